This design comes from an exercise in tuning for a short achievable clock period and few clock cycles on the open sky130 flow, not from production work. At most, simulation tests tie the RTL to the original design; equivalence was not proved. Order is by start time. A run may have started before the one above it ended, and the first run may already hold edits. Some runs may be left out. An edit can pass the tests and still lose a function that they never use. Only the layout flow was run in runs 1 to 4, 7 and 9; the RTL was not checked for function there.

===== design/flow/design.v =====
package acc_pkg;
  localparam int WORD_BITS = 32;
  localparam int LANE_BITS = 8;
  localparam int LANES     = WORD_BITS / LANE_BITS;
  localparam int ADDR_WIDTH_DEF = 32;
  localparam int CNT_WIDTH_DEF  = 8;
  typedef logic [WORD_BITS-1:0]        word_t;
  typedef logic signed [LANE_BITS-1:0] lane_t;
  typedef enum logic [2:0] {
    ST_IDLE,
    ST_FETCH,
    ST_MAC,
    ST_WRITE,
    ST_DONE
  } acc_state_e;
  function automatic word_t byte_rev(input word_t w);
    word_t r;
    for (int b = 0; b < LANES; b++) begin
      r[b*LANE_BITS +: LANE_BITS] = w[(LANES-1-b)*LANE_BITS +: LANE_BITS];
    end
    byte_rev = r;
  endfunction
endpackage
`timescale 1ns/100ps
module acc_top #(
  parameter int ADDR_WIDTH = acc_pkg::ADDR_WIDTH_DEF,
  parameter int CNT_WIDTH  = acc_pkg::CNT_WIDTH_DEF
) (
  input  logic                  ap_clk,
  input  logic                  ap_rst_n,
  input  logic                  ap_start,
  output logic                  ap_idle,
  output logic                  ap_ready,
  output logic                  ap_done,
  input  logic [ADDR_WIDTH-1:0] ifm_addr_base,
  input  logic [ADDR_WIDTH-1:0] wgt_addr_base,
  input  logic [ADDR_WIDTH-1:0] ofm_addr_base,
  input  logic [CNT_WIDTH-1:0]  cfg_ci,
  input  logic [CNT_WIDTH-1:0]  cfg_co,
  output logic                  ifm_rd_req,
  output logic [ADDR_WIDTH-1:0] ifm_rd_addr,
  input  logic                  ifm_rd_valid,
  input  acc_pkg::word_t        ifm_rd_data,
  output logic                  wgt_rd_req,
  output logic [ADDR_WIDTH-1:0] wgt_rd_addr,
  input  logic                  wgt_rd_valid,
  input  acc_pkg::word_t        wgt_rd_data,
  output logic                  ofm_wr_req,
  output logic [ADDR_WIDTH-1:0] ofm_wr_addr,
  output acc_pkg::word_t        ofm_wr_data,
  input  logic                  ofm_wr_ack
);
  localparam int CW    = CNT_WIDTH;
  localparam int IDEP  = 32;             
  localparam int IPW   = $clog2(IDEP);
  localparam int WDEP  = 8;              
  localparam int WPW   = $clog2(WDEP);
  localparam int RDEP  = 8;              
  localparam int RPW   = $clog2(RDEP);
  logic            busy_q;
  logic            lastw_q;              
  logic [CW-1:0]   ci_q, co_q;
  logic            cached_q;             
  logic [ADDR_WIDTH-1:0] ifm_base_q;
  assign ap_done  = lastw_q && ofm_wr_ack;
  assign ap_idle  = !busy_q || ap_done;
  assign ap_ready = ap_start && ap_idle;
  logic [ADDR_WIDTH-1:0] w_addr_q;
  logic [CW-1:0]   wk_q, wc_q;           
  logic            wk_last_q, wc_last_q;
  logic            wr_all_q;             
  logic            w_out_q, w_go_q, w_kick_q;
  logic [WPW:0]    w_cred_q;             
  logic [WPW:0]    w_av_q;               
  logic [RPW:0]    r_cred_q;             
  logic            wreq;
  assign wreq        = (wgt_rd_valid && w_go_q) || w_kick_q;
  assign wgt_rd_req  = wreq;
  assign wgt_rd_addr = w_addr_q;
  logic [ADDR_WIDTH-1:0] i_addr_q;
  logic [CW-1:0]   ik_q, ic_q;
  logic            ik_last_q, ic_last_q;
  logic            ir_all_q;
  logic            i_out_q, i_go_q, i_kick_q;
  logic [IPW:0]    i_cred_q;             
  logic [IPW:0]    i_av_q;               
  logic [IPW-1:0]  i_wp_q, i_rp_q;
  logic            ireq;
  assign ireq        = (ifm_rd_valid && i_go_q) || i_kick_q;
  assign ifm_rd_req  = ireq;
  assign ifm_rd_addr = i_addr_q;
  acc_pkg::word_t  icache [IDEP];
  acc_pkg::word_t  wq     [WDEP];
  acc_pkg::word_t  rq     [RDEP];
  logic [WPW-1:0]  w_wp_q, w_rp_q;
  logic [RPW-1:0]  r_wp_q, r_rp_q;
  always_ff @(posedge ap_clk) begin
    if (ifm_rd_valid) icache[i_wp_q] <= ifm_rd_data;
    if (wgt_rd_valid) wq[w_wp_q]     <= wgt_rd_data;
  end
  logic [CW-1:0]   kc_q;                 
  logic [CW-1:0]   cc_q;
  logic            kc_first_q, kc_last_q, cc_first_q;
  logic            i_have, w_have, fire, i_dec;
  assign i_have = (i_av_q != '0) || (cached_q && !cc_first_q);
  assign w_have = (w_av_q != '0);
  assign fire   = (w_have || wgt_rd_valid) && (i_have || ifm_rd_valid);
  assign i_dec  = fire && (!cached_q || cc_first_q);
  acc_pkg::word_t  op_i_q, op_w_q;
  logic            s1_v_q, s1_first_q, s1_last_q;
  logic signed [15:0] prod_q [acc_pkg::LANES];
  logic            s2_v_q, s2_first_q, s2_last_q;
  acc_pkg::word_t  acc_q;
  always_ff @(posedge ap_clk) begin
    if (fire) begin
      op_i_q <= i_have ? icache[i_rp_q] : ifm_rd_data;
      op_w_q <= w_have ? wq[w_rp_q]     : wgt_rd_data;
    end
    s1_first_q <= kc_first_q;
    s1_last_q  <= kc_last_q;
    if (s1_v_q) begin
      for (int l = 0; l < acc_pkg::LANES; l++) begin
        prod_q[l] <= $signed(op_i_q[l*8 +: 8]) * $signed(op_w_q[l*8 +: 8]);
      end
    end
    s2_first_q <= s1_first_q;
    s2_last_q  <= s1_last_q;
  end
  logic signed [17:0] dot;
  acc_pkg::word_t     acc_d;
  always_comb begin
    dot = 18'(prod_q[0]) + 18'(prod_q[1]) + 18'(prod_q[2]) + 18'(prod_q[3]);
    acc_d = (s2_first_q ? '0 : acc_q) + acc_pkg::word_t'(32'(dot));
  end
  always_ff @(posedge ap_clk) begin
    if (s2_v_q) acc_q <= acc_d;
    if (s2_v_q && s2_last_q) rq[r_wp_q] <= acc_d;
  end
  logic [ADDR_WIDTH-1:0] o_addr_q;
  logic [CW-1:0]   oc_q;
  logic            oc_last_q;
  logic            o_out_q, o_go_q, o_kick_q;
  logic [RPW:0]    r_av_q;               
  logic            wissue, rpush;
  assign rpush       = s2_v_q && s2_last_q;
  assign wissue      = (ofm_wr_ack && o_go_q) || o_kick_q;
  assign ofm_wr_req  = wissue;
  assign ofm_wr_addr = o_addr_q;
  assign ofm_wr_data = acc_pkg::byte_rev(rq[r_rp_q]);
  logic            wr_all_d, w_out_d, wk_last_d, w_cond;
  logic [CW-1:0]   wk_d, wc_d;
  logic [WPW:0]    w_cred_d;
  logic [RPW:0]    r_cred_d, r_av_d;
  logic            ir_all_d, i_out_d, i_cond;
  logic [IPW:0]    i_cred_d;
  logic            o_out_d, o_cond;
  always_comb begin
    wk_d = wk_q; wc_d = wc_q; wr_all_d = wr_all_q;
    if (wreq) begin
      if (wk_last_q) begin
        wk_d = '0;
        wc_d = wc_q + 1'b1;
        if (wc_last_q) wr_all_d = 1'b1;
      end else begin
        wk_d = wk_q + 1'b1;
      end
    end
    wk_last_d = (wk_d == ci_q - 1'b1);
    w_out_d   = wreq || (w_out_q && !wgt_rd_valid);
    w_cred_d  = w_cred_q + (WPW+1)'(wreq) - (WPW+1)'(fire);
    r_av_d    = r_av_q + (RPW+1)'(rpush) - (RPW+1)'(wissue);
    r_cred_d  = r_cred_q + (RPW+1)'(wreq && wk_last_q) - (RPW+1)'(wissue);
    w_cond    = !wr_all_d && (w_cred_d < (WPW+1)'(WDEP)) &&
                (!wk_last_d || (r_cred_d < (RPW+1)'(RDEP)));
    ir_all_d = ir_all_q;
    if (ireq && ik_last_q && (cached_q || ic_last_q)) ir_all_d = 1'b1;
    i_out_d  = ireq || (i_out_q && !ifm_rd_valid);
    i_cred_d = i_cred_q + (IPW+1)'(ireq) - (IPW+1)'(i_dec);
    i_cond   = !ir_all_d && (cached_q || (i_cred_d < (IPW+1)'(IDEP)));
    o_out_d  = wissue || (o_out_q && !ofm_wr_ack);
    o_cond   = (r_av_d != '0);
  end
  logic cached_in;
  assign cached_in = (cfg_ci != '0) && (cfg_ci <= CW'(IDEP));
  always_ff @(posedge ap_clk or negedge ap_rst_n) begin
    if (!ap_rst_n) begin
      busy_q    <= 1'b0;
      lastw_q   <= 1'b0;
      w_out_q   <= 1'b0; w_go_q <= 1'b0; w_kick_q <= 1'b0;
      i_out_q   <= 1'b0; i_go_q <= 1'b0; i_kick_q <= 1'b0;
      o_out_q   <= 1'b0; o_go_q <= 1'b0; o_kick_q <= 1'b0;
      wr_all_q  <= 1'b0; ir_all_q <= 1'b0;
      w_cred_q  <= '0; w_av_q <= '0; r_cred_q <= '0; r_av_q <= '0;
      i_cred_q  <= '0; i_av_q <= '0;
      w_wp_q    <= '0; w_rp_q <= '0; r_wp_q <= '0; r_rp_q <= '0;
      i_wp_q    <= '0; i_rp_q <= '0;
      wk_q      <= '0; wc_q <= '0; wk_last_q <= 1'b0; wc_last_q <= 1'b0;
      ik_q      <= '0; ic_q <= '0; ik_last_q <= 1'b0; ic_last_q <= 1'b0;
      kc_q      <= '0; cc_q <= '0;
      kc_first_q <= 1'b0; kc_last_q <= 1'b0; cc_first_q <= 1'b0;
      oc_q      <= '0; oc_last_q <= 1'b0;
      s1_v_q    <= 1'b0; s2_v_q <= 1'b0;
      cached_q  <= 1'b0;
      ci_q      <= '0; co_q <= '0;
    end else if (ap_idle) begin
      busy_q    <= ap_start;
      lastw_q   <= 1'b0;
      ci_q      <= cfg_ci;
      co_q      <= cfg_co;
      cached_q  <= cached_in;
      w_out_q   <= 1'b0; w_go_q <= 1'b0; w_kick_q <= ap_start;
      i_out_q   <= 1'b0; i_go_q <= 1'b0; i_kick_q <= ap_start;
      o_out_q   <= 1'b0; o_go_q <= 1'b0; o_kick_q <= 1'b0;
      wr_all_q  <= 1'b0; ir_all_q <= 1'b0;
      w_cred_q  <= '0; w_av_q <= '0; r_cred_q <= '0; r_av_q <= '0;
      i_cred_q  <= '0; i_av_q <= '0;
      w_wp_q    <= '0; w_rp_q <= '0; r_wp_q <= '0; r_rp_q <= '0;
      i_wp_q    <= '0; i_rp_q <= '0;
      wk_q      <= '0; wc_q <= '0;
      wk_last_q <= (cfg_ci == CW'(1)); wc_last_q <= (cfg_co == CW'(1));
      ik_q      <= '0; ic_q <= '0;
      ik_last_q <= (cfg_ci == CW'(1)); ic_last_q <= (cfg_co == CW'(1));
      kc_q      <= '0; cc_q <= '0;
      kc_first_q <= 1'b1; kc_last_q <= (cfg_ci == CW'(1)); cc_first_q <= 1'b1;
      oc_q      <= '0; oc_last_q <= (cfg_co == CW'(1));
      s1_v_q    <= 1'b0; s2_v_q <= 1'b0;
    end else begin
      w_out_q  <= w_out_d;
      w_go_q   <= w_cond;
      w_kick_q <= w_cond && !w_out_d;
      wr_all_q <= wr_all_d;
      wk_q     <= wk_d;
      wc_q     <= wc_d;
      wk_last_q <= wk_last_d;
      if (wreq && wk_last_q) wc_last_q <= (wc_q + 1'b1 == co_q - 1'b1);
      w_cred_q <= w_cred_d;
      r_cred_q <= r_cred_d;
      w_av_q   <= w_av_q + (WPW+1)'(wgt_rd_valid) - (WPW+1)'(fire);
      if (wgt_rd_valid) w_wp_q <= w_wp_q + 1'b1;
      i_out_q  <= i_out_d;
      i_go_q   <= i_cond;
      i_kick_q <= i_cond && !i_out_d;
      ir_all_q <= ir_all_d;
      if (ireq) begin
        if (ik_last_q) begin
          ik_q      <= '0;
          ic_q      <= ic_q + 1'b1;
          ik_last_q <= (ci_q == CW'(1));
          ic_last_q <= (ic_q + 1'b1 == co_q - 1'b1);
        end else begin
          ik_q      <= ik_q + 1'b1;
          ik_last_q <= (ik_q + 1'b1 == ci_q - 1'b1);
        end
      end
      i_cred_q <= i_cred_d;
      i_av_q   <= i_av_q + (IPW+1)'(ifm_rd_valid) - (IPW+1)'(i_dec);
      if (ifm_rd_valid) i_wp_q <= i_wp_q + 1'b1;
      s1_v_q <= fire;
      s2_v_q <= s1_v_q;
      if (fire) begin
        w_rp_q <= w_rp_q + 1'b1;
        if (kc_last_q) begin
          kc_q       <= '0;
          cc_q       <= cc_q + 1'b1;
          kc_first_q <= 1'b1;
          kc_last_q  <= (ci_q == CW'(1));
          cc_first_q <= 1'b0;
          i_rp_q     <= cached_q ? '0 : i_rp_q + 1'b1;
        end else begin
          kc_q       <= kc_q + 1'b1;
          kc_first_q <= 1'b0;
          kc_last_q  <= (kc_q + 1'b1 == ci_q - 1'b1);
          i_rp_q     <= i_rp_q + 1'b1;
        end
      end
      o_out_q  <= o_out_d;
      o_go_q   <= o_cond;
      o_kick_q <= o_cond && !o_out_d;
      r_av_q   <= r_av_d;
      if (rpush) r_wp_q <= r_wp_q + 1'b1;
      if (wissue) begin
        r_rp_q    <= r_rp_q + 1'b1;
        oc_q      <= oc_q + 1'b1;
        oc_last_q <= (oc_q + 1'b1 == co_q - 1'b1);
        lastw_q   <= oc_last_q;
      end else if (ofm_wr_ack) begin
        lastw_q   <= 1'b0;
      end
    end
  end
  always_ff @(posedge ap_clk) begin
    if (ap_idle) begin
      w_addr_q   <= wgt_addr_base;
      i_addr_q   <= ifm_addr_base;
      ifm_base_q <= ifm_addr_base;
      o_addr_q   <= ofm_addr_base;
    end else begin
      if (wreq) w_addr_q <= w_addr_q + ADDR_WIDTH'(4);
      if (ireq) i_addr_q <= (ik_last_q && !cached_q) ? ifm_base_q : i_addr_q + ADDR_WIDTH'(4);
      if (wissue) o_addr_q <= o_addr_q + ADDR_WIDTH'(4);
    end
  end
endmodule

===== design/flow/run.sh =====
#!/bin/bash
# synth_recipe.tcl (not shown) runs the flow's synth.tcl, then flattens the netlist and writes it again
# the make line also repeats each setting of config.mk as NAME=value (left out here)
make -C /OpenROAD-flow-scripts/flow DESIGN_CONFIG=/design/flow/config.mk WORK_HOME=/design/flow/orfs CLKGATE_MAP_FILE= SYNTH_SCRIPT=/design/flow/synth_recipe.tcl finish

===== design/flow/constraint.sdc =====
create_clock -name core_clock -period 12.5 [get_ports {ap_clk}]
set_input_delay 2.5000 -clock core_clock [delete_from_list [all_inputs] [get_ports {ap_clk}]]
set_output_delay 2.5000 -clock core_clock [all_outputs]
set_load 0.01 [all_outputs]

===== design/flow/config.mk =====
export PLATFORM = sky130hd
export DESIGN_NAME = acc_top
export DESIGN_NICKNAME = acc_top
export VERILOG_FILES = /design/flow/design.v
export SDC_FILE = /design/flow/constraint.sdc
export NUM_CORES = 4
export LEC_CHECK = 0
export ABC_CLOCK_PERIOD_IN_PS = 5000
export CAP_MARGIN = 20
export CORE_MARGIN = 2
export CORE_UTILIZATION = 40
export SETUP_SLACK_MARGIN = 5
export SLEW_MARGIN = 20

==> results of run 1 <==
[path summary, 6_finish.rpt]
check	start	endpoint	slack (ns)	cells after the start
max	ofm_wr_ack	ap_ready	5.12	8
min	s1_first_q	s2_first_q	0.33	0
max reg2reg	prod_q[1][2]	rq[3][30]	5.87	24
min reg2reg	s1_first_q	s2_first_q	0.33	0
max in group asynchronous	ap_rst_n	r_rp_q[0]	9.44	2
min in group asynchronous	ap_rst_n	i_wp_q[2]	1.74	1
[kinds of logic after synthesis]
| group | synth area share (%) |
|---|---|
| fa+ha+maj | 8.66 |
| simple gates | 6.04 |
| xor+xnor | 3.22 |
| mux | 12.3 |
| compound gates | 3.12 |
| flops | 64.0 |
| buf+inv | 2.69 |
[worst max-delay path, delay by kind of cell]
kind,cells,cell delay [ns]
buffers and inverters,5,1.68
and+or+nand+nor,3,0.61
[registers in the layout, summed over array words and instances (netlist names), 64 cells and up]
| name | count |
|---|---|
| icache | 1024 |
| rq | 256 |
| wq | 256 |
| prod_q | 64 |
[cells in the mapped netlist, drive strengths merged, types with 46 or more instances]
cell type / instances / area (um2)
and2: 169 / 1060
inv: 451 / 1690
nand2: 385 / 1450
mux2i: 73 / 731
clkbuf: 146 / 548
mux4: 448 / 10100
fa: 260 / 5200
and3: 48 / 300
nor2: 256 / 968
a21o: 46 / 353
ha: 215 / 2690
xnor2: 205 / 1800
buf: 52 / 203
xor2: 125 / 1090
dfrtp: 138 / 3450
o21ai: 196 / 992
edfxtp: 1824 / 54800
nand3: 78 / 390
a21oi: 162 / 818
[metrics by stage]
stage / util, % / worst slack [ns] / cell area, um2 / instances
after global placement: 43.4 / 4.78 / 98500 / 8844
final: 46.3 / 5.12 / 105000 / 9223
after global routing: 46.3 / 4.97 / 105000 / 9223
after CTS: 46.3 / 5.01 / 105000 / 9220
after detailed placement: 43.4 / 4.78 / 98500 / 8844
after floorplan: - / 5.23 / 91200 / 5618
[layout make-up]
cell class / count / area (um2)
fill: 19382 / 122000
sequential: 1966 / 58300
multi-input combinational: 3001 / 30700
clock buffer: 257 / 5440
timing repair buffer: 415 / 3920
tap: 3009 / 3760
inverter: 453 / 1730
clock inverter: 119 / 1170
antenna: 3 / 7.51
[per-layer routing]
metal,GRT usage [%],vias up
met5,0,-
met4,4.38,12
met3,2.73,251
met2,30.6,1062
met1,24.4,25053
li1,-,21727
[what timing repair did]
item                       4_1_cts  5_1_grt
setup endpoints to repair        1        2
hold buffers                     0        0
gates cloned                     0        0
resized for setup                3        5
==> impl_metrics.ini, run 1 <==
[clocking]
cts_made_buffers = 204
h-tree-depth = 4
cts_buffer_depth = 3
cts_tree = done
root_buffer = clkbuf_16
clk_pin_slew_ns = 0.06
numClockSinks = 1966
clk-insertion-delay-late_ns = 0.85
cts_setup_buffers = 0

[die]
start_util_pct = 40.1
die_area_mm2 = 0.232
io_pins = 316
die_w_um = 481
die_h_um = 481
core_area_mm2 = 0.227
row_count = 175

[detailed_routing]
avgViaCountPerCell = 5.22
antenna_left = 0
dr_total_vias = 48105
post_drt_wl_per_cell_um = 22.5
wl_met2_mm = 105
drt_iter0_drc = 3756
dr_wl_met3_mm = 9.41
wl_met1_mm = 89.5
wl_mm = 208
first_pass_iters = 5
drc = 0
maxUsedRoutingLayer = met5

[sta]
max_freq_mhz = 136
setup_viol_count_final = 0
hold_viol_final = 0
finClkSkew_ns = 0.0352
fin_crit_sh_pct = 59.0
finalMaxSlewViolations = 0
tns_ns = 0
finalCriticalPeriod_ns = 7.38
worst_pin_slew_ns = 1.05
worst_hold_slack_ns = 0.330
rsz0062_at_grt = yes
max_slew_margin_pct = 30.2

[global_route]
antenna_found_initial = 19
grt_max_degree = 109
grt_pass1_vias = 49385
grt_pass1_wl_mm = 315
grt_usage_pct = 18.0
overflow = 0

[cells_and_area]
layout_commonest_cell = edfxtp_1
area_growth_pct = 15.3
layout_common_cells = 1,824 x edfxtp_1, 448 x inv_1, 448 x mux4_2
drive_gt1_share_pct = 15.6
nets = 6698

[yosys]
synth_area_mm2 = 0.0912
synthArstFlopShare_pct = 7.02
syn_nets = 6275
yosysWarnings = 2
ys.flop_type = edfxtp_1
yosysUniqueCellTypes = 75
synth.avg_cell_area_um2 = 16.2
yosysSeqAreaShare_pct = 64.0
synth_edf_count = 1824
syn_inst = 5618
yosys_register_bits = 1966

[setup_path]
critPathSlowestCell = clkdlybuf4s50_1
end_kind = primary output
cp_cell_sequence = clkdlybuf4s50_1 -> nand2_1 -> buf_4 -> and2_2 -> buf_12 -> clkinv_16 -> and2_1 -> clkdlybuf4s50_1
crit_required_ns = 10.00
cp-start-kind = input port
max_stage_delay_ns = 0.50
crit_top_cell = clkdlybuf4s50_1
worstPathArrival_ns = 4.88
crit_type = in2out
worstPathMaxFanout = 87

[placement]
numPortBuffers = 315
dpl.hpwl_mm = 125
gp_congestion = 0.837

[run_status]
status = no timing/DRC/antenna violations

[min_path]
hold_class = reg2reg

[flow_run]
drv_cap = 0
Power of run 1 is not shown: default switching activity piles up to over one toggle a cycle in this logic, so the estimate is an artifact.
==> run 2, diff against run 1 <==
--- a/design/flow/config.mk
+++ b/design/flow/config.mk
@@ -7,3 +7,2 @@
 export LEC_CHECK = 0
-export ABC_CLOCK_PERIOD_IN_PS = 5000
 export CAP_MARGIN = 20
@@ -11,3 +10,2 @@
 export CORE_UTILIZATION = 40
-export SETUP_SLACK_MARGIN = 5
 export SLEW_MARGIN = 20
==> run 2 against run 1 <==
  * Non-clock buffer count is the same
  * Clock-buffer cell count is the same
  * Synthesized cell count is the same
  * Sequential cell count is the same
  * Final area is essentially flat
  * Area after synthesis is the same
  * Maximum frequency shrank 4.3%
  * Worst setup slack lost 0.33 ns
  * Final cell count is the same
  * Register-to-register slack is essentially flat
  * Core utilization is essentially flat
  * Critical path depth is the same
  * Highest routed layer unchanged
==> impl_metrics.ini, run 2 <==
[run_status]
status = no timing/DRC/antenna violations

[die]
die_w_um = 481
io_pins = 316
die_h_um = 481
row_count = 175
start_util_pct = 40.1
die_area_mm2 = 0.232
core_area_mm2 = 0.227

[setup_path]
worstPathArrival_ns = 5.21
cp-start-kind = input port
end_kind = primary output
crit_required_ns = 10.00
rr_worst_depth = 24
worstPathMaxFanout = 87
critPathLaunch = ofm_wr_ack
crit_type = in2out
r2r_slack_ns = 5.88
r2r-start = prod_q[1][2]

[clocking]
root_buffer = clkbuf_16
numClockSinks = 1966
clk_pin_slew_ns = 0.06
cts_made_buffers = 204
cts_tree = done
clk-insertion-delay-late_ns = 0.86
h-tree-depth = 4
ctsResizeCount = 0
cts_buffer_depth = 3
cts_setup_buffers = 0
hold_buffers = 0

[placement]
dpl.hpwl_mm = 125
placedCellCount = 8844
numPortBuffers = 315
gp_congestion = 0.837

[sta]
finalMaxSlewViolations = 0
rsz0062_at_grt = no
worst_pin_slew_ns = 1.04
max_slew_margin_pct = 30.2
hold_viol_final = 0
worst_hold_slack_ns = 0.331
max_freq_mhz = 130
setup_viol_count_final = 0
fin_crit_sh_pct = 61.7
tns_ns = 0
finalCriticalPeriod_ns = 7.71
finClkSkew_ns = 0.0352

[yosys]
synth_xor_area_share_pct = 3.22
yosys.area_share.adder_pct = 8.66
yosysWarnings = 2
synth.most_common_cell = edfxtp_1
yosysTopAreaCellShare_pct = 60.1
yosys_register_bits = 1966
syn_nets = 6275
syn_inst = 5618
netlist.top_cell.by_area = edfxtp_1
synthTopCellsByCount = 1,824 x edfxtp_1, 449 x inv_1, 448 x mux4_2, 385 x nand2_1, 260 x fa_1
synth.avg_cell_area_um2 = 16.2
synth_comb_area_leader = multiplexers
yosysSeqAreaShare_pct = 64.0
synth_area_mm2 = 0.0912
yosys.area_share.simple_pct = 6.04
synthArstFlopShare_pct = 7.02
ys.flop_type = edfxtp_1
synth_edf_count = 1824
yosys-top-cells-area = edfxtp_1 60%, mux4_2 11%, fa_1 5.7%, dfrtp_1 3.8%, ha_1 3.0%
yosysUniqueCellTypes = 75
synth_mux_area_share_pct = 12.3
synth_compound_gate_area_share_pct = 3.12

[global_route]
overflow = 0
grt_usage_pct = 18.0
grt_pass1_wl_mm = 315
grt_pass1_vias = 49375
grt_max_degree = 109
antenna_found_initial = 19

[cells_and_area]
nets = 6698
fin_cells = 9223
largest_reg_flops = 1024
layout_commonest_cell = edfxtp_1
reg_top3 = icache (1024), rq (256), wq (256)
layout_common_cells = 1,824 x edfxtp_1, 448 x inv_1, 448 x mux4_2
largest_register = icache
drive_gt1_share_pct = 15.6
area_growth_pct = 15.3

[detailed_routing]
post_drt_wl_per_cell_um = 22.5
drc = 0
dr_total_vias = 48077
first_pass_iters = 5
antenna_left = 0
wl_mm = 208
drt_iter0_drc = 4016
avgViaCountPerCell = 5.21

[min_path]
holdCritStartpoint = s1_first_q
holdPathStages = 0
hold_class = reg2reg

[flow_run]
drv_cap = 0
==> run 2: cell counts after synthesis <==
Identical to the previous run, type by type.
==> run 2: cell type report <==
class / count / area [um2]
Antenna cell: 3 / 7.51
Clock buffer: 257 / 5440
Multi-Input combinational cell: 3001 / 30700
Clock inverter: 119 / 1170
Fill cell: 19387 / 122000
Tap cell: 3009 / 3760
Sequential cell: 1966 / 58300
Timing Repair Buffer: 415 / 3910
Inverter: 453 / 1710
==> run 2: final timing paths <==
| path | endpoint |
|---|---|
| max | ap_ready |
| min | s2_first_q |
| max reg2reg | rq[3][30] |
| min reg2reg | s2_first_q |
| max in group asynchronous | r_rp_q[0] |
| min in group asynchronous | i_wp_q[2] |
==> run 2: per-layer routing <==
layer  vias to the layer above  track usage [%]  wire length (um)
met2                      1119             30.6            104000
met5                         -                0                75
met3                       257             2.73              9960
li1                      21732                -                 -
met4                        12             4.38              4030
met1                     24957             24.4             89000
==> run 2: kinds of logic (layout without fill, tap and decap cells) <==
logic type      Yosys count  after routing
fa+ha+maj               475            475
other cells               0              3
buf+inv                 651           1244
simple gates           1151           1151
mux                     557            557
flops                  1966           1966
compound gates          486            486
xor+xnor                332            332
==> run 2: through the flow <==
| stage | worst slack, ns | area [um2] | utilization [%] |
|---|---|---|---|
| after floorplan | 5.23 | 91200 | - |
| after global placement | 4.78 | 98500 | 43.4 |
| after detailed placement | 4.78 | 98500 | 43.4 |
| after CTS | 4.77 | 105000 | 46.3 |
| after global routing | 4.61 | 105000 | 46.3 |
| final | 4.79 | 105000 | 46.3 |
==> run 2: critical path: stages <==
cell and delay (ns):
clkdlybuf4s50_1 0.53, nand2_1 0.08, buf_4 0.19, and2_2 0.20, buf_4 0.33, inv_8 0.42
and2_1 0.31, clkdlybuf4s50_1 0.58
Power of run 2 is left out for the same reason.
==> run 3, diff against run 2 <==
==> design/flow/flow/run.sh (new file) <==
#!/bin/bash
set -euo pipefail
MARGIN=${MARGIN:-7}
bash standard.sh SETUP_SLACK_MARGIN=$MARGIN ABC_CLOCK_PERIOD_IN_PS=5000 finish > standard.log 2>&1
==> design/flow/standard.sh (new file) <==
#!/bin/bash
# synth_recipe.tcl (not shown) runs the flow's synth.tcl, then flattens the netlist and writes it again
# the make line also repeats each setting of config.mk as NAME=value (left out here)
make -C /OpenROAD-flow-scripts/flow DESIGN_CONFIG=/design/flow/config.mk WORK_HOME=/design/flow/orfs CLKGATE_MAP_FILE= SYNTH_SCRIPT=/design/flow/synth_recipe.tcl "${@:-finish}"
removed: design/flow/run.sh
==> run 3 against run 2 <==
  * Final area up 1.2%
  * Worst hold slack worse by 0.0035 ns
  * Highest routed layer unchanged
  * Clock-buffer cell count unchanged
  * Core utilization up 0.56 points
  * Critical endpoint is now rq[5][28]
  * Sequential cell count unchanged
  * Register-to-register slack better by 0.76 ns
==> impl_metrics.ini, run 3 <==
[setup_path]
crit_type = reg2reg
worstPathArrival_ns = 6.37
cp_top_family = compound AO/OA/AOI/OAI gates
cp-start-kind = flop
worstPathMaxFanout = 5
max_stage_delay_ns = 0.56
critPathBufInv = 3
crit_required_ns = 13.01
critPathSlowestCell = fa_1
end_kind = flop
crit_top_cell = o21bai_1

[die]
row_count = 175
die_h_um = 481
start_util_pct = 40.1
core_area_mm2 = 0.227
io_pins = 316
die_area_mm2 = 0.232
die_w_um = 481

[global_route]
grt_pass1_vias = 49800
antenna_found_initial = 27
grt_max_degree = 112
grt_pass1_wl_mm = 317
grt_usage_pct = 18.2
overflow = 0

[yosys]
syn_inst = 5618
synth.avg_cell_area_um2 = 16.2
yosys-top-cells-area = edfxtp_1 60%, mux4_2 11%, fa_1 5.7%, dfrtp_1 3.8%, ha_1 3.0%
syn_nets = 6275
synthArstFlopShare_pct = 7.02
yosys_register_bits = 1966
netlist.top_cell.by_area = edfxtp_1
yosysUniqueCellTypes = 75
ys.flop_type = edfxtp_1
synth_area_mm2 = 0.0912
yosysTopAreaCellShare_pct = 60.1
synth_edf_count = 1824
synth.most_common_cell = edfxtp_1
yosysWarnings = 2
synthTopCellsByCount = 1,824 x edfxtp_1, 449 x inv_1, 448 x mux4_2, 385 x nand2_1, 260 x fa_1
yosysSeqAreaShare_pct = 64.0

[detailed_routing]
dr_total_vias = 48725
drt_iter0_drc = 4169
antenna_left = 0
avgViaCountPerCell = 5.23
wl_mm = 212
first_pass_iters = 6
drc = 0
post_drt_wl_per_cell_um = 22.8

[run_status]
status = no timing/DRC/antenna violations

[sta]
finalMaxSlewViolations = 0
max_freq_mhz = 171
tns_ns = 0
hold_viol_final = 0
fin_crit_sh_pct = 46.9
setup_viol_count_final = 0
finalCriticalPeriod_ns = 5.86
max_slew_margin_pct = 24.0
rsz0062_at_grt = yes
worst_pin_slew_ns = 1.14
finClkSkew_ns = 0.0811

[cells_and_area]
area_growth_pct = 16.7
seq_area_mm2 = 0.0583
reg_top3 = icache (1024), rq (256), wq (256)
nets = 6776
largest_register = icache
fin_cells = 9310
drive_gt1_share_pct = 17.7
layout_common_cells = 1,824 x edfxtp_1, 448 x mux4_2, 444 x inv_1
multi_input_area_mm2 = 0.0316
layout_commonest_cell = edfxtp_1
fillCellCount = 19282
largest_reg_flops = 1024

[clocking]
clk_pin_slew_ns = 0.06
cts_tree = done
root_buffer = clkbuf_16
h-tree-depth = 4
numClockSinks = 1966
cts_made_buffers = 200
clk-insertion-delay-late_ns = 0.86
cts_buffer_depth = 3

[min_path]
hold_class = reg2reg

[placement]
numPortBuffers = 315
placedCellCount = 8835
dpl.hpwl_mm = 126
gp_congestion = 0.822

[flow_run]
drv_cap = 0
run 3: changes by cell type in the layout (fill, tap and decap cells not counted), sizes merged, moves of 2 or more:
cell / before / now
inv: 453 / 463
xnor2: 205 / 208
clkinvlp: 5 / 2
bufinv: 16 / 5
dlygate4sd2: 0 / 18
xor2: 125 / 127
and2: 169 / 171
clkinv: 98 / 100
clkdlybuf4s50: 304 / 271
dlymetal6s2s: 0 / 4
bufbuf: 0 / 3
diode: 3 / 14
buf: 111 / 187
run 3: worst paths after layout:
kind	slack, ns	depth (start not counted)	from	end
max	6.64	25	prod_q[1][2]	rq[5][28]
min	0.33	0	s1_first_q	s2_first_q
max reg2reg	6.64	25	prod_q[1][2]	rq[5][28]
min reg2reg	0.33	0	s1_first_q	s2_first_q
max in group asynchronous	9.34	2	ap_rst_n	i_rp_q[4]
min in group asynchronous	1.68	1	ap_rst_n	co_q[4]
run 3: logic make-up after synthesis:
kind of cell,share of synthesized area [%]
adders and majority gates,8.66
and+or+nand+nor,6.04
buffers and inverters,2.69
DFF,64.0
AOI/OAI and AO/OA,3.12
muxes,12.3
xor gates and xnor gates,3.22
run 3: through the flow:
| stage | area, um2 | hold slack [ns] | util (%) | setup WS, ns |
|---|---|---|---|---|
| 3_3_place_gp | 98600 | 0.318 | 43.4 | 4.39 |
| 2_1_floorplan | 91300 | 0.310 | - | 6.58 |
| 4_1_cts | 106000 | 0.334 | 46.6 | 6.61 |
| 6_report | 106000 | 0.327 | 46.8 | 6.64 |
| 3_5_place_dp | 98600 | 0.320 | 43.4 | 4.36 |
| 5_1_grt | 106000 | 0.339 | 46.8 | 6.43 |
run 3: what timing repair did:
| action | 4_1_cts | 5_1_grt |
|---|---|---|
| setup endpoints to repair | 191 | 192 |
| gates cloned | 16 | 4 |
| resized for setup | 146 | 58 |
| hold buffers | 0 | 0 |
| pin swaps | 37 | 39 |
| setup buffers | 42 | 28 |
run 3: per-layer routing:
metal | vias up | GRT usage (%) | share of wire, %
met2 | 1070 | 30.4 | 50
met3 | 271 | 2.94 | 4.8
li1 | 21930 | - | -
met5 | - | 0 | 0.056
met4 | 20 | 4.62 | 1.9
met1 | 25434 | 25.0 | 43
run 3: area by class of cell:
cell class / instances / area share (%)
flip-flops and latches: 1966 / 54.8
clock inverters: 113 / 0.848
inverters: 453 / 1.63
repair buffers: 484 / 4.40
well taps: 3009 / 3.54
diodes: 14 / 0.0329
clock buffers: 257 / 4.97
repair inverters: 4 / 0.0329
multi-input cells: 3010 / 29.7
Power of run 3 is left out for the same reason.
==> run 4, diff against run 3 <==
--- a/design/flow/design.v
+++ b/design/flow/design.v
@@ -59,10 +59,14 @@
   localparam int RPW   = $clog2(RDEP);
-  logic            busy_q;
+  logic            idle_q, done_q, init_q;
   logic            lastw_q;              
-  logic [CW-1:0]   ci_q, co_q;
+  logic            accept, done_d;
+  assign ap_idle  = idle_q;
+  assign ap_done  = done_q;
+  assign ap_ready = ap_start && idle_q;
+  assign accept   = ap_ready;
+  assign done_d   = lastw_q && ofm_wr_ack;
+  logic [CW-1:0]   ci_m1_q, co_m1_q;     
+  logic            ci_one_q, co_one_q;
   logic            cached_q;             
   logic [ADDR_WIDTH-1:0] ifm_base_q;
-  assign ap_done  = lastw_q && ofm_wr_ack;
-  assign ap_idle  = !busy_q || ap_done;
-  assign ap_ready = ap_start && ap_idle;
   logic [ADDR_WIDTH-1:0] w_addr_q;
@@ -101,9 +105,7 @@
   logic [CW-1:0]   kc_q;                 
-  logic [CW-1:0]   cc_q;
   logic            kc_first_q, kc_last_q, cc_first_q;
-  logic            i_have, w_have, fire, i_dec;
-  assign i_have = (i_av_q != '0) || (cached_q && !cc_first_q);
-  assign w_have = (w_av_q != '0);
-  assign fire   = (w_have || wgt_rd_valid) && (i_have || ifm_rd_valid);
-  assign i_dec  = fire && (!cached_q || cc_first_q);
+  logic            i_have_q, w_have_q;
+  logic            fire, i_dec;
+  assign fire  = (w_have_q || wgt_rd_valid) && (i_have_q || ifm_rd_valid);
+  assign i_dec = fire && (!cached_q || cc_first_q);
   acc_pkg::word_t  op_i_q, op_w_q;
@@ -115,4 +117,4 @@
     if (fire) begin
-      op_i_q <= i_have ? icache[i_rp_q] : ifm_rd_data;
-      op_w_q <= w_have ? wq[w_rp_q]     : wgt_rd_data;
+      op_i_q <= i_have_q ? icache[i_rp_q] : ifm_rd_data;
+      op_w_q <= w_have_q ? wq[w_rp_q]     : wgt_rd_data;
     end
@@ -128,8 +130,5 @@
   end
-  logic signed [17:0] dot;
-  acc_pkg::word_t     acc_d;
-  always_comb begin
-    dot = 18'(prod_q[0]) + 18'(prod_q[1]) + 18'(prod_q[2]) + 18'(prod_q[3]);
-    acc_d = (s2_first_q ? '0 : acc_q) + acc_pkg::word_t'(32'(dot));
-  end
+  acc_pkg::word_t acc_d;
+  assign acc_d = (s2_first_q ? '0 : acc_q) + 32'(prod_q[0]) + 32'(prod_q[1]) +
+                 32'(prod_q[2]) + 32'(prod_q[3]);
   always_ff @(posedge ap_clk) begin
@@ -150,22 +149,13 @@
   logic            wr_all_d, w_out_d, wk_last_d, w_cond;
-  logic [CW-1:0]   wk_d, wc_d;
-  logic [WPW:0]    w_cred_d;
+  logic [WPW:0]    w_cred_d, w_av_d;
   logic [RPW:0]    r_cred_d, r_av_d;
   logic            ir_all_d, i_out_d, i_cond;
-  logic [IPW:0]    i_cred_d;
+  logic [IPW:0]    i_cred_d, i_av_d;
   logic            o_out_d, o_cond;
   always_comb begin
-    wk_d = wk_q; wc_d = wc_q; wr_all_d = wr_all_q;
-    if (wreq) begin
-      if (wk_last_q) begin
-        wk_d = '0;
-        wc_d = wc_q + 1'b1;
-        if (wc_last_q) wr_all_d = 1'b1;
-      end else begin
-        wk_d = wk_q + 1'b1;
-      end
-    end
-    wk_last_d = (wk_d == ci_q - 1'b1);
+    wr_all_d  = wr_all_q || (wreq && wk_last_q && wc_last_q);
+    wk_last_d = wreq ? (wk_last_q ? ci_one_q : (wk_q == CW'(1))) : wk_last_q;
     w_out_d   = wreq || (w_out_q && !wgt_rd_valid);
     w_cred_d  = w_cred_q + (WPW+1)'(wreq) - (WPW+1)'(fire);
+    w_av_d    = w_av_q + (WPW+1)'(wgt_rd_valid) - (WPW+1)'(fire);
     r_av_d    = r_av_q + (RPW+1)'(rpush) - (RPW+1)'(wissue);
@@ -174,6 +164,6 @@
                 (!wk_last_d || (r_cred_d < (RPW+1)'(RDEP)));
-    ir_all_d = ir_all_q;
-    if (ireq && ik_last_q && (cached_q || ic_last_q)) ir_all_d = 1'b1;
+    ir_all_d = ir_all_q || (ireq && ik_last_q && (cached_q || ic_last_q));
     i_out_d  = ireq || (i_out_q && !ifm_rd_valid);
     i_cred_d = i_cred_q + (IPW+1)'(ireq) - (IPW+1)'(i_dec);
+    i_av_d   = i_av_q + (IPW+1)'(ifm_rd_valid) - (IPW+1)'(i_dec);
     i_cond   = !ir_all_d && (cached_q || (i_cred_d < (IPW+1)'(IDEP)));
@@ -186,7 +176,20 @@
     if (!ap_rst_n) begin
-      busy_q    <= 1'b0;
-      lastw_q   <= 1'b0;
+      idle_q  <= 1'b1;
+      done_q  <= 1'b0;
+      init_q  <= 1'b1;
+      lastw_q <= 1'b0;
+      o_out_q <= 1'b0;
+    end else begin
+      idle_q  <= !accept && (idle_q || done_d);
+      done_q  <= done_d;
+      init_q  <= !accept && (idle_q || done_d || (lastw_q && !ofm_wr_ack) || (wissue && oc_last_q));
+      lastw_q <= (wissue && oc_last_q) || (lastw_q && !ofm_wr_ack);
+      o_out_q <= o_out_d;
+    end
+  end
+  always_ff @(posedge ap_clk or negedge ap_rst_n) begin
+    if (!ap_rst_n) begin
       w_out_q   <= 1'b0; w_go_q <= 1'b0; w_kick_q <= 1'b0;
       i_out_q   <= 1'b0; i_go_q <= 1'b0; i_kick_q <= 1'b0;
-      o_out_q   <= 1'b0; o_go_q <= 1'b0; o_kick_q <= 1'b0;
+      o_go_q    <= 1'b0; o_kick_q <= 1'b0;
       wr_all_q  <= 1'b0; ir_all_q <= 1'b0;
@@ -194,2 +197,3 @@
       i_cred_q  <= '0; i_av_q <= '0;
+      w_have_q  <= 1'b0; i_have_q <= 1'b0;
       w_wp_q    <= '0; w_rp_q <= '0; r_wp_q <= '0; r_rp_q <= '0;
@@ -198,3 +202,3 @@
       ik_q      <= '0; ic_q <= '0; ik_last_q <= 1'b0; ic_last_q <= 1'b0;
-      kc_q      <= '0; cc_q <= '0;
+      kc_q      <= '0;
       kc_first_q <= 1'b0; kc_last_q <= 1'b0; cc_first_q <= 1'b0;
@@ -203,12 +207,12 @@
       cached_q  <= 1'b0;
-      ci_q      <= '0; co_q <= '0;
-    end else if (ap_idle) begin
-      busy_q    <= ap_start;
-      lastw_q   <= 1'b0;
-      ci_q      <= cfg_ci;
-      co_q      <= cfg_co;
+      ci_m1_q   <= '0; co_m1_q <= '0; ci_one_q <= 1'b0; co_one_q <= 1'b0;
+    end else if (init_q) begin
+      ci_m1_q   <= cfg_ci - 1'b1;
+      co_m1_q   <= cfg_co - 1'b1;
+      ci_one_q  <= (cfg_ci == CW'(1));
+      co_one_q  <= (cfg_co == CW'(1));
       cached_q  <= cached_in;
-      w_out_q   <= 1'b0; w_go_q <= 1'b0; w_kick_q <= ap_start;
-      i_out_q   <= 1'b0; i_go_q <= 1'b0; i_kick_q <= ap_start;
-      o_out_q   <= 1'b0; o_go_q <= 1'b0; o_kick_q <= 1'b0;
+      w_out_q   <= 1'b0; w_go_q <= 1'b0; w_kick_q <= accept;
+      i_out_q   <= 1'b0; i_go_q <= 1'b0; i_kick_q <= accept;
+      o_go_q    <= 1'b0; o_kick_q <= 1'b0;
       wr_all_q  <= 1'b0; ir_all_q <= 1'b0;
@@ -216,11 +220,12 @@
       i_cred_q  <= '0; i_av_q <= '0;
+      w_have_q  <= 1'b0; i_have_q <= 1'b0;
       w_wp_q    <= '0; w_rp_q <= '0; r_wp_q <= '0; r_rp_q <= '0;
       i_wp_q    <= '0; i_rp_q <= '0;
-      wk_q      <= '0; wc_q <= '0;
+      wk_q      <= cfg_ci - 1'b1; wc_q <= cfg_co - 1'b1;
       wk_last_q <= (cfg_ci == CW'(1)); wc_last_q <= (cfg_co == CW'(1));
-      ik_q      <= '0; ic_q <= '0;
+      ik_q      <= cfg_ci - 1'b1; ic_q <= cfg_co - 1'b1;
       ik_last_q <= (cfg_ci == CW'(1)); ic_last_q <= (cfg_co == CW'(1));
-      kc_q      <= '0; cc_q <= '0;
+      kc_q      <= cfg_ci - 1'b1;
       kc_first_q <= 1'b1; kc_last_q <= (cfg_ci == CW'(1)); cc_first_q <= 1'b1;
-      oc_q      <= '0; oc_last_q <= (cfg_co == CW'(1));
+      oc_q      <= cfg_co - 1'b1; oc_last_q <= (cfg_co == CW'(1));
       s1_v_q    <= 1'b0; s2_v_q <= 1'b0;
@@ -231,9 +236,16 @@
       wr_all_q <= wr_all_d;
-      wk_q     <= wk_d;
-      wc_q     <= wc_d;
       wk_last_q <= wk_last_d;
-      if (wreq && wk_last_q) wc_last_q <= (wc_q + 1'b1 == co_q - 1'b1);
+      if (wreq) begin
+        if (wk_last_q) begin
+          wk_q      <= ci_m1_q;
+          wc_q      <= wc_q - 1'b1;
+          wc_last_q <= (wc_q == CW'(1));
+        end else begin
+          wk_q      <= wk_q - 1'b1;
+        end
+      end
       w_cred_q <= w_cred_d;
       r_cred_q <= r_cred_d;
-      w_av_q   <= w_av_q + (WPW+1)'(wgt_rd_valid) - (WPW+1)'(fire);
+      w_av_q   <= w_av_d;
+      w_have_q <= (w_av_d != '0);
       if (wgt_rd_valid) w_wp_q <= w_wp_q + 1'b1;
@@ -245,9 +257,9 @@
         if (ik_last_q) begin
-          ik_q      <= '0;
-          ic_q      <= ic_q + 1'b1;
-          ik_last_q <= (ci_q == CW'(1));
-          ic_last_q <= (ic_q + 1'b1 == co_q - 1'b1);
+          ik_q      <= ci_m1_q;
+          ik_last_q <= ci_one_q;
+          ic_q      <= ic_q - 1'b1;
+          ic_last_q <= (ic_q == CW'(1));
         end else begin
-          ik_q      <= ik_q + 1'b1;
-          ik_last_q <= (ik_q + 1'b1 == ci_q - 1'b1);
+          ik_q      <= ik_q - 1'b1;
+          ik_last_q <= (ik_q == CW'(1));
         end
@@ -255,3 +267,3 @@
       i_cred_q <= i_cred_d;
-      i_av_q   <= i_av_q + (IPW+1)'(ifm_rd_valid) - (IPW+1)'(i_dec);
+      i_av_q   <= i_av_d;
       if (ifm_rd_valid) i_wp_q <= i_wp_q + 1'b1;
@@ -262,16 +274,18 @@
         if (kc_last_q) begin
-          kc_q       <= '0;
-          cc_q       <= cc_q + 1'b1;
+          kc_q       <= ci_m1_q;
           kc_first_q <= 1'b1;
-          kc_last_q  <= (ci_q == CW'(1));
+          kc_last_q  <= ci_one_q;
           cc_first_q <= 1'b0;
           i_rp_q     <= cached_q ? '0 : i_rp_q + 1'b1;
+          i_have_q   <= (i_av_d != '0) || cached_q;
         end else begin
-          kc_q       <= kc_q + 1'b1;
+          kc_q       <= kc_q - 1'b1;
           kc_first_q <= 1'b0;
-          kc_last_q  <= (kc_q + 1'b1 == ci_q - 1'b1);
+          kc_last_q  <= (kc_q == CW'(1));
           i_rp_q     <= i_rp_q + 1'b1;
+          i_have_q   <= (i_av_d != '0) || (cached_q && !cc_first_q);
         end
+      end else begin
+        i_have_q <= (i_av_d != '0) || (cached_q && !cc_first_q);
       end
-      o_out_q  <= o_out_d;
       o_go_q   <= o_cond;
@@ -282,7 +296,4 @@
         r_rp_q    <= r_rp_q + 1'b1;
-        oc_q      <= oc_q + 1'b1;
-        oc_last_q <= (oc_q + 1'b1 == co_q - 1'b1);
-        lastw_q   <= oc_last_q;
-      end else if (ofm_wr_ack) begin
-        lastw_q   <= 1'b0;
+        oc_q      <= oc_q - 1'b1;
+        oc_last_q <= (oc_q == CW'(1));
       end
@@ -291,3 +302,3 @@
   always_ff @(posedge ap_clk) begin
-    if (ap_idle) begin
+    if (init_q) begin
       w_addr_q   <= wgt_addr_base;
==> run 4 against run 3 <==
  * Worst setup slack better by 0.34 ns
  * Core utilization shrank 0.36 points
  * Sequential share of layout area rose by 0.31 points
  * Die area is 0.20% higher
  * Final cell count barely moved
  * Critical endpoint is now ofm_wr_req
  * Maximum frequency up 6.2%
  * First-iteration DRC count decreased by 2.5%
  * Wire length decreased by 0.66%
  * Sequential cell count shrank 3
  * Area after synthesis increased by 0.20%
==> impl_metrics.ini, run 4 <==
[sta]
tns_ns = 0
finalCriticalPeriod_ns = 5.51
worst_pin_slew_ns = 1.08
finalMaxSlewViolations = 0
fin_crit_sh_pct = 44.1
finClkSkew_ns = 0.0374
rsz0062_at_grt = yes
max_freq_mhz = 181
hold_viol_final = 0
max_slew_margin_pct = 27.6
setup_viol_count_final = 0

[detailed_routing]
first_pass_iters = 5
dr_total_vias = 48841
wl_mm = 211
drc = 0
post_drt_wl_per_cell_um = 22.7
avgViaCountPerCell = 5.25
drt_iter0_drc = 4063
antenna_left = 0

[cells_and_area]
layout_common_cells = 1,824 x edfxtp_1, 531 x inv_1, 416 x mux4_2
seq_area_mm2 = 0.0583
layout_commonest_cell = edfxtp_1
design_area_mm2 = 0.106
multi_input_area_mm2 = 0.0306
nets = 6804
reg_top3 = icache (1024), rq (256), wq (256)
fillCellCount = 19538
largest_register = icache
fin_cells = 9311
area_growth_pct = 15.6
drive_gt1_share_pct = 15.7
largest_reg_flops = 1024

[yosys]
synth_edf_count = 1824
synth.avg_cell_area_um2 = 16.0
yosysWarnings = 2
yosysTopAreaCellShare_pct = 60.0
synthArstFlopShare_pct = 6.88
synth.most_common_cell = edfxtp_1
yosys-top-cells-area = edfxtp_1 60%, mux4_2 10%, fa_1 6.3%, dfrtp_1 3.6%, ha_1 2.8%
ys.flop_type = edfxtp_1
netlist.top_cell.by_area = edfxtp_1
yosys_register_bits = 1963
syn_nets = 6369
yosysUniqueCellTypes = 75
synthTopCellsByCount = 1,824 x edfxtp_1, 533 x inv_1, 416 x mux4_2, 289 x fa_1, 270 x nor2_1
yosysSeqAreaShare_pct = 63.8
syn_inst = 5693
synth_area_mm2 = 0.0913

[die]
io_pins = 316
die_area_mm2 = 0.232
die_h_um = 482
start_util_pct = 40.2
row_count = 175
die_w_um = 482
core_area_mm2 = 0.227

[clocking]
numClockSinks = 1963
hold_buffers = 0
clk-insertion-delay-late_ns = 0.84
clk_pin_slew_ns = 0.06
h-tree-depth = 4
cts_buffer_depth = 3
cts_tree = done
cts_made_buffers = 203
root_buffer = clkbuf_16

[setup_path]
r2r-start = prod_q[0][1]
worstPathMaxFanout = 4
critPathSlowestCell = a21oi_4
max_stage_delay_ns = 0.15
cp_cell_sequence = buf_8 -> a21oi_4 -> clkinvlp_4 -> buf_6
crit_type = in2out
cp-start-kind = input port
r2r_slack_ns = 7.41
crit_required_ns = 10.00
rr_worst_depth = 15
end_kind = primary output
r2r-end = rq[1][25]
worstPathArrival_ns = 3.01

[global_route]
antenna_found_initial = 26
overflow = 0
grt_pass1_wl_mm = 316
grt_usage_pct = 18.1
grt_pass1_vias = 50067
grt_max_degree = 223

[placement]
placedCellCount = 8907
placed_area_mm2 = 0.0986
gp_congestion = 0.821
numPortBuffers = 315
dpl.hpwl_mm = 129

[min_path]
holdPathStages = 0
holdCritStartpoint = s1_last_q
hold_class = reg2reg
holdPathEnd = s2_last_q

[flow_run]
drv_cap = 0

[run_status]
status = no timing/DRC/antenna violations
run 4: cell types whose count changed in the layout (fill, tap and decap cells not counted), moves of 61 or more:
cell,change
nand2_1,-115
a21oi_1,+98
o21ai_0,-83
nor2b_1,+65
inv_1,+87
o21ai_1,+61
run 4: timing repair:
item	4_1_cts	5_1_grt
setup buffers	10	11
setup endpoints to repair	45	38
resized for setup	69	28
cloned	1	3
pin swaps	4	1
run 4: cells by family after synthesis:
kind of cell / count (synthesis) / synth area share (%)
buffers and inverters: 749 / 3.22
XOR/XNOR: 234 / 2.24
multiplexers: 545 / 11.7
AO/OA/AOI/OAI: 610 / 3.94
flip-flops: 1963 / 63.8
adder cells (fa/ha/maj): 494 / 9.14
AND/OR/NAND/NOR: 1098 / 5.98
run 4: layer usage:
layer | vias to the layer above | wire [um] | track usage [%]
met4 | 26 | 5240 | 5.26
met1 | 25303 | 90100 | 24.8
met2 | 1215 | 102000 | 29.2
li1 | 21985 | - | -
met5 | - | 166 | 0
met3 | 312 | 13200 | 3.86
run 4: worst max-delay path, delay by kind of cell:
family	cells	cell delay, ns
compound gates	1	0.15
buf+inv	3	0.36
run 4: metrics by stage:
step | setup WS (ns) | util, % | hold WS, ns
after CTS | 6.92 | 46.4 | 0.370
final | 6.99 | 46.5 | 0.370
after global placement | 5.42 | 43.4 | 0.364
after global routing | 6.96 | 46.5 | 0.378
after floorplan | 6.75 | - | 0.310
after detailed placement | 5.39 | 43.4 | 0.365
run 4: worst max path at each step:
stage,start,to,slack [ns],cells past startpoint
after floorplan,ifm_rd_valid,icache[10][0],6.75,3
after global placement,ifm_rd_valid,ifm_rd_req,5.42,3
after detailed placement,ifm_rd_valid,ifm_rd_req,5.39,3
after CTS,r_rp_q[0],ofm_wr_data[27],6.92,5
after global routing,ofm_wr_ack,ofm_wr_req,6.96,4
final,ofm_wr_ack,ofm_wr_req,6.99,4
run 4: layout make-up:
class	count	area share, %
diodes	9	0.0213
clock buffers	250	5.04
clock inverters	120	1.28
inverters	533	1.90
multi-input cells	2981	28.9
flip-flops and latches	1963	55.2
well taps	3009	3.56
repair buffers	446	4.11
Power of run 4 is left out for the same reason.
==> run 5, diff against run 4 <==
--- a/design/flow/design.v
+++ b/design/flow/design.v
@@ -54,7 +54,7 @@
   localparam int IDEP  = 32;             
-  localparam int IPW   = $clog2(IDEP);
+  localparam int IPW   = 5;              
   localparam int WDEP  = 8;              
-  localparam int WPW   = $clog2(WDEP);
+  localparam int WPW   = 3;              
   localparam int RDEP  = 8;              
-  localparam int RPW   = $clog2(RDEP);
+  localparam int RPW   = 3;              
   logic            idle_q, done_q, init_q;
==> run 5 against run 4 <==
  * Wire length is the same
  * Die area stayed put
  * Via count unchanged
  * Critical path depth did not move
  * Clock skew did not move
  * Largest cell class unchanged
  * Still clean on timing, DRC and antenna
  * Critical path type unchanged
  * Global-route usage unchanged
  * Worst hold slack unchanged
  * Area after synthesis unchanged
  * Non-clock buffer count is the same
  * Final cell count unchanged
  * Synthesized cell count unchanged
  * Sequential share of layout area did not move
==> impl_metrics.ini, run 5 <==
[run_status]
status = no timing/DRC/antenna violations

[detailed_routing]
antenna_left = 0
drc = 0
first_pass_iters = 5
avgViaCountPerCell = 5.25
wl_mm = 211
post_drt_wl_per_cell_um = 22.7
drt_iter0_drc = 4063
dr_total_vias = 48841

[sta]
setup_viol_count_final = 0
rsz0062_at_grt = yes
finalCriticalPeriod_ns = 5.51
tns_ns = 0
fin_crit_sh_pct = 44.1
hold_viol_final = 0
finalMaxSlewViolations = 0
finClkSkew_ns = 0.0374
max_slew_margin_pct = 27.6
max_freq_mhz = 181
worst_pin_slew_ns = 1.08
fin_ws_ns = 6.99

[setup_path]
r2r-end = rq[1][25]
rr_worst_depth = 15
crit_required_ns = 10.00
r2r-start = prod_q[0][1]
end_kind = primary output
worstPathArrival_ns = 3.01
cp-start-kind = input port
worstPathMaxFanout = 4
r2r_slack_ns = 7.41
crit_type = in2out

[die]
start_util_pct = 40.2
die_w_um = 482
die_h_um = 482
io_pins = 316
core_area_mm2 = 0.227
row_count = 175
die_area_mm2 = 0.232

[placement]
gp_congestion = 0.821
place_ws_ns = 5.39
numPortBuffers = 315
placedCellCount = 8907
dpl.hpwl_mm = 129

[yosys]
yosys_register_bits = 1963
synth.avg_cell_area_um2 = 16.0
synth_area_mm2 = 0.0913
yosysTopAreaCellShare_pct = 60.0
synth_edf_count = 1824
syn_nets = 6369
yosysSeqAreaShare_pct = 63.8
synthArstFlopShare_pct = 6.88
synthTopCellsByCount = 1,824 x edfxtp_1, 533 x inv_1, 416 x mux4_2, 289 x fa_1, 270 x nor2_1
yosys-top-cells-area = edfxtp_1 60%, mux4_2 10%, fa_1 6.3%, dfrtp_1 3.6%, ha_1 2.8%
ys.flop_type = edfxtp_1
netlist.top_cell.by_area = edfxtp_1
yosysUniqueCellTypes = 75
syn_inst = 5693
synth.most_common_cell = edfxtp_1
yosysWarnings = 2

[min_path]
hold_class = reg2reg
holdCritStartpoint = s1_last_q
holdPathEnd = s2_last_q
holdPathStages = 0

[global_route]
antenna_found_initial = 26
grt_usage_pct = 18.1
grt_pass1_wl_mm = 316
overflow = 0
grt_pass1_vias = 50067
grt_max_degree = 223

[clocking]
cts_buffer_depth = 3
hold_buffers = 0
clk_pin_slew_ns = 0.06
h-tree-depth = 4
clk-insertion-delay-late_ns = 0.84
cts_tree = done
numClockSinks = 1963
cts_made_buffers = 203
root_buffer = clkbuf_16

[cells_and_area]
layout_common_cells = 1,824 x edfxtp_1, 531 x inv_1, 416 x mux4_2
area_growth_pct = 15.6
drive_gt1_share_pct = 15.7
largest_register = icache
nets = 6804
reg_top3 = icache (1024), rq (256), wq (256)
fin_cells = 9311
layout_commonest_cell = edfxtp_1
largest_reg_flops = 1024

[flow_run]
drv_cap = 0
==> run 5: cell counts in the layout (fill, tap and decap cells not counted) <==
No cell type changed its count.
==> run 5: worst max-delay path by stage <==
stage                 start               to  slack, ns  cells past startpoint
3_5_place_dp   ifm_rd_valid       ifm_rd_req       5.39                      3
3_3_place_gp   ifm_rd_valid       ifm_rd_req       5.42                      3
2_1_floorplan  ifm_rd_valid    icache[10][0]       6.75                      3
5_1_grt          ofm_wr_ack       ofm_wr_req       6.96                      4
4_1_cts           r_rp_q[0]  ofm_wr_data[27]       6.92                      5
6_report         ofm_wr_ack       ofm_wr_req       6.99                      4
==> run 5: logic make-up (layout without fill, tap and decap cells) <==
group / count (synthesis) / count (layout) / share of synthesized area [%]
AOI/OAI and AO/OA: 610 / 610 / 3.94
xor gates and xnor gates: 234 / 234 / 2.24
adders and majority gates: 494 / 494 / 9.14
buffers and inverters: 749 / 1349 / 3.22
DFF: 1963 / 1963 / 63.8
muxes: 545 / 545 / 11.7
other: 0 / 9 / 0
and+or+nand+nor: 1098 / 1098 / 5.98
==> run 5: area by class of cell <==
type                    count  area, um2
fillers                 19538     122000
flip-flops and latches   1963      58300
multi-input cells        2981      30600
clock buffers             250       5330
repair buffers            446       4340
well taps                3009       3760
inverters                 533       2010
clock inverters           120       1350
diodes                      9       22.5
==> run 5: worst max-delay path, stage by stage <==
cell	delay, ns
buf_8	0.10
a21oi_4	0.15
clkinvlp_4	0.13
buf_6	0.13
==> run 5: layer usage <==
metal | global-route usage, % | share of wire (%)
met5 | 0 | 0.079
met4 | 5.26 | 2.5
met3 | 3.86 | 6.3
met2 | 29.2 | 48
met1 | 24.8 | 43
==> run 5: repair_timing <==
item | in CTS | in global routing
gates resized for setup | 69 | 28
setup buffers | 10 | 11
pin swaps | 4 | 1
setup endpoints to repair | 45 | 38
cloned | 1 | 3
==> run 5: through the flow <==
step	utilization [%]	area [um2]	hold slack [ns]
floorplan	-	91400	0.310
global placement	43.4	98500	0.364
detailed placement	43.4	98600	0.365
CTS	46.4	105000	0.370
global route	46.5	106000	0.378
finish	46.5	106000	0.370
Testbench counts for the RTL of run 5, summed over its fixed seeds: cycles 49,003.
Power of run 5 is left out for the same reason.
==> run 6, diff against run 5 <==
==> design/flow/flow/run.sh (replaced) <==
#!/bin/bash
set -euo pipefail
MARGIN=${MARGIN:-7.6}
bash standard.sh SETUP_SLACK_MARGIN=$MARGIN ABC_CLOCK_PERIOD_IN_PS=5000 finish > standard.log 2>&1
==> run 6 against run 5 <==
  * Still clean on timing, DRC and antenna
  * Sequential cell count unchanged
  * Final area up 1.2%
  * Worst setup slack better by 0.063 ns
  * Critical path type unchanged
  * Critical endpoint is now wgt_rd_req
  * Highest routed layer unchanged
==> impl_metrics.ini, run 6 <==
[detailed_routing]
wl_mm = 215
first_pass_iters = 5
post_drt_wl_per_cell_um = 22.8
drt_iter0_drc = 3830
avgViaCountPerCell = 5.23
dr_total_vias = 49243
antenna_left = 0
drc = 0

[cells_and_area]
layout_common_cells = 1,824 x edfxtp_1, 531 x inv_1, 416 x mux4_2
nets = 6896
fin_cells = 9420
largest_register = icache
drive_gt1_share_pct = 17.9
reg_top3 = icache (1024), rq (256), wq (256)
layout_commonest_cell = edfxtp_1
design_area_mm2 = 0.107
multi_input_area_mm2 = 0.0309
fillCellCount = 19392
largest_reg_flops = 1024
area_growth_pct = 17.1
seq_area_mm2 = 0.0583

[die]
die_h_um = 482
row_count = 175
die_area_mm2 = 0.232
start_util_pct = 40.2
core_area_mm2 = 0.227
io_pins = 316
die_w_um = 482

[setup_path]
critPathSlowestCell = a21o_4
worstPathArrival_ns = 2.95
cp-start-kind = input port
crit_type = in2out
crit_required_ns = 10.00
end_kind = primary output
cp_cell_sequence = buf_12 -> a21o_4 -> buf_6
max_stage_delay_ns = 0.20
critPathBufInv = 2
cp_top_family = buffers and inverters
worstPathMaxFanout = 2

[min_path]
hold_class = reg2reg

[yosys]
synth_edf_count = 1824
synthTopCellsByCount = 1,824 x edfxtp_1, 533 x inv_1, 416 x mux4_2, 289 x fa_1, 270 x nor2_1
synthArstFlopShare_pct = 6.88
ys.flop_type = edfxtp_1
synth_area_mm2 = 0.0913
synth.avg_cell_area_um2 = 16.0
syn_nets = 6369
yosys_register_bits = 1963
yosysWarnings = 2
synth.most_common_cell = edfxtp_1
yosysSeqAreaShare_pct = 63.8
syn_inst = 5693
yosys-top-cells-area = edfxtp_1 60%, mux4_2 10%, fa_1 6.3%, dfrtp_1 3.6%, ha_1 2.8%
yosysUniqueCellTypes = 75
yosysTopAreaCellShare_pct = 60.0
netlist.top_cell.by_area = edfxtp_1

[global_route]
grt_pass1_vias = 50282
grt_max_degree = 222
grt_pass1_wl_mm = 323
overflow = 0
grt_usage_pct = 18.5
antenna_found_initial = 29

[sta]
max_slew_margin_pct = 27.6
tns_ns = 0
max_freq_mhz = 183
finalCriticalPeriod_ns = 5.45
finalMaxSlewViolations = 0
finClkSkew_ns = 0.0605
fin_ws_ns = 7.05
setup_viol_count_final = 0
hold_viol_final = 0
rsz0062_at_grt = yes
fin_crit_sh_pct = 43.6
worst_pin_slew_ns = 1.08

[clocking]
hold_buffers = 0
root_buffer = clkbuf_16
clk_pin_slew_ns = 0.06
clk-insertion-delay-late_ns = 0.88
h-tree-depth = 4
cts_made_buffers = 204
cts_buffer_depth = 3
numClockSinks = 1963
cts_tree = done

[placement]
place_ws_ns = 5.29
placedCellCount = 8907
numPortBuffers = 315
dpl.hpwl_mm = 131
gp_congestion = 0.808
placed_area_mm2 = 0.0986

[flow_run]
drv_cap = 0

[run_status]
status = no timing/DRC/antenna violations
==> run 6: worst reg2reg max path: stages (launching register included) <==
cell and delay [ns]:
dfrtp_4 0.74, buf_4 0.69, buf_4 0.87, buf_4 0.64, mux4_2 0.36, mux4_2 0.23, mux2i_1 0.07, a21oi_1 0.82
==> run 6: cell families after synthesis <==
logic type | synth area share (%)
DFF | 63.8
and+or+nand+nor | 5.98
buffers and inverters | 3.22
AOI/OAI and AO/OA | 3.94
muxes | 11.7
adders and majority gates | 9.14
xor gates and xnor gates | 2.24
==> run 6: cell type report <==
type                    instances  area share, %
repair buffers                537           4.98
flip-flops and latches       1963           54.5
clock buffers                 256           5.05
inverters                     533           1.88
multi-input cells            2981           28.9
clock inverters               124           1.12
diodes                         17         0.0398
well taps                    3009           3.52
==> run 6: stage by stage <==
step | util, % | hold WS, ns
floorplan | - | 0.310
global placement | 43.4 | 0.318
CTS | 46.8 | 0.329
detailed placement | 43.4 | 0.315
global route | 47.0 | 0.332
finish | 47.0 | 0.330
==> run 6: worst paths after layout <==
check / start / endpoint / slack, ns / cells after the start
worst max-delay path: wgt_rd_valid / wgt_rd_req / 7.05 / 3
worst min register to register: s1_first_q / s2_first_q / 0.33 / 0
max in group asynchronous: ap_rst_n / i_rp_q[0] / 9.36 / 2
worst max register to register: i_rp_q[1] / op_i_q[22] / 7.71 / 7
worst min-delay path: s1_first_q / s2_first_q / 0.33 / 0
min in group asynchronous: ap_rst_n / done_q / 1.68 / 1
==> run 6: repair_timing <==
item,4_1_cts,5_1_grt
cloned,5,1
pin swaps,9,19
hold endpoints to repair,0,0
setup endpoints to repair,265,126
setup buffers,70,40
resized for setup,283,54
==> run 6: metal layers <==
metal  track usage (%)  part of all wire (%)  routed length (um)
met5                 0                 0.072                 154
met1              25.6                    43               93400
met3              3.02                   5.1               11000
met4              4.92                   2.4                5070
met2              30.4                    49              105000
Power of run 6 is left out for the same reason.
==> run 7, diff against run 6 <==
--- a/design/flow/design.v
+++ b/design/flow/design.v
@@ -110,11 +110,30 @@
   assign i_dec = fire && (!cached_q || cc_first_q);
-  acc_pkg::word_t  op_i_q, op_w_q;
+  localparam int NROW = 4;               
+  localparam acc_pkg::word_t BOOTH_K = 32'hFFFD_5800;   
+  acc_pkg::word_t  op_i, op_w;
+  logic [9:0]      pp_q  [acc_pkg::LANES][NROW];
+  logic            neg_q [acc_pkg::LANES][NROW];
   logic            s1_v_q, s1_first_q, s1_last_q;
-  logic signed [15:0] prod_q [acc_pkg::LANES];
-  logic            s2_v_q, s2_first_q, s2_last_q;
   acc_pkg::word_t  acc_q;
+  assign op_i = i_have_q ? icache[i_rp_q] : ifm_rd_data;
+  assign op_w = w_have_q ? wq[w_rp_q]     : wgt_rd_data;
   always_ff @(posedge ap_clk) begin
     if (fire) begin
-      op_i_q <= i_have_q ? icache[i_rp_q] : ifm_rd_data;
-      op_w_q <= w_have_q ? wq[w_rp_q]     : wgt_rd_data;
+      for (int l = 0; l < acc_pkg::LANES; l++) begin
+        for (int j = 0; j < NROW; j++) begin
+          logic [9:0] a10, m;
+          logic       bl, b0, b1, one, two, neg;
+          a10 = {{2{op_i[l*8+7]}}, op_i[l*8 +: 8]};
+          b1  = op_w[l*8 + 2*j + 1];
+          b0  = op_w[l*8 + 2*j];
+          bl  = (j == 0) ? 1'b0 : op_w[l*8 + 2*j - 1];
+          one = b0 ^ bl;
+          two = (b1 && !b0 && !bl) || (!b1 && b0 && bl);
+          neg = b1 && !(b0 && bl);
+          m   = two ? {a10[8:0], 1'b0} : (one ? a10 : 10'd0);
+          m   = m ^ {10{neg}};
+          pp_q[l][j]  <= {~m[9], m[8:0]};
+          neg_q[l][j] <= neg;
+        end
+      end
     end
@@ -122,16 +141,15 @@
     s1_last_q  <= kc_last_q;
-    if (s1_v_q) begin
-      for (int l = 0; l < acc_pkg::LANES; l++) begin
-        prod_q[l] <= $signed(op_i_q[l*8 +: 8]) * $signed(op_w_q[l*8 +: 8]);
+  end
+  acc_pkg::word_t acc_d;
+  always_comb begin
+    acc_d = (s1_first_q ? '0 : acc_q) + BOOTH_K;
+    for (int l = 0; l < acc_pkg::LANES; l++) begin
+      for (int j = 0; j < NROW; j++) begin
+        acc_d = acc_d + (32'(pp_q[l][j]) << (2*j)) + (32'(neg_q[l][j]) << (2*j));
       end
     end
-    s2_first_q <= s1_first_q;
-    s2_last_q  <= s1_last_q;
   end
-  acc_pkg::word_t acc_d;
-  assign acc_d = (s2_first_q ? '0 : acc_q) + 32'(prod_q[0]) + 32'(prod_q[1]) +
-                 32'(prod_q[2]) + 32'(prod_q[3]);
   always_ff @(posedge ap_clk) begin
-    if (s2_v_q) acc_q <= acc_d;
-    if (s2_v_q && s2_last_q) rq[r_wp_q] <= acc_d;
+    if (s1_v_q) acc_q <= acc_d;
+    if (s1_v_q && s1_last_q) rq[r_wp_q] <= acc_d;
   end
@@ -143,3 +161,3 @@
   logic            wissue, rpush;
-  assign rpush       = s2_v_q && s2_last_q;
+  assign rpush       = s1_v_q && s1_last_q;
   assign wissue      = (ofm_wr_ack && o_go_q) || o_kick_q;
@@ -205,3 +223,3 @@
       oc_q      <= '0; oc_last_q <= 1'b0;
-      s1_v_q    <= 1'b0; s2_v_q <= 1'b0;
+      s1_v_q    <= 1'b0;
       cached_q  <= 1'b0;
@@ -230,3 +248,3 @@
       oc_q      <= cfg_co - 1'b1; oc_last_q <= (cfg_co == CW'(1));
-      s1_v_q    <= 1'b0; s2_v_q <= 1'b0;
+      s1_v_q    <= 1'b0;
     end else begin
@@ -270,3 +288,2 @@
       s1_v_q <= fire;
-      s2_v_q <= s1_v_q;
       if (fire) begin
==> design/flow/flow/run.sh (replaced) <==
#!/bin/bash
set -euo pipefail
MARGIN=${MARGIN:-7}
bash standard.sh SETUP_SLACK_MARGIN=$MARGIN ABC_CLOCK_PERIOD_IN_PS=5000 finish > standard.log 2>&1
==> run 7 against run 6 <==
  * Wire length increased by 7.2%
  * Synthesized cell count decreased by 4.1%
  * Die area decreased by 0.76%
  * Sequential share of layout area increased by 1.4 points
  * Critical path type is now reg2reg
  * Critical endpoint is now rq[5][31]
  * Largest cell class unchanged
  * Highest routed layer unchanged
==> impl_metrics.ini, run 7 <==
[run_status]
status = no timing/DRC/antenna violations

[clocking]
root_buffer = clkbuf_16
cts_tree = done
clk_pin_slew_ns = 0.06
cts_buffer_depth = 3
clk-insertion-delay-late_ns = 0.85
cts_made_buffers = 213
hold_buffers = 0
numClockSinks = 2008
h-tree-depth = 4

[cells_and_area]
layout_commonest_cell = edfxtp_1
area_growth_pct = 17.8
layout_common_cells = 1,872 x edfxtp_1, 384 x mux4_2, 342 x inv_1
largest_reg_flops = 1024
seq_area_mm2 = 0.0596
nets = 6560
fillCellCount = 19238
drive_gt1_share_pct = 19.2
reg_top3 = icache (1024), rq (256), wq (256)
multi_input_area_mm2 = 0.0300
largest_register = icache

[setup_path]
crit_type = reg2reg
worstPathMaxFanout = 4
end_kind = flop
worstPathArrival_ns = 6.92
cp-start-kind = flop
crit_required_ns = 13.19

[yosys]
syn_nets = 6033
yosys.area_share.simple_pct = 5.30
yosysSeqAreaShare_pct = 65.8
ys.flop_type = edfxtp_1
syn_inst = 5461
yosys_register_bits = 2008
yosys-top-cells-area = edfxtp_1 62%, mux4_2 9.5%, dfrtp_1 3.6%, fa_1 3.6%, ha_1 3.1%
synthTopCellsByCount = 1,872 x edfxtp_1, 384 x mux4_2, 351 x inv_1, 303 x nand2_1, 245 x nor2_1
synthArstFlopShare_pct = 6.67
synth_edf_count = 1872
yosys.area_share.adder_pct = 6.75
yosysTopAreaCellShare_pct = 62.0
synth.avg_cell_area_um2 = 16.6
synth_area_mm2 = 0.0906
synth_compound_gate_area_share_pct = 4.76
netlist.top_cell.by_area = edfxtp_1
synth.most_common_cell = edfxtp_1
synth_mux_area_share_pct = 12.0
synth_comb_area_leader = multiplexers
synth_xor_area_share_pct = 2.83
yosysWarnings = 3
yosysUniqueCellTypes = 77

[global_route]
overflow = 0
antenna_found_initial = 14
grt_pass1_vias = 50917
grt_max_degree = 111
grt_pass1_wl_mm = 339
grt_usage_pct = 19.8

[sta]
tns_ns = 0
rsz0062_at_grt = yes
setup_viol_count_final = 0
max_freq_mhz = 161
finalMaxSlewViolations = 0
finClkSkew_ns = 0.0627
worst_pin_slew_ns = 1.20
fin_crit_sh_pct = 49.8
finalCriticalPeriod_ns = 6.22
max_slew_margin_pct = 20.2
hold_viol_final = 0

[placement]
dpl.hpwl_mm = 138
numPortBuffers = 315
gp_congestion = 0.836

[detailed_routing]
avgViaCountPerCell = 5.41
dr_total_vias = 49657
drc = 0
wl_mm = 231
first_pass_iters = 5
post_drt_wl_per_cell_um = 25.1
drt_iter0_drc = 4398
antenna_left = 0

[min_path]
hold_class = reg2reg

[die]
die_w_um = 480
row_count = 174
io_pins = 316
die_h_um = 480
core_area_mm2 = 0.225
die_area_mm2 = 0.230
start_util_pct = 40.3

[flow_run]
drv_cap = 0
## run 7: area by class of cell
class	count	share of cell area, %
flip-flops and latches	2008	55.9
repair buffers	532	4.76
clock inverters	127	1.25
diodes	15	0.0352
inverters	358	1.27
multi-input cells	2875	28.1
well taps	2992	3.51
clock buffers	268	5.27
## run 7: logic make-up (layout without fill, tap and decap cells)
family	count (synthesis)	after routing
AOI/OAI and AO/OA	598	599
xor gates and xnor gates	293	301
adders and majority gates	390	390
buffers and inverters	587	1285
DFF	2008	2008
muxes	585	585
other	0	15
and+or+nand+nor	1000	1000
## run 7: metal layers
metal,track usage [%],part of all wire [%],vias to the layer above
met3,2.80,5.3,289
met5,0,0.020,-
met4,5.09,2.1,6
met1,27.2,42,26035
met2,33.3,50,1438
li1,-,-,21889
## run 7: path summary, 6_finish.rpt
check | from | endpoint | slack [ns] | cells after the start
worst max-delay path | pp_q[0][5] | rq[5][31] | 6.28 | 19
worst min-delay path | kc_first_q | s1_first_q | 0.38 | 0
worst max register to register | pp_q[0][5] | rq[5][31] | 6.28 | 19
worst min register to register | kc_first_q | s1_first_q | 0.38 | 0
max in group asynchronous | ap_rst_n | s1_v_q | 9.27 | 2
min in group asynchronous | ap_rst_n | ic_q[3] | 1.72 | 1
## run 7: worst max-delay path, stage by stage (launching register included)
cell and delay [ns]:
edfxtp_1 0.40, fa_1 0.56, inv_2 0.05, fa_1 0.59
fa_1 0.48, fa_1 0.53, fa_1 0.43, fa_1 0.51
inv_2 0.05, ha_4 0.21, ha_4 0.16, fa_2 0.40
a21o_1 0.18, a21oi_2 0.16, nand3b_1 0.19, nand2_2 0.08
a221o_1 0.40, o2111a_1 0.31, a211oi_4 0.21, buf_2 0.18
## run 7: what timing repair did
action                                  CTS  global route
pin swaps                                30            21
endpoints found under the setup margin  262           262
setup buffers                            31            23
endpoints found under the hold margin     0             0
cloned                                    9             4
resized for setup                       137            57
## run 7: through the flow
step,std cells,setup slack [ns],area [um2],util (%),hold WS [ns]
floorplan,5461,6.65,90900,-,0.345
global placement,8694,5.68,98400,43.7,0.398
detailed placement,8695,5.65,98400,43.7,0.383
CTS,9130,6.30,106000,47.2,0.389
global route,9170,6.14,107000,47.4,0.396
finish,9175,6.28,107000,47.4,0.382
Power of run 7 is left out for the same reason.
==> run 8, diff against run 7 <==
--- a/design/flow/design.v
+++ b/design/flow/design.v
@@ -55,4 +55,4 @@
   localparam int IPW   = 5;              
-  localparam int WDEP  = 8;              
-  localparam int WPW   = 3;              
+  localparam int WDEP  = 16;             
+  localparam int WPW   = 4;              
   localparam int RDEP  = 8;              
@@ -110,30 +110,11 @@
   assign i_dec = fire && (!cached_q || cc_first_q);
-  localparam int NROW = 4;               
-  localparam acc_pkg::word_t BOOTH_K = 32'hFFFD_5800;   
-  acc_pkg::word_t  op_i, op_w;
-  logic [9:0]      pp_q  [acc_pkg::LANES][NROW];
-  logic            neg_q [acc_pkg::LANES][NROW];
+  acc_pkg::word_t  op_i_q, op_w_q;
   logic            s1_v_q, s1_first_q, s1_last_q;
+  logic signed [15:0] prod_q [acc_pkg::LANES];
+  logic            s2_v_q, s2_first_q, s2_last_q;
   acc_pkg::word_t  acc_q;
-  assign op_i = i_have_q ? icache[i_rp_q] : ifm_rd_data;
-  assign op_w = w_have_q ? wq[w_rp_q]     : wgt_rd_data;
   always_ff @(posedge ap_clk) begin
     if (fire) begin
-      for (int l = 0; l < acc_pkg::LANES; l++) begin
-        for (int j = 0; j < NROW; j++) begin
-          logic [9:0] a10, m;
-          logic       bl, b0, b1, one, two, neg;
-          a10 = {{2{op_i[l*8+7]}}, op_i[l*8 +: 8]};
-          b1  = op_w[l*8 + 2*j + 1];
-          b0  = op_w[l*8 + 2*j];
-          bl  = (j == 0) ? 1'b0 : op_w[l*8 + 2*j - 1];
-          one = b0 ^ bl;
-          two = (b1 && !b0 && !bl) || (!b1 && b0 && bl);
-          neg = b1 && !(b0 && bl);
-          m   = two ? {a10[8:0], 1'b0} : (one ? a10 : 10'd0);
-          m   = m ^ {10{neg}};
-          pp_q[l][j]  <= {~m[9], m[8:0]};
-          neg_q[l][j] <= neg;
-        end
-      end
+      op_i_q <= i_have_q ? icache[i_rp_q] : ifm_rd_data;
+      op_w_q <= w_have_q ? wq[w_rp_q]     : wgt_rd_data;
     end
@@ -141,15 +122,16 @@
     s1_last_q  <= kc_last_q;
-  end
-  acc_pkg::word_t acc_d;
-  always_comb begin
-    acc_d = (s1_first_q ? '0 : acc_q) + BOOTH_K;
-    for (int l = 0; l < acc_pkg::LANES; l++) begin
-      for (int j = 0; j < NROW; j++) begin
-        acc_d = acc_d + (32'(pp_q[l][j]) << (2*j)) + (32'(neg_q[l][j]) << (2*j));
+    if (s1_v_q) begin
+      for (int l = 0; l < acc_pkg::LANES; l++) begin
+        prod_q[l] <= $signed(op_i_q[l*8 +: 8]) * $signed(op_w_q[l*8 +: 8]);
       end
     end
+    s2_first_q <= s1_first_q;
+    s2_last_q  <= s1_last_q;
   end
+  acc_pkg::word_t acc_d;
+  assign acc_d = (s2_first_q ? '0 : acc_q) + 32'(prod_q[0]) + 32'(prod_q[1]) +
+                 32'(prod_q[2]) + 32'(prod_q[3]);
   always_ff @(posedge ap_clk) begin
-    if (s1_v_q) acc_q <= acc_d;
-    if (s1_v_q && s1_last_q) rq[r_wp_q] <= acc_d;
+    if (s2_v_q) acc_q <= acc_d;
+    if (s2_v_q && s2_last_q) rq[r_wp_q] <= acc_d;
   end
@@ -161,3 +143,3 @@
   logic            wissue, rpush;
-  assign rpush       = s1_v_q && s1_last_q;
+  assign rpush       = s2_v_q && s2_last_q;
   assign wissue      = (ofm_wr_ack && o_go_q) || o_kick_q;
@@ -223,3 +205,3 @@
       oc_q      <= '0; oc_last_q <= 1'b0;
-      s1_v_q    <= 1'b0;
+      s1_v_q    <= 1'b0; s2_v_q <= 1'b0;
       cached_q  <= 1'b0;
@@ -248,3 +230,3 @@
       oc_q      <= cfg_co - 1'b1; oc_last_q <= (cfg_co == CW'(1));
-      s1_v_q    <= 1'b0;
+      s1_v_q    <= 1'b0; s2_v_q <= 1'b0;
     end else begin
@@ -288,2 +270,3 @@
       s1_v_q <= fire;
+      s2_v_q <= s1_v_q;
       if (fire) begin
==> design/flow/flow/run.sh (replaced) <==
#!/bin/bash
set -euo pipefail
MARGIN=${MARGIN:-7.6}
bash standard.sh SETUP_SLACK_MARGIN=$MARGIN ABC_CLOCK_PERIOD_IN_PS=5000 finish > standard.log 2>&1
==> run 8 against run 7 <==
  * Still clean
  * Non-clock buffer count increased by 20
  * Worst hold slack got worse by 0.046 ns
  * Register-to-register slack improved by 1.5 ns
  * Clock skew increased by 0.023 ns
  * Area after synthesis increased by 12%
  * Maximum frequency increased by 11%
  * Via count increased by 9.2%
  * Worst setup slack improved by 0.63 ns
  * Highest routed layer unchanged
==> impl_metrics.ini, run 8 <==
[run_status]
status = no timing/DRC/antenna violations

[setup_path]
worstPathMaxFanout = 2
cp-start-kind = input port
critPathSlowestCell = a21o_4
crit_top_cell = buf_6
crit_required_ns = 10.00
end_kind = primary output
worstPathArrival_ns = 3.09
max_stage_delay_ns = 0.22
crit_type = in2out
cp_cell_sequence = buf_6 -> buf_12 -> a21o_4 -> buf_6

[cells_and_area]
fillCellCount = 21318
final_util_pct = 47.0
layout_commonest_cell = edfxtp_1
largest_reg_flops = 1024
nets = 7331
drive_gt1_share_pct = 18.9
largest_register = icache
area_growth_pct = 16.9
reg_top3 = icache (1024), wq (512), rq (256)
layout_common_cells = 2,080 x edfxtp_1, 549 x inv_1, 480 x mux4_2
design_area_mm2 = 0.118

[min_path]
hold_class = reg2reg

[clocking]
cts_tree = done
hold_buffers = 0
cts_made_buffers = 229
h-tree-depth = 4
clk-insertion-delay-late_ns = 0.89
numClockSinks = 2223
root_buffer = clkbuf_16
cts_buffer_depth = 3
clk_pin_slew_ns = 0.06

[yosys]
synth.most_common_cell = edfxtp_1
ys.flop_type = edfxtp_1
syn_nets = 6771
yosys-top-cells-area = edfxtp_1 62%, mux4_2 11%, fa_1 5.7%, dfrtp_1 3.4%, ha_1 2.6%
yosys_register_bits = 2223
yosysTopAreaCellShare_pct = 61.7
synth_area_mm2 = 0.101
yosysSeqAreaShare_pct = 65.2
synth.avg_cell_area_um2 = 16.6
yosysUniqueCellTypes = 69
synthTopCellsByCount = 2,080 x edfxtp_1, 550 x inv_1, 480 x mux4_2, 293 x nand2_1, 289 x fa_1
yosysWarnings = 2
netlist.top_cell.by_area = edfxtp_1
synthArstFlopShare_pct = 6.25
synth_edf_count = 2080
syn_inst = 6090

[die]
die_w_um = 507
die_area_mm2 = 0.257
row_count = 184
die_h_um = 507
core_area_mm2 = 0.252
start_util_pct = 40.2
io_pins = 316

[global_route]
antenna_found_initial = 19
grt_usage_pct = 18.5
grt_pass1_vias = 55464
overflow = 0
grt_max_degree = 117
grt_pass1_wl_mm = 358

[placement]
place_ws_ns = 5.26
gp_congestion = 0.818
numPortBuffers = 315
dpl.hpwl_mm = 145
placed_area_mm2 = 0.109

[detailed_routing]
drc = 0
antenna_left = 0
dr_total_vias = 54228
first_pass_iters = 5
post_drt_wl_per_cell_um = 23.5
drt_iter0_drc = 4538
avgViaCountPerCell = 5.31
wl_mm = 240

[sta]
finClkSkew_ns = 0.0853
rsz0062_at_grt = yes
hold_viol_final = 0
worst_pin_slew_ns = 1.28
fin_ws_ns = 6.91
finalCriticalPeriod_ns = 5.59
tns_ns = 0
max_freq_mhz = 179
setup_viol_count_final = 0
max_slew_margin_pct = 13.9
finalMaxSlewViolations = 0
fin_crit_sh_pct = 44.8

[flow_run]
drv_cap = 0
[run 8: kinds of logic (layout without fill, tap and decap cells)]
logic type / count (synthesis) / after routing / share of synthesized area (%)
mux: 664 / 664 / 12.6
simple gates: 1076 / 1076 / 5.20
xor+xnor: 239 / 239 / 2.07
fa+ha+maj: 499 / 499 / 8.31
buf+inv: 776 / 1537 / 3.01
flops: 2223 / 2223 / 65.2
other cells: 0 / 5 / 0
compound gates: 613 / 613 / 3.63
[run 8: cell type report]
type	instances	area [um2]	area share (%)
antenna	5	12.5	0.0106
sequential	2223	66100	55.8
timing repair buffer	552	5460	4.61
tap	3348	4190	3.54
clock buffer	288	6110	5.16
multi-input combinational	3091	33000	27.9
inverter	553	2080	1.76
clock inverter	144	1460	1.23
[run 8: path summary, 6_finish.rpt]
check | from | endpoint | slack (ns) | depth (start not counted)
max | wgt_rd_valid | wgt_rd_req | 6.91 | 4
min | s1_first_q | s2_first_q | 0.34 | 0
max reg2reg | op_i_q[23] | prod_q[2][15] | 7.79 | 15
min reg2reg | s1_first_q | s2_first_q | 0.34 | 0
max in group asynchronous | ap_rst_n | i_rp_q[2] | 9.07 | 3
min in group asynchronous | ap_rst_n | w_rp_q[2] | 1.56 | 1
[run 8: what timing repair did]
| item | 4_1_cts | 5_1_grt |
|---|---|---|
| hold endpoints to repair | 0 | 0 |
| endpoints found under the setup margin | 223 | 147 |
| gates cloned | 5 | 1 |
| pin swaps | 4 | 13 |
| resized for setup | 265 | 79 |
| setup buffers | 54 | 46 |
[run 8: worst max-delay path: cells and delay by family]
kind / cells / cell delay [ns]
AO/OA/AOI/OAI: 1 / 0.22
buffers and inverters: 3 / 0.36
[run 8: layer usage]
| layer | global-route usage [%] | wire [um] |
|---|---|---|
| met4 | 4.13 | 4650 |
| met5 | 0 | 55 |
| met1 | 25.9 | 105000 |
| met3 | 2.67 | 12100 |
| met2 | 30.7 | 118000 |
[run 8: metrics by stage]
step	instances	hold WS, ns
floorplan	6090	0.310
finish	10204	0.336
global route	10204	0.345
detailed placement	9661	0.322
CTS	10152	0.335
global placement	9661	0.315
Testbench counts for the RTL of run 8, summed over its fixed seeds: cycles 48,957.
Power of run 8 is left out for the same reason.
==> run 9, diff against run 8 <==
--- a/design/flow/design.v
+++ b/design/flow/design.v
@@ -110,28 +110,67 @@
   assign i_dec = fire && (!cached_q || cc_first_q);
-  acc_pkg::word_t  op_i_q, op_w_q;
+  localparam int NROW = 4;               
+  localparam acc_pkg::word_t BOOTH_K = 32'hFFFD_5800;   
+  acc_pkg::word_t  op_i, op_w;
+  acc_pkg::word_t  cs_s_q [acc_pkg::LANES];
+  acc_pkg::word_t  cs_c_q [acc_pkg::LANES];
   logic            s1_v_q, s1_first_q, s1_last_q;
-  logic signed [15:0] prod_q [acc_pkg::LANES];
-  logic            s2_v_q, s2_first_q, s2_last_q;
   acc_pkg::word_t  acc_q;
+  assign op_i = i_have_q ? icache[i_rp_q] : ifm_rd_data;
+  assign op_w = w_have_q ? wq[w_rp_q]     : wgt_rd_data;
+  function automatic acc_pkg::word_t csa_s(input acc_pkg::word_t x, input acc_pkg::word_t y,
+                                           input acc_pkg::word_t z);
+    csa_s = x ^ y ^ z;
+  endfunction
+  function automatic acc_pkg::word_t csa_c(input acc_pkg::word_t x, input acc_pkg::word_t y,
+                                           input acc_pkg::word_t z);
+    csa_c = ((x & y) | (x & z) | (y & z)) << 1;
+  endfunction
+  acc_pkg::word_t  lane_s [acc_pkg::LANES];
+  acc_pkg::word_t  lane_c [acc_pkg::LANES];
+  always_comb begin
+    for (int l = 0; l < acc_pkg::LANES; l++) begin
+      acc_pkg::word_t x [NROW+1];
+      acc_pkg::word_t s1, c1, s2, c2;
+      logic [9:0] a10, m;
+      logic       bl, b0, b1, one, two, neg, negp;
+      a10  = {{2{op_i[l*8+7]}}, op_i[l*8 +: 8]};
+      negp = 1'b0;
+      for (int j = 0; j < NROW; j++) begin
+        b1  = op_w[l*8 + 2*j + 1];
+        b0  = op_w[l*8 + 2*j];
+        bl  = (j == 0) ? 1'b0 : op_w[l*8 + 2*j - 1];
+        one = b0 ^ bl;
+        two = (b1 && !b0 && !bl) || (!b1 && b0 && bl);
+        neg = b1 && !(b0 && bl);
+        m   = two ? {a10[8:0], 1'b0} : (one ? a10 : 10'd0);
+        m   = m ^ {10{neg}};
+        x[j] = (32'({~m[9], m[8:0]}) << (2*j)) | ((j == 0) ? 32'd0 : (32'(negp) << (2*j - 2)));
+        negp = neg;
+      end
+      x[NROW] = (32'(negp) << (2*NROW - 2)) | ((l == 0) ? BOOTH_K : 32'd0);
+      s1 = csa_s(x[0], x[1], x[2]);
+      c1 = csa_c(x[0], x[1], x[2]);
+      s2 = csa_s(s1, c1, x[3]);
+      c2 = csa_c(s1, c1, x[3]);
+      lane_s[l] = csa_s(s2, c2, x[4]);
+      lane_c[l] = csa_c(s2, c2, x[4]);
+    end
+  end
   always_ff @(posedge ap_clk) begin
     if (fire) begin
-      op_i_q <= i_have_q ? icache[i_rp_q] : ifm_rd_data;
-      op_w_q <= w_have_q ? wq[w_rp_q]     : wgt_rd_data;
-    end
-    s1_first_q <= kc_first_q;
-    s1_last_q  <= kc_last_q;
-    if (s1_v_q) begin
       for (int l = 0; l < acc_pkg::LANES; l++) begin
-        prod_q[l] <= $signed(op_i_q[l*8 +: 8]) * $signed(op_w_q[l*8 +: 8]);
+        cs_s_q[l] <= lane_s[l];
+        cs_c_q[l] <= lane_c[l];
       end
     end
-    s2_first_q <= s1_first_q;
-    s2_last_q  <= s1_last_q;
+    s1_first_q <= kc_first_q;
+    s1_last_q  <= kc_last_q;
   end
   acc_pkg::word_t acc_d;
-  assign acc_d = (s2_first_q ? '0 : acc_q) + 32'(prod_q[0]) + 32'(prod_q[1]) +
-                 32'(prod_q[2]) + 32'(prod_q[3]);
+  assign acc_d = (s1_first_q ? '0 : acc_q) +
+                 cs_s_q[0] + cs_c_q[0] + cs_s_q[1] + cs_c_q[1] +
+                 cs_s_q[2] + cs_c_q[2] + cs_s_q[3] + cs_c_q[3];
   always_ff @(posedge ap_clk) begin
-    if (s2_v_q) acc_q <= acc_d;
-    if (s2_v_q && s2_last_q) rq[r_wp_q] <= acc_d;
+    if (s1_v_q) acc_q <= acc_d;
+    if (s1_v_q && s1_last_q) rq[r_wp_q] <= acc_d;
   end
@@ -143,3 +182,3 @@
   logic            wissue, rpush;
-  assign rpush       = s2_v_q && s2_last_q;
+  assign rpush       = s1_v_q && s1_last_q;
   assign wissue      = (ofm_wr_ack && o_go_q) || o_kick_q;
@@ -205,3 +244,3 @@
       oc_q      <= '0; oc_last_q <= 1'b0;
-      s1_v_q    <= 1'b0; s2_v_q <= 1'b0;
+      s1_v_q    <= 1'b0;
       cached_q  <= 1'b0;
@@ -230,3 +269,3 @@
       oc_q      <= cfg_co - 1'b1; oc_last_q <= (cfg_co == CW'(1));
-      s1_v_q    <= 1'b0; s2_v_q <= 1'b0;
+      s1_v_q    <= 1'b0;
     end else begin
@@ -270,3 +309,2 @@
       s1_v_q <= fire;
-      s2_v_q <= s1_v_q;
       if (fire) begin
==> run 9 against run 8 <==
  * Register-to-register slack lost 0.45 ns
  * Sequential share of layout area shrank 1.1 points
  * Clock-buffer cell count shrank 6
  * Sequential cell count shrank 19
  * Worst setup slack gained 0.026 ns
  * Worst hold slack gained 0.035 ns
  * Critical endpoint is now ifm_rd_req
  * Highest routed layer unchanged
  * Via count grew 4.0%
==> impl_metrics.ini, run 9 <==
[run_status]
status = no timing/DRC/antenna violations

[min_path]
holdCritStartpoint = kc_first_q
holdPathEnd = s1_first_q
hold_class = reg2reg
holdPathStages = 0

[cells_and_area]
fin_cells = 10131
layout_commonest_cell = edfxtp_1
layout_common_cells = 2,064 x edfxtp_1, 356 x mux4_2, 339 x inv_1
largest_reg_flops = 1024
area_growth_pct = 21.4
largest_register = icache
design_area_mm2 = 0.120
reg_top3 = icache (1024), wq (512), rq (256)
nets = 7284
drive_gt1_share_pct = 23.6

[setup_path]
path_depth = 4
cp-start-kind = input port
crit_type = in2out
r2r-end = rq[0][29]
max_stage_delay_ns = 0.22
r2r_slack_ns = 7.34
cp_top_family = buffers and inverters
r2r-start = s1_first_q
worstPathArrival_ns = 3.07
critPathSlowestCell = a21o_4
worstPathMaxFanout = 2
critPathBufInv = 3
end_kind = primary output
rr_worst_depth = 19
crit_required_ns = 10.00
crit_top_cell = buf_6
cp_cell_sequence = buf_6 -> buf_12 -> a21o_4 -> buf_6

[placement]
dpl.hpwl_mm = 147
numPortBuffers = 315
placed_area_mm2 = 0.107
gp_congestion = 0.851
placedCellCount = 9450

[yosys]
synth.avg_cell_area_um2 = 16.4
netlist.top_cell.by_area = edfxtp_1
ys.flop_type = edfxtp_1
yosysSeqAreaShare_pct = 66.4
synth.most_common_cell = edfxtp_1
synth_edf_count = 2064
yosysWarnings = 9
yosys-top-cells-area = edfxtp_1 63%, mux4_2 8.1%, dfrtp_1 3.5%, fa_1 3.3%, ha_1 2.9%
syn_inst = 6031
synthTopCellsByCount = 2,064 x edfxtp_1, 354 x mux4_2, 350 x inv_1, 284 x nand2_1, 280 x mux2i_1
yosysUniqueCellTypes = 87
synth_area_mm2 = 0.0986
yosysTopAreaCellShare_pct = 62.8
synthArstFlopShare_pct = 6.26
yosys_register_bits = 2204
syn_nets = 6601

[clocking]
clk_pin_slew_ns = 0.06
cts_buffer_depth = 3
numClockSinks = 2204
cts_tree = done
hold_buffers = 0
h-tree-depth = 4
clk-insertion-delay-late_ns = 0.90
cts_made_buffers = 227
root_buffer = clkbuf_16

[die]
io_pins = 316
core_area_mm2 = 0.245
die_w_um = 501
start_util_pct = 40.2
row_count = 182
die_h_um = 501
die_area_mm2 = 0.251

[detailed_routing]
antenna_left = 0
drc = 0
first_pass_iters = 6
post_drt_wl_per_cell_um = 26.1
wl_mm = 265
dr_total_vias = 56394
drt_iter0_drc = 5606
avgViaCountPerCell = 5.57

[global_route]
overflow = 0
grt_max_degree = 113
antenna_found_initial = 19
grt_usage_pct = 20.3
grt_pass1_wl_mm = 377
grt_pass1_vias = 55724

[flow_run]
drv_cap = 0

[sta]
hold_viol_final = 0
finalCriticalPeriod_ns = 5.57
worst_pin_slew_ns = 1.17
rsz0062_at_grt = yes
finalMaxSlewViolations = 0
fin_crit_sh_pct = 44.5
setup_viol_count_final = 0
worst_hold_slack_ns = 0.371
max_freq_mhz = 180
max_slew_margin_pct = 22.1
finClkSkew_ns = 0.0816
tns_ns = 0
-- run 9: area by class of cell --
class	count	area, um2
repair buffers	730	8240
clock buffers	282	5980
well taps	3220	4030
diodes	4	10.0
multi-input cells	3189	33100
clock inverters	140	1480
fillers	20519	126000
inverters	362	1400
flip-flops and latches	2204	65500
-- run 9: metrics by stage --
stage	util [%]	worst slack, ns
detailed placement	43.5	5.09
finish	48.8	6.93
global route	48.8	6.92
floorplan	-	6.76
CTS	47.8	6.91
global placement	43.5	5.20
-- run 9: kinds of logic after synthesis --
group / after synthesis / synth area share (%)
flip-flops: 2204 / 66.4
AND/OR/NAND/NOR: 949 / 4.56
AO/OA/AOI/OAI: 835 / 5.65
multiplexers: 694 / 11.7
buffers and inverters: 645 / 2.76
adder cells (fa/ha/maj): 388 / 6.15
XOR/XNOR: 316 / 2.81
-- run 9: timing repair --
action                     in CTS  in global routing
setup buffers                 126                 85
gates resized for setup       623                328
pin swaps                      44                 93
setup endpoints to repair     359                248
cloned                         16                 28
-- run 9: how the worst max path moves through the flow --
stage	to	from
global placement	cs_s_q[2][6]	wgt_rd_data[19]
global route	ifm_rd_req	ifm_rd_valid
floorplan	icache[10][0]	ifm_rd_valid
CTS	ifm_rd_req	ifm_rd_valid
finish	ifm_rd_req	ifm_rd_valid
detailed placement	cs_s_q[2][6]	wgt_rd_data[19]
-- run 9: layer usage --
layer,vias to the layer above,part of all wire (%),wire length (um),track usage [%]
li1,24512,-,-,-
met1,29373,44,116000,29.2
met2,2129,47,124000,32.5
met3,364,7.0,18500,3.29
met4,16,2.1,5600,4.72
met5,-,0.039,103,0
Power of run 9 is left out for the same reason.
==> run 10, diff against run 9 <==
--- a/design/flow/design.v
+++ b/design/flow/design.v
@@ -91,2 +91,3 @@
   logic [IPW-1:0]  i_wp_q, i_rp_q;
+  logic            i_wr_q;               
   logic            ireq;
@@ -101,4 +102,4 @@
   always_ff @(posedge ap_clk) begin
-    if (ifm_rd_valid) icache[i_wp_q] <= ifm_rd_data;
-    if (wgt_rd_valid) wq[w_wp_q]     <= wgt_rd_data;
+    if (i_wr_q) icache[i_wp_q] <= ifm_rd_data;
+    wq[w_wp_q] <= wgt_rd_data;
   end
@@ -159,7 +160,5 @@
   always_ff @(posedge ap_clk) begin
-    if (fire) begin
-      for (int l = 0; l < acc_pkg::LANES; l++) begin
-        cs_s_q[l] <= lane_s[l];
-        cs_c_q[l] <= lane_c[l];
-      end
+    for (int l = 0; l < acc_pkg::LANES; l++) begin
+      cs_s_q[l] <= lane_s[l];
+      cs_c_q[l] <= lane_c[l];
     end
@@ -201,3 +200,3 @@
     r_cred_d  = r_cred_q + (RPW+1)'(wreq && wk_last_q) - (RPW+1)'(wissue);
-    w_cond    = !wr_all_d && (w_cred_d < (WPW+1)'(WDEP)) &&
+    w_cond    = !wr_all_d && (w_cred_d < (WPW+1)'(WDEP-1)) &&
                 (!wk_last_d || (r_cred_d < (RPW+1)'(RDEP)));
@@ -207,3 +206,3 @@
     i_av_d   = i_av_q + (IPW+1)'(ifm_rd_valid) - (IPW+1)'(i_dec);
-    i_cond   = !ir_all_d && (cached_q || (i_cred_d < (IPW+1)'(IDEP)));
+    i_cond   = !ir_all_d && (cached_q || (i_cred_d < (IPW+1)'(IDEP-1)));
     o_out_d  = wissue || (o_out_q && !ofm_wr_ack);
@@ -231,3 +230,3 @@
       w_out_q   <= 1'b0; w_go_q <= 1'b0; w_kick_q <= 1'b0;
-      i_out_q   <= 1'b0; i_go_q <= 1'b0; i_kick_q <= 1'b0;
+      i_out_q   <= 1'b0; i_go_q <= 1'b0; i_kick_q <= 1'b0; i_wr_q <= 1'b1;
       o_go_q    <= 1'b0; o_kick_q <= 1'b0;
@@ -254,3 +253,3 @@
       w_out_q   <= 1'b0; w_go_q <= 1'b0; w_kick_q <= accept;
-      i_out_q   <= 1'b0; i_go_q <= 1'b0; i_kick_q <= accept;
+      i_out_q   <= 1'b0; i_go_q <= 1'b0; i_kick_q <= accept; i_wr_q <= 1'b1;
       o_go_q    <= 1'b0; o_kick_q <= 1'b0;
@@ -291,2 +290,3 @@
       i_out_q  <= i_out_d;
+      i_wr_q   <= !(cached_q && ir_all_d && !i_out_d);
       i_go_q   <= i_cond;
==> run 10 against run 9 <==
  * Global-route usage up 0.58 points
  * Register-to-register slack worse by 0.14 ns
  * Worst setup slack better by 0.0086 ns
  * Sequential cell count up 1
  * Largest cell class unchanged
  * Die area down 0.54%
==> impl_metrics.ini, run 10 <==
[global_route]
grt_max_degree = 90
antenna_found_initial = 17
grt_pass1_wl_mm = 385
overflow = 0
grt_usage_pct = 20.9
grt_pass1_vias = 57013

[sta]
rsz0062_at_grt = yes
max_slew_margin_pct = 34.1
fin_ws_ns = 6.94
tns_ns = 0
worst_pin_slew_ns = 0.989
hold_viol_final = 0
setup_viol_count_final = 0
finalCriticalPeriod_ns = 5.56
finClkSkew_ns = 0.0511
fin_crit_sh_pct = 44.5
finalMaxSlewViolations = 0
max_freq_mhz = 180

[clocking]
numClockSinks = 2205
root_buffer = clkbuf_16
hold_buffers = 0
clk_pin_slew_ns = 0.06
h-tree-depth = 4
cts_tree = done
clk-insertion-delay-late_ns = 0.88
cts_buffer_depth = 3
cts_made_buffers = 229

[cells_and_area]
reg_top3 = icache (1024), wq (512), rq (256)
drive_gt1_share_pct = 23.2
seq_area_mm2 = 0.0644
multi_input_area_mm2 = 0.0335
fin_cells = 10157
largest_reg_flops = 1024
nets = 7326
fillCellCount = 20300
largest_register = icache
area_growth_pct = 20.6
layout_common_cells = 1,952 x edfxtp_1, 381 x mux4_2, 337 x inv_1
layout_commonest_cell = edfxtp_1

[setup_path]
r2r-start = s1_first_q
crit_type = in2out
critPathLaunch = wgt_rd_valid
cp-start-kind = input port
worstPathMaxFanout = 2
rr_worst_depth = 19
r2r_slack_ns = 7.20
worstPathArrival_ns = 3.06
end_kind = primary output
r2r-end = rq[3][29]
crit_required_ns = 10.00

[yosys]
synth.avg_cell_area_um2 = 16.0
yosys_register_bits = 2205
yosysUniqueCellTypes = 85
syn_inst = 6127
synth.most_common_cell = edfxtp_1
yosys-top-cells-area = edfxtp_1 60%, mux4_2 8.7%, dfrtp_1 3.5%, fa_1 3.3%, ha_1 2.9%
netlist.top_cell.by_area = edfxtp_1
ys.flop_type = edfxtp_1
yosysTopAreaCellShare_pct = 59.7
yosysWarnings = 9
synth_area_mm2 = 0.0981
synthArstFlopShare_pct = 6.30
syn_nets = 6697
synthTopCellsByCount = 1,952 x edfxtp_1, 381 x mux4_2, 354 x inv_1, 337 x nand2_1, 293 x nor2_1
yosysSeqAreaShare_pct = 65.6
synth_edf_count = 1952

[die]
io_pins = 316
die_area_mm2 = 0.249
die_w_um = 499
row_count = 181
start_util_pct = 40.3
die_h_um = 499
core_area_mm2 = 0.243

[detailed_routing]
drt_iter0_drc = 5301
avgViaCountPerCell = 5.55
drc = 0
first_pass_iters = 8
wl_mm = 267
antenna_left = 0
post_drt_wl_per_cell_um = 26.3
dr_total_vias = 56417

[flow_run]
drv_cap = 0

[min_path]
holdPathStages = 0
holdPathEnd = s1_first_q
hold_class = reg2reg
holdCritStartpoint = kc_first_q

[placement]
numPortBuffers = 315
gp_congestion = 0.867
dpl.hpwl_mm = 152
place_ws_ns = 5.52
placedCellCount = 9508

[run_status]
status = no timing/DRC/antenna violations
[run 10: cell count changes in the layout (fill, tap and decap cells not counted), sizes merged, moves of 30 or more]
cell,delta
edfxtp,-112
xnor2,-46
a21oi,-69
buf,-48
nand2,+53
dfxtp,+112
mux2i,-53
and3,+48
and2,+30
o221ai,-82
[run 10: worst max-delay path, cell delays in order]
cell and delay, ns:
buf_8 0.10, buf_8 0.11, a21o_4 0.21, buf_6 0.13
[run 10: repair_timing]
action                     CTS  global route
setup buffers              134            48
setup endpoints to repair  326           271
hold endpoints to repair     0             0
pin swaps                   75            64
gates resized for setup    583           243
gates cloned                23            14
[run 10: logic make-up (layout without fill, tap and decap cells)]
family | after synthesis | after routing | synth area share (%)
muxes | 692 | 692 | 12.1
and+or+nand+nor | 1130 | 1131 | 5.49
AOI/OAI and AO/OA | 785 | 787 | 5.40
buffers and inverters | 648 | 1461 | 2.71
adders and majority gates | 388 | 388 | 6.19
other | 0 | 9 | 0
xor gates and xnor gates | 279 | 282 | 2.49
DFF | 2205 | 2205 | 65.6
[run 10: through the flow]
step / util (%) / cell area [um2] / hold WS, ns
2_1_floorplan: - / 98700 / 0.345
3_3_place_gp: 43.5 / 106000 / 0.423
3_5_place_dp: 43.5 / 106000 / 0.422
4_1_cts: 48.0 / 117000 / 0.437
5_1_grt: 48.6 / 118000 / 0.448
6_report: 48.6 / 118000 / 0.444
[run 10: worst max-delay path by stage]
stage,to
global route,wgt_rd_req
detailed placement,cs_s_q[1][6]
finish,wgt_rd_req
CTS,wgt_rd_req
floorplan,cs_s_q[2][6]
global placement,wgt_rd_req
[run 10: final cells by class]
cell class	instances	share of cell area, %
inverters	359	1.15
flip-flops and latches	2205	54.5
repair buffers	681	6.40
multi-input cells	3280	28.3
well taps	3202	3.39
clock inverters	127	1.10
diodes	9	0.0190
clock buffers	294	5.15
[run 10: layer usage]
metal | share of wire (%) | GRT usage (%) | vias up
met1 | 42 | 28.2 | 29514
met4 | 2.7 | 5.74 | 0
met5 | 0 | 0 | -
li1 | - | - | 24674
met2 | 49 | 35.2 | 1838
met3 | 6.3 | 3.26 | 391
Testbench counts for the RTL of run 10, summed over its fixed seeds: cycles 48,750.
Power of run 10 is left out for the same reason.
==> run 11, diff against run 10 <==
--- a/design/flow/design.v
+++ b/design/flow/design.v
@@ -180,2 +180,3 @@
   logic [RPW:0]    r_av_q;               
+  acc_pkg::word_t  o_data_q;
   logic            wissue, rpush;
@@ -185,3 +186,10 @@
   assign ofm_wr_addr = o_addr_q;
-  assign ofm_wr_data = acc_pkg::byte_rev(rq[r_rp_q]);
+  assign ofm_wr_data = acc_pkg::byte_rev(o_data_q);
+  always_ff @(posedge ap_clk) begin
+    if (wissue) begin
+      o_data_q <= (r_av_q > (RPW+1)'(1)) ? rq[r_rp_q + 1'b1] : acc_d;
+    end else if (r_av_q == '0) begin
+      o_data_q <= acc_d;
+    end
+  end
   logic            wr_all_d, w_out_d, wk_last_d, w_cond;
==> run 11 against run 10 <==
  * Still clean
  * Critical path depth fell by 1
  * Wire length up 0.11%
  * Sequential share of layout area is 0.61 points higher
  * Clock-buffer cell count is 3 higher
  * Die area grew 1.3%
  * Maximum frequency rose by 1.6%
  * Area after synthesis is 1.3% higher
  * Core utilization down 0.71 points
  * Sequential cell count up 32
  * Synthesized cell count is 0.49% higher
  * Critical endpoint is now ifm_rd_req
==> impl_metrics.ini, run 11 <==
[yosys]
netlist.top_cell.by_area = edfxtp_1
yosysSeqAreaShare_pct = 65.7
syn_nets = 6728
yosys.area_share.simple_pct = 5.06
synth.most_common_cell = edfxtp_1
synth_xor_area_share_pct = 2.75
ys.flop_type = edfxtp_1
synthArstFlopShare_pct = 6.21
yosysUniqueCellTypes = 105
synth.avg_cell_area_um2 = 16.1
yosys.area_share.adder_pct = 6.12
yosys-top-cells-area = edfxtp_1 60%, mux4_2 8.8%, dfrtp_1 3.4%, fa_1 3.3%, ha_1 2.9%
yosysTopAreaCellShare_pct = 59.9
synth_edf_count = 1984
synth_compound_gate_area_share_pct = 5.47
synth_area_mm2 = 0.0994
synth_mux_area_share_pct = 11.9
yosys_register_bits = 2237
yosysWarnings = 9
synthTopCellsByCount = 1,984 x edfxtp_1, 387 x mux4_2, 372 x inv_1, 322 x nand2_1, 319 x nor2_1
synth_comb_area_leader = multiplexers
syn_inst = 6157

[sta]
fin_ws_ns = 7.03
finalMaxSlewViolations = 0
max_freq_mhz = 183
finalCriticalPeriod_ns = 5.47
fin_crit_sh_pct = 43.8
tns_ns = 0
max_slew_margin_pct = 27.3
setup_viol_count_final = 0
rsz0062_at_grt = yes
hold_viol_final = 0
finClkSkew_ns = 0.102
worst_pin_slew_ns = 1.09

[die]
io_pins = 316
die_w_um = 503
die_area_mm2 = 0.253
core_area_mm2 = 0.248
die_h_um = 503
start_util_pct = 40.1
row_count = 183

[clocking]
root_buffer = clkbuf_16
cts_made_buffers = 232
cts_buffer_depth = 3
numClockSinks = 2237
h-tree-depth = 4
cts_tree = done
clk_pin_slew_ns = 0.06
clk-insertion-delay-late_ns = 0.92

[setup_path]
crit_type = in2out
crit_required_ns = 10.00
cp-start-kind = input port
worstPathArrival_ns = 2.97
critPathSlowestCell = a21o_4
cp_cell_sequence = buf_12 -> a21o_4 -> buf_8
worstPathMaxFanout = 4
max_stage_delay_ns = 0.22
end_kind = primary output

[placement]
dpl.hpwl_mm = 150
numPortBuffers = 315
place_ws_ns = 5.10
gp_congestion = 0.847

[detailed_routing]
antenna_left = 0
wl_mm = 268
avgViaCountPerCell = 5.49
drt_iter0_drc = 5600
drc = 0
post_drt_wl_per_cell_um = 26.0
first_pass_iters = 5
dr_total_vias = 56445

[global_route]
grt_usage_pct = 20.6
overflow = 0
antenna_found_initial = 22
grt_pass1_vias = 56339
grt_max_degree = 120
grt_pass1_wl_mm = 384

[cells_and_area]
fillCellCount = 20878
layout_common_cells = 1,984 x edfxtp_1, 387 x mux4_2, 353 x inv_1
largest_reg_flops = 1024
reg_top3 = icache (1024), wq (512), rq (256)
layout_commonest_cell = edfxtp_1
area_growth_pct = 19.4
largest_register = icache
drive_gt1_share_pct = 22.3
nets = 7326

[min_path]
hold_class = reg2reg

[run_status]
status = no timing/DRC/antenna violations

[flow_run]
drv_cap = 0
## run 11: cell count changes in the layout (fill, tap and decap cells not counted), moves of 21 or more
cell             previous run  this run
buf_6                      75        46
mux2_4                     34         4
edfxtp_1                 1952      1984
xnor2_1                   139       167
a21oi_1                   154       204
clkdlybuf4s50_1           224       265
a221oi_1                   30         6
and3_1                     65        28
buf_12                     57        26
a22o_1                     28         6
o221ai_1                    7        32
mux2_2                     48        27
nor2_1                    241       262
## run 11: timing repair
item                       in CTS  in global routing
setup buffers                 106                 50
hold buffers                    0                  0
pin swaps                      69                 78
setup endpoints to repair     331                213
gates cloned                   17                 11
hold endpoints to repair        0                  0
gates resized for setup       456                213
## run 11: final cells by class
| class | count | area, um2 | share of cell area, % |
|---|---|---|---|
| Inverter | 385 | 1460 | 1.23 |
| Clock buffer | 297 | 6100 | 5.14 |
| Multi-Input combinational cell | 3258 | 33600 | 28.3 |
| Sequential cell | 2237 | 65400 | 55.1 |
| Tap cell | 3330 | 4170 | 3.51 |
| Antenna cell | 4 | 10.0 | 0.00843 |
| Clock inverter | 136 | 1380 | 1.16 |
| Timing Repair Buffer | 641 | 6630 | 5.58 |
## run 11: critical path: cells and delay by family
kind,cells,cell delay (ns)
buffers and inverters,2,0.24
AOI/OAI and AO/OA,1,0.22
## run 11: metrics by stage
step           cells  instance area (um2)  util, %  hold slack (ns)
6_report       10288               119000     47.9            0.443
5_1_grt        10286               119000     47.9            0.463
4_1_cts        10222               117000     47.3            0.454
3_5_place_dp    9666               107000     43.2            0.411
3_3_place_gp    9666               107000     43.2            0.414
2_1_floorplan   6157                99900        -            0.347
## run 11: cell families (layout without fill, tap and decap cells)
kind of cell | after synthesis | after routing
flops | 2237 | 2237
other cells | 0 | 4
xor+xnor | 312 | 316
fa+ha+maj | 389 | 389
buf+inv | 671 | 1459
compound gates | 831 | 833
simple gates | 1065 | 1068
mux | 652 | 652
## run 11: worst paths after layout
kind,from,to,slack (ns),cells past startpoint
worst max-delay path,ifm_rd_valid,ifm_rd_req,7.03,3
worst min-delay path,kc_first_q,s1_first_q,0.44,0
worst max register to register,s1_first_q,o_data_q[25],7.37,18
worst min register to register,kc_first_q,s1_first_q,0.44,0
max in group asynchronous,ap_rst_n,i_cred_q[2],9.39,2
min in group asynchronous,ap_rst_n,wk_q[1],1.68,1
## run 11: layer usage
| metal | track usage (%) | part of all wire (%) |
|---|---|---|
| met5 | 0 | 0.027 |
| met4 | 4.84 | 2.3 |
| met3 | 3.42 | 6.9 |
| met2 | 33.7 | 48 |
| met1 | 28.9 | 43 |
Testbench counts for the RTL of run 11, summed over its fixed seeds: cycles 48,750.
Power of run 11 is left out for the same reason.
==> run 12, diff against run 11 <==
==> design/flow/flow/run.sh (replaced) <==
#!/bin/bash
set -euo pipefail
HERE=$(pwd)
MARGIN=7.6
RES=$HERE/orfs/results/$FLOW_PLATFORM/acc_top/base
bash standard.sh synth > synth.log 2>&1
python3 flow/patch_req.py $RES/1_2_yosys.v > patch.log 2>&1
rm -f $RES/1_synth.odb $RES/1_synth.sdc
bash standard.sh SETUP_SLACK_MARGIN=$MARGIN finish > standard.log 2>&1
==> design/flow/flow/patch_req.py (new file) <==
#!/usr/bin/env python3
"""Give each memory-request output port its own two-gate driver.

Each request port is (response & go) | kick: the response input of the port and
two registers.  Synthesis maps that to one AND-OR cell that also feeds the
design's own logic.  Here the port gets a private copy of the function as
nand2(response, go) -> nand2b(kick, .) (nand2b: Y = A_N | !B), and the original
cell keeps driving the internal loads on a renamed net.  The function of every
net is unchanged; registers are untouched.

usage: patch_req.py NETLIST.v  (edited in place)
"""
import re
import sys

PORTS = [  # port, response input, go register net, kick register net
    ("wgt_rd_req", "wgt_rd_valid", "w_go_q", "w_kick_q"),
    ("ifm_rd_req", "ifm_rd_valid", "i_go_q", "i_kick_q"),
    ("ofm_wr_req", "ofm_wr_ack", "o_go_q", "o_kick_q"),
]

path = sys.argv[1]
text = open(path).read()
m = re.search(r"\nmodule acc_top\(.*?\nendmodule", text, re.S)
mod = m.group(0)
lines = mod.split("\n")

def net_pat(net):
    return re.compile(r"\(\s*" + re.escape(net) + r"\s*\)")

new_cells = []
new_wires = []
for port, resp, go, kick in PORTS:
    for n in (resp, go, kick):
        if not net_pat(n).search(mod):
            sys.exit(f"patch_req: net {n} not found")
    internal = port + "_int"
    pat = net_pat(port)
    # every pin connection to the port net moves to the internal net
    hits = 0
    for i, ln in enumerate(lines):
        if re.match(r"\s*\.\w+\s*\(", ln) and pat.search(ln):
            lines[i] = pat.sub("(" + internal + ")", ln)
            hits += 1
    if any(re.match(r"\s*assign\b", ln) and re.search(r"\b" + re.escape(port) + r"\b", ln) for ln in lines):
        sys.exit(f"patch_req: {port} appears in an assign")
    if hits == 0:
        sys.exit(f"patch_req: no pin connects to {port}")
    nn = port + "_nand"
    new_wires += [internal, nn]
    new_cells.append(
        f"  sky130_fd_sc_hd__nand2_1 {port}_pa (\n    .A({resp}),\n    .B({go}),\n    .Y({nn})\n  );\n"
        f"  sky130_fd_sc_hd__nand2b_1 {port}_pb (\n    .A_N({kick}),\n    .B({nn}),\n    .Y({port})\n  );")

mod2 = "\n".join(lines)
# declare the new wires after the module header and add the cells before endmodule
hdr_end = mod2.index(";") + 1
mod2 = mod2[:hdr_end] + "".join(f"\n  wire {w};" for w in new_wires) + mod2[hdr_end:]
mod2 = mod2[: mod2.rindex("endmodule")] + "\n".join(new_cells) + "\nendmodule"
text = text[: m.start()] + mod2 + text[m.end():]
open(path, "w").write(text)
print("patch_req: patched", ", ".join(p[0] for p in PORTS))
==> run 12 against run 11 <==
  * Highest routed layer unchanged
  * Via count up 0.41%
  * Worst hold slack worse by 0.084 ns
  * Still clean
  * Synthesized cell count about the same
  * Clock-buffer cell count down 16
  * Area after synthesis about the same
  * Final area up 0.23%
==> impl_metrics.ini, run 12 <==
[flow_run]
drv_cap = 0

[placement]
dpl.hpwl_mm = 151
gp_congestion = 0.843
numPortBuffers = 315
place_ws_ns = 5.39

[sta]
worst_pin_slew_ns = 1.03
finalCriticalPeriod_ns = 5.44
tns_ns = 0
fin_ws_ns = 7.06
hold_viol_final = 0
max_freq_mhz = 184
rsz0062_at_grt = yes
finalMaxSlewViolations = 0
finClkSkew_ns = 0.126
setup_viol_count_final = 0
max_slew_margin_pct = 31.2
fin_crit_sh_pct = 43.5

[setup_path]
crit_type = in2out
cp_top_family = buffers and inverters
worstPathMaxFanout = 2
crit_required_ns = 10.00
end_kind = primary output
crit_top_cell = buf_6
r2r-start = s1_first_q
cp_cell_sequence = buf_6 -> buf_12 -> nand2_4 -> nand2b_4 -> buf_6
r2r_slack_ns = 7.35
critPathBufInv = 3
rr_worst_depth = 20
worstPathArrival_ns = 2.94
cp-start-kind = input port
max_stage_delay_ns = 0.12
critPathSlowestCell = buf_6
r2r-end = o_data_q[26]

[min_path]
holdPathStages = 0
holdCritStartpoint = kc_first_q
holdPathEnd = s1_first_q
hold_class = reg2reg

[die]
row_count = 183
die_w_um = 503
io_pins = 316
die_h_um = 503
core_area_mm2 = 0.248
start_util_pct = 40.1
die_area_mm2 = 0.253

[global_route]
grt_usage_pct = 20.4
grt_pass1_wl_mm = 382
overflow = 0
grt_max_degree = 228
grt_pass1_vias = 56456
antenna_found_initial = 29

[detailed_routing]
avgViaCountPerCell = 5.50
wl_mm = 264
antenna_left = 0
first_pass_iters = 6
drc = 0
post_drt_wl_per_cell_um = 25.6
dr_total_vias = 56677
drt_iter0_drc = 5197

[run_status]
status = no timing/DRC/antenna violations

[clocking]
hold_buffers = 0
h-tree-depth = 4
cts_made_buffers = 233
clk_pin_slew_ns = 0.06
numClockSinks = 2237
cts_tree = done
clk-insertion-delay-late_ns = 0.94
root_buffer = clkbuf_16
cts_buffer_depth = 3

[cells_and_area]
largest_register = icache
layout_common_cells = 1,984 x edfxtp_1, 387 x mux4_2, 359 x inv_1
nets = 7337
area_growth_pct = 19.6
drive_gt1_share_pct = 22.4
layout_commonest_cell = edfxtp_1
largest_reg_flops = 1024
reg_top3 = icache (1024), wq (512), rq (256)
seq_area_mm2 = 0.0654
multi_input_area_mm2 = 0.0336
fillCellCount = 20868

[yosys]
yosysWarnings = 9
syn_inst = 6163
syn_nets = 6734
synth_area_mm2 = 0.0995
synth.avg_cell_area_um2 = 16.1
[run 12: worst max-delay path by stage]
stage,start,to,slack (ns),cells past startpoint
floorplan,wgt_rd_data[1],cs_s_q[0][6],7.06,12
finish,ifm_rd_valid,ifm_rd_req,7.06,5
global placement,wgt_rd_data[26],cs_s_q[3][6],5.48,12
detailed placement,wgt_rd_data[17],cs_s_q[2][6],5.39,12
global route,ifm_rd_valid,ifm_rd_req,7.04,5
CTS,ifm_rd_valid,ifm_rd_req,7.06,5
[run 12: layer usage]
| metal | part of all wire [%] | global-route usage, % | wire length [um] | up-vias |
|---|---|---|---|---|
| met5 | 0.031 | 0 | 82 | - |
| met4 | 2.3 | 5.27 | 6100 | 12 |
| met3 | 6.6 | 3.33 | 17300 | 387 |
| met2 | 48 | 33.6 | 127000 | 1957 |
| met1 | 43 | 28.3 | 113000 | 29628 |
| li1 | - | - | - | 24693 |
[run 12: final cells by class]
cell class	instances	area share, %
Antenna cell	13	0.0273
Clock buffer	281	5.07
Clock inverter	155	1.47
Inverter	385	1.22
Multi-Input combinational cell	3260	28.2
Sequential cell	2237	54.9
Tap cell	3330	3.50
Timing Repair Buffer	649	5.57
[run 12: through the flow]
stage | hold WS, ns | cell area (um2) | util (%) | cells
after floorplan | 0.347 | 100000 | - | 6163
after global placement | 0.396 | 107000 | 43.2 | 9671
after detailed placement | 0.396 | 107000 | 43.2 | 9671
after CTS | 0.377 | 118000 | 47.5 | 10230
after global routing | 0.386 | 119000 | 48.0 | 10302
final | 0.359 | 119000 | 48.0 | 10310
[run 12: worst register-to-register path, cell delays in order, from the launching register on]
cell	delay [ns]
dfxtp_4	0.36
buf_12	0.13
buf_16	0.14
nor2b_4	0.11
fa_1	0.44
fa_1	0.49
fa_1	0.50
inv_1	0.05
fa_1	0.49
inv_2	0.05
ha_4	0.29
buf_6	0.11
nand3_4	0.07
or2_4	0.24
o211ai_1	0.40
buf_4	0.21
a21oi_4	0.08
o211ai_1	0.30
xor2_2	0.11
buf_6	0.15
a21o_1	0.16
[run 12: repair_timing]
action,CTS,global route
setup buffers,113,56
endpoints found under the setup margin,353,216
gates resized for setup,427,215
hold endpoints to repair,0,0
gates cloned,10,11
pin swaps,94,75
Power of run 12 is left out for the same reason.
==> run 13, diff against run 12 <==
--- a/design/flow/design.v
+++ b/design/flow/design.v
@@ -106,3 +106,3 @@
   logic [CW-1:0]   kc_q;                 
-  logic            kc_first_q, kc_last_q, cc_first_q;
+  logic            kc_last_q, cc_first_q;
   logic            i_have_q, w_have_q;
@@ -116,3 +116,3 @@
   acc_pkg::word_t  cs_c_q [acc_pkg::LANES];
-  logic            s1_v_q, s1_first_q, s1_last_q;
+  logic            s1_v_q, s1_last_q;
   acc_pkg::word_t  acc_q;
@@ -164,3 +164,2 @@
     end
-    s1_first_q <= kc_first_q;
     s1_last_q  <= kc_last_q;
@@ -168,3 +167,3 @@
   acc_pkg::word_t acc_d;
-  assign acc_d = (s1_first_q ? '0 : acc_q) +
+  assign acc_d = acc_q +
                  cs_s_q[0] + cs_c_q[0] + cs_s_q[1] + cs_c_q[1] +
@@ -172,3 +171,4 @@
   always_ff @(posedge ap_clk) begin
-    if (s1_v_q) acc_q <= acc_d;
+    if (init_q) acc_q <= '0;
+    else if (s1_v_q) acc_q <= s1_last_q ? '0 : acc_d;
     if (s1_v_q && s1_last_q) rq[r_wp_q] <= acc_d;
@@ -249,3 +249,3 @@
       kc_q      <= '0;
-      kc_first_q <= 1'b0; kc_last_q <= 1'b0; cc_first_q <= 1'b0;
+      kc_last_q <= 1'b0; cc_first_q <= 1'b0;
       oc_q      <= '0; oc_last_q <= 1'b0;
@@ -274,3 +274,3 @@
       kc_q      <= cfg_ci - 1'b1;
-      kc_first_q <= 1'b1; kc_last_q <= (cfg_ci == CW'(1)); cc_first_q <= 1'b1;
+      kc_last_q <= (cfg_ci == CW'(1)); cc_first_q <= 1'b1;
       oc_q      <= cfg_co - 1'b1; oc_last_q <= (cfg_co == CW'(1));
@@ -321,3 +321,2 @@
           kc_q       <= ci_m1_q;
-          kc_first_q <= 1'b1;
           kc_last_q  <= ci_one_q;
@@ -328,3 +327,2 @@
           kc_q       <= kc_q - 1'b1;
-          kc_first_q <= 1'b0;
           kc_last_q  <= (kc_q == CW'(1));
==> design/flow/flow/patch_req.py (replaced) <==
#!/usr/bin/env python3
"""Give each handshake output port that is a two-level function of an input
port a private copy of that function, and keep the input's other loads behind
an inverter pair, so the input-to-output path drives only its own gates.

  wgt_rd_req = (wgt_rd_valid & w_go_q) | w_kick_q   -> nand2 -> nand2b
  ifm_rd_req = (ifm_rd_valid & i_go_q) | i_kick_q   -> nand2 -> nand2b
  ofm_wr_req = (ofm_wr_ack   & o_go_q) | o_kick_q   -> nand2 -> nand2b
  ap_ready   = ap_start & ap_idle (idle_q)          -> and2
(nand2b: Y = A_N | !B.)  The cells synthesis made keep driving the design's own
loads on renamed nets.  Every net keeps its function; registers are untouched.

usage: patch_req.py NETLIST.v  (edited in place)
"""
import re
import sys

REQS = [  # output port, input port, go register net, kick register net
    ("wgt_rd_req", "wgt_rd_valid", "w_go_q", "w_kick_q"),
    ("ifm_rd_req", "ifm_rd_valid", "i_go_q", "i_kick_q"),
    ("ofm_wr_req", "ofm_wr_ack", "o_go_q", "o_kick_q"),
]
AND_PORT = ("ap_ready", "ap_start", "ap_idle")

path = sys.argv[1]
text = open(path).read()
m = re.search(r"\nmodule acc_top\(.*?\nendmodule", text, re.S)
mod = m.group(0)
lines = mod.split("\n")

def pat(net):
    return re.compile(r"\(\s*" + re.escape(net) + r"\s*\)")

def check(net):
    if not pat(net).search(mod):
        sys.exit(f"patch_req: net {net} not found")
    if any(re.match(r"\s*assign\b", ln) and re.search(r"\b" + re.escape(net) + r"\b", ln)
           for ln in lines):
        sys.exit(f"patch_req: {net} appears in an assign")

def move_all(net, new):
    """Every pin connected to net is connected to new instead."""
    p = pat(net)
    hits = 0
    for i, ln in enumerate(lines):
        if re.match(r"\s*\.\w+\s*\(", ln) and p.search(ln):
            lines[i] = p.sub("(" + new + ")", ln)
            hits += 1
    if hits == 0:
        sys.exit(f"patch_req: no pin connects to {net}")

cells, wires = [], []
def cell(kind, name, **pins):
    body = ",\n".join(f"    .{k}({v})" for k, v in pins.items())
    cells.append(f"  sky130_fd_sc_hd__{kind} {name} (\n{body}\n  );")

def isolate_input(inp):
    """Loads of input port inp move behind an inverter pair."""
    check(inp)
    move_all(inp, inp + "_int")
    wires.extend([inp + "_int", inp + "_n"])
    cell("inv_1", inp + "_ia", A=inp, Y=inp + "_n")
    cell("inv_1", inp + "_ib", A=inp + "_n", Y=inp + "_int")

for port, resp, go, kick in REQS:
    for n in (port, go, kick):
        check(n)
    move_all(port, port + "_int")
    wires.extend([port + "_int", port + "_nand"])
    isolate_input(resp)
    cell("nand2_1", port + "_pa", A=resp, B=go, Y=port + "_nand")
    cell("nand2b_1", port + "_pb", A_N=kick, B=port + "_nand", Y=port)

port, inp, reg = AND_PORT
check(port); check(reg)
move_all(port, port + "_int")
wires.append(port + "_int")
isolate_input(inp)
cell("and2_1", port + "_pa", A=inp, B=reg, X=port)

mod2 = "\n".join(lines)
hdr_end = mod2.index(";") + 1
mod2 = mod2[:hdr_end] + "".join(f"\n  wire {w};" for w in wires) + mod2[hdr_end:]
mod2 = mod2[: mod2.rindex("endmodule")] + "\n".join(cells) + "\nendmodule"
text = text[: m.start()] + mod2 + text[m.end():]
open(path, "w").write(text)
print("patch_req: patched", ", ".join([p[0] for p in REQS] + [AND_PORT[0]]))
==> run 13 against run 12 <==
  * Still clean on timing, DRC and antenna
  * Register-to-register slack better by 0.19 ns
  * Non-clock buffer count down 21
  * Maximum frequency is 1.8% higher
  * Worst setup slack improved by 0.096 ns
  * Global-route usage decreased by 0.43 points
  * Area after synthesis is 0.41% lower
  * Largest cell class unchanged
==> impl_metrics.ini, run 13 <==
[clocking]
clk_pin_slew_ns = 0.06
numClockSinks = 2235
cts_buffer_depth = 3
clk-insertion-delay-late_ns = 0.94
cts_tree = done
h-tree-depth = 4
hold_buffers = 0
root_buffer = clkbuf_16
cts_made_buffers = 227

[detailed_routing]
avgViaCountPerCell = 5.49
dr_total_vias = 56622
post_drt_wl_per_cell_um = 25.0
wl_met1_mm = 112
wl_met2_mm = 123
first_pass_iters = 5
antenna_left = 0
wl_mm = 258
drc = 0
maxUsedRoutingLayer = met5
drt_iter0_drc = 5453
dr_wl_met3_mm = 17.5

[setup_path]
r2r-start = cs_c_q[2][9]
worstPathArrival_ns = 2.84
crit_type = in2out
r2r_slack_ns = 7.54
crit_required_ns = 10.00
r2r-end = o_data_q[30]
critPathLaunch = ifm_rd_valid
end_kind = primary output
crit_end = ifm_rd_req
worstPathMaxFanout = 2
cp-start-kind = input port
rr_worst_depth = 16

[cells_and_area]
nets = 7356
drive_gt1_share_pct = 20.6
layout_common_cells = 1,952 x edfxtp_1, 337 x inv_1, 335 x mux4_2
fillCellCount = 20754
layout_commonest_cell = edfxtp_1
area_growth_pct = 19.0
largest_register = icache
reg_top3 = icache (1024), wq (512), rq (256)
largest_reg_flops = 1024

[min_path]
hold_class = reg2reg

[global_route]
grt_pass1_vias = 56547
grt_max_degree = 188
antenna_found_initial = 26
overflow = 0
grt_usage_pct = 20.0
grt_pass1_wl_mm = 374

[die]
die_h_um = 502
core_area_mm2 = 0.246
die_area_mm2 = 0.252
die_w_um = 502
start_util_pct = 40.2
row_count = 182
io_pins = 316

[yosys]
synth.avg_cell_area_um2 = 15.9
syn_inst = 6232
synth_area_mm2 = 0.0990
syn_nets = 6803
yosysWarnings = 9

[sta]
finalCriticalPeriod_ns = 5.34
fin_ws_ns = 7.16
finClkSkew_ns = 0.0986
max_freq_mhz = 187
max_slew_margin_pct = 28.1
hold_viol_final = 0
worst_pin_slew_ns = 1.08
setup_viol_count_final = 0
finalMaxSlewViolations = 0
rsz0062_at_grt = yes
tns_ns = 0
fin_crit_sh_pct = 42.7

[flow_run]
drv_cap = 0

[run_status]
status = no timing/DRC/antenna violations

[placement]
dpl.hpwl_mm = 146
gp_congestion = 0.886
numPortBuffers = 315
place_ws_ns = 5.12
-- run 13: repair_timing --
item	CTS	global route
gates resized for setup	310	251
endpoints found under the setup margin	316	178
cloned	5	4
setup buffers	76	74
pin swaps	32	50
-- run 13: how the worst min path moves through the flow --
stage / from / to / slack, ns / cells after the start
4_1_cts: acc_q[31] / acc_q[31] / 0.48 / 2
6_report: acc_q[31] / acc_q[31] / 0.48 / 2
3_5_place_dp: acc_q[31] / acc_q[31] / 0.47 / 2
3_3_place_gp: ir_all_q / i_go_q / 0.45 / 1
5_1_grt: ir_all_q / i_go_q / 0.49 / 1
2_1_floorplan: kc_last_q / s1_last_q / 0.35 / 0
-- run 13: per-layer routing --
layer,track usage (%),vias up
met5,0,-
met1,28.3,29511
li1,-,24892
met2,32.4,1869
met3,3.34,340
met4,4.65,10
-- run 13: final cells by class --
type	instances	area (um2)	area share [%]
sequential	2235	65000	55.2
multi-input combinational	3323	33400	28.4
timing repair buffer	628	6300	5.34
clock buffer	293	6020	5.11
tap	3312	4140	3.52
clock inverter	132	1440	1.22
inverter	370	1430	1.21
antenna	13	32.5	0.0276
-- run 13: stage by stage --
step | area [um2] | utilization [%] | hold WS (ns) | instances
3_3_place_gp | 107000 | 43.4 | 0.451 | 9709
6_report | 118000 | 47.9 | 0.478 | 10306
3_5_place_dp | 107000 | 43.4 | 0.468 | 9709
4_1_cts | 116000 | 47.2 | 0.476 | 10215
2_1_floorplan | 99600 | - | 0.345 | 6232
5_1_grt | 118000 | 47.9 | 0.489 | 10297
-- run 13: critical path: stages --
cell,delay (ns)
buf_6,0.10
nand2_4,0.05
nand2b_4,0.06
buf_6,0.13
Testbench counts for the RTL of run 13, summed over its fixed seeds: cycles 48,750.
Power of run 13 is left out for the same reason.
==> run 14, diff against run 13 <==
--- a/design/flow/config.mk
+++ b/design/flow/config.mk
@@ -9,3 +9,3 @@
 export CORE_MARGIN = 2
-export CORE_UTILIZATION = 40
+export CORE_UTILIZATION = 60
 export SLEW_MARGIN = 20
==> run 14 against run 13 <==
  * Core utilization is 23 points higher
  * Via count rose by 0.51%
  * Global-route usage increased by 9.7 points
  * Wire length decreased by 2.5%
  * Worst setup slack worse by 0.023 ns
  * Non-clock buffer count fell by 18
  * Sequential share of layout area grew 0.93 points
  * Die area fell by 33%
  * Critical path depth unchanged
  * Register-to-register slack better by 0.02 ns
  * Critical endpoint is now wgt_rd_req
  * Clock-buffer cell count decreased by 3
==> impl_metrics.ini, run 14 <==
[die]
io_pins = 316
die_w_um = 410
core_area_mm2 = 0.164
die_area_mm2 = 0.168
die_h_um = 410
row_count = 149
start_util_pct = 60.2

[cells_and_area]
layout_common_cells = 1,952 x edfxtp_1, 343 x inv_1, 335 x mux4_2
largest_reg_flops = 1024
drive_gt1_share_pct = 19.7
nets = 7334
area_growth_pct = 16.9
largest_register = icache
reg_top3 = icache (1024), wq (512), rq (256)
fin_cells = 9145
layout_commonest_cell = edfxtp_1

[detailed_routing]
antenna_left = 0
drc = 0
dr_total_vias = 56913
first_pass_iters = 6
avgViaCountPerCell = 6.22
wl_mm = 251
post_drt_wl_per_cell_um = 27.5
drt_iter0_drc = 6322

[sta]
finalMaxSlewViolations = 0
max_slew_margin_pct = 31.8
finClkSkew_ns = 0.0321
finalCriticalPeriod_ns = 5.36
fin_crit_sh_pct = 42.9
hold_viol_final = 0
rsz0062_at_grt = yes
setup_viol_count_final = 0
worst_pin_slew_ns = 1.02
tns_ns = 0
max_freq_mhz = 186

[placement]
placedCellCount = 8586
numPortBuffers = 315
dpl.hpwl_mm = 144
gp_congestion = 0.871

[global_route]
overflow = 0
grt_max_degree = 103
grt_usage_pct = 29.6
grt_pass1_vias = 55648
antenna_found_initial = 13
grt_pass1_wl_mm = 367

[clocking]
clk-insertion-delay-late_ns = 0.88
cts_buffer_depth = 3
h-tree-depth = 4
cts_tree = done
cts_made_buffers = 221
hold_buffers = 0
clk_pin_slew_ns = 0.06
numClockSinks = 2235
root_buffer = clkbuf_16

[yosys]
syn_inst = 6232
synth_area_mm2 = 0.0990
synth.avg_cell_area_um2 = 15.9
syn_nets = 6803
yosysWarnings = 9

[setup_path]
critPathSlowestCell = buf_12
cp_cell_sequence = buf_12 -> nand2_4 -> nand2b_4 -> buf_6
critPathBufInv = 2
max_stage_delay_ns = 0.12
worstPathArrival_ns = 2.86
crit_type = in2out
cp-start-kind = input port
end_kind = primary output
cp_top_family = buffers and inverters
crit_required_ns = 10.00
worstPathMaxFanout = 2

[run_status]
status = no timing/DRC/antenna violations

[min_path]
hold_class = reg2reg

[flow_run]
drv_cap = 0
[run 14: cell count changes in the layout (fill, tap and decap cells not counted), sizes merged]
cell,before,now
dlygate4sd2,5,0
clkdlybuf4s50,273,268
diode,13,3
clkbuf,308,313
buf,326,306
clkinvlp,19,8
inv,368,366
bufinv,17,21
mux2i,301,302
xor2,110,111
dlymetal6s2s,4,8
[run 14: worst paths after layout]
path                       depth (start not counted)         start           end  slack [ns]
max                                                4  wgt_rd_valid    wgt_rd_req        7.14
max reg2reg                                       17  cs_s_q[2][3]  o_data_q[17]        7.56
min reg2reg                                        1      ir_all_q        i_go_q        0.47
min                                                1      ir_all_q        i_go_q        0.47
max in group asynchronous                          2      ap_rst_n     r_rp_q[0]        9.57
min in group asynchronous                          1      ap_rst_n      cached_q        1.70
[run 14: area by class of cell]
class	instances	area (um2)
Sequential cell	2235	65000
Inverter	370	1420
Timing Repair Buffer	610	6120
Clock buffer	290	5940
Tap cell	2189	2740
Clock inverter	123	1220
Multi-Input combinational cell	3325	33400
Fill cell	10841	48600
Antenna cell	3	7.51
[run 14: per-stage QoR]
stage	util (%)	instance area [um2]	setup WS, ns	hold slack (ns)
global route	70.4	116000	7.13	0.489
finish	70.4	116000	7.14	0.471
floorplan	-	99600	7.18	0.345
CTS	69.6	114000	7.14	0.464
detailed placement	64.2	106000	5.19	0.456
global placement	64.2	106000	5.32	0.459
[run 14: timing repair]
action                                  in CTS  in global routing
endpoints found under the setup margin     305                242
setup buffers                               74                 58
gates resized for setup                    295                238
pin swaps                                   33                 42
gates cloned                                 5                  6
[run 14: metal layers]
layer	wire length, um	GRT usage, %	up-vias	part of all wire (%)
li1	-	-	24836	-
met1	106000	43.4	29442	42
met2	120000	46.9	2256	48
met3	18700	4.52	369	7.5
met4	6310	8.16	10	2.5
met5	78	0	-	0.031
Power of run 14 is left out for the same reason.
==> run 15, diff against run 14 <==
--- a/design/flow/flow/patch_req.py
+++ b/design/flow/flow/patch_req.py
@@ -8,3 +8,3 @@
   ofm_wr_req = (ofm_wr_ack   & o_go_q) | o_kick_q   -> nand2 -> nand2b
-  ap_ready   = ap_start & ap_idle (idle_q)          -> and2
+  ap_ready   = ap_start & ap_idle (idle_q)          -> nand2 -> inv
 (nand2b: Y = A_N | !B.)  The cells synthesis made keep driving the design's own
@@ -76,5 +76,6 @@
 move_all(port, port + "_int")
-wires.append(port + "_int")
+wires.extend([port + "_int", port + "_nand"])
 isolate_input(inp)
-cell("and2_1", port + "_pa", A=inp, B=reg, X=port)
+cell("nand2_1", port + "_pa", A=inp, B=reg, Y=port + "_nand")
+cell("inv_1", port + "_pb", A=port + "_nand", Y=port)
 
--- a/design/flow/config.mk
+++ b/design/flow/config.mk
@@ -9,3 +9,3 @@
 export CORE_MARGIN = 2
-export CORE_UTILIZATION = 60
+export CORE_UTILIZATION = 40
 export SLEW_MARGIN = 20
==> run 15 against run 14 <==
  * Still clean
  * Non-clock buffer count shrank 4
  * Final cell count grew 12%
  * Core utilization shrank 23 points
  * Register-to-register slack lost 0.07 ns
  * Synthesized cell count is essentially flat
  * Wire length grew 3.3%
  * Final area grew 1.5%
  * Via count shrank 0.53%
  * Maximum frequency grew 0.38%
  * Worst setup slack gained 0.020 ns
  * Sequential share of layout area shrank 0.80 points
  * Clock-buffer cell count grew 4
  * Critical path type unchanged
==> impl_metrics.ini, run 15 <==
[run_status]
status = no timing/DRC/antenna violations

[clocking]
root_buffer = clkbuf_16
clk_pin_slew_ns = 0.06
cts_tree = done
cts_made_buffers = 228
cts_buffer_depth = 3
clk-insertion-delay-late_ns = 0.92
h-tree-depth = 4
hold_buffers = 0
numClockSinks = 2235

[placement]
placed_area_mm2 = 0.107
dpl.hpwl_mm = 147
numPortBuffers = 315
gp_congestion = 0.870

[setup_path]
crit_required_ns = 10.00
cp_cell_sequence = buf_8 -> nand2_4 -> nand2b_4 -> buf_6
worstPathMaxFanout = 2
rr_worst_depth = 17
critPathSlowestCell = buf_6
r2r-end = o_data_q[31]
max_stage_delay_ns = 0.13
crit_end = ifm_rd_req
end_kind = primary output
crit_type = in2out
r2r_slack_ns = 7.49
critPathLaunch = ifm_rd_valid
cp-start-kind = input port
worstPathArrival_ns = 2.84
r2r-start = cs_s_q[1][4]

[sta]
finClkSkew_ns = 0.0973
worst_pin_slew_ns = 1.06
rsz0062_at_grt = yes
fin_crit_sh_pct = 42.8
max_freq_mhz = 187
finalCriticalPeriod_ns = 5.34
setup_viol_count_final = 0
tns_ns = 0
max_slew_margin_pct = 29.3
hold_viol_final = 0
finalMaxSlewViolations = 0

[cells_and_area]
layout_common_cells = 1,952 x edfxtp_1, 339 x inv_1, 335 x mux4_2
largest_register = icache
largest_reg_flops = 1024
reg_top3 = icache (1024), wq (512), rq (256)
drive_gt1_share_pct = 20.4
design_area_mm2 = 0.118
fillCellCount = 20846
area_growth_pct = 18.7
nets = 7336
layout_commonest_cell = edfxtp_1

[die]
die_h_um = 502
die_w_um = 502
row_count = 182
core_area_mm2 = 0.246
io_pins = 316
die_area_mm2 = 0.252
start_util_pct = 40.2

[detailed_routing]
post_drt_wl_per_cell_um = 25.2
antenna_left = 0
drc = 0
avgViaCountPerCell = 5.51
drt_iter0_drc = 5558
wl_mm = 260
first_pass_iters = 5
dr_total_vias = 56613

[global_route]
overflow = 0
grt_max_degree = 91
grt_pass1_vias = 56129
grt_usage_pct = 20.2
antenna_found_initial = 23
grt_pass1_wl_mm = 376

[yosys]
syn_nets = 6804
synth.avg_cell_area_um2 = 15.9
yosysWarnings = 9
synth_area_mm2 = 0.0990
syn_inst = 6233

[flow_run]
drv_cap = 0

[min_path]
hold_class = reg2reg
## run 15: through the flow
stage | cells | utilization [%] | hold WS, ns | setup slack, ns
6_report | 10279 | 47.7 | 0.483 | 7.16
5_1_grt | 10275 | 47.7 | 0.503 | 7.14
4_1_cts | 10216 | 47.3 | 0.487 | 7.16
3_5_place_dp | 9708 | 43.4 | 0.466 | 5.18
3_3_place_gp | 9707 | 43.4 | 0.455 | 5.27
2_1_floorplan | 6233 | - | 0.345 | 7.18
## run 15: worst max-delay path: cells and delay by family
kind / cells / cell delay, ns
buffers and inverters: 2 / 0.23
and+or+nand+nor: 2 / 0.11
## run 15: how the worst min path moves through the flow
stage | slack (ns) | depth (start not counted) | end | from
3_3_place_gp | 0.45 | 1 | i_go_q | ir_all_q
4_1_cts | 0.49 | 2 | acc_q[31] | acc_q[31]
2_1_floorplan | 0.35 | 0 | s1_last_q | kc_last_q
3_5_place_dp | 0.47 | 1 | i_go_q | ir_all_q
5_1_grt | 0.50 | 2 | acc_q[31] | acc_q[31]
6_report | 0.48 | 2 | acc_q[31] | acc_q[31]
## run 15: cell type report
| class | instances | area, um2 | area share (%) |
|---|---|---|---|
| Sequential cell | 2235 | 65000 | 55.3 |
| Multi-Input combinational cell | 3323 | 33300 | 28.3 |
| Clock buffer | 294 | 6130 | 5.22 |
| Timing Repair Buffer | 606 | 5950 | 5.06 |
| Tap cell | 3312 | 4140 | 3.53 |
| Clock inverter | 132 | 1580 | 1.35 |
| Inverter | 371 | 1420 | 1.21 |
| Antenna cell | 6 | 15.0 | 0.0128 |
## run 15: repair_timing
| item | in CTS | in global routing |
|---|---|---|
| resized for setup | 316 | 227 |
| setup buffers | 78 | 52 |
| cloned | 4 | 5 |
| pin swaps | 31 | 64 |
| setup endpoints to repair | 305 | 197 |
## run 15: metal layers
metal	share of wire (%)	GRT usage, %
met5	0.050	0
met3	7.3	3.55
met1	44	28.9
met2	47	32.0
met4	2.4	5.03
Power of run 15 is left out for the same reason.

-- static timing again, ports no longer ideal --
No port has a modelled driver above. Below, the same layouts with a new extraction and two added sets of constraints. Step 1 sets driving cells, clkbuf_16 on the clock port and buf_2 on the other inputs (assumed; they add their load-dependent delay and slew). Step 2 also shifts input and output timing later by t, the mid clock arrival at the registers, as if the neighbouring blocks saw the same clock. Slacks: ideal / step 1 / step 2; pairs: ideal / step 1.
run | shift t [ns] | setup slack, ns | worst data-port slew with drivers (ns) | cell pins on the clock port's net
run 1 | 0.930 | 5.124 / 5.011 / 5.011 | 0.13 | 1
run 2 | 0.930 | 4.791 / 4.666 / 4.666 | 0.15 | 1
run 3 | 0.915 | 6.642 / 6.642 / 6.642 | 0.16 | 1
run 4 | 0.917 | 6.985 / 6.914 / 6.914 | 0.16 | 1
run 5 | 0.917 | 6.985 / 6.914 / 6.914 | 0.16 | 1
run 6 | 0.936 | 7.048 / 6.926 / 6.926 | 0.18 | 1
run 7 | 0.913 | 6.276 / 6.276 / 6.276 | 0.13 | 1
run 8 | 0.943 | 6.906 / 6.873 / 6.873 | 0.16 | 1
run 9 | 0.949 | 6.932 / 6.885 / 6.612 | 0.20 | 1
run 10 | 0.951 | 6.941 / 6.871 / 6.482 | 0.14 | 1
run 11 | 0.958 | 7.030 / 6.932 / 6.687 | 0.15 | 1
run 12 | 0.963 | 7.063 / 7.008 / 6.627 | 0.16 | 1
run 13 | 0.974 | 7.159 / 7.076 / 6.631 | 0.16 | 1
run 14 | 0.951 | 7.136 / 7.082 / 6.705 | 0.15 | 1
run 15 | 0.959 | 7.156 / 7.069 / 6.647 | 0.13 | 1
After both steps setup and hold are still met in every run listed. For run 13, which loses most, drivers alone change the setup slack by -0.083 ns; drivers and shift together by -0.528 ns.
